Background: an optimization exercise with open tools, aiming at small area, a short achievable clock period and few clock cycles. Do not read the settings as production practice. RTL that was checked went through simulation tests only; none was proved equivalent to the original. Runs are listed by start time; runs that overlapped did not see each other's results, and the first one shown may already differ from the original design. The series may have gaps, and a smaller design here may also do less where the tests do not look. Only the layout flow was run in runs 4 to 9, 19, 21 to 26, 29 and 30; the RTL was not checked for function there. Power and IR drop assume default switching activity.

## flow/config.mk

```make
export PLATFORM = sky130hd
export DESIGN_NAME = millisecond_timer_slot_table_unit
export DESIGN_NICKNAME = millisecond_timer_slot_table_unit
export VERILOG_FILES = /design/flow/design.v
export SDC_FILE = /design/flow/constraint.sdc
export NUM_CORES = 4
export LEC_CHECK = 0
export CAP_MARGIN = 20
export CORE_MARGIN = 2
export CORE_UTILIZATION = 40
export SLEW_MARGIN = 20
```

## flow/constraint.sdc

```tcl
create_clock -name core_clock -period 4.5 [get_ports {clock}]
set_input_delay 0.9000 -clock core_clock [delete_from_list [all_inputs] [get_ports {clock}]]
set_output_delay 0.9000 -clock core_clock [all_outputs]
set_load 0.01 [all_outputs]
```

## flow/design.v

```verilog
package msts_pkg;
   localparam int SLOTS       = 16;
   localparam int SLOT_W      = 4;
   localparam int ID_WIDTH    = 8;
   localparam int COUNT_WIDTH = 16;
   localparam logic [1:0] CMD_TICK  = 2'd0;
   localparam logic [1:0] CMD_START = 2'd1;
   localparam logic [1:0] CMD_STOP  = 2'd2;
   localparam logic [1:0] CMD_READ  = 2'd3;
endpackage
module millisecond_timer_slot_table_unit (
   input  logic        clock,
   input  logic        reset,
   input  logic        req_tvalid,
   output logic        req_tready,
   input  logic [7:0]  req_tdata,   
   input  logic [1:0]  req_tuser,   
   output logic        rsp_tvalid,
   input  logic        rsp_tready,
   output logic [39:0] rsp_tdata
);
   localparam int SLOTS = msts_pkg::SLOTS;
   localparam int CW    = msts_pkg::COUNT_WIDTH;
   logic [SLOTS-1:0] used_ff;
   logic [7:0]       owner_ff [SLOTS];
   logic [CW-1:0]    stamp_ff [SLOTS];
   logic [CW-1:0]    tick_cnt_ff;
   logic       s0_v_ff;
   logic [1:0] s0_cmd_ff;
   logic [7:0] s0_id_ff;
   logic          e_v_ff;
   logic          e_success_ff;
   logic [3:0]    e_slot_ff;
   logic          e_show_ff;
   logic          e_running_ff;
   logic [CW-1:0] e_stamp_ff;
   logic          out_v_ff;
   logic          out_success_ff;
   logic [3:0]    out_slot_ff;
   logic [CW-1:0] out_elapsed_ff;
   logic          out_running_ff;
   logic adv, accept, ex;
   assign adv        = !out_v_ff || rsp_tready;
   assign req_tready = !s0_v_ff || adv;
   assign accept     = req_tvalid && req_tready;
   assign ex         = s0_v_ff && adv;
   logic [SLOTS-1:0] eq, free1;
   logic             hit, anyfree, stop_rest;
   logic             is_tick, is_start, is_stop, is_read;
   logic [3:0]       hit_idx, free_idx;
   logic [CW-1:0]    hit_stamp;
   logic [SLOTS-1:0] claim, release_;
   assign is_tick  = (s0_cmd_ff == msts_pkg::CMD_TICK);
   assign is_start = (s0_cmd_ff == msts_pkg::CMD_START);
   assign is_stop  = (s0_cmd_ff == msts_pkg::CMD_STOP);
   assign is_read  = (s0_cmd_ff == msts_pkg::CMD_READ);
   always_comb begin
      logic seen_free;
      seen_free = 1'b0;
      hit_idx   = '0;
      free_idx  = '0;
      hit_stamp = '0;
      stop_rest = 1'b0;
      for (int i = 0; i < SLOTS; i++) begin
         eq[i]     = used_ff[i] && (owner_ff[i] == s0_id_ff);
         free1[i]  = !used_ff[i] && !seen_free;
         seen_free = seen_free || !used_ff[i];
         if (eq[i]) begin
            hit_idx   = hit_idx | 4'(i);
            hit_stamp = hit_stamp | stamp_ff[i];
         end
         if (free1[i]) begin
            free_idx = free_idx | 4'(i);
         end
         stop_rest = stop_rest || (used_ff[i] && !eq[i]);
      end
      hit     = |eq;
      anyfree = seen_free;
      claim   = (ex && is_start && !hit) ? free1 : '0;
      release_ = (ex && is_stop) ? eq : '0;
   end
   always_ff @(posedge clock) begin
      if (reset) begin
         used_ff     <= '0;
         tick_cnt_ff <= '0;
      end else begin
         used_ff <= (used_ff | claim) & ~release_;
         if (ex && is_tick) begin
            tick_cnt_ff <= tick_cnt_ff + 1'b1;
         end
      end
   end
   always_ff @(posedge clock) begin
      for (int i = 0; i < SLOTS; i++) begin
         if (claim[i]) begin
            owner_ff[i] <= s0_id_ff;
            stamp_ff[i] <= tick_cnt_ff;
         end
      end
   end
   always_ff @(posedge clock) begin
      if (reset) begin
         s0_v_ff  <= 1'b0;
         e_v_ff   <= 1'b0;
         out_v_ff <= 1'b0;
      end else begin
         if (req_tready) begin
            s0_v_ff <= req_tvalid;
         end
         if (adv) begin
            e_v_ff   <= s0_v_ff;
            out_v_ff <= e_v_ff;
         end
      end
   end
   always_ff @(posedge clock) begin
      if (req_tready) begin
         s0_cmd_ff <= req_tuser;
         s0_id_ff  <= req_tdata;
      end
   end
   always_ff @(posedge clock) begin
      if (adv) begin
         e_show_ff  <= hit && (is_start || is_read);
         e_stamp_ff <= hit_stamp;
         e_success_ff <= is_tick || hit || (is_start && anyfree);
         e_running_ff <= is_start || (is_stop ? stop_rest : (|used_ff));
         if (hit && (is_start || is_read)) begin
            e_slot_ff <= hit_idx;
         end else if (is_start && anyfree) begin
            e_slot_ff <= free_idx;
         end else begin
            e_slot_ff <= '0;
         end
      end
   end
   always_ff @(posedge clock) begin
      if (adv) begin
         out_success_ff <= e_success_ff;
         out_slot_ff    <= e_slot_ff;
         out_running_ff <= e_running_ff;
         out_elapsed_ff <= e_show_ff ? (tick_cnt_ff - e_stamp_ff) : '0;
      end
   end
   assign rsp_tvalid = out_v_ff;
   assign rsp_tdata  = {2'b00, out_running_ff, 16'd0, out_elapsed_ff, out_slot_ff, out_success_ff};
endmodule
```

## flow/run.sh

```bash
#!/bin/bash
# synth_recipe.tcl (not shown) runs the flow's synth.tcl, then flattens the netlist and writes it again
# the make line also repeats each setting of config.mk as NAME=value (left out here)
make -C /OpenROAD-flow-scripts/flow DESIGN_CONFIG=/design/flow/config.mk WORK_HOME=/design/flow/orfs CLKGATE_MAP_FILE= SYNTH_SCRIPT=/design/flow/synth_recipe.tcl finish
```

==> flow_summary.ini, run 1 <==
[power]
p_switching_w = 0.00181
powerDensity_nw_per_um2 = 400
vdd_drop_max_v = 0.000250
p_total_w = 0.00884
combPwrFrac_pct = 2.9
p_seq_share_pct = 54.4
power.leakage_nw = 7.59
internal_power_w = 0.00703
pwr-share-clk_pct = 42.7
switching_share_pct = 20.5

[layout]
drive_gt1_share_pct = 12.6
antenna_cells = 0
area_growth_pct = 15.3
num-nets-final = 1361
instances_no_fill = 1982

[cts]
cts_root_buf = clkbuf_16
clk_pin_slew_ns = 0.06
clk_latency_ns = 0.58
cts_made_buffers = 46
clockBufferDepth = 3
htree_levels = 2
post_cts_buffers = 0
cts_tree = done
ctsHoldBuffers = 0
cts-resized-gates = 0
cts.sinks = 474

[logic_synthesis]
synth_top_area_share_pct = 68.7
synth.top_cells.by_count = 439 x edfxtp_1, 95 x xor2_1, 69 x a22oi_1, 56 x xnor2_1, 52 x nor2_1
syn_inst = 1234
synth-seq-cells = 474
synth_ff_type = edfxtp_1
syn_avg_cell_area_um2 = 15.5
synthMostInstantiatedCell = edfxtp_1
netlist_area_um2 = 19200
synth_edf_count = 439
synthArstFlopShare_pct = 0
ys_types = 61
ys_warn_count = 3
netlist_top_cells_area = edfxtp_1 69%, xor2_1 4.3%, dfxtp_1 3.7%
seq_area_frac_synth_pct = 72.4
yosysTopAreaCell = edfxtp_1

[critical_path]
worstSetupEndpointType = flop
critPathArrivalTime_ns = 4.26
crit_type = reg2reg
crit_start = s0_id_ff[0]
timing.rr.start = s0_id_ff[0]
cp-start-kind = flop
worst-path-max-fanout = 16
cp.required_ns = 4.77

[route]
via_per_inst = 5.65
antenna_left = 0
dr_total_vias = 11200
wl_per_cell_um = 24.5
drt-initial-drc-count = 1269
routed_wl_mm = 48.6
drc = 0
drt_pre_antenna_iters = 5

[hold_path]
min_from = e_success_ff
hp-class = reg2reg

[die]
dieWidth_um = 223
fp-row-count = 80
initial_utilization_pct = 40.3
dieArea_um2 = 49700
io_pins = 56
core_um2 = 47500
die_h_um = 223

[place]
gp_congestion = 0.901
pre_cts_ws_ns = 0.555
dp_hpwl_mm = 30.4
dp_cells = 1897
numPortBuffers = 37

[sta]
fin_ws_ns = 0.509
worst_pin_slew_ns = 0.867
fin_setup_tns_ns = 0
fin_skew_ns = 0.0197
min_period_ns = 3.99
report.final.slew_viol_count = 0
timing.hold.ws_ns = 0.427
maxSlewHeadroom_pct = 42.1
hold_violations = 0
setup_viol = 0
rsz0062_at_grt = false
period_share_pct = 88.7
fmax_ghz = 0.251

[global_routing]
grt_usage_pct = 19.5
grt_pass1_vias = 11000
grt_max_degree = 47
antenna_found_initial = 1
overflow = 0
grt_pass1_wl_mm = 72.2

[outcome]
status = timing/DRC/antenna clean

[job]
maxCapViolations = 0
## worst paths after layout
check,to,slack [ns],cells after the start
setup / recovery,stamp_ff[11][12],0.51,10
hold / removal,out_success_ff,0.43,0
setup reg to reg,stamp_ff[11][12],0.51,10
hold reg to reg,out_success_ff,0.43,0
## metrics by stage
| step | cell area, µm² | util (%) |
|---|---|---|
| finish | 22100 | 46.5 |
| global route | 22100 | 46.5 |
| CTS | 22100 | 46.5 |
| detailed placement | 20600 | 43.4 |
| global placement | 20600 | 43.4 |
| floorplan | 19300 | - |
## metal layers
metal	global-route usage, %	vias up	share of wire [%]	routed length (µm)
met2	29.6	508	45	21700
met3	4.02	78	9.1	4450
li1	-	4988	-	-
met1	28.4	5615	44	21300
met4	5.28	2	2.1	1010
met5	1.86	-	0.26	127
## worst max-delay path, cell delays in order (launching register included)
cell and delay (ns):
edfxtp_1 0.64, buf_4 0.30, xor2_1 0.16, nor4_1 0.09
and3_1 0.18, or4_4 0.54, nor4_4 0.59, nand3_1 0.19
buf_4 0.23, nor3b_4 0.52, buf_12 0.25
## power groups by stage
stage	logic [W]	registers (W)	clock network [W]
after global routing	0.000278	0.00481	0.00399
after detailed placement	0.000255	0.00490	0
after CTS	0.000257	0.00481	0.00384
final	0.000254	0.00481	0.00378
after global placement	0.000253	0.00490	0
after floorplan	0.000173	0.00491	0
## cell usage in the layout (no fill, tap or decap), types with 32 or more instances in the layout
cell	Yosys	routed
edfxtp_1	439	439
xor2_1	95	95
a22oi_1	69	69
buf_4	28	63
xnor2_1	56	56
clkbuf_16	0	47
nor2_1	52	45
nand4_1	38	38
clkdlybuf4s50_1	0	37
dfxtp_1	35	35
a221oi_1	32	32
## cells by family (layout without fill, tap and decap cells)
kind of cell | count (synthesis) | in the layout | synth area share [%]
fa+ha+maj | 17 | 17 | 1.15
mux | 1 | 1 | 0.0522
other cells | 1 | 18 | 0.0195
xor+xnor | 151 | 151 | 6.89
compound gates | 221 | 221 | 8.68
flops | 474 | 474 | 72.4
simple gates | 259 | 259 | 7.58
buf+inv | 110 | 226 | 3.25
## state kept, by name, indices dropped and copies added (netlist names), 2 cells and up
name,count
out_slot_ff,4
owner_ff,128
e_stamp_ff,16
s0_cmd_ff,2
tick_cnt_ff,16
used_ff,16
stamp_ff,256
s0_id_ff,8
out_elapsed_ff,16
e_slot_ff,4
## cell type report
class                      instances  area, µm²
sequential                       474      13900
tap                              615        769
multi-input combinational        667       4850
inverter                          32        120
clock buffer                      59       1240
clock inverter                    26        228
timing repair buffer             109       1020
fill                            4027      25400
Testbench counts, summed over its fixed seeds: cycles 4,824.
==> inputs of run 2 (changes only) <==
--- a/flow/config.mk
+++ b/flow/config.mk
@@ -5,7 +5,9 @@
 export SDC_FILE = /design/flow/constraint.sdc
 export NUM_CORES = 4
 export LEC_CHECK = 0
+export ABC_CLOCK_PERIOD_IN_PS = 2200
 export CAP_MARGIN = 20
 export CORE_MARGIN = 2
-export CORE_UTILIZATION = 40
+export CORE_UTILIZATION = 60
+export SETUP_SLACK_MARGIN = 2.3
 export SLEW_MARGIN = 20
==> run 2 against run 1 <==
First-iteration DRC count increased by 26%. Clock skew decreased by 0.0025 ns. Register-to-register slack improved by 0.56 ns. Sequential share of layout area decreased by 7.2 points. Worst setup slack improved by 0.56 ns. Wire length increased by 13%. Largest cell class unchanged. Highest routed layer unchanged.
==> flow_summary.ini, run 2 <==
[sta]
period_share_pct = 76.2
hold_violations = 0
fin_setup_tns_ns = 0
maxSlewHeadroom_pct = 38.8
setup_viol = 0
rsz0062_at_grt = true
worst_pin_slew_ns = 0.916
report.final.slew_viol_count = 0
fmax_ghz = 0.292
min_period_ns = 3.43
fin_skew_ns = 0.0171
fin_ws_ns = 1.07
timing.hold.ws_ns = 0.418

[layout]
largest_reg_flops = 256
final_cell_mix = 439 x edfxtp_1, 84 x buf_4, 74 x xor2_1, 69 x a22oi_1, 53 x clkbuf_16
drive_gt1_share_pct = 29.7
num-nets-final = 1493
top_regs = stamp_ff (256), owner_ff (128)
post-route-util_pct = 79.3
registers.top_by_ff_count = stamp_ff
area_growth_pct = 30.4
final_common_cell = edfxtp_1
fillers = 1735

[critical_path]
r2r_slack_ns = 1.07
critPathArrivalTime_ns = 3.70
timing.critical_path.to = stamp_ff[10][11]
cp_slowest_cell = or4_4
rr_worst_depth = 14
r2r-end = stamp_ff[10][11]
crit_path_cell_trace = buf_12, buf_6, xnor2_2, nand4_1, nor3_4, or4_4, nor4_4, buf_6, nand4_1, buf_6, buf_6, nor3_4, buf_6, buf_12
cp-start-kind = flop
crit_buf_inv = 7
path_depth = 14
worst-path-max-fanout = 8
crit_family = simple AND/OR/NAND/NOR gates
crit_type = reg2reg
crit_path_frequent_cell = buf_6
timing.rr.start = s0_id_ff[0]
cpPeakStageDelay_ns = 0.52
worstSetupEndpointType = flop
crit_start = s0_id_ff[0]
cp.required_ns = 4.77

[logic_synthesis]
yosysTopAreaCell = edfxtp_1
synth_edf_count = 439
synthMostInstantiatedCell = edfxtp_1
synth.top_cells.by_count = 439 x edfxtp_1, 95 x xor2_1, 69 x a22oi_1, 56 x xnor2_1, 52 x nor2_1
synthArstFlopShare_pct = 0
ys_warn_count = 3
syn_avg_cell_area_um2 = 15.5
synth-seq-cells = 474
netlist_area_um2 = 19200
synth_top_area_share_pct = 68.7
synth_ff_type = edfxtp_1
syn_inst = 1234
ys_types = 61
netlist_top_cells_area = edfxtp_1 69%, xor2_1 4.3%, dfxtp_1 3.7%
seq_area_frac_synth_pct = 72.4

[power]
internal_power_w = 0.00713
powerDensity_nw_per_um2 = 361
power.leakage_nw = 8.97
combPwrFrac_pct = 4.1
pwr-share-clk_pct = 42.7
p_switching_w = 0.00191
vdd_drop_max_v = 0.000423
switching_share_pct = 21.2
p_seq_share_pct = 53.2

[place]
pre_cts_ws_ns = 0.565
gp_congestion = 0.979
dp_hpwl_mm = 28.8
numPortBuffers = 37

[cts]
clockBufferDepth = 3
clk_latency_ns = 0.57
cts_tree = done
htree_levels = 2
cts_root_buf = clkbuf_16
clk_pin_slew_ns = 0.06
cts_made_buffers = 47
ctsHoldBuffers = 0
cts.sinks = 474

[global_routing]
grt_usage_pct = 32.3
antenna_found_initial = 4
grt_max_degree = 47
grt_pass1_vias = 11500
grt_pass1_wl_mm = 77.2
overflow = 0

[die]
initial_utilization_pct = 60.8
die_h_um = 183
fp-row-count = 65
dieWidth_um = 183
dieArea_um2 = 33400
io_pins = 56
core_um2 = 31600

[route]
drt-initial-drc-count = 1597
drc = 0
via_per_inst = 6.51
dr_total_vias = 12400
drt_pre_antenna_iters = 6
wl_per_cell_um = 28.9
antenna_left = 0
routed_wl_mm = 55.0

[hold_path]
hp-class = reg2reg

[job]
maxCapViolations = 0

[outcome]
status = timing/DRC/antenna clean
[run 2: cell type report]
type / count / area, µm² / share of cell area [%]
flip-flops and latches: 474 / 13900 / 55.6
multi-input cells: 669 / 5920 / 23.7
repair buffers: 238 / 3040 / 12.2
clock buffers: 60 / 1250 / 5.02
well taps: 402 / 503 / 2.01
clock inverters: 27 / 259 / 1.04
inverters: 32 / 124 / 0.495
diodes: 2 / 5.00 / 0.0200
[run 2: timing repair]
item	in CTS	in global routing
resized for setup	207	105
pin swaps	33	43
setup buffers	76	49
cloned	15	6
setup endpoints to repair	468	439
[run 2: worst min-delay path by stage]
stage                       from  slack, ns  depth (start not counted)             end
finish              e_slot_ff[0]       0.42                          0  out_slot_ff[0]
global placement    e_slot_ff[0]       0.40                          0  out_slot_ff[0]
detailed placement  e_slot_ff[0]       0.40                          0  out_slot_ff[0]
floorplan           e_running_ff       0.40                          0  out_running_ff
CTS                 e_slot_ff[0]       0.42                          0  out_slot_ff[0]
global route        e_slot_ff[0]       0.43                          0  out_slot_ff[0]
[run 2: stage by stage]
stage	power, W	area [µm²]	std cells
CTS	0.00901	23900	1847
global route	0.00926	25000	1902
finish	0.00904	25000	1904
global placement	0.00516	20500	1669
floorplan	0.00510	19700	1251
detailed placement	0.00516	20500	1669
[run 2: cell families (layout without fill, tap and decap cells)]
| kind of cell | Yosys count | count (layout) | synth area share (%) |
|---|---|---|---|
| AOI/OAI and AO/OA | 221 | 221 | 8.68 |
| xor gates and xnor gates | 151 | 151 | 6.89 |
| adders and majority gates | 17 | 17 | 1.15 |
| buffers and inverters | 110 | 357 | 3.25 |
| DFF | 474 | 474 | 72.4 |
| muxes | 1 | 1 | 0.0522 |
| other | 1 | 20 | 0.0195 |
| and+or+nand+nor | 259 | 261 | 7.58 |
[run 2: metal layers]
layer | vias up | GRT usage [%] | routed length (µm)
li1 | 5258 | - | -
met1 | 6207 | 47.0 | 21700
met2 | 808 | 48.6 | 25000
met3 | 123 | 8.40 | 6650
met4 | 4 | 9.73 | 1650
met5 | - | 0 | 23
[run 2: power by group through the flow]
stage | Sequential [W] | Combinational (W) | Clock, W
3_3_place_gp | 0.00491 | 0.000255 | 0
6_report | 0.00481 | 0.000367 | 0.00386
5_1_grt | 0.00481 | 0.000391 | 0.00406
3_5_place_dp | 0.00491 | 0.000257 | 0
4_1_cts | 0.00481 | 0.000319 | 0.00388
2_1_floorplan | 0.00491 | 0.000187 | 0
==> inputs of run 3 (changes only) <==
--- a/flow/config.mk
+++ b/flow/config.mk
@@ -5,9 +5,9 @@
 export SDC_FILE = /design/flow/constraint.sdc
 export NUM_CORES = 4
 export LEC_CHECK = 0
-export ABC_CLOCK_PERIOD_IN_PS = 2200
+export ABC_CLOCK_PERIOD_IN_PS = 2700
 export CAP_MARGIN = 20
 export CORE_MARGIN = 2
-export CORE_UTILIZATION = 60
-export SETUP_SLACK_MARGIN = 2.3
+export CORE_UTILIZATION = 40
+export SETUP_SLACK_MARGIN = 1.8
 export SLEW_MARGIN = 20
==> run 3 against run 2 <==
Combinational power decreased by 11%. Fmax increased by 4.2%. Die area increased by 49%. Highest routed layer is now met4. Cell area decreased by 3.2%. Still clean on timing, DRC and antenna. First-iteration DRC count decreased by 16%.
==> flow_summary.ini, run 3 <==
[outcome]
status = timing/DRC/antenna clean

[layout]
registers.top_by_ff_count = stamp_ff
drive_gt1_share_pct = 22.5
fillers = 3827
post-route-util_pct = 51.0
instances_no_fill = 2062
final_common_cell = edfxtp_1
regArea_um2 = 13900
antenna_cells = 0
num-nets-final = 1441
final_cell_mix = 439 x edfxtp_1, 81 x xor2_1, 69 x a22oi_1, 59 x clkbuf_16, 55 x xnor2_1
area_growth_pct = 26.3
top_regs = stamp_ff (256), owner_ff (128)
multi_input_area_um2 = 5420
largest_reg_flops = 256

[global_routing]
overflow = 0
grt_pass1_wl_mm = 77.5
antenna_found_initial = 0
grt_max_degree = 47
grt_pass1_vias = 11400
grt_usage_pct = 21.4

[critical_path]
crit_path_cell_trace = buf_6, buf_12, buf_12, xor2_4, nor4_4, and3_4, or4_4, nor4_4, nand3_4, buf_12, nor3b_4, buf_6, clkbuf_16
timing.rr.start = s0_id_ff[6]
r2r_slack_ns = 1.21
crit_family = simple AND/OR/NAND/NOR gates
cp-start-kind = flop
cp.required_ns = 4.80
worstSetupEndpointType = flop
crit_buf_inv = 6
cp_slowest_cell = or4_4
critPathArrivalTime_ns = 3.59
crit_type = reg2reg
r2r-end = owner_ff[11][4]
crit_path_frequent_cell = buf_12
rr_worst_depth = 13
worst-path-max-fanout = 8
cpPeakStageDelay_ns = 0.44

[place]
dp_hpwl_mm = 29.6
numPortBuffers = 37
dp_cells = 1885
pre_cts_ws_ns = 0.594
gp_congestion = 0.879

[cts]
clockBufferDepth = 3
htree_levels = 2
clk_latency_ns = 0.60
cts_tree = done
clk_pin_slew_ns = 0.06
cts_made_buffers = 50
cts_root_buf = clkbuf_16
cts.sinks = 474

[sta]
report.final.slew_viol_count = 0
rsz0062_at_grt = true
fin_ws_ns = 1.21
fin_skew_ns = 0.0280
min_period_ns = 3.29
maxSlewHeadroom_pct = 43.5
fmax_ghz = 0.304
setup_viol = 0
period_share_pct = 73.2
worst_pin_slew_ns = 0.847
fin_setup_tns_ns = 0
hold_violations = 0

[power]
switching_share_pct = 20.6
vdd_drop_max_v = 0.000298
internal_power_w = 0.00720
combPwrFrac_pct = 3.6
pwr-share-clk_pct = 43.4
powerDensity_nw_per_um2 = 374
p_switching_w = 0.00187
p_seq_share_pct = 53.0
power.leakage_nw = 8.35

[logic_synthesis]
synthArstFlopShare_pct = 0
synth-compound-area-share_pct = 8.68
netlist_area_um2 = 19200
seq_area_frac_synth_pct = 72.4
ys_warn_count = 3
synth.top_cells.by_count = 439 x edfxtp_1, 95 x xor2_1, 69 x a22oi_1, 56 x xnor2_1, 52 x nor2_1
synth_fa_ha_area_share_pct = 1.15
synth_edf_count = 439
syn_avg_cell_area_um2 = 15.5
synthMuxAreaShare_pct = 0.0522
ys_types = 61
synth_ff_type = edfxtp_1
synth-seq-cells = 474
synthSimpleGateAreaFrac_pct = 7.58
netlist_top_cells_area = edfxtp_1 69%, xor2_1 4.3%, dfxtp_1 3.7%
yosysTopAreaCell = edfxtp_1
synth_top_area_share_pct = 68.7
synth-xor-area-share_pct = 6.89
synthMostInstantiatedCell = edfxtp_1
syn_inst = 1234
synth_comb_area_leader = compound AO/OA/AOI/OAI gates

[job]
maxCapViolations = 0

[die]
fp-row-count = 80
dieArea_um2 = 49700
die_h_um = 223
io_pins = 56
dieWidth_um = 223
initial_utilization_pct = 40.3
core_um2 = 47500

[route]
dr_total_vias = 12000
wl_per_cell_um = 26.8
routed_wl_mm = 55.3
drt_pre_antenna_iters = 5
antenna_left = 0
drc = 0
via_per_inst = 5.80
drt-initial-drc-count = 1344

[hold_path]
hp-class = reg2reg
hold_depth = 0
min_from = e_slot_ff[1]
min_to = out_slot_ff[1]
## run 3: final cells by class
class / count / area share [%]
flip-flops and latches: 474 / 57.3
multi-input cells: 667 / 22.4
repair buffers: 185 / 10.2
clock buffers: 66 / 5.54
well taps: 615 / 3.18
clock inverters: 23 / 0.873
inverters: 32 / 0.511
## run 3: logic make-up after synthesis
| family | count (synthesis) |
|---|---|
| flops | 474 |
| simple gates | 259 |
| compound gates | 221 |
| xor+xnor | 151 |
| buf+inv | 110 |
| fa+ha+maj | 17 |
| other cells | 1 |
| mux | 1 |
## run 3: power by group through the flow
stage          clock [W]  combinational, W  sequential (W)
2_1_floorplan          0          0.000180         0.00491
3_3_place_gp           0          0.000264         0.00491
3_5_place_dp           0          0.000265         0.00491
4_1_cts          0.00399          0.000307         0.00481
5_1_grt          0.00416          0.000351         0.00481
6_report         0.00393          0.000328         0.00481
## run 3: how the worst max path moves through the flow
stage / start / to / slack [ns] / cells after the start
after floorplan: s0_id_ff[0] / owner_ff[15][0] / 0.71 / 11
after global placement: s0_id_ff[3] / stamp_ff[1][8] / 0.72 / 10
after detailed placement: s0_id_ff[3] / stamp_ff[1][8] / 0.59 / 10
after CTS: s0_id_ff[6] / stamp_ff[10][4] / 1.23 / 13
after global routing: s0_id_ff[6] / owner_ff[11][4] / 1.08 / 13
final: s0_id_ff[6] / owner_ff[11][4] / 1.21 / 13
## run 3: repair_timing
action	CTS	global route
hold buffers	0	0
gates resized for setup	95	83
endpoints found under the setup margin	420	428
gates cloned	12	11
setup buffers	42	23
pin swaps	23	27
## run 3: metal layers
metal | share of wire (%) | vias up | global-route usage (%)
li1 | - | 5158 | -
met1 | 41 | 6067 | 29.7
met2 | 46 | 617 | 33.5
met3 | 9.0 | 119 | 3.99
met4 | 3.5 | 0 | 8.14
met5 | 0 | - | 0
## run 3: metrics by stage
step                      cell area [µm²]  total power [W]  hold slack [ns]
final                               24200          0.00907            0.420
after detailed placement            20800          0.00517            0.415
after global routing                24200          0.00932            0.438
after global placement              20800          0.00517            0.407
after floorplan                     19500          0.00509            0.400
after CTS                           23400          0.00910            0.425
==> inputs of run 4 (changes only) <==
--- a/flow/design.v
+++ b/flow/design.v
@@ -25,9 +25,10 @@
    logic [7:0]       owner_ff [SLOTS];
    logic [CW-1:0]    stamp_ff [SLOTS];
    logic [CW-1:0]    tick_cnt_ff;
-   logic       s0_v_ff;
-   logic [1:0] s0_cmd_ff;
-   logic [7:0] s0_id_ff;
+   logic             s0_v_ff;
+   logic [1:0]       s0_cmd_ff;
+   logic [7:0]       s0_id_ff;
+   logic [SLOTS-1:0] s0_eq_ff;
    logic          e_v_ff;
    logic          e_success_ff;
    logic [3:0]    e_slot_ff;
@@ -39,17 +40,15 @@
    logic [3:0]    out_slot_ff;
    logic [CW-1:0] out_elapsed_ff;
    logic          out_running_ff;
-   logic adv, accept, ex;
+   logic adv, ex;
    assign adv        = !out_v_ff || rsp_tready;
    assign req_tready = !s0_v_ff || adv;
-   assign accept     = req_tvalid && req_tready;
    assign ex         = s0_v_ff && adv;
-   logic [SLOTS-1:0] eq, free1;
+   logic [SLOTS-1:0] free1, claim, release_;
    logic             hit, anyfree, stop_rest;
    logic             is_tick, is_start, is_stop, is_read;
    logic [3:0]       hit_idx, free_idx;
    logic [CW-1:0]    hit_stamp;
-   logic [SLOTS-1:0] claim, release_;
    assign is_tick  = (s0_cmd_ff == msts_pkg::CMD_TICK);
    assign is_start = (s0_cmd_ff == msts_pkg::CMD_START);
    assign is_stop  = (s0_cmd_ff == msts_pkg::CMD_STOP);
@@ -62,22 +61,30 @@
       hit_stamp = '0;
       stop_rest = 1'b0;
       for (int i = 0; i < SLOTS; i++) begin
-         eq[i]     = used_ff[i] && (owner_ff[i] == s0_id_ff);
          free1[i]  = !used_ff[i] && !seen_free;
          seen_free = seen_free || !used_ff[i];
-         if (eq[i]) begin
+         if (s0_eq_ff[i]) begin
             hit_idx   = hit_idx | 4'(i);
             hit_stamp = hit_stamp | stamp_ff[i];
          end
          if (free1[i]) begin
             free_idx = free_idx | 4'(i);
          end
-         stop_rest = stop_rest || (used_ff[i] && !eq[i]);
+         stop_rest = stop_rest || (used_ff[i] && !s0_eq_ff[i]);
       end
-      hit     = |eq;
-      anyfree = seen_free;
-      claim   = (ex && is_start && !hit) ? free1 : '0;
-      release_ = (ex && is_stop) ? eq : '0;
+      hit      = |s0_eq_ff;
+      anyfree  = seen_free;
+      claim    = (ex && is_start && !hit) ? free1 : '0;
+      release_ = (ex && is_stop) ? s0_eq_ff : '0;
+   end
+   logic [SLOTS-1:0] in_eq;
+   logic             same_id;
+   assign same_id = (req_tdata == s0_id_ff);
+   always_comb begin
+      for (int i = 0; i < SLOTS; i++) begin
+         in_eq[i] = (used_ff[i] && (owner_ff[i] == req_tdata) && !release_[i]) ||
+                    (claim[i] && same_id);
+      end
    end
    always_ff @(posedge clock) begin
       if (reset) begin
@@ -92,7 +99,7 @@
    end
    always_ff @(posedge clock) begin
       for (int i = 0; i < SLOTS; i++) begin
-         if (claim[i]) begin
+         if (free1[i]) begin
             owner_ff[i] <= s0_id_ff;
             stamp_ff[i] <= tick_cnt_ff;
          end
@@ -117,12 +124,13 @@
       if (req_tready) begin
          s0_cmd_ff <= req_tuser;
          s0_id_ff  <= req_tdata;
+         s0_eq_ff  <= in_eq;
       end
    end
    always_ff @(posedge clock) begin
       if (adv) begin
-         e_show_ff  <= hit && (is_start || is_read);
-         e_stamp_ff <= hit_stamp;
+         e_show_ff    <= hit && (is_start || is_read);
+         e_stamp_ff   <= hit_stamp;
          e_success_ff <= is_tick || hit || (is_start && anyfree);
          e_running_ff <= is_start || (is_stop ? stop_rest : (|used_ff));
          if (hit && (is_start || is_read)) begin
--- a/flow/config.mk
+++ b/flow/config.mk
@@ -5,9 +5,9 @@
 export SDC_FILE = /design/flow/constraint.sdc
 export NUM_CORES = 4
 export LEC_CHECK = 0
-export ABC_CLOCK_PERIOD_IN_PS = 2700
+export ABC_CLOCK_PERIOD_IN_PS = 2500
 export CAP_MARGIN = 20
 export CORE_MARGIN = 2
 export CORE_UTILIZATION = 40
-export SETUP_SLACK_MARGIN = 1.8
+export SETUP_SLACK_MARGIN = 2.0
 export SLEW_MARGIN = 20
==> run 4 against run 3 <==
Still clean. Fmax grew 34%. Clock power grew 2%. Cell count shrank 0.19%. First-iteration DRC count grew 4.2%. Die area grew 3.5%. Worst hold slack gained 0.0025 ns. Register-to-register slack gained 0.84 ns. Wire length shrank 4.3%. Largest cell class unchanged.
==> flow_summary.ini, run 4 <==
[cts]
htree_levels = 2
clk_latency_ns = 0.57
cts_root_buf = clkbuf_16
cts_tree = done
cts_made_buffers = 49
cts.sinks = 490
ctsHoldBuffers = 0
clockBufferDepth = 3
clk_pin_slew_ns = 0.06

[critical_path]
critPathArrivalTime_ns = 1.56
cp.required_ns = 3.60
timing.rr.start = used_ff[3]
r2r_slack_ns = 2.05
crit_type = in2out
rr_worst_depth = 5
worst-path-max-fanout = 2
timing.critical_path.to = req_tready
worstSetupEndpointType = output port
crit_start = rsp_tready
r2r-end = stamp_ff[15][11]
cp-start-kind = input pin

[route]
routed_wl_mm = 52.9
drt_pre_antenna_iters = 5
antenna_left = 0
drc = 0
wl_per_cell_um = 25.7
via_per_inst = 5.71
dr_total_vias = 11700
drt-initial-drc-count = 1400

[place]
placed_area_um2 = 21200
dp_hpwl_mm = 29.8
dp_cells = 1950
numPortBuffers = 37
gp_congestion = 0.857

[logic_synthesis]
synth-seq-cells = 490
seq_area_frac_synth_pct = 72.3
synthMostInstantiatedCell = edfxtp_1
ys_types = 64
synth_ff_type = edfxtp_1
synth-compound-area-share_pct = 9.69
synth_comb_area_leader = compound AO/OA/AOI/OAI gates
synth_top_area_share_pct = 68.8
syn_inst = 1273
synthMuxAreaShare_pct = 0.158
synth_fa_ha_area_share_pct = 1.11
synth-xor-area-share_pct = 7.06
yosysTopAreaCell = edfxtp_1
ys_warn_count = 3
netlist_area_um2 = 19900
syn_avg_cell_area_um2 = 15.6
synthArstFlopShare_pct = 0
synth.top_cells.by_count = 455 x edfxtp_1, 99 x xor2_1, 67 x a221oi_1, 64 x a22o_1, 61 x xnor2_1
synthSimpleGateAreaFrac_pct = 6.58
synth_edf_count = 455
netlist_top_cells_area = edfxtp_1 69%, xor2_1 4.4%, dfxtp_1 3.5%

[sta]
fin_setup_tns_ns = 0
min_period_ns = 2.46
hold_violations = 0
period_share_pct = 54.6
setup_viol = 0
maxSlewHeadroom_pct = 23.4
worst_pin_slew_ns = 1.15
rsz0062_at_grt = false
fin_skew_ns = 0.0234
report.final.slew_viol_count = 0
fmax_ghz = 0.407

[die]
dieArea_um2 = 51400
dieWidth_um = 227
fp-row-count = 81
initial_utilization_pct = 40.6
core_um2 = 49000
io_pins = 56
die_h_um = 227

[layout]
multi_input_area_um2 = 5170
instances_no_fill = 2058
final_cell_mix = 455 x edfxtp_1, 99 x xor2_1, 67 x a221oi_1, 64 x a22o_1, 61 x xnor2_1
top_regs = stamp_ff (256), owner_ff (128)
num-nets-final = 1385
largest_reg_flops = 256
regArea_um2 = 14400
final_common_cell = edfxtp_1
fin_area_um2 = 23100
antenna_cells = 0
fillers = 4138
area_growth_pct = 16.2
registers.top_by_ff_count = stamp_ff
post-route-util_pct = 47.2
drive_gt1_share_pct = 14.5

[power]
powerDensity_nw_per_um2 = 411
vdd_drop_max_v = 0.000263
power.leakage_nw = 7.43

[global_routing]
grt_pass1_wl_mm = 78.2
antenna_found_initial = 0
grt_pass1_vias = 11600
grt_max_degree = 46
overflow = 0
grt_usage_pct = 20.9

[hold_path]
hp-class = reg2reg

[outcome]
status = timing/DRC/antenna clean

[job]
maxCapViolations = 0
## run 4: critical path: stages
cell and delay (ns):
clkdlybuf4s15_1 0.20, nor2b_4 0.17, nand2_4 0.12, buf_6 0.16
## run 4: report_power, final
part	leakage, nW	switching, W	internal (W)	total [W]
clock	0.759	0.00169	0.00230	0.00400
sequential	4.37	0.0000438	0.00500	0.00504
combinational	2.31	0.000256	0.000184	0.000439
total	7.43	0.00199	0.00748	0.00948
## run 4: kinds of logic after synthesis
group                      Yosys count
buffers and inverters              130
xor gates and xnor gates           160
AOI/OAI and AO/OA                  247
muxes                                3
adders and majority gates           17
DFF                                490
and+or+nand+nor                    225
other                                1
## run 4: metrics by stage
stage / total power, W / worst slack [ns] / hold slack [ns]
floorplan: 0.00541 / 1.71 / 0.400
CTS: 0.00951 / 1.98 / 0.424
finish: 0.00948 / 2.04 / 0.422
global placement: 0.00555 / 1.11 / 0.404
global route: 0.00973 / 1.97 / 0.427
detailed placement: 0.00556 / 1.05 / 0.405
## run 4: timing repair
item	CTS	global route
cloned	2	1
setup buffers	9	5
hold endpoints to repair	0	0
endpoints found under the setup margin	183	135
resized for setup	37	27
pin swaps	5	9
## run 4: area by class of cell
type / count / area share, %
clock inverters: 25 / 0.976
multi-input cells: 672 / 22.4
flip-flops and latches: 490 / 62.3
inverters: 38 / 0.634
well taps: 664 / 3.60
clock buffers: 66 / 5.77
repair buffers: 103 / 4.26
## run 4: how the worst min path moves through the flow
| stage | start | to | slack [ns] | cells after the start |
|---|---|---|---|---|
| after floorplan | e_running_ff | out_running_ff | 0.40 | 0 |
| after global placement | e_slot_ff[1] | out_slot_ff[1] | 0.40 | 0 |
| after detailed placement | e_slot_ff[3] | out_slot_ff[3] | 0.40 | 0 |
| after CTS | e_success_ff | out_success_ff | 0.42 | 0 |
| after global routing | e_running_ff | out_running_ff | 0.43 | 0 |
| final | e_success_ff | out_success_ff | 0.42 | 0 |
## run 4: layer usage
| layer | GRT usage, % | up-vias | share of wire [%] |
|---|---|---|---|
| li1 | - | 5114 | - |
| met1 | 29.9 | 5954 | 43 |
| met2 | 32.7 | 572 | 46 |
| met3 | 3.68 | 107 | 8.7 |
| met4 | 6.37 | 0 | 2.7 |
| met5 | 0 | - | 0 |
==> inputs of run 5 (changes only) <==
--- a/flow/config.mk
+++ b/flow/config.mk
@@ -5,9 +5,9 @@
 export SDC_FILE = /design/flow/constraint.sdc
 export NUM_CORES = 4
 export LEC_CHECK = 0
-export ABC_CLOCK_PERIOD_IN_PS = 2500
+export ABC_CLOCK_PERIOD_IN_PS = 2100
 export CAP_MARGIN = 20
 export CORE_MARGIN = 2
-export CORE_UTILIZATION = 40
-export SETUP_SLACK_MARGIN = 2.0
+export CORE_UTILIZATION = 60
+export SETUP_SLACK_MARGIN = 2.4
 export SLEW_MARGIN = 20
==> run 5 against run 4 <==
Still clean on timing, DRC and antenna. Critical path depth unchanged. Register-to-register slack gained 0.24 ns. Cell count decreased by 6.6%. Non-clock buffer count up 85. Via count up 5.4%. Flip-flop and latch count unchanged. Power increased by 0.91%. Combinational power is 31% higher. Critical path type unchanged. Critical endpoint unchanged. Largest power group unchanged.
==> flow_summary.ini, run 5 <==
[outcome]
status = timing/DRC/antenna clean

[sta]
worst_pin_slew_ns = 1.12
min_period_ns = 2.33
maxSlewHeadroom_pct = 25.4
fin_skew_ns = 0.0208
setup_viol = 0
fin_setup_tns_ns = 0
report.final.slew_viol_count = 0
rsz0062_at_grt = true
hold_violations = 0
fmax_ghz = 0.428
period_share_pct = 51.9
timing.hold.ws_ns = 0.418

[power]
p_total_w = 0.00956
vdd_drop_max_v = 0.000288
power.leakage_nw = 8.13
powerDensity_nw_per_um2 = 396

[layout]
drive_gt1_share_pct = 25.1
antenna_cells = 0
final_common_cell = edfxtp_1
top_regs = stamp_ff (256), owner_ff (128)
fillers = 2051
largest_reg_flops = 256
num-nets-final = 1472
registers.top_by_ff_count = stamp_ff
post-route-util_pct = 74.2
final_cell_mix = 455 x edfxtp_1, 99 x buf_4, 98 x xor2_1, 65 x a221oi_1, 64 x a22o_1
area_growth_pct = 21.6

[job]
maxCapViolations = 0

[cts]
clockBufferDepth = 3
cts.sinks = 490
htree_levels = 2
ctsHoldBuffers = 0
cts_made_buffers = 49
cts_tree = done
clk_latency_ns = 0.57
clk_pin_slew_ns = 0.06
cts_root_buf = clkbuf_16

[route]
drc = 0
dr_total_vias = 12400
antenna_left = 0
drt-initial-drc-count = 1587
wl_per_cell_um = 28.8
drt_pre_antenna_iters = 7
via_per_inst = 6.44
routed_wl_mm = 55.4

[global_routing]
grt_max_degree = 46
antenna_found_initial = 0
grt_pass1_wl_mm = 79.2
grt_pass1_vias = 11800
overflow = 0
grt_usage_pct = 32.4

[logic_synthesis]
synth-seq-cells = 490
synth_top_area_share_pct = 68.8
syn_inst = 1273
synth.top_cells.by_count = 455 x edfxtp_1, 99 x xor2_1, 67 x a221oi_1, 64 x a22o_1, 61 x xnor2_1
netlist_top_cells_area = edfxtp_1 69%, xor2_1 4.4%, dfxtp_1 3.5%
synthMostInstantiatedCell = edfxtp_1
seq_area_frac_synth_pct = 72.3
synthArstFlopShare_pct = 0
synth_edf_count = 455
yosysTopAreaCell = edfxtp_1
ys_warn_count = 3
synth_ff_type = edfxtp_1
syn_avg_cell_area_um2 = 15.6
ys_types = 64
netlist_area_um2 = 19900

[critical_path]
r2r_slack_ns = 2.29
timing.critical_path.to = req_tready
timing.rr.start = e_stamp_ff[1]
rr_worst_depth = 8
cp.required_ns = 3.60
critPathArrivalTime_ns = 1.43
crit_type = in2out
r2r-end = out_elapsed_ff[14]
crit_start = rsp_tready
cp-start-kind = input pin
worstSetupEndpointType = output port
worst-path-max-fanout = 2

[die]
initial_utilization_pct = 61.0
core_um2 = 32500
fp-row-count = 66
die_h_um = 186
io_pins = 56
dieArea_um2 = 34600
dieWidth_um = 186

[place]
numPortBuffers = 37
gp_congestion = 0.836
dp_hpwl_mm = 29.1

[hold_path]
hp-class = reg2reg
-- run 5: cell counts after synthesis --
No cell type changed its count.
-- run 5: worst min path at each step --
stage / from / endpoint / slack (ns) / cells after the start
detailed placement: e_slot_ff[1] / out_slot_ff[1] / 0.40 / 0
finish: e_running_ff / out_running_ff / 0.42 / 0
CTS: e_slot_ff[1] / out_slot_ff[1] / 0.42 / 0
global placement: e_running_ff / out_running_ff / 0.40 / 0
floorplan: e_running_ff / out_running_ff / 0.40 / 0
global route: e_slot_ff[1] / out_slot_ff[1] / 0.42 / 0
-- run 5: worst max-delay path, stage by stage --
cell     delay [ns]
buf_6          0.09
nor2b_4        0.15
nand2_4        0.12
buf_6          0.16
-- run 5: layer usage --
metal  global-route usage (%)  wire [µm]  up-vias
met5                        0          0        -
met4                     10.5       1750        0
met3                     7.69       5810      137
met2                     50.4      25900      721
met1                     45.7      21900     6234
li1                         -          -     5295
-- run 5: cell type report --
type,instances,area [µm²],area share [%]
Clock inverter,22,185,0.767
Timing Repair Buffer,188,1920,7.96
Clock buffer,69,1400,5.81
Sequential cell,490,14400,59.8
Multi-Input combinational cell,674,5510,22.8
Inverter,38,146,0.606
Tap cell,442,553,2.29
-- run 5: metrics by stage --
stage | instance area (µm²) | instances | setup WS [ns]
after floorplan | 20100 | 1290 | 1.79
after global placement | 20900 | 1723 | 1.16
after detailed placement | 20900 | 1723 | 1.09
after CTS | 23700 | 1898 | 2.17
after global routing | 24200 | 1923 | 2.15
final | 24200 | 1923 | 2.17
-- run 5: kinds of logic (layout without fill, tap and decap cells) --
family                   count (synthesis)  after routing  synth area share [%]
other                                    1             18                0.0189
XOR/XNOR                               160            160                  7.06
adder cells (fa/ha/maj)                 17             17                  1.11
AO/OA/AOI/OAI                          247            247                  9.69
multiplexers                             3              3                 0.158
AND/OR/NAND/NOR                        225            229                  6.58
buffers and inverters                  130            317                  3.05
flip-flops                             490            490                  72.3
-- run 5: power by group --
part           internal, W  switching (W)
sequential         0.00499      0.0000305
combinational     0.000261       0.000315
clock              0.00229        0.00167
-- run 5: what timing repair did --
| item | CTS | global route |
|---|---|---|
| setup endpoints to repair | 354 | 141 |
| gates cloned | 6 | 3 |
| gates resized for setup | 164 | 87 |
| setup buffers | 78 | 22 |
| pin swaps | 34 | 28 |
==> inputs of run 6 (changes only) <==
--- a/flow/design.v
+++ b/flow/design.v
@@ -99,7 +99,7 @@
    end
    always_ff @(posedge clock) begin
       for (int i = 0; i < SLOTS; i++) begin
-         if (free1[i]) begin
+         if (!used_ff[i]) begin
             owner_ff[i] <= s0_id_ff;
             stamp_ff[i] <= tick_cnt_ff;
          end
--- a/flow/config.mk
+++ b/flow/config.mk
@@ -5,9 +5,9 @@
 export SDC_FILE = /design/flow/constraint.sdc
 export NUM_CORES = 4
 export LEC_CHECK = 0
-export ABC_CLOCK_PERIOD_IN_PS = 2100
+export ABC_CLOCK_PERIOD_IN_PS = 2200
 export CAP_MARGIN = 20
 export CORE_MARGIN = 2
-export CORE_UTILIZATION = 60
-export SETUP_SLACK_MARGIN = 2.4
+export CORE_UTILIZATION = 40
+export SETUP_SLACK_MARGIN = 2.3
 export SLEW_MARGIN = 20
==> run 6 against run 5 <==
Synthesized area is 0.38% lower. Core utilization fell by 26 points. Clock-buffer cell count fell by 5. Via count decreased by 3.1%. Clock power up 2%. Combinational power down 28%. Largest power group unchanged.
==> flow_summary.ini, run 6 <==
[outcome]
status = timing/DRC/antenna clean

[cts]
ctsHoldBuffers = 0
clk_pin_slew_ns = 0.06
cts.sinks = 490
clockBufferDepth = 3
cts_tree = done
clk_latency_ns = 0.62
cts_made_buffers = 50
cts_root_buf = clkbuf_16
htree_levels = 2

[route]
antenna_left = 0
wl_per_cell_um = 26.3
drc = 0
routed_wl_mm = 54.8
dr_total_vias = 12000
drt_pre_antenna_iters = 5
via_per_inst = 5.77
drt-initial-drc-count = 1432

[layout]
antenna_cells = 0
final_common_cell = edfxtp_1
num-nets-final = 1407
drive_gt1_share_pct = 19.8
largest_reg_flops = 256
post-route-util_pct = 48.4
instances_no_fill = 2082
top_regs = stamp_ff (256), owner_ff (128)
final_cell_mix = 455 x edfxtp_1, 106 x xor2_1, 89 x buf_4, 66 x a221oi_1, 64 x a22o_1
area_growth_pct = 19.4
registers.top_by_ff_count = stamp_ff

[sta]
period_share_pct = 53.4
fmax_ghz = 0.416
rsz0062_at_grt = true
setup_viol = 0
fin_setup_tns_ns = 0
min_period_ns = 2.40
fin_ws_ns = 2.10
fin_skew_ns = 0.0365
report.final.slew_viol_count = 0
maxSlewHeadroom_pct = 29.5
worst_pin_slew_ns = 1.06
hold_violations = 0

[die]
fp-row-count = 81
io_pins = 56
core_um2 = 48800
dieWidth_um = 226
dieArea_um2 = 51200
die_h_um = 226
initial_utilization_pct = 40.5

[power]
power.leakage_nw = 8.93
combPwrFrac_pct = 4.4
powerDensity_nw_per_um2 = 404
internal_power_w = 0.00748
pwr-share-clk_pct = 42.4
p_seq_share_pct = 53.2
vdd_drop_max_v = 0.000250
switching_share_pct = 21.6
p_switching_w = 0.00207

[logic_synthesis]
synthArstFlopShare_pct = 0
synth_top_area_share_pct = 69.1
ys_warn_count = 3
synthMostInstantiatedCell = edfxtp_1
seq_area_frac_synth_pct = 72.6
synth.top_cells.by_count = 455 x edfxtp_1, 106 x xor2_1, 66 x a221oi_1, 64 x a22o_1, 51 x clkbuf_1
ys_types = 61
syn_inst = 1258
syn_avg_cell_area_um2 = 15.7
synth_edf_count = 455
netlist_area_um2 = 19800
synth_ff_type = edfxtp_1
netlist_top_cells_area = edfxtp_1 69%, xor2_1 4.7%, dfxtp_1 3.5%
yosysTopAreaCell = edfxtp_1
synth-seq-cells = 490

[global_routing]
overflow = 0
grt_pass1_vias = 11500
grt_max_degree = 46
grt_pass1_wl_mm = 77.7
grt_usage_pct = 21.2
antenna_found_initial = 1

[critical_path]
critPathArrivalTime_ns = 1.50
cpPeakStageDelay_ns = 0.20
crit_path_frequent_cell = buf_6
crit_type = in2out
crit_path_cell_trace = buf_6, nor2b_4, nand2_4, buf_6
cp.required_ns = 3.60
worstSetupEndpointType = output port
cp-start-kind = input pin
cp_slowest_cell = nor2b_4
worst-path-max-fanout = 2

[place]
numPortBuffers = 37
dp_cells = 1935
dp_hpwl_mm = 30.1
gp_congestion = 0.852
pre_cts_ws_ns = 1.06

[job]
maxCapViolations = 0

[hold_path]
hp-class = reg2reg
## run 6: layer usage
| layer | GRT usage [%] | share of wire (%) | routed length, µm |
|---|---|---|---|
| met5 | 0 | 0.024 | 13 |
| met4 | 7.02 | 3.2 | 1750 |
| met3 | 4.08 | 7.8 | 4270 |
| met2 | 35.0 | 48 | 26400 |
| met1 | 28.3 | 41 | 22300 |
## run 6: cell families (layout without fill, tap and decap cells)
kind of cell | Yosys count | in the layout | synth area share [%]
other | 1 | 18 | 0.0190
XOR/XNOR | 155 | 155 | 6.86
buffers and inverters | 131 | 272 | 3.04
flip-flops | 490 | 490 | 72.6
AND/OR/NAND/NOR | 204 | 206 | 6.15
multiplexers | 2 | 2 | 0.101
AO/OA/AOI/OAI | 258 | 258 | 10.1
adder cells (fa/ha/maj) | 17 | 17 | 1.11
## run 6: cell type report
class | count | area (µm²)
fillers | 4201 | 25200
flip-flops and latches | 490 | 14400
multi-input cells | 656 | 5380
clock buffers | 64 | 1320
repair buffers | 137 | 1230
well taps | 664 | 831
clock inverters | 30 | 274
inverters | 41 | 169
## run 6: path summary, 6_finish.rpt
| path | from | end | slack, ns | cells after the start |
|---|---|---|---|---|
| setup / recovery | rsp_tready | req_tready | 2.10 | 4 |
| setup reg to reg | s0_eq_ff[9] | used_ff[13] | 2.33 | 9 |
| hold reg to reg | e_slot_ff[0] | out_slot_ff[0] | 0.41 | 0 |
| hold / removal | e_slot_ff[0] | out_slot_ff[0] | 0.41 | 0 |
## run 6: worst max-delay path: cells and delay by family
family	cells	cell delay (ns)
buffers and inverters	2	0.26
AND/OR/NAND/NOR	2	0.34
## run 6: stage by stage
stage               hold slack (ns)  area [µm²]  power [W]
global placement              0.411       21100    0.00555
global route                  0.425       23600    0.00981
floorplan                     0.400       20000    0.00544
CTS                           0.416       23300    0.00958
detailed placement            0.406       21100    0.00556
finish                        0.415       23600    0.00955
## run 6: repair_timing
| item | CTS | global route |
|---|---|---|
| setup buffers | 30 | 20 |
| gates cloned | 2 | 1 |
| pin swaps | 15 | 24 |
| endpoints found under the setup margin | 71 | 54 |
| resized for setup | 124 | 63 |
## run 6: power by group through the flow
stage,logic [W],clock network (W),registers [W]
2_1_floorplan,0.000246,0,0.00519
3_3_place_gp,0.000349,0,0.00520
3_5_place_dp,0.000352,0,0.00520
4_1_cts,0.000394,0.00410,0.00509
5_1_grt,0.000448,0.00427,0.00509
6_report,0.000415,0.00405,0.00509
==> inputs of run 7 (changes only) <==
--- a/flow/design.v
+++ b/flow/design.v
@@ -34,15 +34,17 @@
    logic [3:0]    e_slot_ff;
    logic          e_show_ff;
    logic          e_running_ff;
-   logic [CW-1:0] e_stamp_ff;
+   logic [7:0]    e_elapsed_lo_ff;
+   logic          e_borrow_ff;
+   logic [7:0]    e_stamp_hi_ff;
    logic          out_v_ff;
    logic          out_success_ff;
    logic [3:0]    out_slot_ff;
    logic [CW-1:0] out_elapsed_ff;
    logic          out_running_ff;
-   logic adv, ex;
+   logic adv, ex, nfull_ff;
    assign adv        = !out_v_ff || rsp_tready;
-   assign req_tready = !s0_v_ff || adv;
+   assign req_tready = nfull_ff || rsp_tready;
    assign ex         = s0_v_ff && adv;
    logic [SLOTS-1:0] free1, claim, release_;
    logic             hit, anyfree, stop_rest;
@@ -110,6 +112,7 @@
          s0_v_ff  <= 1'b0;
          e_v_ff   <= 1'b0;
          out_v_ff <= 1'b0;
+         nfull_ff <= 1'b1;
       end else begin
          if (req_tready) begin
             s0_v_ff <= req_tvalid;
@@ -118,6 +121,7 @@
             e_v_ff   <= s0_v_ff;
             out_v_ff <= e_v_ff;
          end
+         nfull_ff <= !((req_tready ? req_tvalid : s0_v_ff) && (adv ? e_v_ff : out_v_ff));
       end
    end
    always_ff @(posedge clock) begin
@@ -130,7 +134,8 @@
    always_ff @(posedge clock) begin
       if (adv) begin
          e_show_ff    <= hit && (is_start || is_read);
-         e_stamp_ff   <= hit_stamp;
+         {e_borrow_ff, e_elapsed_lo_ff} <= {1'b0, tick_cnt_ff[7:0]} - {1'b0, hit_stamp[7:0]};
+         e_stamp_hi_ff <= hit_stamp[CW-1:8];
          e_success_ff <= is_tick || hit || (is_start && anyfree);
          e_running_ff <= is_start || (is_stop ? stop_rest : (|used_ff));
          if (hit && (is_start || is_read)) begin
@@ -147,7 +152,9 @@
          out_success_ff <= e_success_ff;
          out_slot_ff    <= e_slot_ff;
          out_running_ff <= e_running_ff;
-         out_elapsed_ff <= e_show_ff ? (tick_cnt_ff - e_stamp_ff) : '0;
+         out_elapsed_ff <= e_show_ff ?
+                           {tick_cnt_ff[CW-1:8] - e_stamp_hi_ff - 8'(e_borrow_ff), e_elapsed_lo_ff} :
+                           '0;
       end
    end
    assign rsp_tvalid = out_v_ff;
--- a/flow/config.mk
+++ b/flow/config.mk
@@ -5,9 +5,9 @@
 export SDC_FILE = /design/flow/constraint.sdc
 export NUM_CORES = 4
 export LEC_CHECK = 0
-export ABC_CLOCK_PERIOD_IN_PS = 2200
+export ABC_CLOCK_PERIOD_IN_PS = 2100
 export CAP_MARGIN = 20
 export CORE_MARGIN = 2
 export CORE_UTILIZATION = 40
-export SETUP_SLACK_MARGIN = 2.3
+export SETUP_SLACK_MARGIN = 2.4
 export SLEW_MARGIN = 20
==> run 7 against run 6 <==
Worst setup slack worse by 0.43 ns. Power up 5.2%. Combinational power up 3%. Global-route usage up 0.65 points. Highest routed layer is now met4. Still clean. Critical endpoint is now e_borrow_ff. Largest power group unchanged. Synthesized area up 0.45%. Sequential share of layout area down 2.2 points. Synthesized cell count up 0.40%. Register-to-register slack worse by 0.66 ns. Sequential power up 0.8%. Core utilization up 1.8 points. Worst hold slack better by 0.0036 ns. Via count up 2.0%.
==> flow_summary.ini, run 7 <==
[critical_path]
r2r-end = e_borrow_ff
r2r_slack_ns = 1.67
crit_path_frequent_cell = buf_6
worst-path-max-fanout = 4
cp-start-kind = flop
rr_worst_depth = 13
path_depth = 13
cpPeakStageDelay_ns = 0.54
cp_slowest_cell = edfxtp_1
crit_path_cell_trace = buf_6, buf_6, a22o_1, a221oi_2, nand4_1, ha_2, inv_2, fa_2, a21o_1, a21oi_4, o21ai_2, buf_4, o41ai_4
crit_type = reg2reg
timing.critical_path.to = e_borrow_ff
critPathArrivalTime_ns = 3.16
crit_family = compound AO/OA/AOI/OAI gates
crit_start = s0_eq_ff[10]
timing.rr.start = s0_eq_ff[10]
cp.required_ns = 4.83
worstSetupEndpointType = flop
crit_buf_inv = 4

[layout]
fillers = 4078
final_cell_mix = 456 x edfxtp_1, 132 x buf_4, 99 x xor2_1, 61 x xnor2_1, 54 x clkbuf_16
largest_reg_flops = 256
top_regs = stamp_ff (256), owner_ff (128)
final_common_cell = edfxtp_1
num-nets-final = 1489
area_growth_pct = 23.5
registers.top_by_ff_count = stamp_ff
drive_gt1_share_pct = 26.9
post-route-util_pct = 50.1

[sta]
fin_skew_ns = 0.0364
worst_pin_slew_ns = 0.877
setup_viol = 0
fmax_ghz = 0.353
min_period_ns = 2.83
timing.hold.ws_ns = 0.418
maxSlewHeadroom_pct = 41.5
report.final.slew_viol_count = 0
fin_ws_ns = 1.67
period_share_pct = 63.0
hold_violations = 0
fin_setup_tns_ns = 0
rsz0062_at_grt = true

[logic_synthesis]
synth_top_area_share_pct = 68.9
yosysTopAreaCell = edfxtp_1
netlist_area_um2 = 19900
syn_avg_cell_area_um2 = 15.7
synthArstFlopShare_pct = 0
synth_edf_count = 456
ys_types = 64
seq_area_frac_synth_pct = 72.5
synth-seq-cells = 492
netlist_top_cells_area = edfxtp_1 69%, xor2_1 4.4%, dfxtp_1 3.6%
ys_warn_count = 3
synthMostInstantiatedCell = edfxtp_1
synth_ff_type = edfxtp_1
synth.top_cells.by_count = 456 x edfxtp_1, 99 x xor2_1, 61 x xnor2_1, 50 x a221oi_1, 48 x a22o_1
syn_inst = 1263

[place]
gp_congestion = 0.827
numPortBuffers = 37
dp_hpwl_mm = 30.7
pre_cts_ws_ns = 0.828

[power]
switching_share_pct = 21.0
p_seq_share_pct = 51.1
internal_power_w = 0.00794
pwr-share-clk_pct = 44.7
combPwrFrac_pct = 4.2
vdd_drop_max_v = 0.000346
p_switching_w = 0.00211
powerDensity_nw_per_um2 = 409
power.leakage_nw = 9.50

[job]
maxCapViolations = 0

[route]
drt_pre_antenna_iters = 5
drc = 0
antenna_left = 0
drt-initial-drc-count = 1381
dr_total_vias = 12200
routed_wl_mm = 55.9
via_per_inst = 5.66
wl_per_cell_um = 25.9

[cts]
cts.sinks = 492
ctsHoldBuffers = 0
clk_pin_slew_ns = 0.06
cts_root_buf = clkbuf_16
htree_levels = 2
clockBufferDepth = 3
clk_latency_ns = 0.61
cts_made_buffers = 52
cts_tree = done

[die]
dieArea_um2 = 51500
core_um2 = 49000
initial_utilization_pct = 40.6
dieWidth_um = 227
io_pins = 56
fp-row-count = 81
die_h_um = 227

[global_routing]
grt_usage_pct = 21.9
grt_pass1_vias = 12000
grt_pass1_wl_mm = 80.8
antenna_found_initial = 0
overflow = 0
grt_max_degree = 30

[outcome]
status = timing/DRC/antenna clean

[hold_path]
hp-class = reg2reg
[run 7: cell count changes after synthesis, sizes merged, moves of 14 or more]
cell	change
a22oi	+32
a21oi	-18
a22o	-16
a221oi	-14
[run 7: layout make-up]
class | count | area (µm²) | share of cell area [%]
antenna | 1 | 2.50 | 0.0102
clock buffer | 66 | 1450 | 5.89
inverter | 41 | 180 | 0.734
clock inverter | 32 | 373 | 1.52
timing repair buffer | 205 | 1780 | 7.25
timing repair inverter | 1 | 5.00 | 0.0204
tap | 664 | 831 | 3.39
sequential | 492 | 14400 | 58.8
multi-input combinational | 660 | 5480 | 22.3
[run 7: how the worst min path moves through the flow]
stage | start | to | cells after the start
floorplan | e_running_ff | out_running_ff | 0
global placement | e_success_ff | out_success_ff | 0
detailed placement | e_success_ff | out_success_ff | 0
CTS | e_success_ff | out_success_ff | 0
global route | e_slot_ff[3] | out_slot_ff[3] | 0
finish | e_success_ff | out_success_ff | 0
[run 7: metrics by stage]
| step | cells | cell area (µm²) | power (W) |
|---|---|---|---|
| CTS | 2135 | 24100 | 0.0101 |
| global placement | 1951 | 21200 | 0.00559 |
| detailed placement | 1951 | 21200 | 0.00560 |
| finish | 2162 | 24500 | 0.0100 |
| floorplan | 1280 | 20200 | 0.00546 |
| global route | 2161 | 24500 | 0.0103 |
[run 7: cells by family (layout without fill, tap and decap cells)]
group	after synthesis	count (layout)	share of synthesized area, %
flip-flops	492	492	72.5
multiplexers	3	3	0.151
AND/OR/NAND/NOR	232	232	6.67
adder cells (fa/ha/maj)	22	22	1.50
buffers and inverters	128	345	3.07
XOR/XNOR	160	160	7.05
AO/OA/AOI/OAI	225	225	9.00
other	1	19	0.0189
[run 7: power groups by stage]
stage                     Sequential, W  Clock (W)  Combinational, W
after floorplan                 0.00522          0          0.000239
after global placement          0.00524          0          0.000346
after detailed placement        0.00525          0          0.000349
after CTS                       0.00513    0.00454          0.000409
after global routing            0.00514    0.00472          0.000459
final                           0.00513    0.00449          0.000426
[run 7: repair_timing]
action / in CTS / in global routing
setup buffers: 84 / 26
gates cloned: 2 / 0
setup endpoints to repair: 125 / 78
pin swaps: 16 / 21
gates resized for setup: 159 / 76
[run 7: metal layers]
layer,wire length [µm],vias to the layer above,global-route usage (%)
met5,0,-,0
met4,1920,0,8.19
met3,4800,130,4.44
met2,26300,606,34.7
met1,23000,6216,29.8
li1,-,5289,-
==> inputs of run 8 (changes only) <==
--- a/flow/design.v
+++ b/flow/design.v
@@ -26,7 +26,7 @@
    logic [CW-1:0]    stamp_ff [SLOTS];
    logic [CW-1:0]    tick_cnt_ff;
    logic             s0_v_ff;
-   logic [1:0]       s0_cmd_ff;
+   logic             s0_tick_ff, s0_start_ff, s0_stop_ff, s0_read_ff;
    logic [7:0]       s0_id_ff;
    logic [SLOTS-1:0] s0_eq_ff;
    logic          e_v_ff;
@@ -34,9 +34,7 @@
    logic [3:0]    e_slot_ff;
    logic          e_show_ff;
    logic          e_running_ff;
-   logic [7:0]    e_elapsed_lo_ff;
-   logic          e_borrow_ff;
-   logic [7:0]    e_stamp_hi_ff;
+   logic [CW-1:0] e_stamp_ff;
    logic          out_v_ff;
    logic          out_success_ff;
    logic [3:0]    out_slot_ff;
@@ -47,14 +45,15 @@
    assign req_tready = nfull_ff || rsp_tready;
    assign ex         = s0_v_ff && adv;
    logic [SLOTS-1:0] free1, claim, release_;
+   logic [SLOTS-1:0] claim_s, release_s;
    logic             hit, anyfree, stop_rest;
    logic             is_tick, is_start, is_stop, is_read;
    logic [3:0]       hit_idx, free_idx;
    logic [CW-1:0]    hit_stamp;
-   assign is_tick  = (s0_cmd_ff == msts_pkg::CMD_TICK);
-   assign is_start = (s0_cmd_ff == msts_pkg::CMD_START);
-   assign is_stop  = (s0_cmd_ff == msts_pkg::CMD_STOP);
-   assign is_read  = (s0_cmd_ff == msts_pkg::CMD_READ);
+   assign is_tick  = s0_tick_ff;
+   assign is_start = s0_start_ff;
+   assign is_stop  = s0_stop_ff;
+   assign is_read  = s0_read_ff;
    always_comb begin
       logic seen_free;
       seen_free = 1'b0;
@@ -76,16 +75,18 @@
       end
       hit      = |s0_eq_ff;
       anyfree  = seen_free;
-      claim    = (ex && is_start && !hit) ? free1 : '0;
-      release_ = (ex && is_stop) ? s0_eq_ff : '0;
+      claim_s   = (s0_v_ff && is_start && !hit) ? free1 : '0;
+      release_s = (s0_v_ff && is_stop) ? s0_eq_ff : '0;
+      claim     = adv ? claim_s : '0;
+      release_  = adv ? release_s : '0;
    end
    logic [SLOTS-1:0] in_eq;
    logic             same_id;
    assign same_id = (req_tdata == s0_id_ff);
    always_comb begin
       for (int i = 0; i < SLOTS; i++) begin
-         in_eq[i] = (used_ff[i] && (owner_ff[i] == req_tdata) && !release_[i]) ||
-                    (claim[i] && same_id);
+         in_eq[i] = (used_ff[i] && (owner_ff[i] == req_tdata) && !release_s[i]) ||
+                    (claim_s[i] && same_id);
       end
    end
    always_ff @(posedge clock) begin
@@ -126,7 +127,10 @@
    end
    always_ff @(posedge clock) begin
       if (req_tready) begin
-         s0_cmd_ff <= req_tuser;
+         s0_tick_ff  <= (req_tuser == msts_pkg::CMD_TICK);
+         s0_start_ff <= (req_tuser == msts_pkg::CMD_START);
+         s0_stop_ff  <= (req_tuser == msts_pkg::CMD_STOP);
+         s0_read_ff  <= (req_tuser == msts_pkg::CMD_READ);
          s0_id_ff  <= req_tdata;
          s0_eq_ff  <= in_eq;
       end
@@ -134,8 +138,7 @@
    always_ff @(posedge clock) begin
       if (adv) begin
          e_show_ff    <= hit && (is_start || is_read);
-         {e_borrow_ff, e_elapsed_lo_ff} <= {1'b0, tick_cnt_ff[7:0]} - {1'b0, hit_stamp[7:0]};
-         e_stamp_hi_ff <= hit_stamp[CW-1:8];
+         e_stamp_ff   <= hit_stamp;
          e_success_ff <= is_tick || hit || (is_start && anyfree);
          e_running_ff <= is_start || (is_stop ? stop_rest : (|used_ff));
          if (hit && (is_start || is_read)) begin
@@ -152,9 +155,7 @@
          out_success_ff <= e_success_ff;
          out_slot_ff    <= e_slot_ff;
          out_running_ff <= e_running_ff;
-         out_elapsed_ff <= e_show_ff ?
-                           {tick_cnt_ff[CW-1:8] - e_stamp_hi_ff - 8'(e_borrow_ff), e_elapsed_lo_ff} :
-                           '0;
+         out_elapsed_ff <= e_show_ff ? (tick_cnt_ff - e_stamp_ff) : '0;
       end
    end
    assign rsp_tvalid = out_v_ff;
--- a/flow/config.mk
+++ b/flow/config.mk
@@ -5,9 +5,9 @@
 export SDC_FILE = /design/flow/constraint.sdc
 export NUM_CORES = 4
 export LEC_CHECK = 0
-export ABC_CLOCK_PERIOD_IN_PS = 2100
+export ABC_CLOCK_PERIOD_IN_PS = 2200
 export CAP_MARGIN = 20
 export CORE_MARGIN = 2
 export CORE_UTILIZATION = 40
-export SETUP_SLACK_MARGIN = 2.4
+export SETUP_SLACK_MARGIN = 2.3
 export SLEW_MARGIN = 20
==> run 8 against run 7 <==
Highest routed layer unchanged. Synthesized cell count is 0.16% higher. Clock power is 3% lower. Still clean. Flip-flop and latch count is 1 higher. Cell count is 3.4% lower. Sequential share of layout area is 1.7 points higher. Combinational power is 3% higher. Wire length is 1.4% lower. First-iteration DRC count is 2.7% lower. Die area is 0.28% lower. Cell area is 2.4% lower. Largest power group unchanged. Critical endpoint is now s0_eq_ff[14]. Core utilization is 1.2 points lower.
==> flow_summary.ini, run 8 <==
[layout]
largest_reg_flops = 256
area_growth_pct = 20.8
registers.top_by_ff_count = stamp_ff
multi_input_area_um2 = 5390
instances_no_fill = 2088
fin_area_um2 = 23900
final_cell_mix = 457 x edfxtp_1, 137 x xor2_1, 77 x buf_4, 64 x a22o_1, 64 x a221oi_1
antenna_cells = 0
final_common_cell = edfxtp_1
num-nets-final = 1414
top_regs = stamp_ff (256), owner_ff (128)
regArea_um2 = 14500
drive_gt1_share_pct = 21.3
fillers = 4099

[power]
switching_share_pct = 21.1
internal_power_w = 0.00784
p_seq_share_pct = 51.9
powerDensity_nw_per_um2 = 415
combPwrFrac_pct = 4.4
power.leakage_nw = 9.19
vdd_drop_max_v = 0.000281
p_switching_w = 0.00209
p_total_w = 0.00993
pwr-share-clk_pct = 43.7

[logic_synthesis]
synth-compound-area-share_pct = 9.85
seq_area_frac_synth_pct = 72.9
synthArstFlopShare_pct = 0
synth_comb_area_leader = compound AO/OA/AOI/OAI gates
netlist_area_um2 = 19800
synth_fa_ha_area_share_pct = 1.11
synth-xor-area-share_pct = 6.98
ys_types = 61
synth-seq-cells = 493
ys_warn_count = 3
syn_inst = 1265
syn_avg_cell_area_um2 = 15.7
netlist_top_cells_area = edfxtp_1 69%, xor2_1 6.1%, dfxtp_1 3.6%
synth_edf_count = 457
yosysTopAreaCell = edfxtp_1
synthMuxAreaShare_pct = 0.259
synth_ff_type = edfxtp_1
synth_top_area_share_pct = 69.3
synth.top_cells.by_count = 457 x edfxtp_1, 137 x xor2_1, 74 x a221oi_1, 64 x a22o_1, 61 x clkbuf_1
synthMostInstantiatedCell = edfxtp_1
synthSimpleGateAreaFrac_pct = 6.05

[sta]
min_period_ns = 2.67
fin_ws_ns = 1.83
rsz0062_at_grt = true
period_share_pct = 59.4
fin_skew_ns = 0.0365
hold_violations = 0
report.final.slew_viol_count = 0
maxSlewHeadroom_pct = 31.7
setup_viol = 0
fin_setup_tns_ns = 0
fmax_ghz = 0.374
worst_pin_slew_ns = 1.02

[global_routing]
grt_pass1_wl_mm = 80.1
overflow = 0
grt_pass1_vias = 11900
grt_usage_pct = 21.6
grt_max_degree = 46
antenna_found_initial = 0

[critical_path]
path_depth = 7
cp_slowest_cell = or4_4
critPathArrivalTime_ns = 3.12
worstSetupEndpointType = flop
rr_worst_depth = 7
r2r-end = s0_eq_ff[14]
timing.critical_path.to = s0_eq_ff[14]
cp.required_ns = 4.94
cp-start-kind = flop
worst-path-max-fanout = 3
crit_path_cell_trace = buf_12, or4_4, nor4_4, nand2_4, or3_4, or2_4, o31ai_2
cpPeakStageDelay_ns = 0.53
crit_type = reg2reg
timing.rr.start = s0_eq_ff[14]
crit_family = simple AND/OR/NAND/NOR gates
crit_buf_inv = 1
r2r_slack_ns = 1.83
crit_start = s0_eq_ff[14]

[route]
drt-initial-drc-count = 1344
drt_pre_antenna_iters = 5
via_per_inst = 5.75
antenna_left = 0
routed_wl_mm = 55.2
dr_total_vias = 12000
wl_per_cell_um = 26.4
drc = 0

[place]
numPortBuffers = 37
dp_hpwl_mm = 29.7
placed_area_um2 = 21100
dp_cells = 1938
pre_cts_ws_ns = 1.34
gp_congestion = 0.884

[cts]
cts_tree = done
clockBufferDepth = 3
cts_made_buffers = 52
cts_root_buf = clkbuf_16
cts.sinks = 493
clk_pin_slew_ns = 0.06
clk_latency_ns = 0.61
htree_levels = 2
ctsHoldBuffers = 0

[die]
dieArea_um2 = 51300
core_um2 = 49000
io_pins = 56
die_h_um = 227
fp-row-count = 81
initial_utilization_pct = 40.5
dieWidth_um = 227

[hold_path]
hp-class = reg2reg

[outcome]
status = timing/DRC/antenna clean

[job]
maxCapViolations = 0
==> run 8: logic make-up (layout without fill, tap and decap cells) <==
group / after synthesis / in the layout
fa+ha+maj: 17 / 17
mux: 5 / 5
flops: 493 / 493
buf+inv: 126 / 268
other cells: 1 / 18
simple gates: 219 / 219
compound gates: 246 / 246
xor+xnor: 158 / 158
==> run 8: power groups by stage <==
stage | registers, W | clock network, W | logic, W
2_1_floorplan | 0.00524 | 0 | 0.000253
3_3_place_gp | 0.00526 | 0 | 0.000373
3_5_place_dp | 0.00526 | 0 | 0.000374
4_1_cts | 0.00516 | 0.00439 | 0.000414
5_1_grt | 0.00517 | 0.00457 | 0.000476
6_report | 0.00516 | 0.00434 | 0.000438
==> run 8: metal layers <==
layer  vias up  part of all wire, %  track usage, %
met5         -                    0               0
met4         0                  3.2            8.06
met3       127                  8.4            3.90
met2       593                   47            34.8
met1      6114                   41            29.3
li1       5179                    -               -
==> run 8: layout make-up <==
cell class	count	area share [%]
Sequential cell	493	60.6
Timing Repair Buffer	136	5.58
Inverter	37	0.695
Clock buffer	69	5.96
Tap cell	664	3.47
Clock inverter	26	1.22
Multi-Input combinational cell	663	22.5
==> run 8: metrics by stage <==
step           util (%)  hold slack, ns
2_1_floorplan         -           0.400
3_3_place_gp       43.1           0.400
3_5_place_dp       43.1           0.405
4_1_cts            48.2           0.420
5_1_grt            48.9           0.434
6_report           48.9           0.420
==> run 8: repair_timing <==
action,CTS,global route
setup buffers,35,15
pin swaps,34,27
gates resized for setup,126,65
gates cloned,4,1
setup endpoints to repair,86,52
==> run 8: how the worst min path moves through the flow <==
stage	cells past startpoint	startpoint	endpoint	slack, ns
CTS	0	e_slot_ff[0]	out_slot_ff[0]	0.42
detailed placement	0	e_success_ff	out_success_ff	0.40
floorplan	0	e_running_ff	out_running_ff	0.40
global placement	0	e_slot_ff[2]	out_slot_ff[2]	0.40
finish	0	e_slot_ff[0]	out_slot_ff[0]	0.42
global route	0	e_slot_ff[3]	out_slot_ff[3]	0.43
==> inputs of run 9 (changes only) <==
--- a/flow/config.mk
+++ b/flow/config.mk
@@ -8,6 +8,8 @@
 export ABC_CLOCK_PERIOD_IN_PS = 2200
 export CAP_MARGIN = 20
 export CORE_MARGIN = 2
-export CORE_UTILIZATION = 40
+export CORE_UTILIZATION = 55
+export CTS_CLUSTER_DIAMETER = 70
+export CTS_CLUSTER_SIZE = 25
 export SETUP_SLACK_MARGIN = 2.3
 export SLEW_MARGIN = 20
==> run 9 against run 8 <==
Power shrank 8.5%. Fmax grew 0.58%. Critical path depth is the same. Wire length grew 2.9%. Critical path type unchanged. Flip-flop and latch count is the same. Clock-buffer cell count shrank 32. Clock skew shrank 0.013 ns. First-iteration DRC count grew 13%. Critical endpoint is now s0_eq_ff[5]. Die area shrank 27%. Synthesized cell count is the same. Still clean on timing, DRC and antenna.
==> flow_summary.ini, run 9 <==
[die]
io_pins = 56
initial_utilization_pct = 55.8
core_um2 = 35500
die_h_um = 194
dieArea_um2 = 37600
dieWidth_um = 194
fp-row-count = 69

[power]
pwr-share-clk_pct = 38.4
p_total_w = 0.00909
power.leakage_nw = 9.02
internal_power_w = 0.00699
switching_share_pct = 23.0
powerDensity_nw_per_um2 = 390
p_seq_share_pct = 56.5
vdd_drop_max_v = 0.000295
combPwrFrac_pct = 5.2
p_switching_w = 0.00209

[critical_path]
cp-start-kind = flop
cp.required_ns = 4.84
rr_worst_depth = 7
cpPeakStageDelay_ns = 0.53
crit_type = reg2reg
cp_slowest_cell = or4_4
crit_path_cell_trace = buf_12, or4_4, nor4_4, nand2_4, or3_4, buf_4, o41ai_4
critPathArrivalTime_ns = 2.99
worstSetupEndpointType = flop
worst-path-max-fanout = 5

[hold_path]
hold_depth = 0
hp-class = reg2reg

[sta]
period_share_pct = 59.1
report.final.slew_viol_count = 0
fin_ws_ns = 1.84
setup_viol = 0
min_period_ns = 2.66
rsz0062_at_grt = true
fmax_ghz = 0.376
fin_skew_ns = 0.0239
fin_setup_tns_ns = 0
hold_violations = 0
maxSlewHeadroom_pct = 15.5
worst_pin_slew_ns = 1.26

[route]
drt-initial-drc-count = 1521
via_per_inst = 6.50
drt_pre_antenna_iters = 6
wl_per_cell_um = 30.6
routed_wl_mm = 56.8
dr_total_vias = 12100
antenna_left = 0
drc = 0

[logic_synthesis]
synth_ff_type = edfxtp_1
syn_avg_cell_area_um2 = 15.7
synthArstFlopShare_pct = 0
netlist_area_um2 = 19800
synth_top_area_share_pct = 69.3
synth-seq-cells = 493
syn_inst = 1265
seq_area_frac_synth_pct = 72.9
yosysTopAreaCell = edfxtp_1
ys_types = 61
synthMostInstantiatedCell = edfxtp_1
netlist_top_cells_area = edfxtp_1 69%, xor2_1 6.1%, dfxtp_1 3.6%
synth.top_cells.by_count = 457 x edfxtp_1, 137 x xor2_1, 74 x a221oi_1, 64 x a22o_1, 61 x clkbuf_1
synth_edf_count = 457
ys_warn_count = 3

[global_routing]
grt_pass1_wl_mm = 81.2
antenna_found_initial = 0
grt_pass1_vias = 11500
grt_usage_pct = 29.7
grt_max_degree = 48
overflow = 0

[cts]
cts_made_buffers = 34
cts_root_buf = clkbuf_16
clk_pin_slew_ns = 0.09
cts_tree = done
ctsHoldBuffers = 0
cts.sinks = 493
htree_levels = 2
clk_latency_ns = 0.55
clockBufferDepth = 3

[layout]
final_cell_mix = 457 x edfxtp_1, 137 x xor2_1, 76 x buf_4, 64 x a22o_1, 64 x a221oi_1
top_regs = stamp_ff (256), owner_ff (128)
fillers = 2512
registers.top_by_ff_count = stamp_ff
multi_input_area_um2 = 5410
num-nets-final = 1402
regArea_um2 = 14500
antenna_cells = 0
largest_reg_flops = 256
fin_area_um2 = 23300
final_common_cell = edfxtp_1
drive_gt1_share_pct = 20.8
area_growth_pct = 17.5

[place]
placed_area_um2 = 20900
pre_cts_ws_ns = 0.827
numPortBuffers = 37
gp_congestion = 0.940
dp_hpwl_mm = 30.9

[outcome]
status = timing/DRC/antenna clean

[job]
maxCapViolations = 0
## run 9: routing by layer
metal | vias up | global-route usage, % | routed length, µm
met5 | - | 0 | 0
met4 | 0 | 7.32 | 1310
met3 | 99 | 5.53 | 5160
met2 | 691 | 45.0 | 25700
met1 | 6131 | 44.8 | 24600
li1 | 5152 | - | -
## run 9: cell families (layout without fill, tap and decap cells)
kind of cell	after synthesis	after routing	share of synthesized area [%]
other cells	1	18	0.0189
xor+xnor	158	158	6.98
compound gates	246	246	9.85
buf+inv	126	241	2.83
mux	5	5	0.259
flops	493	493	72.9
simple gates	219	219	6.05
fa+ha+maj	17	17	1.11
## run 9: final cells by class
type                            count  share of cell area, %
Clock buffer                       37                   3.98
Sequential cell                   493                   62.3
Tap cell                          461                   2.48
Timing Repair Buffer              142                   5.85
Clock inverter                     25                   1.47
Multi-Input combinational cell    663                   23.3
Inverter                           37                  0.677
## run 9: per-stage QoR
| step | cells | hold slack, ns | utilization [%] |
|---|---|---|---|
| global route | 1858 | 0.435 | 65.6 |
| floorplan | 1282 | 0.400 | - |
| global placement | 1742 | 0.403 | 58.8 |
| CTS | 1841 | 0.431 | 64.2 |
| detailed placement | 1742 | 0.411 | 58.8 |
| finish | 1858 | 0.433 | 65.6 |
## run 9: path summary, 6_finish.rpt
path	startpoint	to	slack, ns
setup / recovery	s0_eq_ff[13]	s0_eq_ff[5]	1.84
hold / removal	e_success_ff	out_success_ff	0.43
setup reg to reg	s0_eq_ff[13]	s0_eq_ff[5]	1.84
hold reg to reg	e_success_ff	out_success_ff	0.43
## run 9: critical path: cells and delay by family, from the launching register on
kind | cells | cell delay, ns
buffers and inverters | 2 | 0.32
AND/OR/NAND/NOR | 4 | 1.44
flip-flops | 1 | 0.45
AO/OA/AOI/OAI | 1 | 0.23
## run 9: repair_timing
item                       in CTS  in global routing
setup endpoints to repair      87                 46
setup buffers                  34                 15
resized for setup             114                 76
cloned                          3                  2
pin swaps                      27                 38
## run 9: power groups by stage
stage,clock [W],sequential (W),combinational [W]
3_5_place_dp,0,0.00525,0.000398
5_1_grt,0.00369,0.00514,0.000503
6_report,0.00349,0.00513,0.000470
3_3_place_gp,0,0.00524,0.000396
4_1_cts,0.00352,0.00513,0.000434
2_1_floorplan,0,0.00524,0.000253
==> inputs of run 10 (changes only) <==
--- a/flow/design.v
+++ b/flow/design.v
@@ -29,6 +29,7 @@
    logic             s0_tick_ff, s0_start_ff, s0_stop_ff, s0_read_ff;
    logic [7:0]       s0_id_ff;
    logic [SLOTS-1:0] s0_eq_ff;
+   logic             s0_hit_ff;
    logic          e_v_ff;
    logic          e_success_ff;
    logic [3:0]    e_slot_ff;
@@ -73,20 +74,26 @@
          end
          stop_rest = stop_rest || (used_ff[i] && !s0_eq_ff[i]);
       end
-      hit      = |s0_eq_ff;
+      hit      = s0_hit_ff;
       anyfree  = seen_free;
       claim_s   = (s0_v_ff && is_start && !hit) ? free1 : '0;
       release_s = (s0_v_ff && is_stop) ? s0_eq_ff : '0;
       claim     = adv ? claim_s : '0;
       release_  = adv ? release_s : '0;
    end
-   logic [SLOTS-1:0] in_eq;
-   logic             same_id;
-   assign same_id = (req_tdata == s0_id_ff);
+   logic [SLOTS-1:0] in_eq, cmp;
+   logic             in_hit, fwd;
+   assign fwd = s0_v_ff && (req_tdata == s0_id_ff);
    always_comb begin
       for (int i = 0; i < SLOTS; i++) begin
-         in_eq[i] = (used_ff[i] && (owner_ff[i] == req_tdata) && !release_s[i]) ||
-                    (claim_s[i] && same_id);
+         cmp[i] = used_ff[i] && (owner_ff[i] == req_tdata);
+      end
+      if (fwd) begin
+         in_eq  = is_stop ? '0 : (s0_eq_ff | claim_s);
+         in_hit = !is_stop && (hit || (is_start && anyfree));
+      end else begin
+         in_eq  = cmp;
+         in_hit = |cmp;
       end
    end
    always_ff @(posedge clock) begin
@@ -133,6 +140,7 @@
          s0_read_ff  <= (req_tuser == msts_pkg::CMD_READ);
          s0_id_ff  <= req_tdata;
          s0_eq_ff  <= in_eq;
+         s0_hit_ff <= in_hit;
       end
    end
    always_ff @(posedge clock) begin
--- a/flow/config.mk
+++ b/flow/config.mk
@@ -8,8 +8,6 @@
 export ABC_CLOCK_PERIOD_IN_PS = 2200
 export CAP_MARGIN = 20
 export CORE_MARGIN = 2
-export CORE_UTILIZATION = 55
-export CTS_CLUSTER_DIAMETER = 70
-export CTS_CLUSTER_SIZE = 25
+export CORE_UTILIZATION = 40
 export SETUP_SLACK_MARGIN = 2.3
 export SLEW_MARGIN = 20
==> run 10 against run 9 <==
Critical endpoint is now req_tready. Worst hold slack worse by 0.017 ns. Synthesized area increased by 1.4%. Combinational power decreased by 14%. Still clean. Cell area rose by 0.95%. First-iteration DRC count down 19%. Worst setup slack improved by 0.32 ns. Highest routed layer unchanged. Non-clock buffer count down 20.
==> flow_summary.ini, run 10 <==
[route]
via_per_inst = 5.70
drt-initial-drc-count = 1229
antenna_left = 0
routed_wl_mm = 53.7
dr_total_vias = 12100
drt_pre_antenna_iters = 5
drc = 0
wl_per_cell_um = 25.2

[die]
io_pins = 56
initial_utilization_pct = 40.3
dieWidth_um = 228
core_um2 = 49900
fp-row-count = 82
dieArea_um2 = 52000
die_h_um = 228

[cts]
cts_tree = done
cts_made_buffers = 51
cts_root_buf = clkbuf_16
cts.sinks = 494
clk_pin_slew_ns = 0.06
htree_levels = 2
clockBufferDepth = 3
clk_latency_ns = 0.60

[critical_path]
cp-start-kind = input pin
rr_worst_depth = 5
worstSetupEndpointType = output port
worst-path-max-fanout = 2
crit_type = in2out
r2r-end = s0_hit_ff
critPathArrivalTime_ns = 1.44
timing.rr.start = used_ff[2]
r2r_slack_ns = 2.20
cp.required_ns = 3.60

[global_routing]
grt_pass1_wl_mm = 78.7
busiest_layer = met2
overflow = 0
grt_use_met3_pct = 2.88
grt_pass1_vias = 12000
use_met1_pct = 27.8
grtUsageMet2_pct = 32.7
antenna_found_initial = 0
grt_usage_pct = 20.3
grt_max_degree = 48

[power]
vdd_drop_max_v = 0.000308
p_total_w = 0.00961
power.leakage_nw = 8.82
powerDensity_nw_per_um2 = 409

[logic_synthesis]
syn_avg_cell_area_um2 = 15.3
synthArstFlopShare_pct = 0
synth-compound-area-share_pct = 9.48
netlist_top_cells_area = edfxtp_1 68%, xnor2_1 5.1%, dfxtp_1 3.6%
ys_warn_count = 3
synth_top_area_share_pct = 68.5
syn_inst = 1313
synthMostInstantiatedCell = edfxtp_1
synthSimpleGateAreaFrac_pct = 7.16
ys_types = 62
synth_fa_ha_area_share_pct = 1.10
synth-xor-area-share_pct = 6.80
synthMuxAreaShare_pct = 0.150
seq_area_frac_synth_pct = 72.1
synth_edf_count = 458
synth.top_cells.by_count = 458 x edfxtp_1, 117 x xnor2_1, 73 x a221oi_1, 65 x a22o_1, 55 x nor2_1
synth_ff_type = edfxtp_1
yosysTopAreaCell = edfxtp_1
netlist_area_um2 = 20100
synth_comb_area_leader = compound AO/OA/AOI/OAI gates
synth-seq-cells = 494

[layout]
largest_reg_flops = 256
antenna_cells = 0
drive_gt1_share_pct = 16.8
top_regs = stamp_ff (256), owner_ff (128)
area_growth_pct = 17.0
num-nets-final = 1444
final_common_cell = edfxtp_1
final_cell_mix = 458 x edfxtp_1, 117 x xnor2_1, 73 x a221oi_1, 68 x buf_4, 65 x a22o_1
post-route-util_pct = 47.1
fillers = 4344
registers.top_by_ff_count = stamp_ff

[sta]
min_period_ns = 2.34
maxSlewHeadroom_pct = 21.3
hold_violations = 0
report.final.slew_viol_count = 0
fin_setup_tns_ns = 0
fmax_ghz = 0.427
fin_skew_ns = 0.0296
worst_pin_slew_ns = 1.18
rsz0062_at_grt = true
setup_viol = 0
period_share_pct = 52.0

[hold_path]
hold_depth = 0
min_from = e_slot_ff[1]
hp-class = reg2reg
min_to = out_slot_ff[1]

[place]
gp_congestion = 0.859
numPortBuffers = 37
dp_hpwl_mm = 29.8

[job]
maxCapViolations = 0

[outcome]
status = timing/DRC/antenna clean
==> run 10: what timing repair did <==
action | in CTS | in global routing
endpoints found under the setup margin | 82 | 54
setup buffers | 26 | 9
gates resized for setup | 129 | 50
cloned | 3 | 0
pin swaps | 9 | 11
hold buffers | 0 | 0
==> run 10: final cells by class <==
| cell class | count | area (µm²) | share of cell area [%] |
|---|---|---|---|
| Tap cell | 672 | 841 | 3.58 |
| Sequential cell | 494 | 14500 | 61.7 |
| Multi-Input combinational cell | 704 | 5270 | 22.4 |
| Timing Repair Buffer | 122 | 1100 | 4.68 |
| Clock inverter | 30 | 234 | 0.996 |
| Inverter | 40 | 191 | 0.815 |
| Clock buffer | 64 | 1360 | 5.77 |
==> run 10: where the power goes <==
part	switching, W	internal [W]	leakage [nW]
clock network	0.00176	0.00230	0.784
registers	0.0000636	0.00508	5.68
logic	0.000228	0.000178	2.35
total	0.00205	0.00756	8.82
==> run 10: kinds of logic after synthesis <==
family / count (synthesis)
AO/OA/AOI/OAI: 245
XOR/XNOR: 156
adder cells (fa/ha/maj): 17
buffers and inverters: 132
flip-flops: 494
multiplexers: 3
other: 1
AND/OR/NAND/NOR: 265
==> run 10: worst max-delay path by stage <==
stage	start	to	slack, ns	depth (start not counted)
after CTS	rsp_tready	req_tready	2.13	3
after global routing	used_ff[10]	s0_hit_ff	2.15	6
after detailed placement	req_tdata[1]	s0_hit_ff	0.85	8
after global placement	req_tdata[7]	s0_hit_ff	0.86	7
final	rsp_tready	req_tready	2.16	3
after floorplan	rsp_tready	tick_cnt_ff[15]	1.56	9
==> run 10: stage by stage <==
step	hold WS (ns)	cell area, µm²	setup slack (ns)	cells
2_1_floorplan	0.400	20300	1.56	1330
3_3_place_gp	0.407	21200	0.863	1994
3_5_place_dp	0.405	21200	0.849	1994
4_1_cts	0.420	23300	2.13	2117
5_1_grt	0.437	23500	2.15	2126
6_report	0.416	23500	2.16	2126
==> run 10: critical path: stages <==
cell,delay (ns)
buf_6,0.10
or2_4,0.30
buf_6,0.14
==> run 10: metal layers <==
layer  part of all wire [%]  wire length (µm)
met5                      0                 0
met4                    3.7              1990
met3                    7.5              4010
met2                     47             25100
met1                     42             22500
Testbench counts for the RTL of run 10, summed over its fixed seeds: cycles 4,824.
==> inputs of run 11 (changes only) <==
==> flow/flow/run.sh (new file) <==
#!/bin/bash
set -o pipefail
export CTS_ARGS="-sink_clustering_enable -repair_clock_nets -dont_use_dummy_load -sink_clustering_size 24 -sink_clustering_max_diameter 60 -buf_list {sky130_fd_sc_hd__clkbuf_8 sky130_fd_sc_hd__clkbuf_16}"
bash standard.sh > standard.log 2>&1
==> flow/standard.sh (new file) <==
#!/bin/bash
# synth_recipe.tcl (not shown) runs the flow's synth.tcl, then flattens the netlist and writes it again
# the make line also repeats each setting of config.mk as NAME=value (left out here)
make -C /OpenROAD-flow-scripts/flow DESIGN_CONFIG=/design/flow/config.mk WORK_HOME=/design/flow/orfs CLKGATE_MAP_FILE= SYNTH_SCRIPT=/design/flow/synth_recipe.tcl "${@:-finish}"
removed: flow/run.sh
==> run 11 against run 10 <==
Register-to-register slack improved by 0.03 ns. Cell count is 2.5% lower. Die area stayed put. Synthesized area is the same. Sequential power about the same. Clock-buffer cell count fell by 29. First-iteration DRC count is the same. Global-route usage down 0.21 points. Critical path type unchanged. Highest routed layer unchanged.
==> flow_summary.ini, run 11 <==
[critical_path]
crit_type = in2out
critPathArrivalTime_ns = 1.43
cp.required_ns = 3.60
worstSetupEndpointType = output port
worst-path-max-fanout = 2
cp-start-kind = input pin

[outcome]
status = timing/DRC/antenna clean

[sta]
fmax_ghz = 0.429
fin_setup_tns_ns = 0
maxSlewHeadroom_pct = 22.3
rsz0062_at_grt = true
setup_viol = 0
timing.hold.ws_ns = 0.412
period_share_pct = 51.8
report.final.slew_viol_count = 0
min_period_ns = 2.33
worst_pin_slew_ns = 1.17
fin_skew_ns = 0.0764
hold_violations = 0

[route]
wl_per_cell_um = 25.7
drt_pre_antenna_iters = 5
routed_wl_mm = 53.2
via_per_inst = 5.78
drt-initial-drc-count = 1229
drc = 0
antenna_left = 0
dr_total_vias = 12000

[logic_synthesis]
synth_top_area_share_pct = 68.5
synth_edf_count = 458
seq_area_frac_synth_pct = 72.1
syn_inst = 1313
netlist_area_um2 = 20100
synth-seq-cells = 494
synthMostInstantiatedCell = edfxtp_1
ys_warn_count = 3
yosysTopAreaCell = edfxtp_1
ys_types = 62
synthArstFlopShare_pct = 0
syn_avg_cell_area_um2 = 15.3
synth_ff_type = edfxtp_1
synth.top_cells.by_count = 458 x edfxtp_1, 117 x xnor2_1, 73 x a221oi_1, 65 x a22o_1, 55 x nor2_1
netlist_top_cells_area = edfxtp_1 68%, xnor2_1 5.1%, dfxtp_1 3.6%

[global_routing]
antenna_found_initial = 0
grt_usage_pct = 20.1
grt_pass1_vias = 11700
overflow = 0
grt_pass1_wl_mm = 77.6
grt_max_degree = 48

[power]
p_switching_w = 0.00176
powerDensity_nw_per_um2 = 367
p_total_w = 0.00839
p_seq_share_pct = 61.2
internal_power_w = 0.00663
power.leakage_nw = 8.53
pwr-share-clk_pct = 33.9
combPwrFrac_pct = 4.9
vdd_drop_max_v = 0.000230
switching_share_pct = 20.9

[die]
die_h_um = 228
dieWidth_um = 228
fp-row-count = 82
initial_utilization_pct = 40.3
dieArea_um2 = 52000
core_um2 = 49900
io_pins = 56

[cts]
cts_made_buffers = 35
cts_tree = done
clk_latency_ns = 0.56
clockBufferDepth = 3
ctsHoldBuffers = 0
clk_pin_slew_ns = 0.07
cts.sinks = 494
cts_root_buf = clkbuf_16
htree_levels = 2

[layout]
num-nets-final = 1433
largest_reg_flops = 256
final_cell_mix = 458 x edfxtp_1, 117 x xnor2_1, 73 x a221oi_1, 70 x buf_4, 65 x a22o_1
registers.top_by_ff_count = stamp_ff
antenna_cells = 0
final_common_cell = edfxtp_1
area_growth_pct = 13.9
drive_gt1_share_pct = 15.4
top_regs = stamp_ff (256), owner_ff (128)

[place]
numPortBuffers = 37
dp_hpwl_mm = 29.8
gp_congestion = 0.859

[job]
maxCapViolations = 0

[hold_path]
hp-class = reg2reg
-- run 11: kinds of logic (layout without fill, tap and decap cells) --
kind of cell    count (synthesis)  count (layout)  synth area share, %
flops                         494             494                 72.1
simple gates                  265             265                 7.16
compound gates                245             245                 9.48
xor+xnor                      156             156                 6.80
buf+inv                       132             202                 3.22
fa+ha+maj                      17              17                 1.10
mux                             3               3                0.150
other cells                     1              18               0.0187
-- run 11: metrics by stage --
stage          instance area [µm²]  setup WS (ns)  utilization, %  instances
2_1_floorplan                20300           1.56               -       1330
5_1_grt                      22900           2.13            45.9       2072
3_5_place_dp                 21200          0.849            42.6       1994
4_1_cts                      22600           2.16            45.4       2058
3_3_place_gp                 21200          0.863            42.6       1994
6_report                     22900           2.17            45.9       2072
-- run 11: critical path, stage by stage --
cell   delay (ns)
buf_6        0.10
or2_4        0.28
buf_6        0.14
-- run 11: layout make-up --
type                       count  area (µm²)
multi-input combinational    704        5320
sequential                   494       14500
timing repair buffer         127        1140
inverter                      40         188
fill                        4377       27000
clock buffer                  35         876
tap                          672         841
-- run 11: power by group through the flow --
stage / logic (W) / registers (W) / clock network (W)
floorplan: 0.000263 / 0.00523 / 0
global placement: 0.000351 / 0.00526 / 0
detailed placement: 0.000351 / 0.00526 / 0
CTS: 0.000394 / 0.00514 / 0.00290
global route: 0.000443 / 0.00515 / 0.00304
finish: 0.000411 / 0.00514 / 0.00284
-- run 11: repair_timing --
item	4_1_cts	5_1_grt
setup buffers	27	13
resized for setup	135	42
cloned	2	1
pin swaps	12	11
setup endpoints to repair	83	42
-- run 11: layer usage --
layer	up-vias	GRT usage [%]	share of wire, %
li1	5227	-	-
met1	6092	27.5	42
met2	548	32.4	47
met3	103	3.36	7.6
met4	0	7.54	3.3
met5	-	0	0
-- run 11: worst paths after layout --
| kind | end | from | depth (start not counted) | slack, ns |
|---|---|---|---|---|
| min reg2reg | out_running_ff | e_running_ff | 0 | 0.41 |
| min | out_running_ff | e_running_ff | 0 | 0.41 |
| max | req_tready | rsp_tready | 3 | 2.17 |
| max reg2reg | out_elapsed_ff[10] | e_stamp_ff[0] | 9 | 2.23 |
==> inputs of run 12 (changes only) <==
==> flow/flow/run.sh (replaced) <==
#!/bin/bash
set -o pipefail
export CTS_ARGS="-sink_clustering_enable -repair_clock_nets -dont_use_dummy_load -sink_clustering_size 20 -sink_clustering_max_diameter 50 -buf_list sky130_fd_sc_hd__clkbuf_8 -sink_clustering_buffer sky130_fd_sc_hd__clkbuf_8 -root_buf sky130_fd_sc_hd__clkbuf_8"
bash standard.sh > standard.log 2>&1
==> run 12 against run 11 <==
Critical path depth up 5. Combinational power down 1%. Cell count up 0.39%. First-iteration DRC count down 0.57%. Power down 6.8%. Clock-buffer cell count up 8. Die area unchanged. Sequential share of layout area up 1.1 points. Critical endpoint is now s0_hit_ff.
==> flow_summary.ini, run 12 <==
[die]
io_pins = 56
dieArea_um2 = 52000
die_h_um = 228
core_um2 = 49900
initial_utilization_pct = 40.3
fp-row-count = 82
dieWidth_um = 228

[route]
drc = 0
wl_per_cell_um = 25.5
routed_wl_mm = 53.1
drt-initial-drc-count = 1222
dr_total_vias = 12000
antenna_left = 0
via_per_inst = 5.75
drt_pre_antenna_iters = 5

[logic_synthesis]
synth_edf_count = 458
synthArstFlopShare_pct = 0
yosysTopAreaCell = edfxtp_1
synth_ff_type = edfxtp_1
synth.top_cells.by_count = 458 x edfxtp_1, 117 x xnor2_1, 73 x a221oi_1, 65 x a22o_1, 55 x nor2_1
synth_top_area_share_pct = 68.5
synthMostInstantiatedCell = edfxtp_1
ys_types = 62
syn_inst = 1313
ys_warn_count = 3
netlist_area_um2 = 20100
synth-seq-cells = 494
seq_area_frac_synth_pct = 72.1
netlist_top_cells_area = edfxtp_1 68%, xnor2_1 5.1%, dfxtp_1 3.6%
syn_avg_cell_area_um2 = 15.3

[place]
gp_congestion = 0.859
numPortBuffers = 37
dp_hpwl_mm = 29.8
pre_cts_ws_ns = 0.849
placed_area_um2 = 21200

[sta]
report.final.slew_viol_count = 0
maxSlewHeadroom_pct = 19.7
hold_violations = 0
min_period_ns = 2.34
fmax_ghz = 0.427
fin_skew_ns = 0.120
worst_pin_slew_ns = 1.20
fin_setup_tns_ns = 0
setup_viol = 0
period_share_pct = 52.1
rsz0062_at_grt = true
fin_ws_ns = 2.16

[cts]
cts_root_buf = clkbuf_8
htree_levels = 2
ctsHoldBuffers = 0
clk_pin_slew_ns = 0.07
cts.sinks = 494
cts_made_buffers = 43
cts_tree = done
clockBufferDepth = 3
clk_latency_ns = 0.69

[layout]
fillers = 4422
top_regs = stamp_ff (256), owner_ff (128)
final_cell_mix = 458 x edfxtp_1, 117 x xnor2_1, 76 x buf_4, 73 x a221oi_1, 65 x a22o_1
num-nets-final = 1440
area_growth_pct = 12.0
largest_reg_flops = 256
drive_gt1_share_pct = 15.7
fin_area_um2 = 22500
registers.top_by_ff_count = stamp_ff
final_common_cell = edfxtp_1

[power]
powerDensity_nw_per_um2 = 347
power.leakage_nw = 8.29
vdd_drop_max_v = 0.000255

[critical_path]
cp.required_ns = 4.96
cp_slowest_cell = clkdlybuf4s18_2
crit_path_cell_trace = clkdlybuf4s18_2, buf_4, xnor2_1, nand4_1, nor4_1, nor4_1, and4_1, a21oi_1
critPathArrivalTime_ns = 2.81
worstSetupEndpointType = flop
crit_path_frequent_cell = nor4_1
rr_worst_depth = 8
cp-start-kind = input pin
worst-path-max-fanout = 13
cpPeakStageDelay_ns = 0.50
crit_type = in2reg

[hold_path]
hp-class = reg2reg
hold_depth = 0

[outcome]
status = timing/DRC/antenna clean

[global_routing]
grt_usage_pct = 20.1
antenna_found_initial = 1
grt_pass1_vias = 11800
grt_pass1_wl_mm = 77.9
grt_max_degree = 48
overflow = 0

[job]
maxCapViolations = 0
-- run 12: layout make-up --
| cell class | instances | area (µm²) | area share [%] |
|---|---|---|---|
| clock buffer | 43 | 592 | 2.63 |
| tap | 672 | 841 | 3.74 |
| inverter | 40 | 195 | 0.868 |
| sequential | 494 | 14500 | 64.5 |
| antenna | 1 | 2.50 | 0.0111 |
| timing repair buffer | 126 | 1090 | 4.84 |
| multi-input combinational | 704 | 5270 | 23.4 |
-- run 12: metrics by stage --
stage	std cells	util, %	total power, W	hold WS (ns)
detailed placement	1994	42.6	0.00561	0.405
CTS	2061	44.6	0.00785	0.423
finish	2080	45.1	0.00782	0.421
global route	2080	45.1	0.00806	0.428
floorplan	1330	-	0.00549	0.400
global placement	1994	42.6	0.00561	0.407
-- run 12: critical path: cells and delay by family --
kind / cells / cell delay (ns)
buf+inv: 2 / 0.77
compound gates: 1 / 0.15
simple gates: 4 / 0.85
xor+xnor: 1 / 0.12
-- run 12: cells by family (layout without fill, tap and decap cells) --
kind of cell | after synthesis | after routing | share of synthesized area [%]
DFF | 494 | 494 | 72.1
and+or+nand+nor | 265 | 265 | 7.16
AOI/OAI and AO/OA | 245 | 245 | 9.48
xor gates and xnor gates | 156 | 156 | 6.80
buffers and inverters | 132 | 209 | 3.22
adders and majority gates | 17 | 17 | 1.10
muxes | 3 | 3 | 0.150
other | 1 | 19 | 0.0187
-- run 12: final timing paths --
check,start,to,slack [ns]
worst max register to register,e_stamp_ff[1],out_elapsed_ff[12],2.23
worst min register to register,e_success_ff,out_success_ff,0.42
worst min-delay path,e_success_ff,out_success_ff,0.42
worst max-delay path,req_tdata[5],s0_hit_ff,2.16
-- run 12: metal layers --
layer	track usage (%)	routed length, µm	vias up
li1	-	-	5226
met1	27.8	22600	6099
met2	32.3	24800	537
met3	2.75	3890	104
met4	7.76	1780	0
met5	0	0	-
-- run 12: what timing repair did --
action	CTS	global route
setup buffers	23	18
endpoints found under the hold margin	0	0
endpoints found under the setup margin	76	33
resized for setup	138	40
gates cloned	1	0
pin swaps	12	19
-- run 12: report_power, final --
part           total (W)  switching, W  internal (W)  leakage, nW
clock network    0.00227       0.00142      0.000854        0.309
registers        0.00514     0.0000669       0.00507         5.68
logic           0.000407      0.000225      0.000181         2.30
total            0.00782       0.00171       0.00611         8.29
==> inputs of run 13 (changes only) <==
==> flow/flow/run.sh (replaced) <==
#!/bin/bash
set -o pipefail
export CTS_ARGS="-sink_clustering_enable -repair_clock_nets -dont_use_dummy_load -sink_clustering_size 24 -sink_clustering_max_diameter 60 -buf_list {sky130_fd_sc_hd__clkbuf_8 sky130_fd_sc_hd__clkbuf_16}"
bash standard.sh > standard.log 2>&1
--- a/flow/config.mk
+++ b/flow/config.mk
@@ -11,3 +11,4 @@
 export CORE_UTILIZATION = 40
 export SETUP_SLACK_MARGIN = 2.3
 export SLEW_MARGIN = 20
+export TNS_END_PERCENT = 10
==> run 13 against run 12 <==
Fmax increased by 1.1%. Synthesized area unchanged. Sequential power about the same. Via count increased by 1.2%. Cell count increased by 0.91%. Core utilization increased by 1.7 points.
==> flow_summary.ini, run 13 <==
[die]
dieArea_um2 = 52000
initial_utilization_pct = 40.3
io_pins = 56
die_h_um = 228
core_um2 = 49900
dieWidth_um = 228
fp-row-count = 82

[logic_synthesis]
syn_inst = 1313
netlist_top_cells_area = edfxtp_1 68%, xnor2_1 5.1%, dfxtp_1 3.6%
seq_area_frac_synth_pct = 72.1
synth-seq-cells = 494
ys_types = 62
synth_edf_count = 458
syn_avg_cell_area_um2 = 15.3
netlist_area_um2 = 20100
synth_top_area_share_pct = 68.5
synth_ff_type = edfxtp_1
ys_warn_count = 3
synth.top_cells.by_count = 458 x edfxtp_1, 117 x xnor2_1, 73 x a221oi_1, 65 x a22o_1, 55 x nor2_1
synthArstFlopShare_pct = 0
yosysTopAreaCell = edfxtp_1
synthMostInstantiatedCell = edfxtp_1

[critical_path]
cp-start-kind = input pin
r2r-end = out_elapsed_ff[12]
cp.required_ns = 3.60
rr_worst_depth = 9
worst-path-max-fanout = 2
crit_type = in2out
worstSetupEndpointType = output port
timing.critical_path.to = req_tready
timing.rr.start = e_stamp_ff[0]
r2r_slack_ns = 2.20
critPathArrivalTime_ns = 1.42
crit_start = rsp_tready

[route]
wl_per_cell_um = 25.3
drc = 0
drt-initial-drc-count = 1251
antenna_left = 0
routed_wl_mm = 53.2
drt_pre_antenna_iters = 6
via_per_inst = 5.77
dr_total_vias = 12100

[sta]
worst_pin_slew_ns = 1.21
maxSlewHeadroom_pct = 19.2
period_share_pct = 51.5
setup_viol = 0
fmax_ghz = 0.432
rsz0062_at_grt = true
min_period_ns = 2.32
fin_skew_ns = 0.101
report.final.slew_viol_count = 0
hold_violations = 0
fin_setup_tns_ns = 0

[layout]
num-nets-final = 1460
drive_gt1_share_pct = 16.7
final_common_cell = edfxtp_1
registers.top_by_ff_count = stamp_ff
fin_area_um2 = 23300
regArea_um2 = 14500
top_regs = stamp_ff (256), owner_ff (128)
multi_input_area_um2 = 5390
final_cell_mix = 458 x edfxtp_1, 116 x xnor2_1, 92 x buf_4, 73 x a221oi_1, 65 x a22o_1
fillers = 4320
antenna_cells = 0
area_growth_pct = 16.2
largest_reg_flops = 256

[job]
maxCapViolations = 0

[place]
placed_area_um2 = 21200
dp_hpwl_mm = 29.8
numPortBuffers = 37
gp_congestion = 0.848

[global_routing]
grt_pass1_vias = 11900
grt_usage_pct = 20.2
grt_max_degree = 48
antenna_found_initial = 0
grt_pass1_wl_mm = 78.4
overflow = 0

[cts]
cts_made_buffers = 35
clk_pin_slew_ns = 0.07
clk_latency_ns = 0.57
cts.sinks = 494
cts_root_buf = clkbuf_16
clockBufferDepth = 3
htree_levels = 2
ctsHoldBuffers = 0
cts_tree = done

[power]
p_total_w = 0.00841
vdd_drop_max_v = 0.000303
powerDensity_nw_per_um2 = 360
power.leakage_nw = 8.70

[outcome]
status = timing/DRC/antenna clean

[hold_path]
hp-class = reg2reg
==> run 13: layout make-up <==
cell class / instances / area share, %
clock buffer: 35 / 3.75
inverter: 40 / 0.788
sequential: 494 / 62.1
multi-input combinational: 704 / 23.1
timing repair buffer: 154 / 6.64
tap: 672 / 3.60
==> run 13: worst min-delay path by stage <==
stage	start	end	slack, ns	cells after the start
detailed placement	e_running_ff	out_running_ff	0.40	0
floorplan	e_running_ff	out_running_ff	0.40	0
CTS	e_running_ff	out_running_ff	0.42	0
finish	e_running_ff	out_running_ff	0.42	0
global route	e_running_ff	out_running_ff	0.42	0
global placement	e_running_ff	out_running_ff	0.40	0
==> run 13: power breakdown <==
part	internal [W]	switching [W]
Combinational	0.000215	0.000251
Clock	0.00138	0.00143
Sequential	0.00508	0.0000602
==> run 13: stage by stage <==
stage	util (%)	setup slack, ns	std cells	hold WS [ns]
after floorplan	-	1.56	1330	0.400
after global placement	42.5	0.991	1990	0.405
after detailed placement	42.6	0.988	1992	0.405
after CTS	46.5	2.15	2086	0.421
after global routing	46.8	2.15	2099	0.425
final	46.8	2.18	2099	0.421
==> run 13: worst max-delay path: stages <==
cell and delay, ns:
buf_6 0.10, or2_4 0.27, buf_6 0.14
==> run 13: cell families (layout without fill, tap and decap cells) <==
group	count (synthesis)	after routing	share of synthesized area (%)
AO/OA/AOI/OAI	245	245	9.48
XOR/XNOR	156	156	6.80
adder cells (fa/ha/maj)	17	17	1.10
buffers and inverters	132	229	3.22
flip-flops	494	494	72.1
multiplexers	3	3	0.150
other	1	18	0.0187
AND/OR/NAND/NOR	265	265	7.16
==> run 13: repair_timing <==
action                     CTS  global route
hold endpoints to repair     0             0
setup buffers               54            13
cloned                       5             0
pin swaps                   26             4
resized for setup          139            23
setup endpoints to repair   84            73
==> run 13: layer usage <==
metal  vias to the layer above  share of wire, %  track usage (%)
met3                       103               7.5             3.01
met4                         0               3.2             6.86
met2                       584                48             33.1
met1                      6152                41             27.7
li1                       5270                 -                -
met5                         -                 0                0
==> inputs of run 14 (changes only) <==
--- a/flow/config.mk
+++ b/flow/config.mk
@@ -5,10 +5,10 @@
 export SDC_FILE = /design/flow/constraint.sdc
 export NUM_CORES = 4
 export LEC_CHECK = 0
+export ABC_AREA = 1
 export ABC_CLOCK_PERIOD_IN_PS = 2200
 export CAP_MARGIN = 20
 export CORE_MARGIN = 2
 export CORE_UTILIZATION = 40
 export SETUP_SLACK_MARGIN = 2.3
 export SLEW_MARGIN = 20
-export TNS_END_PERCENT = 10
==> run 14 against run 13 <==
Worst setup slack worse by 0.15 ns. Cell count up 15%. Via count increased by 13%. Combinational power down 5.8%. Critical endpoint unchanged.
==> flow_summary.ini, run 14 <==
[outcome]
status = timing/DRC/antenna clean

[layout]
largest_reg_flops = 256
antenna_cells = 0
registers.top_by_ff_count = stamp_ff
post-route-util_pct = 46.9
top_regs = stamp_ff (256), owner_ff (128)
fin_area_um2 = 23500
area_growth_pct = 15.5
final_cell_mix = 458 x edfxtp_1, 270 x nand2_1, 102 x nor2_1, 99 x buf_4, 96 x inv_1
num-nets-final = 1771
final_common_cell = edfxtp_1
instances_no_fill = 2410
drive_gt1_share_pct = 16.1

[place]
pre_cts_ws_ns = 0.995
placed_area_um2 = 21600
numPortBuffers = 37
gp_congestion = 0.860
dp_hpwl_mm = 32.3
dp_cells = 2292

[die]
io_pins = 56
initial_utilization_pct = 40.6
die_h_um = 230
dieWidth_um = 230
core_um2 = 50200
dieArea_um2 = 52800
fp-row-count = 82

[global_routing]
antenna_found_initial = 0
grt_pass1_wl_mm = 83.2
grt_max_degree = 52
overflow = 0
grt_pass1_vias = 12900
grt_usage_pct = 21.3

[route]
wl_per_cell_um = 23.9
via_per_inst = 5.66
drc = 0
antenna_left = 0
dr_total_vias = 13600
routed_wl_mm = 57.5
drt-initial-drc-count = 1603
drt_pre_antenna_iters = 6

[cts]
cts_root_buf = clkbuf_16
clk_latency_ns = 0.58
ctsHoldBuffers = 0
clockBufferDepth = 3
htree_levels = 2
cts_made_buffers = 37
cts_tree = done
clk_pin_slew_ns = 0.05
cts.sinks = 494

[critical_path]
cp-start-kind = input pin
cp_slowest_cell = clkinvlp_4
crit_path_cell_trace = buf_8, nor2_4, clkinvlp_4, buf_6
crit_type = in2out
cpPeakStageDelay_ns = 0.24
cp.required_ns = 3.60
critPathArrivalTime_ns = 1.56
worst-path-max-fanout = 3
crit_family = buffers and inverters
crit_buf_inv = 3
worstSetupEndpointType = output port

[sta]
fin_setup_tns_ns = 0
hold_violations = 0
maxSlewHeadroom_pct = 23.3
min_period_ns = 2.46
fin_skew_ns = 0.0985
setup_viol = 0
fmax_ghz = 0.406
worst_pin_slew_ns = 1.15
fin_ws_ns = 2.04
rsz0062_at_grt = true
report.final.slew_viol_count = 0
period_share_pct = 54.8

[logic_synthesis]
synth_edf_count = 458
netlist_area_um2 = 20400
syn_avg_cell_area_um2 = 12.7
syn_inst = 1609
synth.top_cells.by_count = 458 x edfxtp_1, 273 x nand2_1, 116 x inv_1, 115 x nor2_1, 80 x a21oi_1
synth-seq-cells = 494
synth_ff_type = edfxtp_1
synth_top_area_share_pct = 67.5
ys_warn_count = 3
netlist_top_cells_area = edfxtp_1 67%, nand2_1 5.0%, dfxtp_1 3.5%
synthMostInstantiatedCell = edfxtp_1
synthArstFlopShare_pct = 0
ys_types = 49
yosysTopAreaCell = edfxtp_1
seq_area_frac_synth_pct = 71.0

[power]
p_seq_share_pct = 60.5
power.leakage_nw = 9.25
pwr-share-clk_pct = 34.4
combPwrFrac_pct = 5.2
vdd_drop_max_v = 0.000292
switching_share_pct = 21.3
powerDensity_nw_per_um2 = 362
p_switching_w = 0.00181
internal_power_w = 0.00670

[job]
maxCapViolations = 0

[hold_path]
hp-class = reg2reg
[run 14: changes by cell type after synthesis, moves of 9 or more]
cell | previous run | this run
a22o_1 | 65 | 16
nor4_1 | 28 | 8
nor2_1 | 55 | 115
xor2_1 | 39 | 17
o22ai_1 | 9 | 31
nand3_1 | 31 | 49
a21oi_1 | 21 | 80
inv_1 | 39 | 116
xnor2_1 | 117 | 36
nand2_1 | 44 | 273
o21ai_0 | 24 | 75
a221oi_1 | 73 | 64
[run 14: through the flow]
step,total power (W),hold WS [ns]
after global placement,0.00562,0.410
after CTS,0.00853,0.426
after floorplan,0.00550,0.400
after global routing,0.00875,0.431
final,0.00851,0.422
after detailed placement,0.00563,0.405
[run 14: worst paths after layout]
path                                    from        endpoint  slack, ns  cells past startpoint
worst max register to register    used_ff[9]    e_running_ff       2.27                      7
worst max-delay path              rsp_tready      req_tready       2.04                      4
worst min register to register  e_running_ff  out_running_ff       0.42                      0
worst min-delay path            e_running_ff  out_running_ff       0.42                      0
[run 14: layer usage]
| layer | track usage, % | wire [µm] | up-vias |
|---|---|---|---|
| li1 | - | - | 6094 |
| met1 | 29.7 | 23500 | 6709 |
| met2 | 34.4 | 27000 | 700 |
| met3 | 3.20 | 5260 | 126 |
| met4 | 7.08 | 1760 | 0 |
| met5 | 0 | 0 | - |
[run 14: logic make-up (layout without fill, tap and decap cells)]
kind of cell	Yosys count	in the layout	share of synthesized area (%)
AO/OA/AOI/OAI	319	319	10.2
adder cells (fa/ha/maj)	17	17	1.08
AND/OR/NAND/NOR	519	520	11.0
other	1	18	0.0184
flip-flops	494	494	71.0
buffers and inverters	206	317	4.37
XOR/XNOR	53	53	2.28
[run 14: cell type report]
| type | count | area [µm²] |
|---|---|---|
| sequential | 494 | 14500 |
| timing repair buffer | 150 | 1270 |
| multi-input combinational | 927 | 5340 |
| tap | 672 | 841 |
| timing repair inverter | 6 | 40.0 |
| inverter | 124 | 589 |
| fill | 4413 | 26600 |
| clock buffer | 37 | 926 |
[run 14: repair_timing]
item,in CTS,in global routing
endpoints found under the setup margin,85,38
setup buffers,31,43
pin swaps,7,16
cloned,6,1
gates resized for setup,110,88
[run 14: power by group through the flow]
stage | clock network (W) | registers [W] | logic [W]
after detailed placement | 0 | 0.00527 | 0.000357
after global placement | 0 | 0.00527 | 0.000352
after global routing | 0.00312 | 0.00516 | 0.000473
after floorplan | 0 | 0.00525 | 0.000250
final | 0.00292 | 0.00515 | 0.000439
after CTS | 0.00298 | 0.00515 | 0.000398
==> inputs of run 15 (changes only) <==
==> flow/config.mk (replaced) <==
export PLATFORM = sky130hd
export DESIGN_NAME = millisecond_timer_slot_table_unit
export DESIGN_NICKNAME = millisecond_timer_slot_table_unit
export VERILOG_FILES = /design/flow/design.v
export SDC_FILE = /design/flow/constraint.sdc
export NUM_CORES = 4
export LEC_CHECK = 0
export ABC_CLOCK_PERIOD_IN_PS = 2000
export CAP_MARGIN = 20
export CORE_MARGIN = 2
export CORE_UTILIZATION = 55
export SETUP_SLACK_MARGIN = 2.5
export SLEW_MARGIN = 20
==> run 15 against run 14 <==
Fmax up 6.7%. Worst setup slack better by 0.15 ns. Clock skew is 0.063 ns lower. Critical endpoint unchanged. Global-route usage rose by 8.4 points. Critical path type unchanged. Still clean on timing, DRC and antenna. Critical path depth down 1. Power fell by 0.89%. Largest cell class unchanged. Clock power fell by 4%. Synthesized cell count shrank 18%.
==> flow_summary.ini, run 15 <==
[sta]
fin_setup_tns_ns = 0
setup_viol = 0
rsz0062_at_grt = true
worst_pin_slew_ns = 0.948
fin_skew_ns = 0.0352
min_period_ns = 2.31
hold_violations = 0
period_share_pct = 51.3
maxSlewHeadroom_pct = 36.8
fmax_ghz = 0.433
report.final.slew_viol_count = 0

[route]
dr_total_vias = 12400
via_per_inst = 6.52
drt_pre_antenna_iters = 5
met3_length_mm = 5.51
wl_met2_mm = 25.5
wl_per_cell_um = 29.8
routed_wl_mm = 56.5
top_layer = met4
antenna_left = 0
wl_met1_mm = 23.8
drt-initial-drc-count = 1478
drc = 0

[die]
io_pins = 56
dieWidth_um = 195
fp-row-count = 69
initial_utilization_pct = 56.2
dieArea_um2 = 38100
core_um2 = 35700
die_h_um = 195

[place]
dp_hpwl_mm = 31.9
numPortBuffers = 37
gp_congestion = 0.864

[hold_path]
hold_depth = 0
min_to = out_slot_ff[2]
min_from = e_slot_ff[2]
hp-class = reg2reg

[logic_synthesis]
synth_edf_count = 458
syn_avg_cell_area_um2 = 15.3
netlist_top_cells_area = edfxtp_1 68%, xnor2_1 5.1%, dfxtp_1 3.6%
synthMostInstantiatedCell = edfxtp_1
seq_area_frac_synth_pct = 72.1
synthArstFlopShare_pct = 0
yosysTopAreaCell = edfxtp_1
synth-seq-cells = 494
ys_types = 62
netlist_area_um2 = 20100
ys_warn_count = 3
synth.top_cells.by_count = 458 x edfxtp_1, 117 x xnor2_1, 73 x a221oi_1, 65 x a22o_1, 55 x nor2_1
synth_ff_type = edfxtp_1
syn_inst = 1313
synth_top_area_share_pct = 68.5

[critical_path]
cp-start-kind = input pin
rr_worst_depth = 8
critPathArrivalTime_ns = 1.41
r2r_slack_ns = 2.21
timing.rr.start = e_stamp_ff[0]
crit_type = in2out
worstSetupEndpointType = output port
cpPeakStageDelay_ns = 0.27
worst-path-max-fanout = 2
cp_slowest_cell = or2_4
crit_path_cell_trace = buf_8, or2_4, buf_6
r2r-end = out_elapsed_ff[12]
cp.required_ns = 3.60

[layout]
antenna_cells = 0
fillers = 2537
post-route-util_pct = 66.0
registers.top_by_ff_count = stamp_ff
multi_input_area_um2 = 5840
regArea_um2 = 14500
largest_reg_flops = 256
drive_gt1_share_pct = 23.8
top_regs = stamp_ff (256), owner_ff (128)
final_common_cell = edfxtp_1
area_growth_pct = 17.5
final_cell_mix = 458 x edfxtp_1, 99 x xnor2_1, 91 x buf_4, 73 x a221oi_1, 65 x a22o_1
num-nets-final = 1470

[global_routing]
grt_max_degree = 48
grt_pass1_wl_mm = 81.6
antenna_found_initial = 0
overflow = 0
grt_usage_pct = 29.8
grt_pass1_vias = 11900

[cts]
clk_pin_slew_ns = 0.07
clockBufferDepth = 3
cts.sinks = 494
clk_latency_ns = 0.54
cts_root_buf = clkbuf_16
ctsHoldBuffers = 0
htree_levels = 2
cts_made_buffers = 35
cts_tree = done

[power]
p_switching_w = 0.00176
p_seq_share_pct = 60.9
pwr-share-clk_pct = 33.1
switching_share_pct = 20.9
internal_power_w = 0.00668
combPwrFrac_pct = 6.0
vdd_drop_max_v = 0.000389
powerDensity_nw_per_um2 = 357
power.leakage_nw = 8.95

[job]
maxCapViolations = 0

[outcome]
status = timing/DRC/antenna clean
-- run 15: power by group through the flow --
stage	Combinational, W	Clock, W	Sequential, W
finish	0.000505	0.00280	0.00513
global placement	0.000367	0	0.00526
global route	0.000537	0.00299	0.00514
floorplan	0.000268	0	0.00523
detailed placement	0.000366	0	0.00526
CTS	0.000456	0.00284	0.00513
-- run 15: metrics by stage --
step                      total power [W]  cell area (µm²)  instances  worst slack, ns  hold slack (ns)
final                             0.00843            23600       1898             2.19            0.423
after CTS                         0.00843            22800       1876             2.15            0.424
after global routing              0.00867            23600       1898             2.13            0.432
after global placement            0.00562            21100       1785            0.839            0.404
after floorplan                   0.00550            20300       1330             1.56            0.400
after detailed placement          0.00562            21100       1785            0.872            0.408
-- run 15: cell families (layout without fill, tap and decap cells) --
kind of cell             after synthesis  count (layout)  share of synthesized area (%)
adder cells (fa/ha/maj)               17              17                           1.10
AND/OR/NAND/NOR                      265             265                           7.16
multiplexers                           3               3                          0.150
other                                  1              18                         0.0187
flip-flops                           494             494                           72.1
AO/OA/AOI/OAI                        245             245                           9.48
buffers and inverters                132             239                           3.22
XOR/XNOR                             156             156                           6.80
-- run 15: critical path: cells and delay by family --
kind / cells / cell delay, ns
buffers and inverters: 2 / 0.23
and+or+nand+nor: 1 / 0.27
-- run 15: worst max path at each step --
stage               cells past startpoint  slack, ns          start            endpoint
floorplan                               9       1.56     rsp_tready     tick_cnt_ff[15]
global placement                        7       0.84   req_tdata[0]           s0_hit_ff
detailed placement                      7       0.87   req_tdata[0]           s0_hit_ff
CTS                                     3       2.15     rsp_tready          req_tready
global route                            8       2.13  e_stamp_ff[0]  out_elapsed_ff[12]
finish                                  3       2.19     rsp_tready          req_tready
-- run 15: area by class of cell --
| cell class | instances | share of cell area, % |
|---|---|---|
| multi-input cells | 704 | 24.7 |
| repair buffers | 164 | 6.57 |
| well taps | 461 | 2.44 |
| clock buffers | 35 | 3.71 |
| flip-flops and latches | 494 | 61.7 |
| inverters | 40 | 0.870 |
-- run 15: routing by layer --
metal / track usage [%] / vias to the layer above
li1: - / 5297
met1: 43.8 / 6313
met2: 45.3 / 650
met3: 6.10 / 116
met4: 8.74 / 0
met5: 0 / -
-- run 15: repair_timing --
item	CTS	global route
cloned	2	3
resized for setup	269	117
setup buffers	54	19
pin swaps	36	45
endpoints found under the setup margin	159	48
==> inputs of run 16 (changes only) <==
--- a/flow/config.mk
+++ b/flow/config.mk
@@ -5,9 +5,9 @@
 export SDC_FILE = /design/flow/constraint.sdc
 export NUM_CORES = 4
 export LEC_CHECK = 0
-export ABC_CLOCK_PERIOD_IN_PS = 2000
+export ABC_CLOCK_PERIOD_IN_PS = 2200
 export CAP_MARGIN = 20
 export CORE_MARGIN = 2
-export CORE_UTILIZATION = 55
-export SETUP_SLACK_MARGIN = 2.5
+export CORE_UTILIZATION = 65
+export SETUP_SLACK_MARGIN = 2.3
 export SLEW_MARGIN = 20
==> run 16 against run 15 <==
Still clean. Clock skew grew 0.011 ns. Synthesized area is the same. Clock-buffer cell count shrank 1. First-iteration DRC count grew 26%. Worst setup slack gained 0.015 ns. Largest cell class unchanged. Largest power group unchanged.
==> flow_summary.ini, run 16 <==
[sta]
min_period_ns = 2.30
timing.hold.ws_ns = 0.424
setup_viol = 0
fmax_ghz = 0.436
hold_violations = 0
maxSlewHeadroom_pct = 24.0
report.final.slew_viol_count = 0
fin_setup_tns_ns = 0
worst_pin_slew_ns = 1.14
rsz0062_at_grt = true
fin_skew_ns = 0.0464
period_share_pct = 51.0

[route]
drt_pre_antenna_iters = 5
wl_per_cell_um = 29.1
antenna_left = 0
drc = 0
via_per_inst = 6.80
drt-initial-drc-count = 1862
routed_wl_mm = 52.4
dr_total_vias = 12200

[layout]
regArea_um2 = 14500
area_growth_pct = 12.9
post-route-util_pct = 74.3
fin_area_um2 = 22700
final_common_cell = edfxtp_1
instances_no_fill = 1801
registers.top_by_ff_count = stamp_ff
num-nets-final = 1438
antenna_cells = 0
largest_reg_flops = 256
top_regs = stamp_ff (256), owner_ff (128)
drive_gt1_share_pct = 16.5
multi_input_area_um2 = 5460
final_cell_mix = 458 x edfxtp_1, 111 x xnor2_1, 77 x buf_4, 73 x a221oi_1, 65 x a22o_1
fillers = 1857

[die]
initial_utilization_pct = 65.8
die_h_um = 180
fp-row-count = 64
dieArea_um2 = 32300
core_um2 = 30500
dieWidth_um = 180
io_pins = 56

[global_routing]
antenna_found_initial = 0
grt_usage_pct = 32.1
grt_pass1_vias = 11800
grt_pass1_wl_mm = 76.4
grt_max_degree = 48
overflow = 0

[outcome]
status = timing/DRC/antenna clean

[logic_synthesis]
seq_area_frac_synth_pct = 72.1
synth_fa_ha_area_share_pct = 1.10
synthSimpleGateAreaFrac_pct = 7.16
yosysTopAreaCell = edfxtp_1
ys_types = 62
synthArstFlopShare_pct = 0
synth-xor-area-share_pct = 6.80
ys_warn_count = 3
synth_comb_area_leader = compound AO/OA/AOI/OAI gates
synth_top_area_share_pct = 68.5
synth-seq-cells = 494
syn_avg_cell_area_um2 = 15.3
synth-compound-area-share_pct = 9.48
synthMostInstantiatedCell = edfxtp_1
synthMuxAreaShare_pct = 0.150
netlist_area_um2 = 20100
synth.top_cells.by_count = 458 x edfxtp_1, 117 x xnor2_1, 73 x a221oi_1, 65 x a22o_1, 55 x nor2_1
netlist_top_cells_area = edfxtp_1 68%, xnor2_1 5.1%, dfxtp_1 3.6%
synth_edf_count = 458
synth_ff_type = edfxtp_1
syn_inst = 1313

[critical_path]
worst-path-max-fanout = 2
path_depth = 3
crit_type = in2out
cp-start-kind = input pin
r2r_slack_ns = 2.21
worstSetupEndpointType = output port
r2r-end = out_elapsed_ff[14]
crit_path_frequent_cell = buf_6
cp.required_ns = 3.60
timing.critical_path.to = req_tready
crit_buf_inv = 2
crit_start = rsp_tready
cp_slowest_cell = or2_4
rr_worst_depth = 9
critPathArrivalTime_ns = 1.40
cpPeakStageDelay_ns = 0.26
crit_path_cell_trace = buf_6, or2_4, buf_6
crit_family = simple AND/OR/NAND/NOR gates
timing.rr.start = e_stamp_ff[1]

[power]
vdd_drop_max_v = 0.000488
power.leakage_nw = 8.64
powerDensity_nw_per_um2 = 367

[place]
numPortBuffers = 37
dp_cells = 1715
placed_area_um2 = 20900
dp_hpwl_mm = 29.8
gp_congestion = 0.893

[cts]
clk_pin_slew_ns = 0.09
clk_latency_ns = 0.53
htree_levels = 2
cts.sinks = 494
clockBufferDepth = 3
cts_root_buf = clkbuf_16
cts_tree = done
cts_made_buffers = 34

[job]
maxCapViolations = 0

[hold_path]
hp-class = reg2reg
## run 16: final cells by class
cell class	count	share of cell area, %
Sequential cell	494	64.0
Multi-Input combinational cell	704	24.1
Timing Repair Buffer	133	5.24
Clock buffer	34	3.75
Tap cell	396	2.18
Inverter	40	0.750
## run 16: cells by family (layout without fill, tap and decap cells)
logic type | Yosys count | in the layout
flip-flops | 494 | 494
AND/OR/NAND/NOR | 265 | 265
AO/OA/AOI/OAI | 245 | 245
XOR/XNOR | 156 | 156
buffers and inverters | 132 | 207
adder cells (fa/ha/maj) | 17 | 17
multiplexers | 3 | 3
other | 1 | 18
## run 16: metrics by stage
| stage | power (W) | setup slack, ns |
|---|---|---|
| 5_1_grt | 0.00855 | 2.11 |
| 6_report | 0.00833 | 2.20 |
| 2_1_floorplan | 0.00549 | 1.56 |
| 4_1_cts | 0.00831 | 2.19 |
| 3_3_place_gp | 0.00560 | 0.851 |
| 3_5_place_dp | 0.00561 | 0.890 |
## run 16: repair_timing
item | in CTS | in global routing
endpoints found under the setup margin | 87 | 42
gates cloned | 1 | 0
resized for setup | 147 | 49
pin swaps | 21 | 19
hold buffers | 0 | 0
setup buffers | 24 | 26
## run 16: worst min-delay path by stage
stage	start	to	cells after the start
finish	e_slot_ff[2]	out_slot_ff[2]	0
detailed placement	e_slot_ff[2]	out_slot_ff[2]	0
global placement	e_slot_ff[3]	out_slot_ff[3]	0
CTS	e_slot_ff[2]	out_slot_ff[2]	0
global route	e_slot_ff[0]	out_slot_ff[0]	0
floorplan	e_running_ff	out_running_ff	0
## run 16: report_power, final
group | internal (W) | switching, W
clock | 0.00134 | 0.00139
sequential | 0.00507 | 0.0000680
combinational | 0.000199 | 0.000248
total | 0.00662 | 0.00171
## run 16: routing by layer
layer  track usage, %  vias up  share of wire (%)  wire [µm]
li1                 -     5235                  -          -
met1             46.4     6135                 40      20700
met2             50.6      742                 47      24500
met3             5.47      126                 10       5320
met4             10.2        0                3.5       1830
met5                0        -                  0          0
==> inputs of run 17 (changes only) <==
==> flow/flow/run.sh (replaced) <==
#!/bin/bash
set -o pipefail
export CTS_ARGS="-sink_clustering_enable -repair_clock_nets -dont_use_dummy_load -sink_clustering_size 18 -sink_clustering_max_diameter 45 -buf_list {sky130_fd_sc_hd__clkbuf_8 sky130_fd_sc_hd__clkbuf_16} -sink_clustering_buffer sky130_fd_sc_hd__clkbuf_8 -root_buf sky130_fd_sc_hd__clkbuf_16"
bash standard.sh > standard.log 2>&1
--- a/flow/config.mk
+++ b/flow/config.mk
@@ -8,6 +8,6 @@
 export ABC_CLOCK_PERIOD_IN_PS = 2200
 export CAP_MARGIN = 20
 export CORE_MARGIN = 2
-export CORE_UTILIZATION = 65
+export CORE_UTILIZATION = 55
 export SETUP_SLACK_MARGIN = 2.3
 export SLEW_MARGIN = 20
==> run 17 against run 16 <==
Flip-flop and latch count is the same. Global-route usage shrank 2.9 points. Critical path depth is the same. Cell count increased by 4.3%. Wire length is 4.1% higher. Critical path type unchanged. Largest cell class unchanged. Highest routed layer unchanged.
==> flow_summary.ini, run 17 <==
[outcome]
status = timing/DRC/antenna clean

[logic_synthesis]
ys_warn_count = 3
syn_avg_cell_area_um2 = 15.3
synth.top_cells.by_count = 458 x edfxtp_1, 117 x xnor2_1, 73 x a221oi_1, 65 x a22o_1, 55 x nor2_1
synthArstFlopShare_pct = 0
netlist_area_um2 = 20100
synth_ff_type = edfxtp_1
netlist_top_cells_area = edfxtp_1 68%, xnor2_1 5.1%, dfxtp_1 3.6%
seq_area_frac_synth_pct = 72.1
synth_edf_count = 458
yosysTopAreaCell = edfxtp_1
syn_inst = 1313
ys_types = 62
synth_top_area_share_pct = 68.5
synth-seq-cells = 494
synthMostInstantiatedCell = edfxtp_1

[layout]
antenna_cells = 0
area_growth_pct = 12.8
final_common_cell = edfxtp_1
drive_gt1_share_pct = 17.9
instances_no_fill = 1878
final_cell_mix = 458 x edfxtp_1, 116 x xnor2_1, 76 x buf_4, 73 x a221oi_1, 65 x a22o_1
registers.top_by_ff_count = stamp_ff
fin_area_um2 = 22700
largest_reg_flops = 256
fillers = 2665
num-nets-final = 1450
top_regs = stamp_ff (256), owner_ff (128)

[route]
wl_met1_mm = 24.4
via_per_inst = 6.45
wl_per_cell_um = 29.0
drc = 0
dr_total_vias = 12100
met3_length_mm = 4.17
drt_pre_antenna_iters = 5
wl_met2_mm = 24.7
antenna_left = 0
top_layer = met4
drt-initial-drc-count = 1365
routed_wl_mm = 54.5

[critical_path]
worst-path-max-fanout = 2
cp-start-kind = input pin
cp.required_ns = 3.60
worstSetupEndpointType = output port
critPathArrivalTime_ns = 1.42
crit_type = in2out

[place]
dp_hpwl_mm = 30.7
dp_cells = 1782
numPortBuffers = 37
pre_cts_ws_ns = 0.939
placed_area_um2 = 21000
gp_congestion = 0.913

[sta]
maxSlewHeadroom_pct = 21.6
min_period_ns = 2.32
worst_pin_slew_ns = 1.18
rsz0062_at_grt = true
timing.hold.ws_ns = 0.426
setup_viol = 0
hold_violations = 0
fin_ws_ns = 2.18
fin_setup_tns_ns = 0
fmax_ghz = 0.431
report.final.slew_viol_count = 0
fin_skew_ns = 0.0671
period_share_pct = 51.5

[cts]
ctsHoldBuffers = 0
cts_root_buf = clkbuf_16
htree_levels = 2
cts_tree = done
cts_made_buffers = 48
clockBufferDepth = 3
cts.sinks = 494
clk_latency_ns = 0.57
clk_pin_slew_ns = 0.09

[die]
initial_utilization_pct = 56.2
dieWidth_um = 195
core_um2 = 35700
die_h_um = 195
dieArea_um2 = 38100
io_pins = 56
fp-row-count = 69

[power]
p_switching_w = 0.00172
switching_share_pct = 21.4
pwr-share-clk_pct = 30.6
internal_power_w = 0.00632
p_seq_share_pct = 63.8
vdd_drop_max_v = 0.000295
power.leakage_nw = 8.56
combPwrFrac_pct = 5.6
powerDensity_nw_per_um2 = 355

[job]
maxCapViolations = 0

[global_routing]
grt_pass1_wl_mm = 80.0
overflow = 0
grt_usage_pct = 29.2
antenna_found_initial = 0
grt_pass1_vias = 11800
grt_max_degree = 48

[hold_path]
hp-class = reg2reg
## run 17: cell type report
cell class                 instances  area [µm²]  area share [%]
inverter                          40         174           0.768
timing repair buffer             131        1180            5.20
multi-input combinational        704        5490            24.2
tap                              461         577            2.55
sequential                       494       14500            64.1
clock buffer                      48         717            3.17
## run 17: worst paths after layout
kind	start	endpoint	slack, ns	depth (start not counted)
max	rsp_tready	req_tready	2.18	3
min	e_slot_ff[3]	out_slot_ff[3]	0.43	0
min reg2reg	e_slot_ff[3]	out_slot_ff[3]	0.43	0
max reg2reg	tick_cnt_ff[0]	out_elapsed_ff[12]	2.23	10
## run 17: power by group through the flow
stage / registers (W) / logic, W / clock network [W]
CTS: 0.00514 / 0.000424 / 0.00252
finish: 0.00514 / 0.000451 / 0.00246
detailed placement: 0.00526 / 0.000358 / 0
floorplan: 0.00523 / 0.000263 / 0
global placement: 0.00526 / 0.000360 / 0
global route: 0.00515 / 0.000482 / 0.00269
## run 17: per-layer routing
layer	global-route usage (%)	vias to the layer above
met1	43.8	6204
met5	0	-
met2	44.7	551
met3	4.40	94
met4	8.37	0
li1	-	5263
## run 17: kinds of logic after synthesis
group	after synthesis	synth area share, %
buffers and inverters	132	3.22
AND/OR/NAND/NOR	265	7.16
adder cells (fa/ha/maj)	17	1.10
multiplexers	3	0.150
flip-flops	494	72.1
XOR/XNOR	156	6.80
other	1	0.0187
AO/OA/AOI/OAI	245	9.48
## run 17: what timing repair did
| action | 4_1_cts | 5_1_grt |
|---|---|---|
| setup buffers | 32 | 13 |
| cloned | 3 | 0 |
| resized for setup | 150 | 62 |
| setup endpoints to repair | 85 | 29 |
| pin swaps | 18 | 24 |
## run 17: metrics by stage
step | total power, W | util (%)
after CTS | 0.00808 | 62.5
after floorplan | 0.00549 | -
after detailed placement | 0.00562 | 58.7
final | 0.00805 | 63.4
after global routing | 0.00831 | 63.4
after global placement | 0.00561 | 58.7
## run 17: critical path, cell delays in order
cell	delay [ns]
buf_8	0.10
or2_4	0.28
buf_6	0.13
==> inputs of run 18 (changes only) <==
==> flow/flow/run.sh (replaced) <==
#!/bin/bash
set -o pipefail
export CTS_ARGS="-sink_clustering_enable -repair_clock_nets -dont_use_dummy_load -sink_clustering_size 24 -sink_clustering_max_diameter 60 -buf_list {sky130_fd_sc_hd__clkbuf_8 sky130_fd_sc_hd__clkbuf_16}"
bash standard.sh > standard.log 2>&1
==> run 18 against run 17 <==
Still clean. Synthesized cell count is the same. Flip-flop and latch count unchanged. Global-route usage fell by 0.50 points. Die area unchanged. Cell area rose by 0.68%. Non-clock buffer count down 4. Core utilization is 0.43 points higher. Critical path type unchanged. Highest routed layer unchanged.
==> flow_summary.ini, run 18 <==
[outcome]
status = timing/DRC/antenna clean

[layout]
final_common_cell = edfxtp_1
fillers = 2648
num-nets-final = 1434
top_regs = stamp_ff (256), owner_ff (128)
largest_reg_flops = 256
regArea_um2 = 14500
area_growth_pct = 13.6
multi_input_area_um2 = 5430
drive_gt1_share_pct = 16.6
final_cell_mix = 458 x edfxtp_1, 117 x xnor2_1, 73 x a221oi_1, 65 x a22o_1, 63 x buf_4
registers.top_by_ff_count = stamp_ff
antenna_cells = 0
post-route-util_pct = 63.8

[global_routing]
grt_usage_pct = 28.7
grt_max_degree = 48
antenna_found_initial = 0
grt_pass1_wl_mm = 79.2
overflow = 0
grt_pass1_vias = 11700

[power]
power.leakage_nw = 8.59
vdd_drop_max_v = 0.000287
powerDensity_nw_per_um2 = 370

[logic_synthesis]
netlist_top_cells_area = edfxtp_1 68%, xnor2_1 5.1%, dfxtp_1 3.6%
syn_inst = 1313
synth-seq-cells = 494
synthMostInstantiatedCell = edfxtp_1
yosysTopAreaCell = edfxtp_1
synth.top_cells.by_count = 458 x edfxtp_1, 117 x xnor2_1, 73 x a221oi_1, 65 x a22o_1, 55 x nor2_1
synth_top_area_share_pct = 68.5
synth_edf_count = 458
netlist_area_um2 = 20100
ys_warn_count = 3
seq_area_frac_synth_pct = 72.1
ys_types = 62
synth_ff_type = edfxtp_1
synthArstFlopShare_pct = 0
syn_avg_cell_area_um2 = 15.3

[job]
maxCapViolations = 0

[die]
fp-row-count = 69
io_pins = 56
initial_utilization_pct = 56.2
dieArea_um2 = 38100
dieWidth_um = 195
die_h_um = 195
core_um2 = 35700

[critical_path]
cp.required_ns = 3.60
crit_path_frequent_cell = buf_6
crit_type = in2out
cp-start-kind = input pin
worstSetupEndpointType = output port
crit_family = simple AND/OR/NAND/NOR gates
worst-path-max-fanout = 2
crit_buf_inv = 2
crit_path_cell_trace = buf_6, or2_4, buf_6
critPathArrivalTime_ns = 1.40
cp_slowest_cell = or2_4
cpPeakStageDelay_ns = 0.26

[place]
dp_hpwl_mm = 30.7
gp_congestion = 0.913
numPortBuffers = 37
pre_cts_ws_ns = 0.939

[sta]
min_period_ns = 2.30
fin_skew_ns = 0.0392
period_share_pct = 51.0
fin_setup_tns_ns = 0
fmax_ghz = 0.435
hold_violations = 0
fin_ws_ns = 2.20
setup_viol = 0
report.final.slew_viol_count = 0
rsz0062_at_grt = true
maxSlewHeadroom_pct = 20.6
worst_pin_slew_ns = 1.19

[route]
wl_per_cell_um = 29.1
drt-initial-drc-count = 1426
drc = 0
drt_pre_antenna_iters = 5
antenna_left = 0
routed_wl_mm = 54.2
dr_total_vias = 12000
via_per_inst = 6.46

[cts]
clk_pin_slew_ns = 0.07
cts_made_buffers = 36
cts.sinks = 494
cts_tree = done
htree_levels = 2
clockBufferDepth = 3
clk_latency_ns = 0.54
cts_root_buf = clkbuf_16

[hold_path]
hp-class = reg2reg
## run 18: cell types whose count changed in the layout (fill, tap and decap cells not counted), sizes merged
| cell | delta |
|---|---|
| bufbuf | -3 |
| clkinvlp | -2 |
| buf | -4 |
| inv | +2 |
| clkbuf | -9 |
## run 18: power by group
part           switching, W  total (W)  internal [W]
sequential        0.0000601    0.00513       0.00507
combinational      0.000252   0.000447      0.000195
clock               0.00143    0.00285       0.00142
## run 18: worst paths after layout
check,from,end,slack [ns],depth (start not counted)
min reg2reg,e_slot_ff[0],out_slot_ff[0],0.43,0
max,rsp_tready,req_tready,2.20,3
min,e_slot_ff[0],out_slot_ff[0],0.43,0
max reg2reg,e_stamp_ff[0],out_elapsed_ff[12],2.24,9
## run 18: area by class of cell
class                   count  area share [%]
clock buffers              36            3.95
repair buffers            127            5.27
flip-flops and latches    494            63.7
inverters                  40           0.741
well taps                 461            2.53
multi-input cells         704            23.8
## run 18: cell families (layout without fill, tap and decap cells)
logic type,Yosys count,in the layout,share of synthesized area (%)
muxes,3,3,0.150
other,1,18,0.0187
AOI/OAI and AO/OA,245,245,9.48
and+or+nand+nor,265,265,7.16
buffers and inverters,132,203,3.22
xor gates and xnor gates,156,156,6.80
adders and majority gates,17,17,1.10
DFF,494,494,72.1
## run 18: through the flow
stage                     instances  total power [W]  hold slack [ns]  instance area, µm²
after floorplan                1330          0.00549            0.400               20300
after detailed placement       1782          0.00562            0.405               21000
after CTS                      1847          0.00844            0.426               22400
after global placement         1782          0.00561            0.402               21000
after global routing           1862          0.00869            0.429               22800
final                          1862          0.00843            0.426               22800
## run 18: what timing repair did
item	CTS	global route
cloned	2	3
setup buffers	27	12
hold buffers	0	0
pin swaps	11	18
resized for setup	142	73
endpoints found under the setup margin	85	31
## run 18: per-layer routing
metal,vias up,wire (µm),global-route usage (%)
met4,0,913,6.67
met3,62,4220,4.34
met1,6199,24100,43.3
met5,-,0,0
li1,5236,-,-
met2,537,24900,44.3
==> inputs of run 19 (changes only) <==
--- a/flow/design.v
+++ b/flow/design.v
@@ -33,7 +33,6 @@
    logic          e_v_ff;
    logic          e_success_ff;
    logic [3:0]    e_slot_ff;
-   logic          e_show_ff;
    logic          e_running_ff;
    logic [CW-1:0] e_stamp_ff;
    logic          out_v_ff;
@@ -96,14 +95,16 @@
          in_hit = |cmp;
       end
    end
+   logic [CW-1:0] tick_cnt_in;
+   assign tick_cnt_in = is_tick ? tick_cnt_ff + 1'b1 : tick_cnt_ff;
    always_ff @(posedge clock) begin
       if (reset) begin
          used_ff     <= '0;
          tick_cnt_ff <= '0;
       end else begin
          used_ff <= (used_ff | claim) & ~release_;
-         if (ex && is_tick) begin
-            tick_cnt_ff <= tick_cnt_ff + 1'b1;
+         if (ex) begin
+            tick_cnt_ff <= tick_cnt_in;
          end
       end
    end
@@ -145,8 +146,7 @@
    end
    always_ff @(posedge clock) begin
       if (adv) begin
-         e_show_ff    <= hit && (is_start || is_read);
-         e_stamp_ff   <= hit_stamp;
+         e_stamp_ff   <= (hit && (is_start || is_read)) ? hit_stamp : tick_cnt_in;
          e_success_ff <= is_tick || hit || (is_start && anyfree);
          e_running_ff <= is_start || (is_stop ? stop_rest : (|used_ff));
          if (hit && (is_start || is_read)) begin
@@ -163,7 +163,7 @@
          out_success_ff <= e_success_ff;
          out_slot_ff    <= e_slot_ff;
          out_running_ff <= e_running_ff;
-         out_elapsed_ff <= e_show_ff ? (tick_cnt_ff - e_stamp_ff) : '0;
+         out_elapsed_ff <= tick_cnt_ff - e_stamp_ff;
       end
    end
    assign rsp_tvalid = out_v_ff;
==> run 19 against run 18 <==
Sequential share of layout area fell by 1.4 points. Via count increased by 2.7%. Clock skew rose by 0.0011 ns. Critical endpoint unchanged. Wire length barely moved. Register-to-register slack improved by 0.09 ns. Worst setup slack got worse by 0.063 ns. Clock-buffer cell count up 1.
==> flow_summary.ini, run 19 <==
[critical_path]
cp_slowest_cell = or2_4
cp.required_ns = 3.60
crit_type = in2out
rr_worst_depth = 8
worstSetupEndpointType = output port
worst-path-max-fanout = 2
critPathArrivalTime_ns = 1.46
cp-start-kind = input pin
crit_path_cell_trace = buf_8, or2_4, buf_6
cpPeakStageDelay_ns = 0.31

[logic_synthesis]
synth_top_area_share_pct = 67.7
synth.top_cells.by_count = 457 x edfxtp_1, 129 x xnor2_1, 86 x a22oi_1, 59 x nand3_1, 55 x nor2_1
yosysTopAreaCell = edfxtp_1
synthMostInstantiatedCell = edfxtp_1
synthArstFlopShare_pct = 0
synth-seq-cells = 493
netlist_top_cells_area = edfxtp_1 68%, xnor2_1 5.6%, dfxtp_1 3.6%
syn_inst = 1383
synth_ff_type = edfxtp_1
ys_types = 58
ys_warn_count = 3
seq_area_frac_synth_pct = 71.2
netlist_area_um2 = 20300
syn_avg_cell_area_um2 = 14.7
synth_edf_count = 457

[cts]
cts_root_buf = clkbuf_16
htree_levels = 2
clockBufferDepth = 3
cts_made_buffers = 37
cts_tree = done
clk_latency_ns = 0.55
cts.sinks = 493
clk_pin_slew_ns = 0.08

[global_routing]
antenna_found_initial = 1
grt_pass1_vias = 11900
overflow = 0
grt_pass1_wl_mm = 78.3
grt_max_degree = 36
grt_usage_pct = 28.2

[layout]
largest_reg_flops = 256
final_cell_mix = 457 x edfxtp_1, 129 x xnor2_1, 96 x buf_4, 86 x a22oi_1, 55 x nand3_1
post-route-util_pct = 63.8
fin_area_um2 = 23300
num-nets-final = 1528
drive_gt1_share_pct = 18.4
registers.top_by_ff_count = stamp_ff
top_regs = stamp_ff (256), owner_ff (128)
final_common_cell = edfxtp_1
area_growth_pct = 14.7

[place]
placed_area_um2 = 21300
pre_cts_ws_ns = 0.826
dp_hpwl_mm = 32.3
numPortBuffers = 37
gp_congestion = 0.853

[die]
die_h_um = 196
io_pins = 56
initial_utilization_pct = 55.7
dieWidth_um = 196
core_um2 = 36400
dieArea_um2 = 38400
fp-row-count = 70

[sta]
period_share_pct = 52.5
fmax_ghz = 0.424
worst_pin_slew_ns = 0.930
min_period_ns = 2.36
setup_viol = 0
hold_violations = 0
report.final.slew_viol_count = 0
rsz0062_at_grt = true
timing.hold.ws_ns = 0.423
fin_ws_ns = 2.14
fin_setup_tns_ns = 0
maxSlewHeadroom_pct = 38.0
fin_skew_ns = 0.0403

[route]
drt_pre_antenna_iters = 5
drc = 0
dr_total_vias = 12400
antenna_left = 0
via_per_inst = 6.29
routed_wl_mm = 54.1
wl_per_cell_um = 27.6
drt-initial-drc-count = 1123

[power]
powerDensity_nw_per_um2 = 369
power.leakage_nw = 8.69
vdd_drop_max_v = 0.000315

[hold_path]
hold_depth = 0
hp-class = reg2reg

[job]
maxCapViolations = 0

[outcome]
status = timing/DRC/antenna clean
==> run 19: repair_timing <==
action | in CTS | in global routing
gates resized for setup | 149 | 50
pin swaps | 15 | 22
hold buffers | 0 | 0
setup endpoints to repair | 98 | 48
gates cloned | 3 | 0
setup buffers | 30 | 33
==> run 19: cell families after synthesis <==
kind of cell,Yosys count,share of synthesized area [%]
DFF,493,71.2
and+or+nand+nor,290,7.68
AOI/OAI and AO/OA,269,9.21
xor gates and xnor gates,173,7.47
buffers and inverters,137,3.17
adders and majority gates,17,1.09
muxes,3,0.154
other,1,0.0185
==> run 19: layout make-up <==
cell class	count	area [µm²]
Fill cell	2724	13200
Antenna cell	1	2.50
Multi-Input combinational cell	770	5610
Tap cell	468	586
Clock buffer	37	926
Inverter	42	200
Sequential cell	493	14500
Timing Repair Buffer	153	1440
==> run 19: through the flow <==
step           instances  power, W
6_report            1964   0.00859
5_1_grt             1963   0.00883
4_1_cts             1930   0.00861
3_5_place_dp        1860   0.00576
3_3_place_gp        1860   0.00576
2_1_floorplan       1400   0.00559
==> run 19: worst paths after layout <==
kind	endpoint	slack [ns]	start
max	req_tready	2.14	rsp_tready
min reg2reg	out_success_ff	0.42	e_success_ff
min	out_success_ff	0.42	e_success_ff
max reg2reg	out_elapsed_ff[12]	2.33	tick_cnt_ff[2]
==> run 19: where the power goes <==
part / leakage (nW) / switching, W / internal (W) / total, W
combinational: 2.58 / 0.000288 / 0.000243 / 0.000530
clock: 0.456 / 0.00144 / 0.00146 / 0.00289
sequential: 5.65 / 0.0000631 / 0.00510 / 0.00517
==> run 19: critical path: cells and delay by family <==
| kind | cells | cell delay, ns |
|---|---|---|
| simple gates | 1 | 0.31 |
| buf+inv | 2 | 0.23 |
==> run 19: per-layer routing <==
| layer | share of wire, % | track usage [%] |
|---|---|---|
| met5 | 0 | 0 |
| met4 | 3.3 | 9.54 |
| met3 | 7.8 | 5.11 |
| met2 | 47 | 45.4 |
| met1 | 42 | 39.2 |
==> inputs of run 20 (changes only) <==
--- a/flow/design.v
+++ b/flow/design.v
@@ -33,6 +33,7 @@
    logic          e_v_ff;
    logic          e_success_ff;
    logic [3:0]    e_slot_ff;
+   logic          e_show_ff;
    logic          e_running_ff;
    logic [CW-1:0] e_stamp_ff;
    logic          out_v_ff;
@@ -95,16 +96,14 @@
          in_hit = |cmp;
       end
    end
-   logic [CW-1:0] tick_cnt_in;
-   assign tick_cnt_in = is_tick ? tick_cnt_ff + 1'b1 : tick_cnt_ff;
    always_ff @(posedge clock) begin
       if (reset) begin
          used_ff     <= '0;
          tick_cnt_ff <= '0;
       end else begin
          used_ff <= (used_ff | claim) & ~release_;
-         if (ex) begin
-            tick_cnt_ff <= tick_cnt_in;
+         if (ex && is_tick) begin
+            tick_cnt_ff <= tick_cnt_ff + 1'b1;
          end
       end
    end
@@ -146,7 +145,8 @@
    end
    always_ff @(posedge clock) begin
       if (adv) begin
-         e_stamp_ff   <= (hit && (is_start || is_read)) ? hit_stamp : tick_cnt_in;
+         e_show_ff    <= hit && (is_start || is_read);
+         e_stamp_ff   <= hit_stamp;
          e_success_ff <= is_tick || hit || (is_start && anyfree);
          e_running_ff <= is_start || (is_stop ? stop_rest : (|used_ff));
          if (hit && (is_start || is_read)) begin
@@ -163,7 +163,7 @@
          out_success_ff <= e_success_ff;
          out_slot_ff    <= e_slot_ff;
          out_running_ff <= e_running_ff;
-         out_elapsed_ff <= tick_cnt_ff - e_stamp_ff;
+         out_elapsed_ff <= e_show_ff ? (tick_cnt_ff - e_stamp_ff) : '0;
       end
    end
    assign rsp_tvalid = out_v_ff;
--- a/flow/config.mk
+++ b/flow/config.mk
@@ -9,5 +9,6 @@
 export CAP_MARGIN = 20
 export CORE_MARGIN = 2
 export CORE_UTILIZATION = 55
+export PLACE_DENSITY = 0.75
 export SETUP_SLACK_MARGIN = 2.3
 export SLEW_MARGIN = 20
==> run 20 against run 19 <==
Still clean. Critical path depth stayed put. Flip-flop and latch count increased by 1. Largest power group unchanged. Cell count down 5.2%. Clock power shrank 12%. Sequential share of layout area is 1.6 points higher. Die area shrank 0.95%. Synthesized area down 0.97%. Register-to-register slack lost 0.14 ns.
==> flow_summary.ini, run 20 <==
[global_routing]
overflow = 0
grt_pass1_vias = 12000
grt_max_degree = 47
grt_pass1_wl_mm = 76.7
grt_usage_pct = 27.3
antenna_found_initial = 0

[critical_path]
crit_path_frequent_cell = buf_6
critPathArrivalTime_ns = 1.44
crit_path_cell_trace = buf_6, or2_4, buf_6
cp_slowest_cell = or2_4
worst-path-max-fanout = 2
cp-start-kind = input pin
cpPeakStageDelay_ns = 0.30
crit_type = in2out
worstSetupEndpointType = output port
crit_buf_inv = 2
crit_family = simple AND/OR/NAND/NOR gates
cp.required_ns = 3.60

[sta]
setup_viol = 0
fin_skew_ns = 0.0540
fmax_ghz = 0.427
period_share_pct = 52.1
rsz0062_at_grt = true
min_period_ns = 2.34
report.final.slew_viol_count = 0
hold_violations = 0
fin_setup_tns_ns = 0
maxSlewHeadroom_pct = 21.6
worst_pin_slew_ns = 1.18

[logic_synthesis]
synth-seq-cells = 494
synth_ff_type = edfxtp_1
syn_inst = 1313
ys_warn_count = 3
netlist_area_um2 = 20100
synth_edf_count = 458
synth_top_area_share_pct = 68.5
yosysTopAreaCell = edfxtp_1
synthMostInstantiatedCell = edfxtp_1
synthArstFlopShare_pct = 0
netlist_top_cells_area = edfxtp_1 68%, xnor2_1 5.1%, dfxtp_1 3.6%
synth.top_cells.by_count = 458 x edfxtp_1, 117 x xnor2_1, 73 x a221oi_1, 65 x a22o_1, 55 x nor2_1
syn_avg_cell_area_um2 = 15.3
seq_area_frac_synth_pct = 72.1
ys_types = 62

[layout]
antenna_cells = 0
final_common_cell = edfxtp_1
largest_reg_flops = 256
area_growth_pct = 13.1
fin_area_um2 = 22700
top_regs = stamp_ff (256), owner_ff (128)
final_cell_mix = 458 x edfxtp_1, 113 x xnor2_1, 73 x a221oi_1, 69 x buf_4, 65 x a22o_1
drive_gt1_share_pct = 15.9
fillers = 2543
registers.top_by_ff_count = stamp_ff
num-nets-final = 1433

[die]
io_pins = 56
dieArea_um2 = 38100
die_h_um = 195
initial_utilization_pct = 56.2
dieWidth_um = 195
fp-row-count = 69
core_um2 = 35700

[power]
powerDensity_nw_per_um2 = 358
vdd_drop_max_v = 0.000374
p_total_w = 0.00814
power.leakage_nw = 8.58

[place]
numPortBuffers = 37
dp_hpwl_mm = 30.4
gp_congestion = 0.997
placed_area_um2 = 20900

[route]
drc = 0
routed_wl_mm = 52.7
via_per_inst = 6.58
wl_per_cell_um = 28.3
drt-initial-drc-count = 1679
dr_total_vias = 12200
antenna_left = 0
drt_pre_antenna_iters = 8

[cts]
cts.sinks = 494
cts_made_buffers = 30
clockBufferDepth = 3
htree_levels = 1
cts_root_buf = clkbuf_16
clk_latency_ns = 0.59
cts_tree = done
ctsHoldBuffers = 0
clk_pin_slew_ns = 0.08

[job]
maxCapViolations = 0

[outcome]
status = timing/DRC/antenna clean

[hold_path]
hp-class = reg2reg
==> run 20: logic make-up after synthesis <==
group           share of synthesized area, %
mux                                    0.150
fa+ha+maj                               1.10
flops                                   72.1
other cells                           0.0187
buf+inv                                 3.22
xor+xnor                                6.80
simple gates                            7.16
compound gates                          9.48
==> run 20: per-stage QoR <==
stage | instances | hold WS (ns) | util, % | setup WS, ns
6_report | 1861 | 0.419 | 63.6 | 2.16
5_1_grt | 1861 | 0.423 | 63.6 | 2.13
4_1_cts | 1840 | 0.423 | 62.1 | 2.14
3_5_place_dp | 1779 | 0.405 | 58.6 | 1.06
3_3_place_gp | 1779 | 0.403 | 58.6 | 1.09
2_1_floorplan | 1330 | 0.400 | - | 1.56
==> run 20: cell type report <==
class                      count  area (µm²)  share of cell area, %
multi-input combinational    704        5420                   23.8
clock buffer                  30         751                   3.30
tap                          461         577                   2.54
sequential                   494       14500                   63.9
timing repair buffer         132        1280                   5.63
inverter                      40         179                  0.788
==> run 20: path summary, 6_finish.rpt <==
check	cells past startpoint	slack [ns]	end	start
setup / recovery	3	2.16	req_tready	rsp_tready
setup reg to reg	7	2.19	out_elapsed_ff[9]	tick_cnt_ff[3]
hold / removal	0	0.42	out_slot_ff[1]	e_slot_ff[1]
hold reg to reg	0	0.42	out_slot_ff[1]	e_slot_ff[1]
==> run 20: per-layer routing <==
layer	vias to the layer above	wire, µm	track usage (%)
li1	5215	-	-
met1	6115	19800	36.2
met2	777	25600	46.2
met3	139	4780	3.40
met4	0	2510	11.1
met5	-	0	0
==> run 20: report_power, final <==
group	internal, W	switching, W
sequential	0.00507	0.0000672
clock	0.00117	0.00137
combinational	0.000200	0.000255
total	0.00645	0.00170
==> run 20: what timing repair did <==
action	4_1_cts	5_1_grt
gates cloned	3	1
setup buffers	28	20
endpoints found under the setup margin	81	47
pin swaps	11	23
resized for setup	105	83
Testbench counts for the RTL of run 20, summed over its fixed seeds: cycles 4,824.
==> inputs of run 21 (changes only) <==
--- a/flow/design.v
+++ b/flow/design.v
@@ -41,9 +41,9 @@
    logic [3:0]    out_slot_ff;
    logic [CW-1:0] out_elapsed_ff;
    logic          out_running_ff;
-   logic adv, ex, nfull_ff;
+   logic adv, ex;
    assign adv        = !out_v_ff || rsp_tready;
-   assign req_tready = nfull_ff || rsp_tready;
+   assign req_tready = rsp_tready;
    assign ex         = s0_v_ff && adv;
    logic [SLOTS-1:0] free1, claim, release_;
    logic [SLOTS-1:0] claim_s, release_s;
@@ -120,16 +120,16 @@
          s0_v_ff  <= 1'b0;
          e_v_ff   <= 1'b0;
          out_v_ff <= 1'b0;
-         nfull_ff <= 1'b1;
       end else begin
          if (req_tready) begin
             s0_v_ff <= req_tvalid;
+         end else if (adv) begin
+            s0_v_ff <= 1'b0;
          end
          if (adv) begin
             e_v_ff   <= s0_v_ff;
             out_v_ff <= e_v_ff;
          end
-         nfull_ff <= !((req_tready ? req_tvalid : s0_v_ff) && (adv ? e_v_ff : out_v_ff));
       end
    end
    always_ff @(posedge clock) begin
--- a/flow/config.mk
+++ b/flow/config.mk
@@ -9,6 +9,5 @@
 export CAP_MARGIN = 20
 export CORE_MARGIN = 2
 export CORE_UTILIZATION = 55
-export PLACE_DENSITY = 0.75
 export SETUP_SLACK_MARGIN = 2.3
 export SLEW_MARGIN = 20
==> run 21 against run 20 <==
Still clean. Sequential power up 1%. First-iteration DRC count down 16%. Flip-flop and latch count down 1. Core utilization up 0.67 points. Via count down 1.1%. Non-clock buffer count up 11. Largest cell class unchanged. Largest power group unchanged.
==> flow_summary.ini, run 21 <==
[cts]
cts_made_buffers = 36
clockBufferDepth = 3
htree_levels = 2
clk_latency_ns = 0.54
cts_root_buf = clkbuf_16
cts.sinks = 493
cts_tree = done
clk_pin_slew_ns = 0.07

[logic_synthesis]
synth-compound-area-share_pct = 9.46
synthArstFlopShare_pct = 0
ys_types = 63
yosysTopAreaCell = edfxtp_1
synth_fa_ha_area_share_pct = 1.10
synth_edf_count = 458
synthMostInstantiatedCell = edfxtp_1
ys_warn_count = 3
synth_comb_area_leader = compound AO/OA/AOI/OAI gates
synth-xor-area-share_pct = 6.83
synth-seq-cells = 493
synth_top_area_share_pct = 68.7
netlist_top_cells_area = edfxtp_1 69%, xnor2_1 5.3%, dfxtp_1 3.5%
synthMuxAreaShare_pct = 0.206
synth_ff_type = edfxtp_1
netlist_area_um2 = 20000
synthSimpleGateAreaFrac_pct = 6.95
seq_area_frac_synth_pct = 72.2
syn_inst = 1307
syn_avg_cell_area_um2 = 15.3
synth.top_cells.by_count = 458 x edfxtp_1, 120 x xnor2_1, 71 x a221oi_1, 64 x a22o_1, 55 x nor2_1

[global_routing]
antenna_found_initial = 0
grt_max_degree = 36
overflow = 0
grt_pass1_wl_mm = 80.1
grt_usage_pct = 29.3
grt_pass1_vias = 11800

[power]
power.leakage_nw = 8.63
vdd_drop_max_v = 0.000388
powerDensity_nw_per_um2 = 380

[die]
core_um2 = 35700
initial_utilization_pct = 56.0
fp-row-count = 69
io_pins = 56
dieWidth_um = 195
dieArea_um2 = 37900
die_h_um = 195

[sta]
fin_skew_ns = 0.0526
fmax_ghz = 0.403
setup_viol = 0
fin_ws_ns = 2.02
min_period_ns = 2.48
maxSlewHeadroom_pct = 42.5
hold_violations = 0
report.final.slew_viol_count = 0
worst_pin_slew_ns = 0.862
rsz0062_at_grt = true
fin_setup_tns_ns = 0
period_share_pct = 55.2

[hold_path]
hp-class = reg2reg

[place]
pre_cts_ws_ns = 0.957
numPortBuffers = 37
placed_area_um2 = 21000
gp_congestion = 0.820
dp_hpwl_mm = 31.0

[critical_path]
cpPeakStageDelay_ns = 0.41
crit_family = compound AO/OA/AOI/OAI gates
cp.required_ns = 4.87
crit_type = reg2reg
cp-start-kind = flop
crit_path_cell_trace = inv_2, ha_4, fa_2, nor2b_4, o21ai_2, a21oi_2, o41a_1, a311o_1, a31oi_2, mux2i_1
crit_buf_inv = 1
worstSetupEndpointType = flop
cp_slowest_cell = a311o_1
worst-path-max-fanout = 3
critPathArrivalTime_ns = 2.85

[route]
wl_per_cell_um = 29.6
dr_total_vias = 12100
routed_wl_mm = 55.4
drt-initial-drc-count = 1414
drt_pre_antenna_iters = 5
drc = 0
antenna_left = 0
via_per_inst = 6.47

[layout]
antenna_cells = 0
final_cell_mix = 458 x edfxtp_1, 118 x xnor2_1, 77 x buf_4, 71 x a221oi_1, 64 x a22o_1
drive_gt1_share_pct = 17.6
fin_area_um2 = 23000
largest_reg_flops = 256
registers.top_by_ff_count = stamp_ff
num-nets-final = 1445
top_regs = stamp_ff (256), owner_ff (128)
area_growth_pct = 14.7
final_common_cell = edfxtp_1

[outcome]
status = timing/DRC/antenna clean

[job]
maxCapViolations = 0
==> run 21: cell types whose count changed after synthesis, moves of 5 or more <==
| cell | delta |
|---|---|
| a21oi_1 | +8 |
| a31oi_1 | +5 |
| nand2_1 | -8 |
| o21ai_0 | -8 |
==> run 21: repair_timing <==
| item | 4_1_cts | 5_1_grt |
|---|---|---|
| setup endpoints to repair | 86 | 48 |
| endpoints found under the hold margin | 0 | 0 |
| hold buffers | 0 | 0 |
| cloned | 4 | 1 |
| gates resized for setup | 129 | 78 |
| setup buffers | 27 | 26 |
| pin swaps | 18 | 11 |
==> run 21: worst paths after layout <==
path / start / end / slack, ns / depth (start not counted)
max: tick_cnt_ff[0] / out_elapsed_ff[14] / 2.02 / 10
min: e_slot_ff[0] / out_slot_ff[0] / 0.42 / 0
max reg2reg: tick_cnt_ff[0] / out_elapsed_ff[14] / 2.02 / 10
min reg2reg: e_slot_ff[0] / out_slot_ff[0] / 0.42 / 0
==> run 21: cells by family after synthesis <==
family / Yosys count
buffers and inverters: 132
DFF: 493
AOI/OAI and AO/OA: 245
adders and majority gates: 17
muxes: 4
other: 1
and+or+nand+nor: 259
xor gates and xnor gates: 156
==> run 21: per-stage QoR <==
stage	instances	util, %	power (W)	hold slack (ns)
3_3_place_gp	1778	58.6	0.00585	0.402
2_1_floorplan	1324	-	0.00565	0.400
4_1_cts	1846	62.9	0.00871	0.422
6_report	1873	64.2	0.00872	0.417
5_1_grt	1873	64.2	0.00899	0.428
3_5_place_dp	1779	58.6	0.00586	0.405
==> run 21: power by group <==
group / total [W] / internal, W / switching [W]
combinational: 0.000689 / 0.000310 / 0.000379
clock: 0.00283 / 0.00142 / 0.00141
sequential: 0.00520 / 0.00512 / 0.0000817
total: 0.00872 / 0.00685 / 0.00187
==> run 21: layout make-up <==
cell class              count  area, µm²
fillers                  2653      12800
flip-flops and latches    493      14500
repair buffers            143       1430
well taps                 461        577
inverters                  41        184
clock buffers              36        901
multi-input cells         699       5350
==> run 21: metal layers <==
| layer | track usage, % | wire length, µm |
|---|---|---|
| met1 | 43.4 | 23500 |
| met5 | 0 | 0 |
| met4 | 7.29 | 1200 |
| met3 | 5.64 | 5300 |
| met2 | 45.2 | 25400 |
==> inputs of run 22 (changes only) <==
--- a/flow/design.v
+++ b/flow/design.v
@@ -33,7 +33,6 @@
    logic          e_v_ff;
    logic          e_success_ff;
    logic [3:0]    e_slot_ff;
-   logic          e_show_ff;
    logic          e_running_ff;
    logic [CW-1:0] e_stamp_ff;
    logic          out_v_ff;
@@ -96,14 +95,16 @@
          in_hit = |cmp;
       end
    end
+   logic [CW-1:0] tick_cnt_in;
+   assign tick_cnt_in = is_tick ? tick_cnt_ff + 1'b1 : tick_cnt_ff;
    always_ff @(posedge clock) begin
       if (reset) begin
          used_ff     <= '0;
          tick_cnt_ff <= '0;
       end else begin
          used_ff <= (used_ff | claim) & ~release_;
-         if (ex && is_tick) begin
-            tick_cnt_ff <= tick_cnt_ff + 1'b1;
+         if (ex) begin
+            tick_cnt_ff <= tick_cnt_in;
          end
       end
    end
@@ -145,8 +146,7 @@
    end
    always_ff @(posedge clock) begin
       if (adv) begin
-         e_show_ff    <= hit && (is_start || is_read);
-         e_stamp_ff   <= hit_stamp;
+         e_stamp_ff   <= (hit && (is_start || is_read)) ? hit_stamp : tick_cnt_in;
          e_success_ff <= is_tick || hit || (is_start && anyfree);
          e_running_ff <= is_start || (is_stop ? stop_rest : (|used_ff));
          if (hit && (is_start || is_read)) begin
@@ -163,7 +163,7 @@
          out_success_ff <= e_success_ff;
          out_slot_ff    <= e_slot_ff;
          out_running_ff <= e_running_ff;
-         out_elapsed_ff <= e_show_ff ? (tick_cnt_ff - e_stamp_ff) : '0;
+         out_elapsed_ff <= tick_cnt_ff - e_stamp_ff;
       end
    end
    assign rsp_tvalid = out_v_ff;
==> run 22 against run 21 <==
Global-route usage is 0.64 points higher. Cell count is 3.6% higher. Clock skew is 0.020 ns lower. Critical path depth is 1 lower. Non-clock buffer count is 3 lower. Worst hold slack worse by 0.011 ns. Worst setup slack better by 0.24 ns. Critical endpoint is now s0_hit_ff. Clock power hardly changed. Combinational power is 7.3% lower. Highest routed layer unchanged. Core utilization is 0.92 points lower. Cell area is 0.72% higher.
==> flow_summary.ini, run 22 <==
[logic_synthesis]
syn_inst = 1374
synth_comb_area_leader = compound AO/OA/AOI/OAI gates
netlist_top_cells_area = edfxtp_1 67%, xnor2_1 6.0%, dfxtp_1 3.4%
synth_edf_count = 457
ys_warn_count = 3
synth-compound-area-share_pct = 9.30
syn_avg_cell_area_um2 = 14.8
synth.top_cells.by_count = 457 x edfxtp_1, 139 x xnor2_1, 84 x a22oi_1, 58 x nand3_1, 47 x a21oi_1
synth_fa_ha_area_share_pct = 1.08
synth-xor-area-share_pct = 7.49
synthSimpleGateAreaFrac_pct = 7.93
synthMostInstantiatedCell = edfxtp_1
synth_ff_type = edfxtp_1
synth-seq-cells = 492
synth_top_area_share_pct = 67.5
seq_area_frac_synth_pct = 70.9
synthMuxAreaShare_pct = 0.0492
yosysTopAreaCell = edfxtp_1
synthArstFlopShare_pct = 0
netlist_area_um2 = 20300
ys_types = 64

[cts]
clk_pin_slew_ns = 0.08
cts_root_buf = clkbuf_16
clockBufferDepth = 3
ctsHoldBuffers = 0
cts_tree = done
clk_latency_ns = 0.56
cts.sinks = 492
htree_levels = 2
cts_made_buffers = 36

[layout]
area_growth_pct = 13.7
fillers = 2727
largest_reg_flops = 256
regArea_um2 = 14500
drive_gt1_share_pct = 17.1
registers.top_by_ff_count = stamp_ff
num-nets-final = 1506
antenna_cells = 0
final_cell_mix = 457 x edfxtp_1, 132 x xnor2_1, 88 x buf_4, 84 x a22oi_1, 54 x nand3_1
instances_no_fill = 1941
final_common_cell = edfxtp_1
top_regs = stamp_ff (256), owner_ff (128)
multi_input_area_um2 = 5780

[die]
dieWidth_um = 196
initial_utilization_pct = 55.7
core_um2 = 36500
die_h_um = 196
io_pins = 56
dieArea_um2 = 38500
fp-row-count = 70

[power]
powerDensity_nw_per_um2 = 377
p_switching_w = 0.00190
switching_share_pct = 21.8
power.leakage_nw = 8.50
pwr-share-clk_pct = 32.8
combPwrFrac_pct = 7.3
internal_power_w = 0.00681
p_seq_share_pct = 59.9
vdd_drop_max_v = 0.000355

[hold_path]
hold_depth = 0
min_to = out_running_ff
hp-class = reg2reg
min_from = e_running_ff

[sta]
min_period_ns = 2.25
worst_pin_slew_ns = 0.832
fin_setup_tns_ns = 0
setup_viol = 0
timing.hold.ws_ns = 0.406
fin_skew_ns = 0.0329
period_share_pct = 49.9
fmax_ghz = 0.445
hold_violations = 0
rsz0062_at_grt = true
report.final.slew_viol_count = 0
maxSlewHeadroom_pct = 44.5

[outcome]
status = timing/DRC/antenna clean

[route]
wl_per_cell_um = 29.2
routed_wl_mm = 56.6
antenna_left = 0
drt-initial-drc-count = 1494
drc = 0
dr_total_vias = 12500
via_per_inst = 6.42
drt_pre_antenna_iters = 6

[critical_path]
timing.rr.start = e_stamp_ff[0]
crit_type = in2reg
crit_start = req_tdata[7]
r2r_slack_ns = 2.27
cp.required_ns = 4.78
critPathArrivalTime_ns = 2.52
cp-start-kind = input pin
rr_worst_depth = 9
r2r-end = out_elapsed_ff[14]
worst-path-max-fanout = 8
worstSetupEndpointType = flop

[global_routing]
grt_max_degree = 45
overflow = 0
antenna_found_initial = 0
grt_pass1_vias = 12100
grt_pass1_wl_mm = 82.2
grt_usage_pct = 29.9

[place]
dp_cells = 1852
dp_hpwl_mm = 31.9
numPortBuffers = 37
gp_congestion = 0.887

[job]
maxCapViolations = 0
==> run 22: changes by cell type in the layout (fill, tap and decap cells not counted), moves of 11 or more <==
cell and change:
a22o_1 -42, a21oi_1 +15, nand3_1 +21, a22oi_1 +84
buf_4 +11, xnor2_1 +14, a221oi_1 -43, nor3_1 +11
==> run 22: power by group through the flow <==
stage               Sequential [W]  Combinational [W]  Clock (W)
floorplan                  0.00532           0.000350          0
global placement           0.00535           0.000543          0
detailed placement         0.00535           0.000539          0
CTS                        0.00521           0.000614    0.00290
global route               0.00523           0.000685    0.00303
finish                     0.00521           0.000639    0.00286
==> run 22: final cells by class <==
cell class | instances | share of cell area, %
Multi-Input combinational cell | 765 | 25.0
Sequential cell | 492 | 62.5
Clock buffer | 36 | 3.90
Inverter | 40 | 0.725
Timing Repair Buffer | 140 | 5.34
Tap cell | 468 | 2.53
==> run 22: worst max path at each step <==
stage	end	slack [ns]	cells after the start
finish	s0_hit_ff	2.25	9
global route	out_elapsed_ff[14]	2.17	9
CTS	s0_hit_ff	2.07	7
detailed placement	s0_hit_ff	0.87	9
global placement	s0_hit_ff	0.80	9
floorplan	tick_cnt_ff[13]	1.72	9
==> run 22: cell families (layout without fill, tap and decap cells) <==
logic type | after synthesis | count (layout)
AOI/OAI and AO/OA | 267 | 267
buffers and inverters | 136 | 216
muxes | 1 | 1
other | 1 | 18
DFF | 492 | 492
and+or+nand+nor | 286 | 288
adders and majority gates | 17 | 17
xor gates and xnor gates | 174 | 174
==> run 22: per-stage QoR <==
step | util, % | worst slack [ns] | total power (W) | instance area, µm²
6_report | 63.3 | 2.25 | 0.00871 | 23100
5_1_grt | 63.3 | 2.17 | 0.00894 | 23100
4_1_cts | 62.4 | 2.07 | 0.00873 | 22800
3_5_place_dp | 58.4 | 0.873 | 0.00589 | 21300
3_3_place_gp | 58.4 | 0.796 | 0.00589 | 21300
2_1_floorplan | - | 1.72 | 0.00567 | 20600
==> run 22: metal layers <==
metal	routed length (µm)	vias up	part of all wire [%]	track usage, %
li1	-	5432	-	-
met5	0	-	0	0
met2	25500	599	45	45.0
met4	1690	0	3.0	10.2
met3	4750	102	8.4	6.07
met1	24700	6327	44	43.9
==> run 22: worst max-delay path, stage by stage <==
cell	delay (ns)
clkdlybuf4s15_2	0.43
buf_4	0.27
xnor2_1	0.09
nand3_1	0.18
nor4_4	0.09
nor4_1	0.28
nand4_1	0.12
nand2_1	0.10
o31ai_1	0.06
==> run 22: what timing repair did <==
item / in CTS / in global routing
gates cloned: 4 / 0
endpoints found under the hold margin: 0 / 0
endpoints found under the setup margin: 88 / 33
pin swaps: 17 / 15
resized for setup: 106 / 61
setup buffers: 36 / 13
==> inputs of run 23 (changes only) <==
--- a/flow/design.v
+++ b/flow/design.v
@@ -25,6 +25,9 @@
    logic [7:0]       owner_ff [SLOTS];
    logic [CW-1:0]    stamp_ff [SLOTS];
    logic [CW-1:0]    tick_cnt_ff;
+   logic             r_v_ff;
+   logic [1:0]       r_cmd_ff;
+   logic [7:0]       r_id_ff;
    logic             s0_v_ff;
    logic             s0_tick_ff, s0_start_ff, s0_stop_ff, s0_read_ff;
    logic [7:0]       s0_id_ff;
@@ -33,6 +36,7 @@
    logic          e_v_ff;
    logic          e_success_ff;
    logic [3:0]    e_slot_ff;
+   logic          e_show_ff;
    logic          e_running_ff;
    logic [CW-1:0] e_stamp_ff;
    logic          out_v_ff;
@@ -82,10 +86,10 @@
    end
    logic [SLOTS-1:0] in_eq, cmp;
    logic             in_hit, fwd;
-   assign fwd = s0_v_ff && (req_tdata == s0_id_ff);
+   assign fwd = s0_v_ff && (r_id_ff == s0_id_ff);
    always_comb begin
       for (int i = 0; i < SLOTS; i++) begin
-         cmp[i] = used_ff[i] && (owner_ff[i] == req_tdata);
+         cmp[i] = used_ff[i] && (owner_ff[i] == r_id_ff);
       end
       if (fwd) begin
          in_eq  = is_stop ? '0 : (s0_eq_ff | claim_s);
@@ -95,16 +99,14 @@
          in_hit = |cmp;
       end
    end
-   logic [CW-1:0] tick_cnt_in;
-   assign tick_cnt_in = is_tick ? tick_cnt_ff + 1'b1 : tick_cnt_ff;
    always_ff @(posedge clock) begin
       if (reset) begin
          used_ff     <= '0;
          tick_cnt_ff <= '0;
       end else begin
          used_ff <= (used_ff | claim) & ~release_;
-         if (ex) begin
-            tick_cnt_ff <= tick_cnt_in;
+         if (ex && is_tick) begin
+            tick_cnt_ff <= tick_cnt_ff + 1'b1;
          end
       end
    end
@@ -118,16 +120,18 @@
    end
    always_ff @(posedge clock) begin
       if (reset) begin
+         r_v_ff   <= 1'b0;
          s0_v_ff  <= 1'b0;
          e_v_ff   <= 1'b0;
          out_v_ff <= 1'b0;
       end else begin
          if (req_tready) begin
-            s0_v_ff <= req_tvalid;
+            r_v_ff <= req_tvalid;
          end else if (adv) begin
-            s0_v_ff <= 1'b0;
+            r_v_ff <= 1'b0;
          end
          if (adv) begin
+            s0_v_ff  <= r_v_ff;
             e_v_ff   <= s0_v_ff;
             out_v_ff <= e_v_ff;
          end
@@ -135,18 +139,25 @@
    end
    always_ff @(posedge clock) begin
       if (req_tready) begin
-         s0_tick_ff  <= (req_tuser == msts_pkg::CMD_TICK);
-         s0_start_ff <= (req_tuser == msts_pkg::CMD_START);
-         s0_stop_ff  <= (req_tuser == msts_pkg::CMD_STOP);
-         s0_read_ff  <= (req_tuser == msts_pkg::CMD_READ);
-         s0_id_ff  <= req_tdata;
+         r_cmd_ff <= req_tuser;
+         r_id_ff  <= req_tdata;
+      end
+   end
+   always_ff @(posedge clock) begin
+      if (adv) begin
+         s0_tick_ff  <= (r_cmd_ff == msts_pkg::CMD_TICK);
+         s0_start_ff <= (r_cmd_ff == msts_pkg::CMD_START);
+         s0_stop_ff  <= (r_cmd_ff == msts_pkg::CMD_STOP);
+         s0_read_ff  <= (r_cmd_ff == msts_pkg::CMD_READ);
+         s0_id_ff  <= r_id_ff;
          s0_eq_ff  <= in_eq;
          s0_hit_ff <= in_hit;
       end
    end
    always_ff @(posedge clock) begin
       if (adv) begin
-         e_stamp_ff   <= (hit && (is_start || is_read)) ? hit_stamp : tick_cnt_in;
+         e_show_ff    <= hit && (is_start || is_read);
+         e_stamp_ff   <= hit_stamp;
          e_success_ff <= is_tick || hit || (is_start && anyfree);
          e_running_ff <= is_start || (is_stop ? stop_rest : (|used_ff));
          if (hit && (is_start || is_read)) begin
@@ -163,7 +174,7 @@
          out_success_ff <= e_success_ff;
          out_slot_ff    <= e_slot_ff;
          out_running_ff <= e_running_ff;
-         out_elapsed_ff <= tick_cnt_ff - e_stamp_ff;
+         out_elapsed_ff <= e_show_ff ? (tick_cnt_ff - e_stamp_ff) : '0;
       end
    end
    assign rsp_tvalid = out_v_ff;
==> run 23 against run 22 <==
Largest power group unchanged. Still clean on timing, DRC and antenna. Worst hold slack better by 0.015 ns. Flip-flop and latch count is 12 higher. Critical path type is now reg2reg. First-iteration DRC count is 8.6% higher. Largest cell class unchanged. Clock-buffer cell count is 1 higher. Wire length is 4.4% lower. Critical endpoint is now out_elapsed_ff[14]. Core utilization is 0.41 points higher. Clock skew is 0.00071 ns lower. Sequential power is 1% higher. Sequential share of layout area is 1.3 points higher. Register-to-register slack worse by 0.24 ns.
==> flow_summary.ini, run 23 <==
[sta]
period_share_pct = 54.9
fin_setup_tns_ns = 0
report.final.slew_viol_count = 0
worst_pin_slew_ns = 1.22
maxSlewHeadroom_pct = 18.6
fin_ws_ns = 2.03
fin_skew_ns = 0.0322
fmax_ghz = 0.404
rsz0062_at_grt = true
hold_violations = 0
setup_viol = 0
min_period_ns = 2.47

[logic_synthesis]
synthMostInstantiatedCell = edfxtp_1
synth_ff_type = edfxtp_1
synth.top_cells.by_count = 468 x edfxtp_1, 119 x xnor2_1, 71 x a221oi_1, 65 x a22o_1, 45 x nor2_1
netlist_area_um2 = 20300
synthArstFlopShare_pct = 0
yosysTopAreaCell = edfxtp_1
ys_types = 62
netlist_top_cells_area = edfxtp_1 69%, xnor2_1 5.1%, dfxtp_1 3.6%
seq_area_frac_synth_pct = 72.9
syn_inst = 1305
synth_top_area_share_pct = 69.4
synth_edf_count = 468
synth-seq-cells = 504
ys_warn_count = 3
syn_avg_cell_area_um2 = 15.5

[cts]
clockBufferDepth = 3
cts_root_buf = clkbuf_16
cts.sinks = 504
cts_tree = done
htree_levels = 2
cts_made_buffers = 37
clk_latency_ns = 0.57
clk_pin_slew_ns = 0.08

[route]
drt-initial-drc-count = 1622
routed_wl_mm = 54.1
wl_per_cell_um = 28.5
drc = 0
via_per_inst = 6.39
drt_pre_antenna_iters = 6
dr_total_vias = 12100
antenna_left = 0

[layout]
antenna_cells = 0
fillers = 2686
num-nets-final = 1466
drive_gt1_share_pct = 16.8
final_common_cell = edfxtp_1
area_growth_pct = 14.6
largest_reg_flops = 256
final_cell_mix = 468 x edfxtp_1, 118 x xnor2_1, 101 x buf_4, 71 x a221oi_1, 65 x a22o_1
registers.top_by_ff_count = stamp_ff
top_regs = stamp_ff (256), owner_ff (128)

[power]
power.leakage_nw = 8.76
vdd_drop_max_v = 0.000335
powerDensity_nw_per_um2 = 373

[critical_path]
cp.required_ns = 4.91
crit_type = reg2reg
cp-start-kind = flop
worstSetupEndpointType = flop
worst-path-max-fanout = 3
critPathArrivalTime_ns = 2.88

[global_routing]
grt_usage_pct = 28.6
antenna_found_initial = 0
grt_max_degree = 43
grt_pass1_wl_mm = 78.5
overflow = 0
grt_pass1_vias = 11700

[die]
dieArea_um2 = 38400
initial_utilization_pct = 55.6
io_pins = 56
fp-row-count = 70
dieWidth_um = 196
core_um2 = 36400
die_h_um = 196

[outcome]
status = timing/DRC/antenna clean

[place]
dp_hpwl_mm = 30.7
numPortBuffers = 37
gp_congestion = 0.884
pre_cts_ws_ns = 1.03

[job]
maxCapViolations = 0

[hold_path]
hp-class = reg2reg
[run 23: kinds of logic (layout without fill, tap and decap cells)]
group,after synthesis,count (layout),share of synthesized area (%)
other,1,18,0.0185
AND/OR/NAND/NOR,243,243,6.37
XOR/XNOR,158,158,6.83
multiplexers,4,4,0.204
adder cells (fa/ha/maj),17,17,1.09
buffers and inverters,129,240,2.97
AO/OA/AOI/OAI,249,249,9.59
flip-flops,504,504,72.9
[run 23: layer usage]
metal / vias to the layer above / routed length (µm) / global-route usage, %
li1: 5302 / - / -
met1: 6222 / 24100 / 43.2
met2: 537 / 24200 / 42.8
met3: 86 / 4500 / 4.50
met4: 0 / 1350 / 9.29
met5: - / 0 / 0
[run 23: final timing paths]
path,from,cells past startpoint,slack [ns],end
worst max-delay path,tick_cnt_ff[0],10,2.03,out_elapsed_ff[14]
worst min-delay path,e_slot_ff[3],0,0.42,out_slot_ff[3]
worst max register to register,tick_cnt_ff[0],10,2.03,out_elapsed_ff[14]
worst min register to register,e_slot_ff[3],0,0.42,out_slot_ff[3]
[run 23: repair_timing]
action / 4_1_cts / 5_1_grt
setup buffers: 37 / 25
gates resized for setup: 75 / 52
setup endpoints to repair: 165 / 71
pin swaps: 13 / 18
hold buffers: 0 / 0
gates cloned: 0 / 1
endpoints found under the hold margin: 0 / 0
[run 23: report_power, final]
group / leakage [nW] / internal [W] / total, W / switching (W)
clock: 0.456 / 0.00146 / 0.00293 / 0.00147
combinational: 2.51 / 0.000216 / 0.000470 / 0.000253
sequential: 5.80 / 0.00520 / 0.00526 / 0.0000653
[run 23: worst max-delay path: stages (launching register included)]
cell and delay, ns:
dfxtp_4 0.36, inv_2 0.07, ha_4 0.15, fa_2 0.22, nor2b_4 0.05, o21ai_2 0.14
a21oi_2 0.09, o41a_1 0.40, a311o_1 0.42, a31oi_2 0.22, mux2i_1 0.20
[run 23: per-stage QoR]
| stage | hold slack [ns] | utilization [%] | power, W | std cells | area [µm²] |
|---|---|---|---|---|---|
| 2_1_floorplan | 0.400 | - | 0.00564 | 1322 | 20400 |
| 3_3_place_gp | 0.402 | 58.6 | 0.00576 | 1800 | 21300 |
| 3_5_place_dp | 0.405 | 58.6 | 0.00577 | 1801 | 21400 |
| 4_1_cts | 0.421 | 62.5 | 0.00870 | 1875 | 22800 |
| 5_1_grt | 0.426 | 63.7 | 0.00891 | 1901 | 23200 |
| 6_report | 0.421 | 63.7 | 0.00866 | 1901 | 23200 |
[run 23: final cells by class]
class | count | area [µm²] | share of cell area, %
clock buffer | 37 | 926 | 3.99
tap | 468 | 586 | 2.52
sequential | 504 | 14800 | 63.8
timing repair buffer | 162 | 1460 | 6.28
inverter | 41 | 195 | 0.841
multi-input combinational | 689 | 5240 | 22.6
==> inputs of run 24 (changes only) <==
--- a/flow/design.v
+++ b/flow/design.v
@@ -36,7 +36,6 @@
    logic          e_v_ff;
    logic          e_success_ff;
    logic [3:0]    e_slot_ff;
-   logic          e_show_ff;
    logic          e_running_ff;
    logic [CW-1:0] e_stamp_ff;
    logic          out_v_ff;
@@ -99,14 +98,16 @@
          in_hit = |cmp;
       end
    end
+   logic [CW-1:0] tick_cnt_in;
+   assign tick_cnt_in = is_tick ? tick_cnt_ff + 1'b1 : tick_cnt_ff;
    always_ff @(posedge clock) begin
       if (reset) begin
          used_ff     <= '0;
          tick_cnt_ff <= '0;
       end else begin
          used_ff <= (used_ff | claim) & ~release_;
-         if (ex && is_tick) begin
-            tick_cnt_ff <= tick_cnt_ff + 1'b1;
+         if (ex) begin
+            tick_cnt_ff <= tick_cnt_in;
          end
       end
    end
@@ -156,8 +157,7 @@
    end
    always_ff @(posedge clock) begin
       if (adv) begin
-         e_show_ff    <= hit && (is_start || is_read);
-         e_stamp_ff   <= hit_stamp;
+         e_stamp_ff   <= (hit && (is_start || is_read)) ? hit_stamp : tick_cnt_in;
          e_success_ff <= is_tick || hit || (is_start && anyfree);
          e_running_ff <= is_start || (is_stop ? stop_rest : (|used_ff));
          if (hit && (is_start || is_read)) begin
@@ -174,7 +174,7 @@
          out_success_ff <= e_success_ff;
          out_slot_ff    <= e_slot_ff;
          out_running_ff <= e_running_ff;
-         out_elapsed_ff <= e_show_ff ? (tick_cnt_ff - e_stamp_ff) : '0;
+         out_elapsed_ff <= tick_cnt_ff - e_stamp_ff;
       end
    end
    assign rsp_tvalid = out_v_ff;
==> run 24 against run 23 <==
Still clean on timing, DRC and antenna. Synthesized cell count rose by 6.0%. Critical path depth down 1. Power is 1.1% higher. Critical path type unchanged. Largest cell class unchanged. Highest routed layer unchanged.
==> flow_summary.ini, run 24 <==
[cts]
cts.sinks = 503
cts_made_buffers = 36
clk_pin_slew_ns = 0.09
ctsHoldBuffers = 0
clk_latency_ns = 0.54
cts_root_buf = clkbuf_16
cts_tree = done
clockBufferDepth = 3
htree_levels = 2

[route]
routed_wl_mm = 56.3
drt_pre_antenna_iters = 6
drc = 0
antenna_left = 0
via_per_inst = 6.39
drt-initial-drc-count = 1468
wl_per_cell_um = 28.5
dr_total_vias = 12600

[hold_path]
min_from = e_running_ff
hold_depth = 0
hp-class = reg2reg
min_to = out_running_ff

[sta]
setup_viol = 0
report.final.slew_viol_count = 0
hold_violations = 0
worst_pin_slew_ns = 0.851
rsz0062_at_grt = true
fin_setup_tns_ns = 0
fin_skew_ns = 0.0332
maxSlewHeadroom_pct = 43.2
fmax_ghz = 0.419
period_share_pct = 53.0
min_period_ns = 2.38

[die]
dieWidth_um = 197
dieArea_um2 = 39000
die_h_um = 197
fp-row-count = 70
initial_utilization_pct = 56.1
io_pins = 56
core_um2 = 36700

[critical_path]
crit_type = reg2reg
critPathArrivalTime_ns = 2.77
cp-start-kind = flop
r2r-end = out_elapsed_ff[14]
timing.rr.start = e_stamp_ff[0]
r2r_slack_ns = 2.12
cp.required_ns = 4.88
worstSetupEndpointType = flop
rr_worst_depth = 9
worst-path-max-fanout = 2

[layout]
instances_no_fill = 1977
area_growth_pct = 13.9
final_cell_mix = 467 x edfxtp_1, 131 x xnor2_1, 112 x buf_4, 78 x a22oi_1, 57 x nand3_1
fin_area_um2 = 23500
drive_gt1_share_pct = 16.5
antenna_cells = 0
largest_reg_flops = 256
post-route-util_pct = 63.9
num-nets-final = 1542
registers.top_by_ff_count = stamp_ff
final_common_cell = edfxtp_1
top_regs = stamp_ff (256), owner_ff (128)

[logic_synthesis]
ys_types = 61
ys_warn_count = 3
syn_inst = 1383
synthMostInstantiatedCell = edfxtp_1
synth_ff_type = edfxtp_1
seq_area_frac_synth_pct = 71.6
synth_top_area_share_pct = 68.1
netlist_area_um2 = 20600
yosysTopAreaCell = edfxtp_1
synth-seq-cells = 503
synth.top_cells.by_count = 467 x edfxtp_1, 131 x xnor2_1, 78 x a22oi_1, 59 x nand3_1, 48 x a21oi_1
synth_edf_count = 467
syn_avg_cell_area_um2 = 14.9
netlist_top_cells_area = edfxtp_1 68%, xnor2_1 5.6%, dfxtp_1 3.5%
synthArstFlopShare_pct = 0

[place]
dp_hpwl_mm = 32.3
gp_congestion = 0.846
dp_cells = 1863
numPortBuffers = 37
placed_area_um2 = 21600

[power]
power.leakage_nw = 8.83
vdd_drop_max_v = 0.000350
powerDensity_nw_per_um2 = 373

[global_routing]
grt_pass1_wl_mm = 81.5
antenna_found_initial = 0
grt_max_degree = 40
grt_pass1_vias = 12000
overflow = 0
grt_usage_pct = 29.4

[job]
maxCapViolations = 0

[outcome]
status = timing/DRC/antenna clean
## run 24: cell count changes after synthesis, moves of 7 or more
| cell | delta |
|---|---|
| buf_4 | +8 |
| a22oi_1 | +77 |
| a21oi_1 | +25 |
| nand3_1 | +25 |
| or3_1 | +8 |
| nand4_1 | -8 |
| nor4_1 | -7 |
| a22o_1 | -39 |
| xnor2_1 | +12 |
| nor3_1 | +11 |
| a221oi_1 | -39 |
## run 24: through the flow
stage,hold WS (ns),setup WS [ns],total power (W)
after floorplan,0.400,2.18,0.00573
after global placement,0.405,1.38,0.00591
after detailed placement,0.407,1.34,0.00592
after CTS,0.416,2.10,0.00877
after global routing,0.424,2.02,0.00900
final,0.416,2.12,0.00875
## run 24: critical path, stage by stage, from the launching register on
cell	delay, ns
edfxtp_1	0.41
ha_4	0.18
fa_2	0.34
nor2b_1	0.11
o21a_1	0.18
o21ai_4	0.08
a21oi_4	0.23
a31oi_4	0.13
or4_1	0.48
o211ai_1	0.09
## run 24: routing by layer
| metal | wire, µm | global-route usage [%] |
|---|---|---|
| met5 | 0 | 0 |
| met4 | 1410 | 7.05 |
| met3 | 5170 | 5.79 |
| met2 | 25400 | 45.2 |
| met1 | 24300 | 43.5 |
## run 24: repair_timing
action / in CTS / in global routing
setup endpoints to repair: 98 / 50
setup buffers: 40 / 37
gates cloned: 1 / 0
pin swaps: 6 / 11
resized for setup: 79 / 36
## run 24: power by group
group / leakage, nW / switching, W / internal (W)
sequential: 5.77 / 0.0000701 / 0.00522
clock: 0.444 / 0.00145 / 0.00142
combinational: 2.62 / 0.000316 / 0.000279
total: 8.83 / 0.00183 / 0.00692
## run 24: how the worst max path moves through the flow
stage                        start                  to  cells after the start
floorplan               rsp_tready     tick_cnt_ff[15]                      8
global placement        rsp_tready          req_tready                      3
detailed placement      rsp_tready     tick_cnt_ff[15]                      7
CTS                 tick_cnt_ff[0]  out_elapsed_ff[14]                     10
global route         e_stamp_ff[0]  out_elapsed_ff[14]                      9
finish               e_stamp_ff[0]  out_elapsed_ff[14]                      9
## run 24: final cells by class
class                      instances  area [µm²]
sequential                       503       14800
timing repair buffer             169        1460
inverter                          36         191
tap                              468         586
multi-input combinational        764        5520
clock buffer                      36         901
fill                            2695       13200
timing repair inverter             1        8.76
## run 24: logic make-up (layout without fill, tap and decap cells)
kind of cell             count (synthesis)  count (layout)  synth area share [%]
flip-flops                             503             503                  71.6
AND/OR/NAND/NOR                        284             284                  7.35
AO/OA/AOI/OAI                          272             272                  9.39
XOR/XNOR                               171             171                  7.27
buffers and inverters                  133             242                  3.18
adder cells (fa/ha/maj)                 17              17                  1.07
multiplexers                             2               2                 0.103
other                                    1              18                0.0182
==> inputs of run 25 (changes only) <==
--- a/flow/design.v
+++ b/flow/design.v
@@ -169,12 +169,32 @@
          end
       end
    end
+   logic [CW-1:0] diff;
+   always_comb begin
+      logic [CW-1:0] g, p, gg, pp, gn, pn;
+      g = tick_cnt_ff & ~e_stamp_ff;
+      p = tick_cnt_ff ^ ~e_stamp_ff;
+      gg    = g;
+      gg[0] = g[0] | p[0];
+      pp    = p;
+      for (int d = 1; d < CW; d = d * 2) begin
+         gn = gg;
+         pn = pp;
+         for (int i = d; i < CW; i++) begin
+            gn[i] = gg[i] | (pp[i] & gg[i-d]);
+            pn[i] = pp[i] & pp[i-d];
+         end
+         gg = gn;
+         pp = pn;
+      end
+      diff = p ^ {gg[CW-2:0], 1'b1};
+   end
    always_ff @(posedge clock) begin
       if (adv) begin
          out_success_ff <= e_success_ff;
          out_slot_ff    <= e_slot_ff;
          out_running_ff <= e_running_ff;
-         out_elapsed_ff <= tick_cnt_ff - e_stamp_ff;
+         out_elapsed_ff <= diff;
       end
    end
    assign rsp_tvalid = out_v_ff;
==> run 25 against run 24 <==
Clock power is 2% higher. Flip-flop and latch count stayed put. Die area is 0.12% lower. Critical path depth is 1 lower. Largest power group unchanged.
==> flow_summary.ini, run 25 <==
[sta]
report.final.slew_viol_count = 0
fmax_ghz = 0.433
fin_setup_tns_ns = 0
fin_skew_ns = 0.0418
worst_pin_slew_ns = 0.861
min_period_ns = 2.31
setup_viol = 0
hold_violations = 0
fin_ws_ns = 2.19
maxSlewHeadroom_pct = 42.6
period_share_pct = 51.4
rsz0062_at_grt = true

[place]
dp_hpwl_mm = 30.4
gp_congestion = 0.918
numPortBuffers = 37
pre_cts_ws_ns = 1.28

[layout]
final_common_cell = edfxtp_1
fillers = 2655
regArea_um2 = 14800
registers.top_by_ff_count = stamp_ff
largest_reg_flops = 256
num-nets-final = 1559
top_regs = stamp_ff (256), owner_ff (128)
final_cell_mix = 467 x edfxtp_1, 127 x xnor2_1, 108 x buf_4, 80 x a22oi_1
drive_gt1_share_pct = 19.9
multi_input_area_um2 = 5780
area_growth_pct = 16.7

[cts]
cts.sinks = 503
clk_latency_ns = 0.55
htree_levels = 2
cts_tree = done
clockBufferDepth = 3
cts_root_buf = clkbuf_16
clk_pin_slew_ns = 0.09
cts_made_buffers = 37
ctsHoldBuffers = 0

[global_routing]
antenna_found_initial = 1
grt_pass1_wl_mm = 80.4
grt_pass1_vias = 12200
grtUsageMet2_pct = 44.3
grt_use_met3_pct = 6.39
use_met1_pct = 42.2
busiest_layer = met2
overflow = 0
grt_usage_pct = 28.8
grt_max_degree = 39

[logic_synthesis]
ys_types = 61
synth_top_area_share_pct = 68.2
synth-seq-cells = 503
syn_inst = 1386
synthMostInstantiatedCell = edfxtp_1
ys_warn_count = 3
syn_avg_cell_area_um2 = 14.8
synth_ff_type = edfxtp_1
yosysTopAreaCell = edfxtp_1
netlist_area_um2 = 20600
synth.top_cells.by_count = 467 x edfxtp_1, 133 x xnor2_1, 80 x a22oi_1, 56 x nand3_1, 52 x a21oi_1
synth_edf_count = 467
netlist_top_cells_area = edfxtp_1 68%, xnor2_1 5.7%, dfxtp_1 3.5%
synthArstFlopShare_pct = 0
seq_area_frac_synth_pct = 71.7

[die]
dieWidth_um = 197
dieArea_um2 = 38900
die_h_um = 197
fp-row-count = 70
io_pins = 56
core_um2 = 36700
initial_utilization_pct = 56.0

[critical_path]
crit_path_cell_trace = buf_12, buf_4, xnor2_1, nand4_1, nor4_2, nor4_2, nand4_1, mux2_4
cp_slowest_cell = edfxtp_1
timing.critical_path.to = s0_hit_ff
worstSetupEndpointType = flop
crit_type = reg2reg
worst-path-max-fanout = 6
path_depth = 8
timing.rr.start = r_id_ff[1]
crit_buf_inv = 2
crit_start = r_id_ff[1]
crit_family = simple AND/OR/NAND/NOR gates
cp.required_ns = 4.78
r2r-end = s0_hit_ff
cpPeakStageDelay_ns = 0.43
critPathArrivalTime_ns = 2.59
cp-start-kind = flop
r2r_slack_ns = 2.19
rr_worst_depth = 8

[route]
via_per_inst = 6.39
routed_wl_mm = 56.2
dr_total_vias = 12800
drc = 0
drt_pre_antenna_iters = 6
wl_per_cell_um = 28.1
antenna_left = 0
drt-initial-drc-count = 1479

[hold_path]
hp-class = reg2reg

[power]
power.leakage_nw = 9.08
vdd_drop_max_v = 0.000324
powerDensity_nw_per_um2 = 369

[outcome]
status = timing/DRC/antenna clean

[job]
maxCapViolations = 0
==> run 25: worst min-delay path by stage <==
stage / startpoint / end / slack, ns / cells past startpoint
2_1_floorplan: e_running_ff / out_running_ff / 0.40 / 0
3_3_place_gp: e_slot_ff[3] / out_slot_ff[3] / 0.41 / 0
3_5_place_dp: e_slot_ff[2] / out_slot_ff[2] / 0.41 / 0
4_1_cts: e_slot_ff[3] / out_slot_ff[3] / 0.39 / 0
5_1_grt: e_slot_ff[3] / out_slot_ff[3] / 0.43 / 0
6_report: e_slot_ff[3] / out_slot_ff[3] / 0.41 / 0
==> run 25: per-layer routing <==
metal  vias up  share of wire [%]
li1       5555                  -
met1      6430                 42
met2       651                 45
met3       114                 10
met4         0                2.6
met5         -                  0
==> run 25: power by group <==
group          total, W  internal, W  switching [W]  leakage, nW
logic          0.000613     0.000294       0.000318         2.86
registers       0.00530      0.00523      0.0000793         5.77
clock network   0.00293      0.00146        0.00148        0.456
==> run 25: kinds of logic (layout without fill, tap and decap cells) <==
| family | Yosys count | in the layout | share of synthesized area, % |
|---|---|---|---|
| xor+xnor | 176 | 176 | 7.50 |
| mux | 3 | 3 | 0.152 |
| flops | 503 | 503 | 71.7 |
| buf+inv | 139 | 262 | 3.14 |
| fa+ha+maj | 17 | 17 | 1.07 |
| compound gates | 269 | 269 | 9.35 |
| other cells | 1 | 19 | 0.0182 |
| simple gates | 278 | 278 | 7.06 |
==> run 25: per-stage QoR <==
stage	area [µm²]	instances	utilization, %	total power (W)	hold slack (ns)
2_1_floorplan	20700	1403	-	0.00572	0.400
3_3_place_gp	21500	1863	58.7	0.00590	0.410
3_5_place_dp	21500	1863	58.7	0.00591	0.406
4_1_cts	23300	1960	63.6	0.00885	0.391
5_1_grt	24000	1994	65.4	0.00909	0.427
6_report	24000	1995	65.4	0.00885	0.405
==> run 25: cell type report <==
| class | count | area share [%] |
|---|---|---|
| inverter | 41 | 0.876 |
| multi-input combinational | 761 | 24.1 |
| sequential | 503 | 61.6 |
| antenna | 1 | 0.0104 |
| timing repair inverter | 1 | 0.0365 |
| clock buffer | 37 | 3.86 |
| tap | 468 | 2.44 |
| timing repair buffer | 183 | 7.10 |
==> run 25: repair_timing <==
action,CTS,global route
endpoints found under the setup margin,103,53
resized for setup,113,89
setup buffers,59,30
pin swaps,28,26
gates cloned,1,4
==> inputs of run 26 (changes only) <==
--- a/flow/design.v
+++ b/flow/design.v
@@ -25,9 +25,6 @@
    logic [7:0]       owner_ff [SLOTS];
    logic [CW-1:0]    stamp_ff [SLOTS];
    logic [CW-1:0]    tick_cnt_ff;
-   logic             r_v_ff;
-   logic [1:0]       r_cmd_ff;
-   logic [7:0]       r_id_ff;
    logic             s0_v_ff;
    logic             s0_tick_ff, s0_start_ff, s0_stop_ff, s0_read_ff;
    logic [7:0]       s0_id_ff;
@@ -85,10 +82,10 @@
    end
    logic [SLOTS-1:0] in_eq, cmp;
    logic             in_hit, fwd;
-   assign fwd = s0_v_ff && (r_id_ff == s0_id_ff);
+   assign fwd = s0_v_ff && (req_tdata == s0_id_ff);
    always_comb begin
       for (int i = 0; i < SLOTS; i++) begin
-         cmp[i] = used_ff[i] && (owner_ff[i] == r_id_ff);
+         cmp[i] = used_ff[i] && (owner_ff[i] == req_tdata);
       end
       if (fwd) begin
          in_eq  = is_stop ? '0 : (s0_eq_ff | claim_s);
@@ -121,18 +118,16 @@
    end
    always_ff @(posedge clock) begin
       if (reset) begin
-         r_v_ff   <= 1'b0;
          s0_v_ff  <= 1'b0;
          e_v_ff   <= 1'b0;
          out_v_ff <= 1'b0;
       end else begin
          if (req_tready) begin
-            r_v_ff <= req_tvalid;
+            s0_v_ff <= req_tvalid;
          end else if (adv) begin
-            r_v_ff <= 1'b0;
+            s0_v_ff <= 1'b0;
          end
          if (adv) begin
-            s0_v_ff  <= r_v_ff;
             e_v_ff   <= s0_v_ff;
             out_v_ff <= e_v_ff;
          end
@@ -140,17 +135,11 @@
    end
    always_ff @(posedge clock) begin
       if (req_tready) begin
-         r_cmd_ff <= req_tuser;
-         r_id_ff  <= req_tdata;
-      end
-   end
-   always_ff @(posedge clock) begin
-      if (adv) begin
-         s0_tick_ff  <= (r_cmd_ff == msts_pkg::CMD_TICK);
-         s0_start_ff <= (r_cmd_ff == msts_pkg::CMD_START);
-         s0_stop_ff  <= (r_cmd_ff == msts_pkg::CMD_STOP);
-         s0_read_ff  <= (r_cmd_ff == msts_pkg::CMD_READ);
-         s0_id_ff  <= r_id_ff;
+         s0_tick_ff  <= (req_tuser == msts_pkg::CMD_TICK);
+         s0_start_ff <= (req_tuser == msts_pkg::CMD_START);
+         s0_stop_ff  <= (req_tuser == msts_pkg::CMD_STOP);
+         s0_read_ff  <= (req_tuser == msts_pkg::CMD_READ);
+         s0_id_ff  <= req_tdata;
          s0_eq_ff  <= in_eq;
          s0_hit_ff <= in_hit;
       end
==> run 26 against run 25 <==
Flip-flop and latch count decreased by 11. Critical path depth increased by 1. Largest power group unchanged. Critical endpoint is now e_stamp_ff[12]. Largest cell class unchanged. Synthesized cell count decreased by 1.1%.
==> flow_summary.ini, run 26 <==
[outcome]
status = timing/DRC/antenna clean

[power]
p_seq_share_pct = 59.6
internal_power_w = 0.00686
vdd_drop_max_v = 0.000392
power.leakage_nw = 8.78
combPwrFrac_pct = 7.4
powerDensity_nw_per_um2 = 372
p_total_w = 0.00874
pwr-share-clk_pct = 33.0
switching_share_pct = 21.6
p_switching_w = 0.00189

[hold_path]
hp-class = reg2reg
hold_depth = 0

[cts]
clockBufferDepth = 3
cts_made_buffers = 37
cts_root_buf = clkbuf_16
cts_tree = done
htree_levels = 2
cts.sinks = 492
clk_pin_slew_ns = 0.08
clk_latency_ns = 0.54
ctsHoldBuffers = 0

[layout]
registers.top_by_ff_count = stamp_ff
drive_gt1_share_pct = 19.1
top_regs = stamp_ff (256), owner_ff (128)
largest_reg_flops = 256
area_growth_pct = 16.6
num-nets-final = 1527
final_common_cell = edfxtp_1
multi_input_area_um2 = 5720
antenna_cells = 0
fillers = 2631
final_cell_mix = 457 x edfxtp_1, 131 x xnor2_1, 100 x buf_4, 83 x a22oi_1, 53 x nand3_1
post-route-util_pct = 64.7
regArea_um2 = 14500
fin_area_um2 = 23500

[sta]
report.final.slew_viol_count = 0
worst_pin_slew_ns = 0.841
fin_skew_ns = 0.0400
hold_violations = 0
period_share_pct = 50.8
rsz0062_at_grt = true
fmax_ghz = 0.438
maxSlewHeadroom_pct = 43.8
min_period_ns = 2.28
timing.hold.ws_ns = 0.419
setup_viol = 0
fin_setup_tns_ns = 0

[logic_synthesis]
synth_ff_type = edfxtp_1
netlist_area_um2 = 20200
synth.top_cells.by_count = 457 x edfxtp_1, 134 x xnor2_1, 83 x a22oi_1, 56 x nand2_1, 55 x nand3_1
syn_inst = 1371
ys_types = 57
syn_avg_cell_area_um2 = 14.7
synthArstFlopShare_pct = 0
netlist_top_cells_area = edfxtp_1 68%, xnor2_1 5.8%, dfxtp_1 3.5%
seq_area_frac_synth_pct = 71.6
synthMostInstantiatedCell = edfxtp_1
yosysTopAreaCell = edfxtp_1
synth-seq-cells = 492
synth_edf_count = 457
ys_warn_count = 3
synth_top_area_share_pct = 68.1

[die]
io_pins = 56
die_h_um = 195
dieWidth_um = 195
dieArea_um2 = 38200
core_um2 = 36300
fp-row-count = 70
initial_utilization_pct = 55.4

[job]
maxCapViolations = 0

[route]
wl_per_cell_um = 29.1
drt_pre_antenna_iters = 6
antenna_left = 0
drc = 0
dr_total_vias = 12700
drt-initial-drc-count = 1752
via_per_inst = 6.45
routed_wl_mm = 57.1

[critical_path]
cp.required_ns = 4.79
r2r_slack_ns = 2.22
rr_worst_depth = 9
cp-start-kind = flop
crit_type = reg2reg
critPathArrivalTime_ns = 2.57
worst-path-max-fanout = 5
worstSetupEndpointType = flop

[place]
placed_area_um2 = 21200
dp_hpwl_mm = 31.6
numPortBuffers = 37
gp_congestion = 0.842

[global_routing]
antenna_found_initial = 0
grt_max_degree = 47
grt_pass1_vias = 12200
overflow = 0
grt_pass1_wl_mm = 82.1
grt_usage_pct = 30.0
==> run 26: cell types whose count changed in the layout (fill, tap and decap cells not counted), moves of 8 or more <==
cell and delta:
o31ai_1 +8, buf_6 -8, buf_4 -8, clkdlybuf4s50_1 -8, edfxtp_1 -10, nand2_1 +14
==> run 26: through the flow <==
| stage | worst slack, ns | std cells |
|---|---|---|
| 2_1_floorplan | 1.88 | 1388 |
| 5_1_grt | 2.17 | 1962 |
| 3_5_place_dp | 0.982 | 1849 |
| 6_report | 2.22 | 1962 |
| 4_1_cts | 2.21 | 1942 |
| 3_3_place_gp | 0.935 | 1849 |
==> run 26: logic make-up (layout without fill, tap and decap cells) <==
kind of cell    Yosys count  in the layout  synth area share [%]
flops                   492            492                  71.6
xor+xnor                174            174                  7.56
simple gates            290            290                  7.44
fa+ha+maj                17             17                  1.09
buf+inv                 136            242                  3.06
other cells               1             18                0.0186
mux                       2              2                0.0993
compound gates          259            259                  9.16
==> run 26: final timing paths <==
kind                                  endpoint         start
worst max-delay path            e_stamp_ff[12]    s0_tick_ff
worst min-delay path            out_success_ff  e_success_ff
worst max register to register  e_stamp_ff[12]    s0_tick_ff
worst min register to register  out_success_ff  e_success_ff
==> run 26: critical path, stage by stage (launching register included) <==
cell	delay, ns
edfxtp_1	0.53
buf_6	0.17
nand4_1	0.13
buf_6	0.17
nor3_4	0.24
and3_4	0.26
nand3_4	0.14
buf_4	0.21
xor2_1	0.12
a21oi_1	0.08
==> run 26: repair_timing <==
action	4_1_cts	5_1_grt
gates cloned	6	1
pin swaps	21	27
gates resized for setup	150	78
setup buffers	50	19
setup endpoints to repair	82	50
==> run 26: layout make-up <==
| cell class | count | share of cell area [%] |
|---|---|---|
| clock buffer | 37 | 3.94 |
| multi-input combinational | 760 | 24.4 |
| sequential | 492 | 61.6 |
| inverter | 41 | 0.852 |
| tap | 468 | 2.49 |
| timing repair buffer | 164 | 6.75 |
==> run 26: routing by layer <==
layer | up-vias | routed length [µm] | part of all wire, % | track usage (%)
met1 | 6386 | 23600 | 41 | 44.0
li1 | 5451 | - | - | -
met5 | - | 0 | 0 | 0
met3 | 102 | 5930 | 10 | 5.53
met2 | 719 | 25800 | 45 | 45.9
met4 | 0 | 1770 | 3.1 | 9.44
==> run 26: power by group through the flow <==
stage	Combinational, W	Sequential (W)	Clock (W)
finish	0.000644	0.00521	0.00289
global route	0.000684	0.00523	0.00307
CTS	0.000594	0.00522	0.00293
detailed placement	0.000535	0.00534	0
global placement	0.000536	0.00534	0
floorplan	0.000344	0.00531	0
==> inputs of run 27 (changes only) <==
==> flow/design.v: back to that of run 10 <==
--- a/flow/config.mk
+++ b/flow/config.mk
@@ -5,9 +5,9 @@
 export SDC_FILE = /design/flow/constraint.sdc
 export NUM_CORES = 4
 export LEC_CHECK = 0
-export ABC_CLOCK_PERIOD_IN_PS = 2200
+export ABC_CLOCK_PERIOD_IN_PS = 2300
 export CAP_MARGIN = 20
 export CORE_MARGIN = 2
 export CORE_UTILIZATION = 55
-export SETUP_SLACK_MARGIN = 2.3
+export SETUP_SLACK_MARGIN = 2.15
 export SLEW_MARGIN = 20
==> run 27 against run 26 <==
Power shrank 4.2%. Wire length fell by 6.4%. Synthesized area fell by 0.35%. Clock-buffer cell count is 2 lower. Synthesized cell count decreased by 4.2%. Largest cell class unchanged. Combinational power fell by 34%. Clock skew grew 0.010 ns. Sequential power shrank 1%.
==> flow_summary.ini, run 27 <==
[route]
antenna_left = 0
routed_wl_mm = 53.4
dr_total_vias = 11900
drt_pre_antenna_iters = 7
wl_per_cell_um = 29.0
drc = 0
drt-initial-drc-count = 1596
via_per_inst = 6.47

[power]
p_total_w = 0.00838
vdd_drop_max_v = 0.000352
internal_power_w = 0.00664
p_switching_w = 0.00174
combPwrFrac_pct = 5.1
powerDensity_nw_per_um2 = 373
pwr-share-clk_pct = 33.5
power.leakage_nw = 8.37
p_seq_share_pct = 61.4
switching_share_pct = 20.7

[cts]
ctsHoldBuffers = 0
cts_tree = done
cts_made_buffers = 35
clk_latency_ns = 0.55
cts_root_buf = clkbuf_16
htree_levels = 2
cts.sinks = 494
clk_pin_slew_ns = 0.06
clockBufferDepth = 3

[critical_path]
worstSetupEndpointType = output port
rr_worst_depth = 10
r2r_slack_ns = 2.22
cp.required_ns = 3.60
cp-start-kind = input pin
r2r-end = out_elapsed_ff[12]
cp_slowest_cell = or2_4
cpPeakStageDelay_ns = 0.25
critPathArrivalTime_ns = 1.40
crit_family = buffers and inverters
crit_path_cell_trace = buf_2, or2_4, buf_6
worst-path-max-fanout = 2
crit_buf_inv = 2
crit_type = in2out
timing.rr.start = e_stamp_ff[0]

[die]
dieArea_um2 = 38100
die_h_um = 195
initial_utilization_pct = 56.2
core_um2 = 35700
fp-row-count = 69
io_pins = 56
dieWidth_um = 195

[place]
dp_hpwl_mm = 30.4
numPortBuffers = 37
gp_congestion = 0.832
pre_cts_ws_ns = 0.902

[hold_path]
min_to = out_running_ff
hp-class = reg2reg
hold_depth = 0
min_from = e_running_ff

[logic_synthesis]
synth-seq-cells = 494
seq_area_frac_synth_pct = 72.1
synth_top_area_share_pct = 68.5
syn_inst = 1313
synth.top_cells.by_count = 458 x edfxtp_1, 117 x xnor2_1, 73 x a221oi_1, 65 x a22o_1, 55 x nor2_1
synth_edf_count = 458
synthArstFlopShare_pct = 0
ys_warn_count = 3
synth_ff_type = edfxtp_1
ys_types = 62
netlist_top_cells_area = edfxtp_1 68%, xnor2_1 5.1%, dfxtp_1 3.6%
synthMostInstantiatedCell = edfxtp_1
netlist_area_um2 = 20100
syn_avg_cell_area_um2 = 15.3
yosysTopAreaCell = edfxtp_1

[outcome]
status = timing/DRC/antenna clean

[global_routing]
antenna_found_initial = 1
overflow = 0
grt_max_degree = 48
grt_usage_pct = 28.2
grt_pass1_vias = 11500
grt_pass1_wl_mm = 77.6

[sta]
hold_violations = 0
fin_setup_tns_ns = 0
fin_skew_ns = 0.0501
report.final.slew_viol_count = 0
period_share_pct = 51.2
min_period_ns = 2.30
fmax_ghz = 0.434
setup_viol = 0
maxSlewHeadroom_pct = 28.6
fin_ws_ns = 2.20
rsz0062_at_grt = true
worst_pin_slew_ns = 1.07
timing.hold.ws_ns = 0.418

[layout]
registers.top_by_ff_count = stamp_ff
num-nets-final = 1416
area_growth_pct = 11.8
antenna_cells = 0
final_cell_mix = 458 x edfxtp_1, 117 x xnor2_1, 73 x a221oi_1, 65 x a22o_1, 63 x buf_4
drive_gt1_share_pct = 13.7
largest_reg_flops = 256
top_regs = stamp_ff (256), owner_ff (128)
final_common_cell = edfxtp_1

[job]
maxCapViolations = 0
run 27: per-stage QoR:
step | area [µm²] | util (%) | std cells
5_1_grt | 22400 | 62.8 | 1844
3_3_place_gp | 21000 | 58.7 | 1783
4_1_cts | 22100 | 61.9 | 1824
3_5_place_dp | 21000 | 58.7 | 1783
2_1_floorplan | 20300 | - | 1330
6_report | 22400 | 62.8 | 1844
run 27: kinds of logic (layout without fill, tap and decap cells):
family	Yosys count	in the layout	share of synthesized area, %
flip-flops	494	494	72.1
AO/OA/AOI/OAI	245	245	9.48
AND/OR/NAND/NOR	265	265	7.16
adder cells (fa/ha/maj)	17	17	1.10
XOR/XNOR	156	156	6.80
other	1	18	0.0187
buffers and inverters	132	185	3.22
multiplexers	3	3	0.150
run 27: power by group through the flow:
| stage | clock network (W) | registers, W | logic [W] |
|---|---|---|---|
| after global routing | 0.00299 | 0.00516 | 0.000456 |
| after floorplan | 0 | 0.00523 | 0.000263 |
| final | 0.00281 | 0.00514 | 0.000426 |
| after CTS | 0.00285 | 0.00515 | 0.000389 |
| after detailed placement | 0 | 0.00526 | 0.000357 |
| after global placement | 0 | 0.00526 | 0.000358 |
run 27: worst max-delay path by stage:
stage / start / to / slack (ns) / cells past startpoint
final: rsp_tready / req_tready / 2.20 / 3
after global routing: e_stamp_ff[0] / out_elapsed_ff[12] / 2.11 / 10
after global placement: req_tdata[0] / s0_hit_ff / 0.85 / 8
after detailed placement: req_tdata[0] / s0_hit_ff / 0.90 / 8
after CTS: rsp_tready / req_tready / 2.11 / 3
after floorplan: rsp_tready / tick_cnt_ff[15] / 1.56 / 9
run 27: final cells by class:
| class | count | area (µm²) |
|---|---|---|
| repair buffers | 110 | 972 |
| flip-flops and latches | 494 | 14500 |
| multi-input cells | 704 | 5330 |
| inverters | 40 | 190 |
| well taps | 461 | 577 |
| fillers | 2689 | 13300 |
| clock buffers | 35 | 876 |
run 27: what timing repair did:
item                       4_1_cts  5_1_grt
pin swaps                        5       13
cloned                           1        1
gates resized for setup         95       45
setup endpoints to repair       56       37
setup buffers                    5       19
run 27: worst reg2reg max path, stage by stage, from the launching register on:
cell      delay (ns)
edfxtp_1        0.43
ha_4            0.19
fa_2            0.34
nor2b_1         0.12
buf_4           0.16
o31a_1          0.15
o211ai_1        0.08
buf_4           0.17
a21oi_4         0.16
o21ai_2         0.07
nor3b_2         0.15
run 27: routing by layer:
layer  GRT usage [%]  share of wire [%]  up-vias
li1                -                  -     5188
met3            4.54                8.4       79
met5               0                  0        -
met2            44.1                 46      585
met1            41.4                 43     6077
met4            7.86                2.4        0
Testbench counts for the RTL of run 27, summed over its fixed seeds: cycles 4,824.
==> inputs of run 28 (changes only) <==
==> flow/flow/run.sh (replaced) <==
#!/bin/bash
set -o pipefail
export CTS_ARGS="-sink_clustering_enable -repair_clock_nets -dont_use_dummy_load -sink_clustering_size 32 -sink_clustering_max_diameter 70 -buf_list {sky130_fd_sc_hd__clkbuf_8 sky130_fd_sc_hd__clkbuf_16}"
bash standard.sh > standard.log 2>&1
==> run 28 against run 27 <==
Still clean. Core utilization fell by 0.63 points. Wire length fell by 0.83%. Power fell by 3.8%. Critical endpoint is now out_elapsed_ff[9]. Largest power group unchanged.
==> flow_summary.ini, run 28 <==
[power]
switching_share_pct = 20.7
pwr-share-clk_pct = 31.0
p_switching_w = 0.00167
powerDensity_nw_per_um2 = 363
internal_power_w = 0.00639
p_total_w = 0.00806
vdd_drop_max_v = 0.000312
power.leakage_nw = 8.36
p_seq_share_pct = 63.8
combPwrFrac_pct = 5.2

[cts]
htree_levels = 1
cts_made_buffers = 29
clk_pin_slew_ns = 0.08
cts.sinks = 494
cts_tree = done
ctsHoldBuffers = 0
cts_root_buf = clkbuf_16
clk_latency_ns = 0.59
clockBufferDepth = 3

[critical_path]
crit_type = reg2reg
worstSetupEndpointType = flop
crit_family = simple AND/OR/NAND/NOR gates
r2r-end = out_elapsed_ff[9]
crit_buf_inv = 0
cp_slowest_cell = or3b_2
timing.rr.start = tick_cnt_ff[3]
cp.required_ns = 4.84
cp-start-kind = flop
cpPeakStageDelay_ns = 0.45
critPathArrivalTime_ns = 2.70
worst-path-max-fanout = 22
rr_worst_depth = 7
crit_path_cell_trace = ha_4, o21a_1, o31a_1, o21ai_2, and2_1, or3b_2, and3_1
r2r_slack_ns = 2.14

[logic_synthesis]
syn_avg_cell_area_um2 = 15.3
synthArstFlopShare_pct = 0
netlist_area_um2 = 20100
syn_inst = 1313
synth-seq-cells = 494
ys_types = 62
synth.top_cells.by_count = 458 x edfxtp_1, 117 x xnor2_1, 73 x a221oi_1, 65 x a22o_1, 55 x nor2_1
yosysTopAreaCell = edfxtp_1
seq_area_frac_synth_pct = 72.1
synthMostInstantiatedCell = edfxtp_1
synth_edf_count = 458
netlist_top_cells_area = edfxtp_1 68%, xnor2_1 5.1%, dfxtp_1 3.6%
synth_ff_type = edfxtp_1
synth_top_area_share_pct = 68.5
ys_warn_count = 3

[global_routing]
overflow = 0
grt_pass1_vias = 11400
grt_pass1_wl_mm = 77.5
antenna_found_initial = 1
grt_usage_pct = 27.9
grt_max_degree = 48

[hold_path]
min_from = e_running_ff
hold_depth = 0
hp-class = reg2reg
min_to = out_running_ff

[sta]
min_period_ns = 2.36
worst_pin_slew_ns = 1.07
setup_viol = 0
hold_violations = 0
fin_setup_tns_ns = 0
rsz0062_at_grt = true
fmax_ghz = 0.424
period_share_pct = 52.4
fin_ws_ns = 2.14
fin_skew_ns = 0.0522
maxSlewHeadroom_pct = 28.6
report.final.slew_viol_count = 0

[layout]
instances_no_fill = 1834
final_common_cell = edfxtp_1
top_regs = stamp_ff (256), owner_ff (128)
num-nets-final = 1406
antenna_cells = 0
largest_reg_flops = 256
drive_gt1_share_pct = 12.5
registers.top_by_ff_count = stamp_ff
final_cell_mix = 458 x edfxtp_1, 117 x xnor2_1, 73 x a221oi_1, 65 x a22o_1, 58 x buf_4
area_growth_pct = 10.7

[die]
io_pins = 56
dieWidth_um = 195
die_h_um = 195
core_um2 = 35700
fp-row-count = 69
dieArea_um2 = 38100
initial_utilization_pct = 56.2

[place]
pre_cts_ws_ns = 0.902
numPortBuffers = 37
dp_hpwl_mm = 30.4
gp_congestion = 0.832
dp_cells = 1783

[route]
wl_per_cell_um = 28.9
via_per_inst = 6.53
drc = 0
dr_total_vias = 12000
antenna_left = 0
drt-initial-drc-count = 1588
routed_wl_mm = 53.0
drt_pre_antenna_iters = 5

[job]
maxCapViolations = 0

[outcome]
status = timing/DRC/antenna clean
run 28: cell count changes in the layout (fill, tap and decap cells not counted), sizes merged:
cell / before / now
dlygate4sd2: 0 / 11
clkbuf: 41 / 32
clkdlybuf4s50: 26 / 12
dlymetal6s2s: 2 / 6
buf: 75 / 73
run 28: power by group through the flow:
| stage | Sequential, W | Combinational (W) | Clock (W) |
|---|---|---|---|
| 5_1_grt | 0.00515 | 0.000447 | 0.00269 |
| 3_3_place_gp | 0.00526 | 0.000358 | 0 |
| 3_5_place_dp | 0.00526 | 0.000357 | 0 |
| 4_1_cts | 0.00515 | 0.000384 | 0.00254 |
| 2_1_floorplan | 0.00523 | 0.000263 | 0 |
| 6_report | 0.00514 | 0.000418 | 0.00250 |
run 28: area by class of cell:
| class | count | area [µm²] |
|---|---|---|
| Sequential cell | 494 | 14500 |
| Fill cell | 2712 | 13500 |
| Multi-Input combinational cell | 704 | 5290 |
| Timing Repair Buffer | 106 | 945 |
| Clock buffer | 29 | 726 |
| Tap cell | 461 | 577 |
| Inverter | 40 | 190 |
run 28: cells by family (layout without fill, tap and decap cells):
group | count (synthesis) | after routing | share of synthesized area (%)
adder cells (fa/ha/maj) | 17 | 17 | 1.10
AO/OA/AOI/OAI | 245 | 245 | 9.48
flip-flops | 494 | 494 | 72.1
AND/OR/NAND/NOR | 265 | 265 | 7.16
XOR/XNOR | 156 | 156 | 6.80
multiplexers | 3 | 3 | 0.150
other | 1 | 18 | 0.0187
buffers and inverters | 132 | 175 | 3.22
run 28: worst max path at each step:
| stage | from | end | slack, ns | cells after the start |
|---|---|---|---|---|
| floorplan | rsp_tready | tick_cnt_ff[15] | 1.56 | 9 |
| global placement | req_tdata[0] | s0_hit_ff | 0.85 | 8 |
| detailed placement | req_tdata[0] | s0_hit_ff | 0.90 | 8 |
| CTS | rsp_tready | req_tready | 2.11 | 3 |
| global route | tick_cnt_ff[3] | out_elapsed_ff[9] | 2.06 | 7 |
| finish | tick_cnt_ff[3] | out_elapsed_ff[9] | 2.14 | 7 |
run 28: what timing repair did:
item / 4_1_cts / 5_1_grt
cloned: 1 / 1
resized for setup: 88 / 49
setup buffers: 5 / 15
endpoints found under the setup margin: 61 / 50
pin swaps: 5 / 7
run 28: stage by stage:
stage,hold WS (ns),util [%],cell area [µm²]
final,0.422,62.2,22200
after global routing,0.428,62.2,22200
after CTS,0.424,61.4,21900
after detailed placement,0.405,58.7,21000
after global placement,0.404,58.7,21000
after floorplan,0.400,-,20300
run 28: worst reg2reg max path, stage by stage, from the launching register on:
cell and delay [ns]:
dfxtp_4 0.43, ha_4 0.34, o21a_1 0.13, o31a_1 0.29, o21ai_2 0.16, and2_1 0.17, or3b_2 0.45, and3_1 0.17
run 28: routing by layer:
metal	global-route usage [%]	vias to the layer above	share of wire [%]
met3	3.80	82	8.0
li1	-	5166	-
met1	41.8	6108	44
met2	43.8	614	46
met4	6.59	0	2.3
met5	0	-	0
==> inputs of run 29 (changes only) <==
--- a/flow/design.v
+++ b/flow/design.v
@@ -41,9 +41,9 @@
    logic [3:0]    out_slot_ff;
    logic [CW-1:0] out_elapsed_ff;
    logic          out_running_ff;
-   logic adv, ex, nfull_ff;
+   logic adv, ex;
    assign adv        = !out_v_ff || rsp_tready;
-   assign req_tready = nfull_ff || rsp_tready;
+   assign req_tready = rsp_tready;
    assign ex         = s0_v_ff && adv;
    logic [SLOTS-1:0] free1, claim, release_;
    logic [SLOTS-1:0] claim_s, release_s;
@@ -120,16 +120,16 @@
          s0_v_ff  <= 1'b0;
          e_v_ff   <= 1'b0;
          out_v_ff <= 1'b0;
-         nfull_ff <= 1'b1;
       end else begin
          if (req_tready) begin
             s0_v_ff <= req_tvalid;
+         end else if (adv) begin
+            s0_v_ff <= 1'b0;
          end
          if (adv) begin
             e_v_ff   <= s0_v_ff;
             out_v_ff <= e_v_ff;
          end
-         nfull_ff <= !((req_tready ? req_tvalid : s0_v_ff) && (adv ? e_v_ff : out_v_ff));
       end
    end
    always_ff @(posedge clock) begin
==> flow/flow/run.sh (replaced) <==
#!/bin/bash
set -o pipefail
export CTS_ARGS="-sink_clustering_enable -repair_clock_nets -dont_use_dummy_load -sink_clustering_size 24 -sink_clustering_max_diameter 60 -buf_list {sky130_fd_sc_hd__clkbuf_8 sky130_fd_sc_hd__clkbuf_16}"
bash standard.sh > standard.log 2>&1
==> run 29 against run 28 <==
Die area shrank 0.31%. Largest cell class unchanged. Non-clock buffer count rose by 29. First-iteration DRC count shrank 14%. Still clean. Flip-flop and latch count decreased by 1. Clock skew decreased by 0.0014 ns.
==> flow_summary.ini, run 29 <==
[die]
fp-row-count = 69
die_h_um = 195
core_um2 = 35700
initial_utilization_pct = 56.0
dieWidth_um = 195
dieArea_um2 = 37900
io_pins = 56

[sta]
setup_viol = 0
fin_setup_tns_ns = 0
worst_pin_slew_ns = 1.02
fmax_ghz = 0.395
fin_skew_ns = 0.0508
rsz0062_at_grt = true
report.final.slew_viol_count = 0
min_period_ns = 2.53
hold_violations = 0
maxSlewHeadroom_pct = 31.7
period_share_pct = 56.3

[cts]
htree_levels = 2
cts_root_buf = clkbuf_16
clk_latency_ns = 0.56
clk_pin_slew_ns = 0.06
cts_tree = done
cts.sinks = 493
cts_made_buffers = 36
clockBufferDepth = 3

[power]
p_total_w = 0.00872
p_seq_share_pct = 59.9
vdd_drop_max_v = 0.000343
switching_share_pct = 21.6
p_switching_w = 0.00189
pwr-share-clk_pct = 32.8
combPwrFrac_pct = 7.4
powerDensity_nw_per_um2 = 383
internal_power_w = 0.00683
power.leakage_nw = 8.52

[logic_synthesis]
netlist_area_um2 = 20000
synth_ff_type = edfxtp_1
seq_area_frac_synth_pct = 72.2
syn_avg_cell_area_um2 = 15.3
synthArstFlopShare_pct = 0
netlist_top_cells_area = edfxtp_1 69%, xnor2_1 5.3%, dfxtp_1 3.5%
ys_types = 63
synthMostInstantiatedCell = edfxtp_1
syn_inst = 1307
ys_warn_count = 3
yosysTopAreaCell = edfxtp_1
synth_top_area_share_pct = 68.7
synth.top_cells.by_count = 458 x edfxtp_1, 120 x xnor2_1, 71 x a221oi_1, 64 x a22o_1, 55 x nor2_1
synth_edf_count = 458
synth-seq-cells = 493

[route]
routed_wl_mm = 56.1
wl_per_cell_um = 30.1
drt-initial-drc-count = 1365
dr_total_vias = 12100
via_per_inst = 6.47
drt_pre_antenna_iters = 7
antenna_left = 0
drc = 0

[layout]
antenna_cells = 0
largest_reg_flops = 256
final_cell_mix = 458 x edfxtp_1, 120 x xnor2_1, 74 x buf_4, 71 x a221oi_1, 64 x a22o_1
final_common_cell = edfxtp_1
drive_gt1_share_pct = 14.6
top_regs = stamp_ff (256), owner_ff (128)
regArea_um2 = 14500
registers.top_by_ff_count = stamp_ff
multi_input_area_um2 = 5280
num-nets-final = 1437
post-route-util_pct = 63.7
fillers = 2631
area_growth_pct = 13.7

[global_routing]
grt_usage_pct = 29.7
overflow = 0
antenna_found_initial = 0
grt_pass1_wl_mm = 80.2
grt_max_degree = 36
grt_pass1_vias = 11600

[job]
maxCapViolations = 0

[place]
numPortBuffers = 37
gp_congestion = 0.828
dp_hpwl_mm = 31.7

[hold_path]
hold_depth = 0
hp-class = reg2reg

[critical_path]
cp.required_ns = 4.88
worst-path-max-fanout = 3
rr_worst_depth = 10
crit_type = reg2reg
critPathArrivalTime_ns = 2.91
cp-start-kind = flop
worstSetupEndpointType = flop

[outcome]
status = timing/DRC/antenna clean
[run 29: changes by cell type in the layout (fill, tap and decap cells not counted), moves of 6 or more]
| cell | before | now |
|---|---|---|
| dlygate4sd2_1 | 11 | 3 |
| clkbuf_16 | 30 | 37 |
| buf_4 | 58 | 74 |
| buf_12 | 3 | 9 |
| a21oi_1 | 17 | 24 |
| clkdlybuf4s50_1 | 12 | 24 |
| nand2_1 | 43 | 35 |
[run 29: power by group through the flow]
| stage | Clock (W) | Combinational, W | Sequential (W) |
|---|---|---|---|
| 6_report | 0.00286 | 0.000643 | 0.00522 |
| 5_1_grt | 0.00304 | 0.000685 | 0.00523 |
| 4_1_cts | 0.00290 | 0.000592 | 0.00523 |
| 3_5_place_dp | 0 | 0.000522 | 0.00534 |
| 3_3_place_gp | 0 | 0.000524 | 0.00533 |
| 2_1_floorplan | 0 | 0.000348 | 0.00530 |
[run 29: through the flow]
stage,hold WS (ns),area (µm²),cells,setup WS [ns]
after floorplan,0.400,20200,1324,1.45
after global placement,0.408,21000,1784,0.970
after detailed placement,0.412,21000,1785,0.960
after CTS,0.427,22400,1842,1.90
after global routing,0.438,22800,1865,1.84
final,0.423,22800,1865,1.97
[run 29: path summary, 6_finish.rpt]
| kind | from | to | slack, ns |
|---|---|---|---|
| setup reg to reg | tick_cnt_ff[0] | out_elapsed_ff[14] | 1.97 |
| hold reg to reg | e_slot_ff[3] | out_slot_ff[3] | 0.42 |
| setup / recovery | tick_cnt_ff[0] | out_elapsed_ff[14] | 1.97 |
| hold / removal | e_slot_ff[3] | out_slot_ff[3] | 0.42 |
[run 29: logic make-up (layout without fill, tap and decap cells)]
group                      Yosys count  count (layout)  synth area share (%)
buffers and inverters              132             212                  3.24
DFF                                493             493                  72.2
muxes                                4               4                 0.206
adders and majority gates           17              17                  1.10
and+or+nand+nor                    259             259                  6.95
xor gates and xnor gates           156             156                  6.83
other                                1              18                0.0187
AOI/OAI and AO/OA                  245             245                  9.46
[run 29: worst max-delay path, stage by stage, from the launching register on]
cell and delay, ns:
dfxtp_4 0.37, inv_2 0.07, ha_4 0.18, fa_2 0.25, nor2b_4 0.05, o21ai_4 0.16, a21oi_2 0.09, o41a_1 0.40
a311o_1 0.38, a31oi_2 0.23, mux2i_1 0.21
[run 29: timing repair]
item / in CTS / in global routing
gates cloned: 4 / 1
gates resized for setup: 80 / 42
pin swaps: 15 / 12
hold buffers: 0 / 0
endpoints found under the setup margin: 55 / 34
setup buffers: 17 / 22
[run 29: layer usage]
| metal | track usage [%] | vias up | part of all wire (%) |
|---|---|---|---|
| met3 | 6.58 | 83 | 9.7 |
| li1 | - | 5223 | - |
| met2 | 45.1 | 631 | 45 |
| met4 | 7.69 | 2 | 2.1 |
| met1 | 43.7 | 6133 | 43 |
| met5 | 0.894 | - | 0.086 |
[run 29: layout make-up]
class                      count  share of cell area, %
clock buffer                  36                   3.96
inverter                      41                  0.742
multi-input combinational    699                   23.2
sequential                   493                   63.7
tap                          461                   2.54
timing repair buffer         135                   5.90
==> inputs of run 30 (changes only) <==
--- a/flow/design.v
+++ b/flow/design.v
@@ -33,7 +33,6 @@
    logic          e_v_ff;
    logic          e_success_ff;
    logic [3:0]    e_slot_ff;
-   logic          e_show_ff;
    logic          e_running_ff;
    logic [CW-1:0] e_stamp_ff;
    logic          out_v_ff;
@@ -96,14 +95,16 @@
          in_hit = |cmp;
       end
    end
+   logic [CW-1:0] tick_cnt_in;
+   assign tick_cnt_in = is_tick ? tick_cnt_ff + 1'b1 : tick_cnt_ff;
    always_ff @(posedge clock) begin
       if (reset) begin
          used_ff     <= '0;
          tick_cnt_ff <= '0;
       end else begin
          used_ff <= (used_ff | claim) & ~release_;
-         if (ex && is_tick) begin
-            tick_cnt_ff <= tick_cnt_ff + 1'b1;
+         if (ex) begin
+            tick_cnt_ff <= tick_cnt_in;
          end
       end
    end
@@ -145,8 +146,7 @@
    end
    always_ff @(posedge clock) begin
       if (adv) begin
-         e_show_ff    <= hit && (is_start || is_read);
-         e_stamp_ff   <= hit_stamp;
+         e_stamp_ff   <= (hit && (is_start || is_read)) ? hit_stamp : tick_cnt_in;
          e_success_ff <= is_tick || hit || (is_start && anyfree);
          e_running_ff <= is_start || (is_stop ? stop_rest : (|used_ff));
          if (hit && (is_start || is_read)) begin
@@ -158,12 +158,32 @@
          end
       end
    end
+   logic [CW-1:0] diff;
+   always_comb begin
+      logic [CW-1:0] g, p, gg, pp, gn, pn;
+      g = tick_cnt_ff & ~e_stamp_ff;
+      p = tick_cnt_ff ^ ~e_stamp_ff;
+      gg    = g;
+      gg[0] = g[0] | p[0];
+      pp    = p;
+      for (int d = 1; d < CW; d = d * 2) begin
+         gn = gg;
+         pn = pp;
+         for (int i = d; i < CW; i++) begin
+            gn[i] = gg[i] | (pp[i] & gg[i-d]);
+            pn[i] = pp[i] & pp[i-d];
+         end
+         gg = gn;
+         pp = pn;
+      end
+      diff = p ^ {gg[CW-2:0], 1'b1};
+   end
    always_ff @(posedge clock) begin
       if (adv) begin
          out_success_ff <= e_success_ff;
          out_slot_ff    <= e_slot_ff;
          out_running_ff <= e_running_ff;
-         out_elapsed_ff <= e_show_ff ? (tick_cnt_ff - e_stamp_ff) : '0;
+         out_elapsed_ff <= diff;
       end
    end
    assign rsp_tvalid = out_v_ff;
==> run 30 against run 29 <==
Largest power group unchanged. Synthesized area increased by 0.68%. Worst hold slack got worse by 0.017 ns. Clock-buffer cell count unchanged. Power about the same. Wire length decreased by 0.34%. Sequential share of layout area decreased by 1.4 points. Worst setup slack improved by 0.21 ns. Synthesized cell count increased by 4.9%. Fmax increased by 9.3%. Critical path depth decreased by 8.
==> flow_summary.ini, run 30 <==
[die]
dieArea_um2 = 38200
core_um2 = 36300
io_pins = 56
die_h_um = 195
dieWidth_um = 195
fp-row-count = 70
initial_utilization_pct = 55.4

[critical_path]
worst-path-max-fanout = 19
worstSetupEndpointType = output port
timing.rr.start = used_ff[7]
rr_worst_depth = 7
crit_type = in2out
r2r_slack_ns = 2.19
crit_buf_inv = 2
timing.critical_path.to = req_tready
crit_family = buffers and inverters
cpPeakStageDelay_ns = 0.29
cp-start-kind = input pin
r2r-end = e_running_ff
cp_slowest_cell = clkdlybuf4s15_1
cp.required_ns = 3.60
critPathArrivalTime_ns = 1.42
path_depth = 2
crit_path_cell_trace = buf_8, clkdlybuf4s15_1
crit_start = rsp_tready

[global_routing]
antenna_found_initial = 0
grt_max_degree = 37
grt_pass1_vias = 11800
grt_usage_pct = 28.6
grt_pass1_wl_mm = 78.8
overflow = 0

[power]
p_seq_share_pct = 59.7
combPwrFrac_pct = 7.5
pwr-share-clk_pct = 32.8
powerDensity_nw_per_um2 = 375
internal_power_w = 0.00684
switching_share_pct = 21.6
p_total_w = 0.00872
power.leakage_nw = 8.67
p_switching_w = 0.00188
vdd_drop_max_v = 0.000307

[logic_synthesis]
netlist_top_cells_area = edfxtp_1 68%, xnor2_1 5.8%, dfxtp_1 3.5%
synth_ff_type = edfxtp_1
netlist_area_um2 = 20200
synth.top_cells.by_count = 457 x edfxtp_1, 134 x xnor2_1, 83 x a22oi_1, 56 x nand2_1, 55 x nand3_1
synth_top_area_share_pct = 68.1
synth-seq-cells = 492
seq_area_frac_synth_pct = 71.6
synthMostInstantiatedCell = edfxtp_1
synthArstFlopShare_pct = 0
syn_inst = 1371
ys_types = 57
yosysTopAreaCell = edfxtp_1
synth_edf_count = 457
syn_avg_cell_area_um2 = 14.7
ys_warn_count = 3

[route]
routed_wl_mm = 55.9
drt-initial-drc-count = 1365
antenna_left = 0
drc = 0
drt_pre_antenna_iters = 5
via_per_inst = 6.39
dr_total_vias = 12500
wl_per_cell_um = 28.5

[place]
dp_cells = 1848
dp_hpwl_mm = 30.5
numPortBuffers = 37
gp_congestion = 0.852

[layout]
instances_no_fill = 1960
largest_reg_flops = 256
antenna_cells = 0
final_common_cell = edfxtp_1
post-route-util_pct = 64.0
drive_gt1_share_pct = 16.6
num-nets-final = 1525
area_growth_pct = 15.3
final_cell_mix = 457 x edfxtp_1, 134 x xnor2_1, 103 x buf_4, 83 x a22oi_1
registers.top_by_ff_count = stamp_ff
top_regs = stamp_ff (256), owner_ff (128)

[cts]
clockBufferDepth = 3
clk_pin_slew_ns = 0.09
htree_levels = 2
cts.sinks = 492
cts_root_buf = clkbuf_16
cts_made_buffers = 36
clk_latency_ns = 0.55
ctsHoldBuffers = 0
cts_tree = done

[job]
maxCapViolations = 0

[sta]
worst_pin_slew_ns = 1.11
fin_setup_tns_ns = 0
hold_violations = 0
fmax_ghz = 0.432
period_share_pct = 51.5
fin_skew_ns = 0.0439
maxSlewHeadroom_pct = 26.1
rsz0062_at_grt = true
setup_viol = 0
report.final.slew_viol_count = 0
min_period_ns = 2.32

[hold_path]
hp-class = reg2reg
min_from = e_slot_ff[2]

[outcome]
status = timing/DRC/antenna clean
run 30: cell types whose count changed in the layout (fill, tap and decap cells not counted), moves of 14 or more:
cell,previous run,this run
a22oi_1,0,83
buf_4,74,103
a221oi_1,71,30
nand2_1,35,53
xnor2_1,120,134
a21oi_1,24,43
a22o_1,64,23
nand3_1,32,53
run 30: power groups by stage:
| stage | registers, W | clock network [W] | logic, W |
|---|---|---|---|
| 3_3_place_gp | 0.00533 | 0 | 0.000537 |
| 6_report | 0.00521 | 0.00286 | 0.000651 |
| 2_1_floorplan | 0.00532 | 0 | 0.000330 |
| 4_1_cts | 0.00522 | 0.00289 | 0.000572 |
| 5_1_grt | 0.00522 | 0.00306 | 0.000693 |
| 3_5_place_dp | 0.00533 | 0 | 0.000538 |
run 30: worst min path at each step:
stage / end / slack [ns] / cells past startpoint
floorplan: out_running_ff / 0.40 / 0
global placement: out_slot_ff[1] / 0.41 / 0
detailed placement: out_slot_ff[1] / 0.41 / 0
CTS: out_slot_ff[2] / 0.41 / 0
global route: out_slot_ff[2] / 0.41 / 0
finish: out_slot_ff[2] / 0.41 / 0
run 30: routing by layer:
layer	global-route usage [%]	routed length, µm	vias to the layer above
li1	-	-	5448
met4	7.63	1400	0
met3	4.01	4490	106
met1	40.9	23000	6351
met5	0	0	-
met2	46.6	27100	618
run 30: stage by stage:
| step | worst slack, ns | hold WS [ns] | area, µm² |
|---|---|---|---|
| floorplan | 1.88 | 0.400 | 20300 |
| global placement | 1.22 | 0.405 | 21100 |
| detailed placement | 1.21 | 0.410 | 21100 |
| CTS | 2.11 | 0.412 | 22400 |
| global route | 2.12 | 0.410 | 23200 |
| finish | 2.18 | 0.406 | 23200 |
run 30: cell families after synthesis:
kind of cell | count (synthesis) | share of synthesized area (%)
flops | 492 | 71.6
simple gates | 290 | 7.44
compound gates | 259 | 9.16
xor+xnor | 174 | 7.56
buf+inv | 136 | 3.06
fa+ha+maj | 17 | 1.09
mux | 2 | 0.0993
other cells | 1 | 0.0186
run 30: layout make-up:
cell class,count,area (µm²)
Clock buffer,36,901
Fill cell,2710,13100
Inverter,41,158
Multi-Input combinational cell,760,5550
Sequential cell,492,14500
Tap cell,468,586
Timing Repair Buffer,163,1570
run 30: what timing repair did:
action                                  in CTS  in global routing
setup buffers                               14                 56
resized for setup                           84                 63
gates cloned                                 0                  6
endpoints found under the setup margin      66                 46
pin swaps                                    8                 19

-- port drivers added, routing unchanged --
The flow's constraints put no driver on any port. The routed layouts listed below were extracted and timed again, unchanged, in two steps.
Step 1, drivers: a clkbuf_16 drives clock and a buf_2 each remaining input, both assumed.
Step 2 times the ports against the registers' clock, not the clock port: input delays grow and output delays shrink by t, the midpoint of the rising clock arrivals with the driver on.
Three values: ideal, step 1, step 2; two values: the first two.
| run | t, ns | slack for setup (ns) | hold slack, ns | clock arrival spread, ns | slew at the worst register clock pin (ns) |
|---|---|---|---|---|---|
| run 1 | 0.623 | 0.509 / 0.509 / 0.509 | 0.427 / 0.427 / 0.427 | 0.019 / 0.019 | 0.07 / 0.07 |
| run 2 | 0.611 | 1.070 / 1.070 / 1.070 | 0.418 / 0.418 / 0.418 | 0.017 / 0.017 | 0.07 / 0.07 |
| run 3 | 0.637 | 1.208 / 1.208 / 1.208 | 0.420 / 0.420 / 0.420 | 0.028 / 0.028 | 0.06 / 0.06 |
| run 4 | 0.607 | 2.043 / 2.018 / 1.525 | 0.422 / 0.422 / 0.422 | 0.025 / 0.025 | 0.07 / 0.07 |
| run 5 | 0.613 | 2.166 / 2.132 / 1.898 | 0.418 / 0.418 / 0.418 | 0.021 / 0.021 | 0.06 / 0.06 |
| run 6 | 0.655 | 2.098 / 2.065 / 1.726 | 0.415 / 0.415 / 0.415 | 0.037 / 0.037 | 0.06 / 0.06 |
| run 7 | 0.647 | 1.666 / 1.666 / 1.477 | 0.418 / 0.418 / 0.418 | 0.037 / 0.037 | 0.07 / 0.07 |
| run 8 | 0.641 | 1.827 / 1.827 / 1.404 | 0.420 / 0.420 / 0.420 | 0.037 / 0.037 | 0.07 / 0.07 |
| run 9 | 0.597 | 1.843 / 1.843 / 1.412 | 0.433 / 0.433 / 0.433 | 0.025 / 0.025 | 0.10 / 0.10 |
| run 10 | 0.648 | 2.158 / 2.128 / 1.588 | 0.416 / 0.416 / 0.416 | 0.032 / 0.032 | 0.07 / 0.07 |
| run 11 | 0.590 | 2.169 / 2.139 / 1.684 | 0.412 / 0.412 / 0.412 | 0.094 / 0.094 | 0.09 / 0.09 |
| run 12 | 0.672 | 2.157 / 2.126 / 1.513 | 0.421 / 0.421 / 0.421 | 0.144 / 0.143 | 0.12 / 0.12 |
| run 13 | 0.575 | 2.183 / 2.140 / 1.763 | 0.421 / 0.421 / 0.421 | 0.108 / 0.107 | 0.09 / 0.09 |
| run 14 | 0.590 | 2.035 / 1.991 / 1.756 | 0.422 / 0.422 / 0.422 | 0.099 / 0.098 | 0.10 / 0.10 |
| run 15 | 0.571 | 2.190 / 2.149 / 1.799 | 0.423 / 0.423 / 0.423 | 0.044 / 0.044 | 0.09 / 0.09 |
| run 16 | 0.565 | 2.205 / 2.174 / 1.786 | 0.424 / 0.424 / 0.424 | 0.048 / 0.049 | 0.09 / 0.09 |
| run 17 | 0.593 | 2.181 / 2.142 / 1.815 | 0.426 / 0.426 / 0.426 | 0.074 / 0.073 | 0.10 / 0.10 |
| run 18 | 0.582 | 2.203 / 2.170 / 1.728 | 0.426 / 0.426 / 0.426 | 0.051 / 0.052 | 0.09 / 0.09 |
| run 19 | 0.582 | 2.140 / 2.099 / 1.813 | 0.423 / 0.423 / 0.423 | 0.042 / 0.042 | 0.09 / 0.09 |
| run 20 | 0.616 | 2.156 / 2.125 / 1.611 | 0.419 / 0.419 / 0.419 | 0.061 / 0.060 | 0.09 / 0.09 |
| run 21 | 0.565 | 2.016 / 2.016 / 1.807 | 0.417 / 0.417 / 0.417 | 0.060 / 0.060 | 0.09 / 0.09 |
| run 22 | 0.601 | 2.254 / 2.266 / 1.686 | 0.406 / 0.406 / 0.406 | 0.033 / 0.033 | 0.08 / 0.08 |
| run 23 | 0.607 | 2.027 / 2.027 / 1.927 | 0.421 / 0.421 / 0.421 | 0.036 / 0.036 | 0.09 / 0.09 |
| run 24 | 0.578 | 2.116 / 2.116 / 1.892 | 0.416 / 0.416 / 0.416 | 0.036 / 0.037 | 0.09 / 0.09 |
| run 25 | 0.578 | 2.189 / 2.189 / 1.938 | 0.405 / 0.405 / 0.405 | 0.042 / 0.042 | 0.09 / 0.09 |
| run 26 | 0.577 | 2.216 / 2.216 / 1.786 | 0.419 / 0.419 / 0.419 | 0.040 / 0.041 | 0.09 / 0.09 |
| run 27 | 0.580 | 2.196 / 2.148 / 1.694 | 0.418 / 0.418 / 0.418 | 0.050 / 0.050 | 0.09 / 0.09 |
| run 28 | 0.619 | 2.140 / 2.140 / 1.647 | 0.422 / 0.422 / 0.422 | 0.054 / 0.054 | 0.09 / 0.09 |
| run 29 | 0.591 | 1.968 / 1.968 / 1.650 | 0.423 / 0.423 / 0.423 | 0.052 / 0.051 | 0.09 / 0.09 |
| run 30 | 0.583 | 2.183 / 2.126 / 1.641 | 0.406 / 0.406 / 0.406 | 0.047 / 0.047 | 0.09 / 0.09 |
After both steps setup and hold are still met in every run listed. For run 12, which loses most, drivers alone change the setup slack by -0.031 ns; drivers and shift together by -0.644 ns.
